What follows belongs to an exercise in optimizing a design on an open flow for small area, a short achievable clock period and few clock cycles per item; a production flow would make more cautious choices.
RTL that was checked went through simulation tests only; none was proved equivalent to the original.
The runs stand in the order in which they began. Some may have run side by side, so a run need not build on the results above it, and the first need not be the original design.
Not every run is shown, and edits may drop behaviour that the tests do not exercise.
No functional check of the RTL was part of runs 4 and 5.
Power is estimated from default activity; no workload was simulated.

`flow/design.v`:
```
`timescale 1ns/1ns
module descriptor_dispatch #(
    parameter int NUM_ENGINES = 2,
    parameter int MODEL_DEPTH = 16
) (
    input  logic                   interface_clk,
    input  logic                   rst,
    input  logic                   i_load_valid,
    input  logic [72:0]            i_load_word,    
    input  logic [NUM_ENGINES-1:0] i_engine_busy,
    output logic                   o_load_ready,
    output logic                   o_wr_en,
    output logic [3:0]             o_wr_addr,
    output logic [63:0]            o_wr_desc,
    output logic [NUM_ENGINES-1:0] o_query_start,
    output logic [7:0]             o_query_id,
    output logic [63:0]            o_query_desc,
    output logic [4:0]             o_model_count
);
    localparam int PTR_WIDTH = (NUM_ENGINES > 1) ? $clog2(NUM_ENGINES) : 1;
    localparam logic [PTR_WIDTH-1:0] LAST_PTR = PTR_WIDTH'(NUM_ENGINES - 1);
    localparam logic [4:0] FULL_COUNT = 5'(MODEL_DEPTH);
    logic [PTR_WIDTH-1:0] engine_ptr;
    logic [4:0]           model_count;
    logic                 is_model;
    logic                 accept;
    assign is_model = ~i_load_word[72];
    assign o_load_ready = is_model ? ~|i_engine_busy : ~i_engine_busy[engine_ptr];
    assign accept       = i_load_valid & o_load_ready;
    assign o_wr_en   = accept & is_model & (model_count < FULL_COUNT);
    assign o_wr_addr = model_count[3:0];
    assign o_wr_desc = i_load_word[63:0];
    always_comb begin
        o_query_start = '0;
        if (accept && !is_model) begin
            o_query_start[engine_ptr] = 1'b1;
        end
    end
    assign o_query_id    = i_load_word[71:64];
    assign o_query_desc  = i_load_word[63:0];
    assign o_model_count = model_count;
    always_ff @(posedge interface_clk) begin
        if (rst) begin
            model_count <= '0;
            engine_ptr  <= '0;
        end else begin
            if (o_wr_en) begin
                model_count <= model_count + 1'b1;
            end
            if (accept && !is_model) begin
                if (engine_ptr == LAST_PTR) begin
                    engine_ptr <= '0;
                end else begin
                    engine_ptr <= engine_ptr + 1'b1;
                end
            end
        end
    end
endmodule
`timescale 1ns/1ns
module model_descriptor_memory #(
    parameter int MODEL_DEPTH = 16
) (
    input  logic        interface_clk,
    input  logic        i_wr_en,
    input  logic [3:0]  i_wr_addr,
    input  logic [63:0] i_wr_desc,
    input  logic [3:0]  i_rd_addr,
    output logic [63:0] o_rd_desc
);
    logic [63:0] mem [MODEL_DEPTH];
    always_ff @(posedge interface_clk) begin
        if (i_wr_en) begin
            mem[i_wr_addr] <= i_wr_desc;
        end
    end
    always_ff @(posedge interface_clk) begin
        o_rd_desc <= mem[i_rd_addr];
    end
endmodule
`timescale 1ns/1ns
module memory_read_arbiter #(
    parameter int NUM_ENGINES = 2
) (
    input  logic                     interface_clk,
    input  logic                     rst,
    input  logic [NUM_ENGINES-1:0]   i_req,
    input  logic [4*NUM_ENGINES-1:0] i_req_addr,    
    input  logic [63:0]              i_rd_desc,
    output logic [NUM_ENGINES-1:0]   o_ack,
    output logic [3:0]               o_rd_addr,
    output logic [63:0]              o_desc
);
    localparam int SEL_WIDTH = (NUM_ENGINES > 1) ? $clog2(NUM_ENGINES) : 1;
    localparam logic [SEL_WIDTH-1:0] LAST_SEL = SEL_WIDTH'(NUM_ENGINES - 1);
    localparam logic [1:0] IDLE    = 2'd0;
    localparam logic [1:0] READ    = 2'd1;
    localparam logic [1:0] ACK     = 2'd2;
    localparam logic [1:0] RELEASE = 2'd3;
    logic [1:0]           state;
    logic [SEL_WIDTH-1:0] grant_sel;
    logic [SEL_WIDTH-1:0] prio_ptr;
    logic [SEL_WIDTH-1:0] next_sel;
    logic                 next_found;
    logic [3:0]           rd_addr_q;
    always_comb begin : pick_next
        integer off;
        integer cand;
        next_sel   = '0;
        next_found = 1'b0;
        for (off = 0; off < NUM_ENGINES; off = off + 1) begin
            cand = prio_ptr + off;
            if (cand >= NUM_ENGINES) begin
                cand = cand - NUM_ENGINES;
            end
            if (!next_found && i_req[cand]) begin
                next_found = 1'b1;
                next_sel   = cand[SEL_WIDTH-1:0];
            end
        end
    end
    always_ff @(posedge interface_clk) begin
        if (rst) begin
            state     <= IDLE;
            grant_sel <= '0;
            prio_ptr  <= '0;
        end else begin
            case (state)
                IDLE: begin
                    if (next_found) begin
                        grant_sel <= next_sel;
                        prio_ptr  <= (next_sel == LAST_SEL) ? '0 : next_sel + 1'b1;
                        state     <= READ;
                    end
                end
                READ:    state <= ACK;
                ACK: begin
                    if (!i_req[grant_sel]) begin
                        state <= RELEASE;
                    end
                end
                RELEASE: state <= IDLE;
                default: state <= IDLE;
            endcase
        end
    end
    always_ff @(posedge interface_clk) begin
        if (state == IDLE && next_found) begin
            rd_addr_q <= i_req_addr[4*next_sel +: 4];
        end
    end
    always_comb begin
        o_ack = '0;
        if (state == ACK) begin
            o_ack[grant_sel] = 1'b1;
        end
    end
    assign o_rd_addr = rd_addr_q;
    assign o_desc    = i_rd_desc;
endmodule
`timescale 1ns/1ns
module match_engine (
    input  logic        interface_clk,
    input  logic        rst,
    input  logic        i_query_start,
    input  logic [7:0]  i_query_id,
    input  logic [63:0] i_query_desc,
    input  logic [4:0]  i_model_count,
    input  logic        i_ack,
    input  logic [63:0] i_desc,
    input  logic        i_match_ready,
    output logic        o_busy,
    output logic        o_req,
    output logic [3:0]  o_req_addr,
    output logic        o_match_valid,
    output logic [18:0] o_match         
);
    localparam logic [1:0] IDLE    = 2'd0;
    localparam logic [1:0] REQUEST = 2'd1;
    localparam logic [1:0] RELEASE = 2'd2;
    localparam logic [1:0] REPORT  = 2'd3;
    localparam logic [6:0] NO_MODEL_DIST = 7'h7f;
    logic [1:0]  state;
    logic [7:0]  query_id;
    logic [63:0] query_desc;
    logic [4:0]  model_count;
    logic [3:0]  model_addr;
    logic [3:0]  best_index;
    logic [6:0]  best_dist;
    logic [6:0]  cur_dist;
    logic        last_model;
    logic [63:0] diff;
    assign diff = query_desc ^ i_desc;
    always_comb begin : popcount
        integer k;
        cur_dist = '0;
        for (k = 0; k < 64; k = k + 1) begin
            cur_dist = cur_dist + {6'd0, diff[k]};
        end
    end
    assign last_model = (({1'b0, model_addr} + 5'd1) == model_count);
    always_ff @(posedge interface_clk) begin
        if (rst) begin
            state      <= IDLE;
            model_addr <= '0;
        end else begin
            case (state)
                IDLE: begin
                    if (i_query_start) begin
                        model_addr <= '0;
                        state      <= (i_model_count == '0) ? REPORT : REQUEST;
                    end
                end
                REQUEST: begin
                    if (i_ack) begin
                        state <= RELEASE;
                    end
                end
                RELEASE: begin
                    if (!i_ack) begin
                        if (last_model) begin
                            state <= REPORT;
                        end else begin
                            model_addr <= model_addr + 1'b1;
                            state      <= REQUEST;
                        end
                    end
                end
                REPORT: begin
                    if (i_match_ready) begin
                        state <= IDLE;
                    end
                end
                default: state <= IDLE;
            endcase
        end
    end
    always_ff @(posedge interface_clk) begin
        if (state == IDLE && i_query_start) begin
            query_id    <= i_query_id;
            query_desc  <= i_query_desc;
            model_count <= i_model_count;
            best_dist   <= NO_MODEL_DIST;
            best_index  <= '0;
        end else if (state == REQUEST && i_ack && cur_dist < best_dist) begin
            best_dist  <= cur_dist;
            best_index <= model_addr;
        end
    end
    assign o_busy        = (state != IDLE);
    assign o_req         = (state == REQUEST);
    assign o_req_addr    = model_addr;
    assign o_match_valid = (state == REPORT);
    assign o_match       = {query_id, best_index, best_dist};
endmodule
`timescale 1ns/1ns
module brute_force_matcher (
    input  logic        interface_clk,
    input  logic        rst,
    input  logic        i_load_valid,
    input  logic [72:0] i_load_word,     
    input  logic [1:0]  i_match_ready,
    output logic        o_load_ready,
    output logic [1:0]  o_match_valid,
    output logic [37:0] o_match          
);
    localparam int NUM_ENGINES = 2;
    localparam int MODEL_DEPTH = 16;
    logic                   wr_en;
    logic [3:0]             wr_addr;
    logic [63:0]            wr_desc;
    logic [NUM_ENGINES-1:0] query_start;
    logic [7:0]             query_id;
    logic [63:0]            query_desc;
    logic [4:0]             model_count;
    logic [NUM_ENGINES-1:0] engine_busy;
    logic [NUM_ENGINES-1:0]   req;
    logic [NUM_ENGINES-1:0]   ack;
    logic [4*NUM_ENGINES-1:0] req_addr;
    logic [3:0]               rd_addr;
    logic [63:0]              rd_desc;
    logic [63:0]              bus_desc;
    descriptor_dispatch #(
        .NUM_ENGINES (NUM_ENGINES),
        .MODEL_DEPTH (MODEL_DEPTH)
    ) u_dispatch (
        .interface_clk (interface_clk),
        .rst           (rst),
        .i_load_valid  (i_load_valid),
        .i_load_word   (i_load_word),
        .i_engine_busy (engine_busy),
        .o_load_ready  (o_load_ready),
        .o_wr_en       (wr_en),
        .o_wr_addr     (wr_addr),
        .o_wr_desc     (wr_desc),
        .o_query_start (query_start),
        .o_query_id    (query_id),
        .o_query_desc  (query_desc),
        .o_model_count (model_count)
    );
    model_descriptor_memory #(
        .MODEL_DEPTH (MODEL_DEPTH)
    ) u_memory (
        .interface_clk (interface_clk),
        .i_wr_en       (wr_en),
        .i_wr_addr     (wr_addr),
        .i_wr_desc     (wr_desc),
        .i_rd_addr     (rd_addr),
        .o_rd_desc     (rd_desc)
    );
    memory_read_arbiter #(
        .NUM_ENGINES (NUM_ENGINES)
    ) u_arbiter (
        .interface_clk (interface_clk),
        .rst           (rst),
        .i_req         (req),
        .i_req_addr    (req_addr),
        .i_rd_desc     (rd_desc),
        .o_ack         (ack),
        .o_rd_addr     (rd_addr),
        .o_desc        (bus_desc)
    );
    for (genvar i = 0; i < NUM_ENGINES; i++) begin : g_engine
        match_engine u_engine (
            .interface_clk (interface_clk),
            .rst           (rst),
            .i_query_start (query_start[i]),
            .i_query_id    (query_id),
            .i_query_desc  (query_desc),
            .i_model_count (model_count),
            .i_ack         (ack[i]),
            .i_desc        (bus_desc),
            .i_match_ready (i_match_ready[i]),
            .o_busy        (engine_busy[i]),
            .o_req         (req[i]),
            .o_req_addr    (req_addr[4*i +: 4]),
            .o_match_valid (o_match_valid[i]),
            .o_match       (o_match[19*i +: 19])
        );
    end
endmodule
```
`flow/run.sh`:
```
#!/bin/bash
# synth_recipe.tcl (not shown) runs the flow's synth.tcl, then flattens the netlist and writes it again
# the make line also repeats each setting of config.mk as NAME=value (left out here)
make -C /OpenROAD-flow-scripts/flow DESIGN_CONFIG=/design/flow/config.mk WORK_HOME=/design/flow/orfs CLKGATE_MAP_FILE= SYNTH_SCRIPT=/design/flow/synth_recipe.tcl finish
```
`flow/config.mk`:
```
export PLATFORM = sky130hd
export DESIGN_NAME = brute_force_matcher
export DESIGN_NICKNAME = brute_force_matcher
export VERILOG_FILES = /design/flow/design.v
export SDC_FILE = /design/flow/constraint.sdc
export NUM_CORES = 4
export LEC_CHECK = 0
export CAP_MARGIN = 20
export CORE_MARGIN = 2
export CORE_UTILIZATION = 40
export SLEW_MARGIN = 20
```
`flow/constraint.sdc`:
```
create_clock -name core_clock -period 9.5 [get_ports {interface_clk}]
set_input_delay 1.9000 -clock core_clock [delete_from_list [all_inputs] [get_ports {interface_clk}]]
set_output_delay 1.9000 -clock core_clock [all_outputs]
set_load 0.01 [all_outputs]
```
==> results of run 1 <==
-- layer usage --
metal	vias up	routed length (um)	GRT usage (%)	part of all wire, %
met5	-	13	0	0.011
met4	2	2090	4.39	1.8
met3	161	6260	3.04	5.3
met2	719	59100	30.3	50
met1	12752	50300	24.7	43
li1	9864	-	-	-
-- kinds of logic (layout without fill, tap and decap cells) --
kind of cell,Yosys count,after routing
flops,1290,1290
mux,339,339
buf+inv,215,525
fa+ha+maj,162,162
xor+xnor,149,149
simple gates,123,123
compound gates,83,83
other cells,0,2
-- state kept, by name (all words and copies together) (netlist names) --
| signal | flops |
|---|---|
| u_arbiter.state | 2 |
| g_engine.u_engine.model_addr | 8 |
| g_engine.u_engine.best_dist | 14 |
| u_arbiter.rd_addr_q | 4 |
| u_dispatch.model_count | 5 |
| g_engine.u_engine.model_count | 10 |
| u_arbiter.prio_ptr | 1 |
| u_memory.o_rd_desc | 64 |
| u_memory.mem | 1024 |
| u_dispatch.engine_ptr | 1 |
| g_engine.u_engine.best_index | 8 |
| g_engine.u_engine.query_id | 16 |
| g_engine.u_engine.state | 4 |
| g_engine.u_engine.query_desc | 128 |
| u_arbiter.grant_sel | 1 |
-- worst max path at each step --
stage	start	endpoint	slack [ps]	cells after the start
after floorplan	g_engine[0].u_engine.query_desc[0]	g_engine[0].u_engine.best_index[2]	1590	28
after CTS	g_engine[0].u_engine.query_desc[0]	g_engine[0].u_engine.best_dist[4]	620	26
after detailed placement	g_engine[0].u_engine.query_desc[0]	g_engine[0].u_engine.best_dist[4]	650	26
final	g_engine[0].u_engine.query_desc[0]	g_engine[0].u_engine.best_dist[4]	610	26
after global placement	g_engine[0].u_engine.query_desc[0]	g_engine[0].u_engine.best_dist[4]	840	25
after global routing	g_engine[0].u_engine.query_desc[0]	g_engine[0].u_engine.best_dist[4]	110	26
-- worst reg2reg max path, delay by kind of cell, from the launching register on --
family | cells | cell delay [ps]
simple gates | 3 | 270
buf+inv | 3 | 220
flops | 1 | 390
xor+xnor | 1 | 180
fa+ha+maj | 12 | 5620
compound gates | 7 | 2100
-- placed cells by master, fill, tap and decap left out, drive strengths merged, types with 3 or more instances in the layout --
cell type      count
edfxtp          1182
mux4             320
clkbuf           187
inv              132
clkdlybuf4s50    118
fa               108
dfxtp            108
xnor2             93
xor2              56
ha                54
nor2              43
clkinv            41
buf               36
nand2             21
a21oi             18
o21ai             15
mux2i             14
nand2b            12
nor3              10
bufinv             9
a211o              7
a21o               6
nand3              6
nor3b              5
a211oi             5
mux2               5
o21a               5
nor2b              4
and2               4
o211ai             4
and4               4
nor4b              3
and3               3
a31oi              3
a22o               3
a221oi             3
-- final cells by class --
cell class | count | area, um2
Tap cell | 1662 | 2080
Clock inverter | 59 | 589
Fill cell | 10449 | 68700
Antenna cell | 2 | 5.00
Clock buffer | 187 | 3760
Multi-Input combinational cell | 856 | 12900
Timing Repair Buffer | 154 | 1550
Sequential cell | 1290 | 37700
Inverter | 125 | 474
-- metrics by stage --
step / util, % / instances / hold WS [ps] / worst slack, ps
detailed placement: 42.8 / 4086 / 487 / 655
global placement: 42.8 / 4086 / 478 / 839
CTS: 46.2 / 4332 / 510 / 618
global route: 46.2 / 4333 / 539 / 113
finish: 46.2 / 4335 / 506 / 612
floorplan: - / 2361 / 424 / 1590
==> summary.md, run 1 <==
| Metric | Value |
|---|---|
| Status | complete, no violations |
| Compound-Gate Fraction of Synth Area | under 10% |
| Clock Skews | 42.0 ps |
| CTS H-tree depth | 4 |
| Port bufs | 118 |
| Worst Max-Slew Pin Slew | 1110 ps |
| Delay-heaviest family, CP | adder cells |
| Tot GR Track Use | between 10% and 20% |
| Worst reg2reg path startpoint | g_engine[0].u_engine.query_desc[0] |
| Leading area contributor after synthesis | edfxtp_1 |
| HP Start | g_engine[1].u_engine.best_index[0] |
| Post_cts resized | 0 |
| DR vias | approximately 23,000 |
| Postcts setup bufs | 0 |
| Clock Path Buffers | 3 |
| XOR/XNOR share of the synthesized area | under 10% |
| RePlAce Congestion | around 0.83 |
| Synth area leaders | edfxtp_1 (69%), mux4_2 (14%), dfxtp_1 (4.2%) |
| RR Endpoint | g_engine[0].u_engine.best_dist[4] |
| Nets | between 2,000 and 3,000 |
| Syn nets | about 2,600 |
| Area share of fa/ha/maj cells after synthesis | between 5 and 6% |
| Crit path DAT | between 9000 and 10,000 ps |
| Initial Utilization | 40.3% |
| Final antenna-violating net count | 0 |
| Period utilization | just over 90% |
| Setup TNS | 0 ps |
| Mux contribution to synthesized area | around 14% |
| # IOs | around 120 |
| Slowest cell on crit path | o21a_1 |
| Post-synthesis cell count | ~2,400 |
| Number of flops mapped to enable cells by yosys | about 1,200 |
| Grt ovf | 0 |
| Mapped Area | ~50,000 um2 |
| Most common cell in the netlist | edfxtp_1 |
| Post-detail-place hpwl | between 60 and 70 mm |
| Drt wl/cell | 27.2 um |
| Crit-path max cell delay | 630 ps |
| Vias in the first global route | approximately 25,000 |
| Largest net degree at the start of global routing | between 100 and 150 |
| Area Growth Syn to Fin | 14.6% |
| Synth Register Bits | roughly 1,300 |
| Max Freq | roughly 110 MHz |
| Worst skew pair latency | between 700 and 800 ps |
| Drt first-iter violations | 2,413 |
| Setup violations, final | 0 |
| Hold Fails Final Rpt | 0 |
| WL final | 118 mm |
| Reg clk slew, reported paths | approximately 60 ps |
| Post-synth top cells | edfxtp_1 (1,182), mux4_2 (320), inv_1 (124) |
| Mapped Avg Cell Area | 21.8 um2 |
| Fin. max-slew vios | 0 |
| Async S/R FF share, synth | 0% |
| Main synth FF type | edfxtp_1 |
| Clock Tree Root | clkbuf_16 |
| Antenna violations before repair | 6 |
| Cell area after layout | around 60,000 um2 |
| Max Cap Violations | 0 |
| DR DRC count | 0 |
| CTS Buf Count | about 130 |
| CP Buf/Inv Count | 3 |
| R2R cell count | 26 |
| Crit. End Element | flop |
| DR pass1 iterations | 5 |
| Vias per cell | 5.42 |
| Hold depth | 2 |
| CP Launch Type | flop |
| Worst Hold Class | reg2reg |
| Flop2flop setup slack | between 600 and 700 ps |
| Proportion of layout cells with a drive suffix above 1 | approximately 21% |
| Site Rows | roughly 130 |
| Most frequent CP cell | fa_1 |
| CTS tree | done |
| Die area | 132,000 um2 |
| Core area | between 100,000 and 150,000 um2 |
| Area share of and/or/nand/nor cells after synthesis | approximately 1.2% |
| RSZ-0062 raised after global routing | false |
| CTS Hold Buffers Added | 0 |
| Slew headroom | between 20 and 30% |
| Clock sinks | 1,290 |
| Hold Path End | g_engine[1].u_engine.best_index[0] |
| Setup Crit Path Kind | reg2reg |
| Sequential-to-total area share from yosys stat | 73.2% |
| Synth warn | 4 |
| Main combinational cell family by area after synthesis | multiplexers |
| Synth unique cells | 56 |
| Yosys top cell area share | 69.0% |
| DP Area | approximately 55,000 um2 |
| Die height | 363 um |
| Die X-Extent | 363 um |
| Min cycle time layout | 8890 ps |
| First-pass GRT wire length | roughly 170 mm |
| Crit Path Max Fanout | 17 |
| Worst EP required | between 10,000 and 15,000 ps |
Testbench counts, summed over its fixed seeds: cycles 72,954, queries 1,024.
Power of run 1 is left out: the tool's default activity adds up to more than one toggle a clock period on the data nets, which glitch-free logic cannot reach.
==> run 2, diff against run 1 <==
==> flow/design.v (replaced) <==
`timescale 1ns/1ns
module descriptor_dispatch #(
    parameter int MODEL_DEPTH = 16,
    parameter int MAX_OUT     = 3
) (
    input  logic        interface_clk,
    input  logic        rst,
    input  logic        i_load_valid,
    input  logic [72:0] i_load_word,    
    input  logic [1:0]  i_delivered,    
    output logic        o_load_ready,
    output logic        o_wr_en,
    output logic [3:0]  o_wr_addr,
    output logic        o_query_v,      
    output logic [7:0]  o_word_id,
    output logic [63:0] o_word_desc,
    output logic [4:0]  o_model_count   
);
    localparam logic [4:0] FULL_COUNT = 5'(MODEL_DEPTH);
    logic        ready_q;
    logic        accept;
    logic        accept_q;
    logic        model_v;
    logic        query_v;
    logic [7:0]  word_id;
    logic [63:0] word_desc;
    logic [4:0]  model_count;
    logic        port_ptr;
    logic [1:0]  out_cnt [2];
    logic [1:0]  out_cnt_d [2];
    logic        port_ptr_d;
    assign o_load_ready = ready_q;
    assign accept       = i_load_valid & ready_q;
    assign accept_q     = accept & i_load_word[72];
    always_comb begin
        port_ptr_d = port_ptr ^ accept_q;
        for (int e = 0; e < 2; e++) begin
            out_cnt_d[e] = out_cnt[e] + 2'((accept_q && port_ptr == 1'(e)) ? 1 : 0)
                                      - 2'(i_delivered[e] ? 1 : 0);
        end
    end
    always_ff @(posedge interface_clk) begin
        if (rst) begin
            ready_q     <= 1'b1;
            model_v     <= 1'b0;
            query_v     <= 1'b0;
            port_ptr    <= 1'b0;
            out_cnt[0]  <= '0;
            out_cnt[1]  <= '0;
            model_count <= '0;
        end else begin
            ready_q     <= (out_cnt_d[port_ptr_d] != 2'(MAX_OUT));
            model_v     <= accept & ~i_load_word[72];
            query_v     <= accept_q;
            port_ptr    <= port_ptr_d;
            out_cnt[0]  <= out_cnt_d[0];
            out_cnt[1]  <= out_cnt_d[1];
            if (o_wr_en) begin
                model_count <= model_count + 1'b1;
            end
        end
    end
    always_ff @(posedge interface_clk) begin
        word_id   <= i_load_word[71:64];
        word_desc <= i_load_word[63:0];
    end
    assign o_wr_en       = model_v & (model_count != FULL_COUNT);
    assign o_wr_addr     = model_count[3:0];
    assign o_query_v     = query_v;
    assign o_word_id     = word_id;
    assign o_word_desc   = word_desc;
    assign o_model_count = model_count;
endmodule
`timescale 1ns/1ns
module model_descriptor_memory #(
    parameter int MODEL_DEPTH = 16
) (
    input  logic                      interface_clk,
    input  logic                      i_wr_en,
    input  logic [3:0]                i_wr_addr,
    input  logic [63:0]               i_wr_desc,
    output logic [64*MODEL_DEPTH-1:0] o_models
);
    for (genvar i = 0; i < MODEL_DEPTH; i++) begin : g_entry
        always_ff @(posedge interface_clk) begin
            if (i_wr_en && i_wr_addr == 4'(i)) begin
                o_models[64*i +: 64] <= i_wr_desc;
            end
        end
    end
endmodule
`timescale 1ns/1ns
module memory_read_arbiter #(
    parameter int MODEL_DEPTH = 16
) (
    input  logic                     interface_clk,
    input  logic [7*MODEL_DEPTH-1:0] i_dist,
    input  logic [4:0]               i_model_count,
    output logic [3:0]               o_index,
    output logic [6:0]               o_dist
);
    localparam logic [6:0] NO_MODEL_DIST = 7'h7f;
    logic [6:0] d1 [8];
    logic       i1 [8];
    logic [6:0] d2 [4];
    logic [1:0] i2 [4];
    always_comb begin
        for (int j = 0; j < 8; j++) begin
            logic sel;
            sel   = (i_model_count > 5'(2*j+1)) && (i_dist[7*(2*j+1) +: 7] < i_dist[7*(2*j) +: 7]);
            d1[j] = sel ? i_dist[7*(2*j+1) +: 7] : i_dist[7*(2*j) +: 7];
            i1[j] = sel;
        end
        for (int k = 0; k < 4; k++) begin
            logic sel;
            sel   = (i_model_count > 5'(4*k+2)) && (d1[2*k+1] < d1[2*k]);
            d2[k] = sel ? d1[2*k+1] : d1[2*k];
            i2[k] = sel ? {1'b1, i1[2*k+1]} : {1'b0, i1[2*k]};
        end
    end
    logic [6:0] d2_q [4];
    logic [1:0] i2_q [4];
    logic       v4_q, v8_q, v12_q, none_q;
    always_ff @(posedge interface_clk) begin
        for (int k = 0; k < 4; k++) begin
            d2_q[k] <= d2[k];
            i2_q[k] <= i2[k];
        end
        v4_q   <= (i_model_count > 5'd4);
        v8_q   <= (i_model_count > 5'd8);
        v12_q  <= (i_model_count > 5'd12);
        none_q <= (i_model_count == 5'd0);
    end
    logic       s3a, s3b, s4;
    logic [6:0] d3a, d3b;
    logic [2:0] i3a, i3b;
    always_comb begin
        s3a = v4_q  && (d2_q[1] < d2_q[0]);
        d3a = s3a ? d2_q[1] : d2_q[0];
        i3a = s3a ? {1'b1, i2_q[1]} : {1'b0, i2_q[0]};
        s3b = v12_q && (d2_q[3] < d2_q[2]);
        d3b = s3b ? d2_q[3] : d2_q[2];
        i3b = s3b ? {1'b1, i2_q[3]} : {1'b0, i2_q[2]};
        s4  = v8_q  && (d3b < d3a);
        o_index = s4 ? {1'b1, i3b} : {1'b0, i3a};
        o_dist  = none_q ? NO_MODEL_DIST : (s4 ? d3b : d3a);
    end
endmodule
`timescale 1ns/1ns
module match_engine (
    input  logic        interface_clk,
    input  logic [63:0] i_query_desc,
    input  logic [63:0] i_model_desc,
    output logic [6:0]  o_dist
);
    logic [63:0] diff;
    logic [19:0] part_d;
    logic [19:0] part_q;
    logic [6:0]  dist_d;
    assign diff = i_query_desc ^ i_model_desc;
    for (genvar g = 0; g < 4; g++) begin : g_pc
        bfm_popcount16 u_pc (.a(diff[16*g +: 16]), .y(part_d[5*g +: 5]));
    end
    bfm_sum4x5 u_sum (
        .a0 (part_q[4:0]),
        .a1 (part_q[9:5]),
        .a2 (part_q[14:10]),
        .a3 (part_q[19:15]),
        .y  (dist_d)
    );
    always_ff @(posedge interface_clk) begin
        part_q <= part_d;
        o_dist <= dist_d;
    end
endmodule
module bfm_popcount16 (
    input  logic [15:0] a,
    output logic [4:0] y
);
    logic s1, c2, s3, c4, s5, c6, s7, c8, s9, c10, s11, c12, s13, c14, s15, c16, s17, c18, s19, c20, s21, c22, s23, c24, s25, c26, s27, c28, s29, c30;
    assign s1 = a[0] ^ a[1] ^ a[2];
    assign c2 = (a[0] & a[1]) | (a[0] & a[2]) | (a[1] & a[2]);
    assign s3 = a[3] ^ a[4] ^ a[5];
    assign c4 = (a[3] & a[4]) | (a[3] & a[5]) | (a[4] & a[5]);
    assign s5 = a[6] ^ a[7] ^ a[8];
    assign c6 = (a[6] & a[7]) | (a[6] & a[8]) | (a[7] & a[8]);
    assign s7 = a[9] ^ a[10] ^ a[11];
    assign c8 = (a[9] & a[10]) | (a[9] & a[11]) | (a[10] & a[11]);
    assign s9 = a[12] ^ a[13] ^ a[14];
    assign c10 = (a[12] & a[13]) | (a[12] & a[14]) | (a[13] & a[14]);
    assign s11 = a[15] ^ s1 ^ s3;
    assign c12 = (a[15] & s1) | (a[15] & s3) | (s1 & s3);
    assign s13 = s5 ^ s7 ^ s9;
    assign c14 = (s5 & s7) | (s5 & s9) | (s7 & s9);
    assign s15 = s11 ^ s13;
    assign c16 = s11 & s13;
    assign s17 = c2 ^ c4 ^ c6;
    assign c18 = (c2 & c4) | (c2 & c6) | (c4 & c6);
    assign s19 = c8 ^ c10 ^ c12;
    assign c20 = (c8 & c10) | (c8 & c12) | (c10 & c12);
    assign s21 = c14 ^ s17 ^ c16;
    assign c22 = (c14 & s17) | (c14 & c16) | (s17 & c16);
    assign s23 = s19 ^ s21;
    assign c24 = s19 & s21;
    assign s25 = c18 ^ c20 ^ c22;
    assign c26 = (c18 & c20) | (c18 & c22) | (c20 & c22);
    assign s27 = c24 ^ s25;
    assign c28 = c24 & s25;
    assign s29 = c26 ^ c28;
    assign c30 = c26 & c28;
    assign y[0] = s15;   
    assign y[1] = s23;   
    assign y[2] = s27;   
    assign y[3] = s29;   
    assign y[4] = c30;   
endmodule
module bfm_sum4x5 (
    input  logic [4:0] a0, a1, a2, a3,
    output logic [6:0] y
);
    logic s1, c2, s3, c4, s5, c6, s7, c8, s9, c10, s11, c12, s13, c14, s15, c16, s17, c18, s19, c20, s21, c22, s23, c24, s25, c26, s27, c28, s29, c30;
    assign s1 = a0[0] ^ a1[0] ^ a2[0];
    assign c2 = (a0[0] & a1[0]) | (a0[0] & a2[0]) | (a1[0] & a2[0]);
    assign s3 = a3[0] ^ s1;
    assign c4 = a3[0] & s1;
    assign s5 = a0[1] ^ a1[1] ^ a2[1];
    assign c6 = (a0[1] & a1[1]) | (a0[1] & a2[1]) | (a1[1] & a2[1]);
    assign s7 = a3[1] ^ c2 ^ s5;
    assign c8 = (a3[1] & c2) | (a3[1] & s5) | (c2 & s5);
    assign s9 = c4 ^ s7;
    assign c10 = c4 & s7;
    assign s11 = a0[2] ^ a1[2] ^ a2[2];
    assign c12 = (a0[2] & a1[2]) | (a0[2] & a2[2]) | (a1[2] & a2[2]);
    assign s13 = a3[2] ^ c6 ^ s11;
    assign c14 = (a3[2] & c6) | (a3[2] & s11) | (c6 & s11);
    assign s15 = c8 ^ s13 ^ c10;
    assign c16 = (c8 & s13) | (c8 & c10) | (s13 & c10);
    assign s17 = a0[3] ^ a1[3] ^ a2[3];
    assign c18 = (a0[3] & a1[3]) | (a0[3] & a2[3]) | (a1[3] & a2[3]);
    assign s19 = a3[3] ^ c12 ^ s17;
    assign c20 = (a3[3] & c12) | (a3[3] & s17) | (c12 & s17);
    assign s21 = c14 ^ s19 ^ c16;
    assign c22 = (c14 & s19) | (c14 & c16) | (s19 & c16);
    assign s23 = a0[4] ^ a1[4] ^ a2[4];
    assign c24 = (a0[4] & a1[4]) | (a0[4] & a2[4]) | (a1[4] & a2[4]);
    assign s25 = a3[4] ^ c18 ^ s23;
    assign c26 = (a3[4] & c18) | (a3[4] & s23) | (c18 & s23);
    assign s27 = c20 ^ s25 ^ c22;
    assign c28 = (c20 & s25) | (c20 & c22) | (s25 & c22);
    assign s29 = c24 ^ c26 ^ c28;
    assign c30 = (c24 & c26) | (c24 & c28) | (c26 & c28);
    assign y[0] = s3;   
    assign y[1] = s9;   
    assign y[2] = s15;   
    assign y[3] = s21;   
    assign y[4] = s27;   
    assign y[5] = s29;   
    assign y[6] = c30;   
endmodule
`timescale 1ns/1ns
module brute_force_matcher (
    input  logic        interface_clk,
    input  logic        rst,
    input  logic        i_load_valid,
    input  logic [72:0] i_load_word,     
    input  logic [1:0]  i_match_ready,
    output logic        o_load_ready,
    output logic [1:0]  o_match_valid,
    output logic [37:0] o_match          
);
    localparam int MODEL_DEPTH = 16;
    logic                      wr_en;
    logic [3:0]                wr_addr;
    logic                      q0_v;
    logic [7:0]                q0_id;
    logic [63:0]               word_desc;
    logic [4:0]                q0_cnt;
    logic [64*MODEL_DEPTH-1:0] models;
    logic [7*MODEL_DEPTH-1:0]  dists;
    logic [1:0]                delivered;
    assign delivered = o_match_valid & i_match_ready;
    descriptor_dispatch #(
        .MODEL_DEPTH (MODEL_DEPTH),
        .MAX_OUT     (3)
    ) u_dispatch (
        .interface_clk (interface_clk),
        .rst           (rst),
        .i_load_valid  (i_load_valid),
        .i_load_word   (i_load_word),
        .i_delivered   (delivered),
        .o_load_ready  (o_load_ready),
        .o_wr_en       (wr_en),
        .o_wr_addr     (wr_addr),
        .o_query_v     (q0_v),
        .o_word_id     (q0_id),
        .o_word_desc   (word_desc),
        .o_model_count (q0_cnt)
    );
    model_descriptor_memory #(
        .MODEL_DEPTH (MODEL_DEPTH)
    ) u_memory (
        .interface_clk (interface_clk),
        .i_wr_en       (wr_en),
        .i_wr_addr     (wr_addr),
        .i_wr_desc     (word_desc),
        .o_models      (models)
    );
    for (genvar i = 0; i < MODEL_DEPTH; i++) begin : g_engine
        match_engine u_engine (
            .interface_clk (interface_clk),
            .i_query_desc  (word_desc),
            .i_model_desc  (models[64*i +: 64]),
            .o_dist        (dists[7*i +: 7])
        );
    end
    logic       q1_v, q2_v, q3_v;
    logic [7:0] q1_id, q2_id, q3_id;
    logic [4:0] q1_cnt, q2_cnt;
    always_ff @(posedge interface_clk) begin
        if (rst) begin
            q1_v <= 1'b0;
            q2_v <= 1'b0;
            q3_v <= 1'b0;
        end else begin
            q1_v <= q0_v;
            q2_v <= q1_v;
            q3_v <= q2_v;
        end
    end
    always_ff @(posedge interface_clk) begin
        q1_id  <= q0_id;
        q2_id  <= q1_id;
        q3_id  <= q2_id;
        q1_cnt <= q0_cnt;
        q2_cnt <= q1_cnt;
    end
    logic [3:0] best_index;
    logic [6:0] best_dist;
    memory_read_arbiter #(
        .MODEL_DEPTH (MODEL_DEPTH)
    ) u_select (
        .interface_clk (interface_clk),
        .i_dist        (dists),
        .i_model_count (q2_cnt),
        .o_index       (best_index),
        .o_dist        (best_dist)
    );
    logic        res_port;
    logic [18:0] res;
    assign res = {q3_id, best_index, best_dist};
    always_ff @(posedge interface_clk) begin
        if (rst) begin
            res_port <= 1'b0;
        end else if (q3_v) begin
            res_port <= ~res_port;
        end
    end
    for (genvar e = 0; e < 2; e++) begin : g_port
        logic        push;
        logic        pop;
        logic        out_free;
        logic        moved;
        logic        out_v;
        logic [18:0] out_d;
        logic        s0_v, s1_v;
        logic [18:0] s0_d, s1_d;
        assign push     = q3_v & (res_port == 1'(e));
        assign pop      = out_v & i_match_ready[e];
        assign out_free = ~out_v | pop;
        assign moved    = out_free & s0_v;
        always_ff @(posedge interface_clk) begin
            if (rst) begin
                out_v <= 1'b0;
                s0_v  <= 1'b0;
                s1_v  <= 1'b0;
            end else begin
                out_v <= ~out_free | s0_v | push;
                if (moved) begin
                    s0_v <= s1_v | push;
                    s1_v <= s1_v & push;
                end else if (!(out_free && push)) begin
                    s0_v <= s0_v | push;
                    s1_v <= s1_v | (s0_v & push);
                end
            end
        end
        always_ff @(posedge interface_clk) begin
            if (out_free) begin
                out_d <= s0_v ? s0_d : res;
            end
            if (moved || !s0_v) begin
                s0_d <= (moved && s1_v) ? s1_d : res;
            end
            if (push) begin
                s1_d <= res;
            end
        end
        assign o_match_valid[e]   = out_v;
        assign o_match[19*e +: 19] = out_d;
    end
endmodule
==> run 2 against run 1 <==
  * Routed wire length rose by 73%
  * Worst hold slack got worse by 180 ps
  * Worst setup slack better by 4300 ps
  * Critical path depth decreased by 13
  * Design area increased by 67%
  * Cell count is 110% higher
  * Clock skew is 36 ps higher
  * Sequential share of layout area is 17 points lower
  * Non-clock buffer count up 21
  * Synthesized cell count grew to 2.6 times the previous value
  * Critical path type unchanged
  * Largest cell class unchanged
  * Maximum frequency grew 95%
  * Count of clock-buffer cells in the layout up 106
==> summary.md, run 2 <==
| Metric | Value |
|---|---|
| Status | complete, no violations |
| Slowest cell on crit path | mux2i_1 |
| Met3 global-route usage | 2.66% |
| Synth area leaders | edfxtp_1 (39%), fa_1 (21%), dfxtp_1 (14%) |
| RSZ-0062 raised after global routing | false |
| Port bufs | 118 |
| Main synth FF type | edfxtp_1 |
| DR vias | 42,459 |
| Worst EP required | 10,070 ps |
| Mapped Avg Cell Area | ~14 um2 |
| Min cycle time layout | about 4600 ps |
| Worst reg2reg path startpoint | u_select.d2_q[2][5] |
| Worst Max-Slew Pin Slew | between 1000 and 1500 ps |
| Hold Fails Final Rpt | 0 |
| Number of flops mapped to enable cells by yosys | 1,138 |
| Met2 usage | a little under a third |
| Finished Layout Cells | between 9,000 and 10,000 |
| Drt wl/cell | 21.9 um |
| Crit. End Element | flop |
| Max Freq | around 220 MHz |
| Proportion of layout cells with a drive suffix above 1 | under 10% |
| Setup violations, final | 0 |
| Synth Register Bits | between 1,500 and 2,000 |
| Largest registers | u_memory.o_models (1024), g_engine.u_engine.part_q (320), g_engine.u_engine.o_dist (112) |
| Async S/R FF share, synth | 0% |
| Site Rows | roughly 170 |
| Crit path DAT | between 5000 and 6000 ps |
| CP cell instances | inv_1 > ha_1 > and3_4 > a221o_1 > a31oi_4 > o21ai_0 > ha_1 > a211oi_1 > o21ai_0 > a211oi_1 > a31oi_2 > mux2i_1 > a21oi_1 |
| R2R cell count | 13 |
| Area Growth Syn to Fin | 13.2% |
| Yosys top cell area share | between 30% and 40% |
| Largest Register | u_memory.o_models |
| Crit Path Max Fanout | 16 |
| Met1 Use GR | 25.8% |
| DR pass1 iterations | 5 |
| Max FFs per register | between 1,000 and 1,500 |
| Leading area contributor after synthesis | edfxtp_1 |
| Die X-Extent | 471 um |
| Vias in the first global route | about 46,000 |
| Core area | between 200,000 and 250,000 um2 |
| Total power | 28.2 mW |
| Fin. max-slew vios | 0 |
| Syn nets | approximately 7,400 |
| CP Launch Point | u_select.d2_q[2][5] |
| Die area | about 220,000 um2 |
| Pleak | roughly 40 nW |
| CTS H-tree depth | 4 |
| WL final | about 200 mm |
| Max Cap Violations | 0 |
| Dpl cells | about 8,900 |
| Clock Path Buffers | 3 |
| Die height | between 400 and 500 um |
| Pwr/cell area | approximately 290 nW/um2 |
| Postcts setup bufs | 0 |
| Vias per cell | 4.58 |
| Synth unique cells | 68 |
| CTS Buf Count | ~190 |
| Setup Crit Path Kind | reg2reg |
| Most frequent cells in the layout | inv_1 (1,221), edfxtp_1 (1,138), fa_1 (912) |
| Post-detail-place hpwl | 147 mm |
| Flop2flop setup slack | 4940 ps |
| Post-synthesis cell count | about 6,000 |
| Post-synth top cells | inv_1 (1,221), edfxtp_1 (1,138), fa_1 (912) |
| First-pass GRT wire length | approximately 300 mm |
| Clock Tree Root | clkbuf_16 |
| Initial Utilization | between 40% and 50% |
| Pre-CTS WS | 4960 ps |
| Final antenna-violating net count | 0 |
| Delay-heaviest family, CP | compound AO/OA/AOI/OAI gates |
| Period utilization | between 40% and 50% |
| Tot GR Track Use | between 10% and 20% |
| DR DRC count | 0 |
| Post_cts resized | 0 |
| CP Launch Type | flop |
| Worst Hold Class | reg2reg |
| Clock sinks | between 1,500 and 2,000 |
| Clock Skews | a little under 80 ps |
| Mapped Area | between 80,000 and 90,000 um2 |
| Drt first-iter violations | 2,747 |
| RR Endpoint | g_port[0].s0_d[4] |
| Sequential-to-total area share from yosys stat | 53.0% |
| Antenna violations before repair | 15 |
| Worst skew pair latency | approximately 850 ps |
| Peak VDD IR | 206 uV |
| CTS Hold Buffers Added | 0 |
| Most common cell after layout, fill and taps aside | inv_1 |
| Crit path depth | 13 |
| Nets | around 7,600 |
| Reg clk slew, reported paths | 60 ps |
| Crit-path max cell delay | about 570 ps |
| Gr busiest metal | met2 |
| # IOs | roughly 120 |
| RePlAce Congestion | between 0.8 and 0.9 |
| Slew headroom | around 28% |
| Setup TNS | 0 ps |
| CP Buf/Inv Count | 1 |
| Largest net degree at the start of global routing | 65 |
| Most common cell in the netlist | inv_1 |
| CTS tree | done |
| Synth warn | 13 |
| Grt ovf | 0 |
| Fin worst setup slack | 4940 ps |
| Worst setup path end | g_port[0].s0_d[4] |
## run 2: worst min path at each step
| stage | from | to | slack (ps) | cells after the start |
|---|---|---|---|---|
| 2_1_floorplan | u_dispatch.word_id[0] | q1_id[0] | 310 | 0 |
| 3_3_place_gp | q1_id[4] | q2_id[4] | 310 | 0 |
| 3_5_place_dp | q1_id[3] | q2_id[3] | 310 | 0 |
| 4_1_cts | q1_cnt[2] | q2_cnt[2] | 320 | 0 |
| 5_1_grt | q2_id[4] | q3_id[4] | 330 | 0 |
| 6_report | q1_id[6] | q2_id[6] | 320 | 0 |
## run 2: layout make-up
cell class	instances	area (um2)
tap	2854	3570
multi-input combinational	2911	35900
clock buffer	293	5700
sequential	1739	46300
clock inverter	70	858
inverter	1221	4580
timing repair buffer	175	1800
antenna	3	7.51
fill	19266	118000
## run 2: logic make-up after synthesis
group	share of synthesized area, %
flops	53.0
compound gates	1.38
buf+inv	5.96
xor+xnor	10.4
fa+ha+maj	26.5
mux	1.24
simple gates	1.54
## run 2: worst register-to-register path, cell delays in order (launching register included)
cell and delay (ps):
dfxtp_1 390, inv_1 80, ha_1 290, and3_4 200, a221o_1 370, a31oi_4 440, o21ai_0 240, ha_1 340
a211oi_1 250, o21ai_0 150, a211oi_1 390, a31oi_2 430, mux2i_1 570, a21oi_1 150
## run 2: per-stage QoR
step / hold WS, ps / area (um2) / util, %
after floorplan: 310 / 87200 / -
after global placement: 312 / 91800 / 42.3
after detailed placement: 312 / 91900 / 42.4
after CTS: 324 / 98500 / 45.4
after global routing: 334 / 98700 / 45.5
final: 322 / 98700 / 45.5
## run 2: metal layers
metal / vias to the layer above / routed length (um)
li1: 19322 / -
met1: 22088 / 90900
met2: 770 / 98100
met3: 277 / 8290
met4: 2 / 5930
met5: - / 13
## run 2: power by group
part           internal [mW]  switching, mW  total (mW)
Clock                   4.44           3.14        7.58
Combinational           4.11           5.95        10.1
Sequential              9.34           1.18        10.5
Testbench counts for the RTL of run 2, summed over its fixed seeds: cycles 1,360, queries 1,024.
==> run 3, diff against run 2 <==
--- a/flow/design.v
+++ b/flow/design.v
@@ -180,32 +180,17 @@
     logic s1, c2, s3, c4, s5, c6, s7, c8, s9, c10, s11, c12, s13, c14, s15, c16, s17, c18, s19, c20, s21, c22, s23, c24, s25, c26, s27, c28, s29, c30;
-    assign s1 = a[0] ^ a[1] ^ a[2];
-    assign c2 = (a[0] & a[1]) | (a[0] & a[2]) | (a[1] & a[2]);
-    assign s3 = a[3] ^ a[4] ^ a[5];
-    assign c4 = (a[3] & a[4]) | (a[3] & a[5]) | (a[4] & a[5]);
-    assign s5 = a[6] ^ a[7] ^ a[8];
-    assign c6 = (a[6] & a[7]) | (a[6] & a[8]) | (a[7] & a[8]);
-    assign s7 = a[9] ^ a[10] ^ a[11];
-    assign c8 = (a[9] & a[10]) | (a[9] & a[11]) | (a[10] & a[11]);
-    assign s9 = a[12] ^ a[13] ^ a[14];
-    assign c10 = (a[12] & a[13]) | (a[12] & a[14]) | (a[13] & a[14]);
-    assign s11 = a[15] ^ s1 ^ s3;
-    assign c12 = (a[15] & s1) | (a[15] & s3) | (s1 & s3);
-    assign s13 = s5 ^ s7 ^ s9;
-    assign c14 = (s5 & s7) | (s5 & s9) | (s7 & s9);
-    assign s15 = s11 ^ s13;
-    assign c16 = s11 & s13;
-    assign s17 = c2 ^ c4 ^ c6;
-    assign c18 = (c2 & c4) | (c2 & c6) | (c4 & c6);
-    assign s19 = c8 ^ c10 ^ c12;
-    assign c20 = (c8 & c10) | (c8 & c12) | (c10 & c12);
-    assign s21 = c14 ^ s17 ^ c16;
-    assign c22 = (c14 & s17) | (c14 & c16) | (s17 & c16);
-    assign s23 = s19 ^ s21;
-    assign c24 = s19 & s21;
-    assign s25 = c18 ^ c20 ^ c22;
-    assign c26 = (c18 & c20) | (c18 & c22) | (c20 & c22);
-    assign s27 = c24 ^ s25;
-    assign c28 = c24 & s25;
-    assign s29 = c26 ^ c28;
-    assign c30 = c26 & c28;
+    assign {c2, s1} = a[0] + a[1] + a[2];
+    assign {c4, s3} = a[3] + a[4] + a[5];
+    assign {c6, s5} = a[6] + a[7] + a[8];
+    assign {c8, s7} = a[9] + a[10] + a[11];
+    assign {c10, s9} = a[12] + a[13] + a[14];
+    assign {c12, s11} = a[15] + s1 + s3;
+    assign {c14, s13} = s5 + s7 + s9;
+    assign {c16, s15} = s11 + s13;
+    assign {c18, s17} = c2 + c4 + c6;
+    assign {c20, s19} = c8 + c10 + c12;
+    assign {c22, s21} = c14 + s17 + c16;
+    assign {c24, s23} = s19 + s21;
+    assign {c26, s25} = c18 + c20 + c22;
+    assign {c28, s27} = c24 + s25;
+    assign {c30, s29} = c26 + c28;
     assign y[0] = s15;   
@@ -221,32 +206,17 @@
     logic s1, c2, s3, c4, s5, c6, s7, c8, s9, c10, s11, c12, s13, c14, s15, c16, s17, c18, s19, c20, s21, c22, s23, c24, s25, c26, s27, c28, s29, c30;
-    assign s1 = a0[0] ^ a1[0] ^ a2[0];
-    assign c2 = (a0[0] & a1[0]) | (a0[0] & a2[0]) | (a1[0] & a2[0]);
-    assign s3 = a3[0] ^ s1;
-    assign c4 = a3[0] & s1;
-    assign s5 = a0[1] ^ a1[1] ^ a2[1];
-    assign c6 = (a0[1] & a1[1]) | (a0[1] & a2[1]) | (a1[1] & a2[1]);
-    assign s7 = a3[1] ^ c2 ^ s5;
-    assign c8 = (a3[1] & c2) | (a3[1] & s5) | (c2 & s5);
-    assign s9 = c4 ^ s7;
-    assign c10 = c4 & s7;
-    assign s11 = a0[2] ^ a1[2] ^ a2[2];
-    assign c12 = (a0[2] & a1[2]) | (a0[2] & a2[2]) | (a1[2] & a2[2]);
-    assign s13 = a3[2] ^ c6 ^ s11;
-    assign c14 = (a3[2] & c6) | (a3[2] & s11) | (c6 & s11);
-    assign s15 = c8 ^ s13 ^ c10;
-    assign c16 = (c8 & s13) | (c8 & c10) | (s13 & c10);
-    assign s17 = a0[3] ^ a1[3] ^ a2[3];
-    assign c18 = (a0[3] & a1[3]) | (a0[3] & a2[3]) | (a1[3] & a2[3]);
-    assign s19 = a3[3] ^ c12 ^ s17;
-    assign c20 = (a3[3] & c12) | (a3[3] & s17) | (c12 & s17);
-    assign s21 = c14 ^ s19 ^ c16;
-    assign c22 = (c14 & s19) | (c14 & c16) | (s19 & c16);
-    assign s23 = a0[4] ^ a1[4] ^ a2[4];
-    assign c24 = (a0[4] & a1[4]) | (a0[4] & a2[4]) | (a1[4] & a2[4]);
-    assign s25 = a3[4] ^ c18 ^ s23;
-    assign c26 = (a3[4] & c18) | (a3[4] & s23) | (c18 & s23);
-    assign s27 = c20 ^ s25 ^ c22;
-    assign c28 = (c20 & s25) | (c20 & c22) | (s25 & c22);
-    assign s29 = c24 ^ c26 ^ c28;
-    assign c30 = (c24 & c26) | (c24 & c28) | (c26 & c28);
+    assign {c2, s1} = a0[0] + a1[0] + a2[0];
+    assign {c4, s3} = a3[0] + s1;
+    assign {c6, s5} = a0[1] + a1[1] + a2[1];
+    assign {c8, s7} = a3[1] + c2 + s5;
+    assign {c10, s9} = c4 + s7;
+    assign {c12, s11} = a0[2] + a1[2] + a2[2];
+    assign {c14, s13} = a3[2] + c6 + s11;
+    assign {c16, s15} = c8 + s13 + c10;
+    assign {c18, s17} = a0[3] + a1[3] + a2[3];
+    assign {c20, s19} = a3[3] + c12 + s17;
+    assign {c22, s21} = c14 + s19 + c16;
+    assign {c24, s23} = a0[4] + a1[4] + a2[4];
+    assign {c26, s25} = a3[4] + c18 + s23;
+    assign {c28, s27} = c20 + s25 + c22;
+    assign {c30, s29} = c24 + c26 + c28;
     assign y[0] = s3;   
--- a/flow/config.mk
+++ b/flow/config.mk
@@ -7,2 +7,3 @@
 export LEC_CHECK = 0
+export ABC_CLOCK_PERIOD_IN_PS = 3000
 export CAP_MARGIN = 20
@@ -10,2 +11,4 @@
 export CORE_UTILIZATION = 40
+export SETUP_SLACK_MARGIN = 5
 export SLEW_MARGIN = 20
+export TNS_END_PERCENT = 100
==> run 3 against run 2 <==
  * Still clean
  * Design area decreased by 1.9%
  * Maximum frequency is 7.7% higher
  * Core utilization grew 0.14 points
  * Area after synthesis is 2.0% lower
  * Non-clock buffer count up 3
  * Clock skew down 35 ps
  * Synthesized cell count fell by 8.5%
  * Sequential power barely moved
  * Cell count is 5.9% lower
  * Global-route usage rose by 0.56 points
  * Combinational power is 9% lower
  * Count of clock-buffer cells in the layout is 21 lower
  * Largest power group unchanged
==> summary.md, run 3 <==
| Metric | Value |
|---|---|
| Status | complete, no violations |
| Clock Skews | about 43 ps |
| Worst Max-Slew Pin Slew | around 1200 ps |
| Antenna violations before repair | 17 |
| Crit-path max cell delay | 670 ps |
| Peak VDD IR | approximately 260 uV |
| Synth unique cells | 59 |
| Core area | 212,000 um2 |
| Port bufs | 118 |
| RePlAce Congestion | between 0.8 and 0.9 |
| Mapped Avg Cell Area | 15.5 um2 |
| Cell area after layout | between 90,000 and 100,000 um2 |
| Final antenna-violating net count | 0 |
| Period utilization | between 40 and 50% |
| CTS tree | done |
| Worst EP required | about 10,000 ps |
| Async S/R FF share, synth | 0% |
| Post-synth top cells | edfxtp_1 (1,138), xnor2_1 (1,030), fa_1 (912) |
| Reg clk slew, reported paths | around 60 ps |
| RSZ-0062 raised after global routing | false |
| Site Rows | roughly 170 |
| Slew headroom | 22.1% |
| Dpl cells | about 8,400 |
| # IOs | ~120 |
| Max Freq | between 200 and 250 MHz |
| Number of flops mapped to enable cells by yosys | ~1,100 |
| Slowest cell on crit path | mux2i_1 |
| Post-synthesis cell count | 5,518 |
| Total power | about 28 mW |
| DR pass1 iterations | 5 |
| Largest net degree at the start of global routing | 65 |
| Syn nets | 6,896 |
| CTS H-tree depth | 4 |
| Tot GR Track Use | around a fifth |
| Delay-heaviest family, CP | compound AO/OA/AOI/OAI gates |
| CP Launch Type | flop |
| Mapped Area | about 85,000 um2 |
| Crit path DAT | just under 5000 ps |
| Flop2flop setup slack | 5260 ps |
| Post-detail-place hpwl | about 140 mm |
| Proportion of layout cells with a drive suffix above 1 | under 10% |
| Setup Crit Path Kind | reg2reg |
| Clock Path Buffers | 3 |
| Crit Path Max Fanout | 16 |
| Most frequent cells in the layout | edfxtp_1 (1,138), xnor2_1 (1,030), fa_1 (912) |
| Synth area leaders | edfxtp_1 (40%), fa_1 (21%), dfxtp_1 (14%) |
| Fin. max-slew vios | 0 |
| CP cell instances | nor2_1 > a221oi_1 > o21ai_4 > mux2i_1 > ha_1 > a21oi_1 > nor2b_1 > o21ai_0 > nand3_1 > o2bb2ai_1 > a311oi_1 |
| CP Buf/Inv Count | 0 |
| Max Cap Violations | 0 |
| Clock sinks | roughly 1,700 |
| DR vias | 41,256 |
| Pwr/cell area | approximately 290 nW/um2 |
| Worst Hold Class | reg2reg |
| Vias in the first global route | between 40,000 and 50,000 |
| Die area | around 220,000 um2 |
| Yosys top cell area share | approximately two fifths |
| Main synth FF type | edfxtp_1 |
| First-pass GRT wire length | slightly above 300 mm |
| Vias per cell | roughly 4.7 |
| Setup violations, final | 0 |
| Largest registers | u_memory.o_models (1024), g_engine.u_engine.part_q (320), g_engine.u_engine.o_dist (112) |
| DP Area | ~90,000 um2 |
| Die height | 466 um |
| Initial Utilization | around two fifths |
| Worst skew pair latency | a little over 800 ps |
| Finished Layout Cells | just under 9,000 |
| Area Growth Syn to Fin | 13.3% |
| CTS Buf Count | around 190 |
| Most common cell after layout, fill and taps aside | edfxtp_1 |
| WL final | 205 mm |
| Drt wl/cell | ~23 um |
| Grt ovf | 0 |
| Drt first-iter violations | roughly 2,800 |
| Sequential-to-total area share from yosys stat | between 50% and 60% |
| Synth Register Bits | 1,739 |
| Synth warn | 13 |
| Nets | roughly 7,100 |
| Crit. End Element | flop |
| Clock Tree Root | clkbuf_16 |
| Max FFs per register | ~1,000 |
| Pleak | 36.4 nW |
| Die X-Extent | between 400 and 500 um |
| Min cycle time layout | around 4200 ps |
| Setup TNS | 0 ps |
| Final core utilization | a little under half |
| Hold Fails Final Rpt | 0 |
| DR DRC count | 0 |
| Most common cell in the netlist | edfxtp_1 |
| Largest Register | u_memory.o_models |
| Leading area contributor after synthesis | edfxtp_1 |
run 3: cell count changes after synthesis, moves of 16 or more:
cell | previous run | this run
xor2_1 | 195 | 3
o21ai_0 | 38 | 21
a21oi_1 | 73 | 57
inv_1 | 1221 | 689
xnor2_1 | 837 | 1030
mux2_2 | 31 | 49
nor2_1 | 93 | 73
run 3: worst paths after layout:
path              depth (start not counted)                   from             endpoint
hold reg to reg                           0  u_dispatch.word_id[4]             q1_id[4]
setup / recovery                         11              q2_cnt[3]  u_select.d2_q[0][2]
setup reg to reg                         11              q2_cnt[3]  u_select.d2_q[0][2]
hold / removal                            0  u_dispatch.word_id[4]             q1_id[4]
run 3: worst reg2reg max path, delay by kind of cell, from the launching register on:
kind / cells / cell delay (ps)
flip-flops: 1 / 400
AND/OR/NAND/NOR: 3 / 1130
AO/OA/AOI/OAI: 6 / 1520
multiplexers: 1 / 670
adder cells (fa/ha/maj): 1 / 370
run 3: cells by family after synthesis:
logic type      Yosys count  synth area share [%]
fa+ha+maj              1300                  27.1
buf+inv                 855                  3.79
compound gates          197                  1.57
simple gates            287                  1.58
flops                  1739                  54.1
mux                     107                  1.33
xor+xnor               1033                  10.6
run 3: per-layer routing:
metal | global-route usage [%] | part of all wire, % | vias up | routed length [um]
met5 | 0 | 0.015 | - | 30
met4 | 5.87 | 3.0 | 4 | 6200
met3 | 2.88 | 4.6 | 268 | 9470
met2 | 30.9 | 47 | 906 | 96100
met1 | 27.3 | 45 | 21638 | 92900
li1 | - | - | 18440 | -
run 3: layout make-up:
class                           count  area, um2
Inverter                          696       2610
Antenna cell                        1       2.50
Tap cell                         2821       3530
Clock buffer                      272       5610
Clock inverter                     89        952
Multi-Input combinational cell   2924      36100
Sequential cell                  1739      46300
Fill cell                       18492     115000
Timing Repair Buffer              178       1630
run 3: repair_timing:
item                       CTS  global route
hold endpoints to repair     0             0
hold buffers                 0             0
resized for setup            0             6
setup buffers                0             4
setup endpoints to repair    0            37
run 3: power breakdown:
part           total [mW]  internal [mW]  switching (mW)  leakage (nW)
registers            10.8           9.34            1.46          15.3
logic                9.20           4.04            5.16          17.8
clock network        7.62           4.52            3.10          3.24
total                27.6           17.9            9.72          36.4
run 3: through the flow:
step	hold slack (ps)	worst slack, ps
after global placement	312	4750
final	324	5260
after detailed placement	312	4720
after global routing	325	5010
after floorplan	310	5300
after CTS	321	5030
Testbench counts for the RTL of run 3, summed over its fixed seeds: cycles 1,360, queries 1,024.
==> run 4, diff against run 3 <==
--- a/flow/design.v
+++ b/flow/design.v
@@ -92,2 +92,27 @@
 `timescale 1ns/1ns
+module bfm_min4 (
+    input  logic [27:0] i_dist,    
+    input  logic [3:1]  i_valid,   
+    output logic [6:0]  o_dist,
+    output logic [1:0]  o_index
+);
+    logic [6:0] d [4];
+    logic b10, b20, b30, b21, b31, b32;
+    logic w0, w1, w2, w3;
+    always_comb begin
+        for (int k = 0; k < 4; k++) d[k] = i_dist[7*k +: 7];
+    end
+    assign b10 = i_valid[1] & (d[1] < d[0]);
+    assign b20 = i_valid[2] & (d[2] < d[0]);
+    assign b30 = i_valid[3] & (d[3] < d[0]);
+    assign b21 = i_valid[2] & (d[2] < d[1]);
+    assign b31 = i_valid[3] & (d[3] < d[1]);
+    assign b32 = i_valid[3] & (d[3] < d[2]);
+    assign w0 = ~b10 & ~b20 & ~b30;
+    assign w1 =  b10 & ~b21 & ~b31;
+    assign w2 =  b20 &  b21 & ~b32;
+    assign w3 =  b30 &  b31 &  b32;
+    assign o_dist  = ({7{w0}} & d[0]) | ({7{w1}} & d[1]) | ({7{w2}} & d[2]) | ({7{w3}} & d[3]);
+    assign o_index = {w2 | w3, w1 | w3};
+endmodule
 module memory_read_arbiter #(
@@ -102,46 +127,35 @@
     localparam logic [6:0] NO_MODEL_DIST = 7'h7f;
-    logic [6:0] d1 [8];
-    logic       i1 [8];
-    logic [6:0] d2 [4];
-    logic [1:0] i2 [4];
-    always_comb begin
-        for (int j = 0; j < 8; j++) begin
-            logic sel;
-            sel   = (i_model_count > 5'(2*j+1)) && (i_dist[7*(2*j+1) +: 7] < i_dist[7*(2*j) +: 7]);
-            d1[j] = sel ? i_dist[7*(2*j+1) +: 7] : i_dist[7*(2*j) +: 7];
-            i1[j] = sel;
-        end
-        for (int k = 0; k < 4; k++) begin
-            logic sel;
-            sel   = (i_model_count > 5'(4*k+2)) && (d1[2*k+1] < d1[2*k]);
-            d2[k] = sel ? d1[2*k+1] : d1[2*k];
-            i2[k] = sel ? {1'b1, i1[2*k+1]} : {1'b0, i1[2*k]};
-        end
+    logic [6:0] d1 [4];
+    logic [1:0] i1 [4];
+    for (genvar g = 0; g < 4; g++) begin : g_l1
+        bfm_min4 u_min (
+            .i_dist  (i_dist[28*g +: 28]),
+            .i_valid ({i_model_count > 5'(4*g+3), i_model_count > 5'(4*g+2), i_model_count > 5'(4*g+1)}),
+            .o_dist  (d1[g]),
+            .o_index (i1[g])
+        );
     end
-    logic [6:0] d2_q [4];
-    logic [1:0] i2_q [4];
-    logic       v4_q, v8_q, v12_q, none_q;
+    logic [6:0] d1_q [4];
+    logic [1:0] i1_q [4];
+    logic [3:1] v_q;
+    logic       none_q;
     always_ff @(posedge interface_clk) begin
-        for (int k = 0; k < 4; k++) begin
-            d2_q[k] <= d2[k];
-            i2_q[k] <= i2[k];
+        for (int g = 0; g < 4; g++) begin
+            d1_q[g] <= d1[g];
+            i1_q[g] <= i1[g];
         end
-        v4_q   <= (i_model_count > 5'd4);
-        v8_q   <= (i_model_count > 5'd8);
-        v12_q  <= (i_model_count > 5'd12);
+        v_q    <= {i_model_count > 5'd12, i_model_count > 5'd8, i_model_count > 5'd4};
         none_q <= (i_model_count == 5'd0);
     end
-    logic       s3a, s3b, s4;
-    logic [6:0] d3a, d3b;
-    logic [2:0] i3a, i3b;
+    logic [6:0] d2;
+    logic [1:0] i2;
+    bfm_min4 u_min2 (
+        .i_dist  ({d1_q[3], d1_q[2], d1_q[1], d1_q[0]}),
+        .i_valid (v_q),
+        .o_dist  (d2),
+        .o_index (i2)
+    );
     always_comb begin
-        s3a = v4_q  && (d2_q[1] < d2_q[0]);
-        d3a = s3a ? d2_q[1] : d2_q[0];
-        i3a = s3a ? {1'b1, i2_q[1]} : {1'b0, i2_q[0]};
-        s3b = v12_q && (d2_q[3] < d2_q[2]);
-        d3b = s3b ? d2_q[3] : d2_q[2];
-        i3b = s3b ? {1'b1, i2_q[3]} : {1'b0, i2_q[2]};
-        s4  = v8_q  && (d3b < d3a);
-        o_index = s4 ? {1'b1, i3b} : {1'b0, i3a};
-        o_dist  = none_q ? NO_MODEL_DIST : (s4 ? d3b : d3a);
+        o_index = {i2, i1_q[i2]};
+        o_dist  = none_q ? NO_MODEL_DIST : d2;
     end
==> flow/flow/run.sh (new file) <==
#!/bin/bash
# Standard ORFS layout (standard.sh, standard synthesis unchanged), with the timing
# repair aimed below the clock period: repair_timing works until every path has this much
# setup slack at the design's 9.5 ns clock, i.e. a path of at most 9.5 - margin ns.
set -euo pipefail
MARGIN=6.0
bash standard.sh SETUP_SLACK_MARGIN=$MARGIN finish > standard_make.log 2>&1
==> flow/standard.sh (new file) <==
#!/bin/bash
# synth_recipe.tcl (not shown) runs the flow's synth.tcl, then flattens the netlist and writes it again
# the make line also repeats each setting of config.mk as NAME=value (left out here)
make -C /OpenROAD-flow-scripts/flow DESIGN_CONFIG=/design/flow/config.mk WORK_HOME=/design/flow/orfs CLKGATE_MAP_FILE= SYNTH_SCRIPT=/design/flow/synth_recipe.tcl "${@:-finish}"
removed: flow/run.sh
==> run 4 against run 3 <==
  * Non-clock buffer count rose by 353
  * Sequential power barely moved
  * Global-route usage rose by 3.4 points
==> summary.md, run 4 <==
| Metric | Value |
|---|---|
| Worst Hold Class | reg2reg |
| Post-synth top cells | edfxtp_1 (1,138), xnor2_1 (1,030), inv_1 (965) |
| DR pass1 iterations | 7 |
| CTS tree | done |
| Worst Max-Slew Pin Slew | approximately 1100 ps |
| Fin. max-slew vios | 0 |
| Setup violations, final | 0 |
| Pleak | between 40 and 50 nW |
| Crit. End Element | flop |
| Period utilization | ~38% |
| Vias in the first global route | between 40,000 and 50,000 |
| Grt ovf | 0 |
| Crit Path Max Fanout | 7 |
| Clock Tree Root | clkbuf_16 |
| Synth area leaders | edfxtp_1 (39%), fa_1 (21%), dfxtp_1 (14%) |
| Setup TNS | 0 ps |
| Synth Register Bits | between 1,500 and 2,000 |
| Worst EP required | between 10,000 and 15,000 ps |
| Fin worst setup slack | 5930 ps |
| Number of flops mapped to enable cells by yosys | ~1,100 |
| Proportion of layout cells with a drive suffix above 1 | a little under a quarter |
| Site Rows | 171 |
| Tot GR Track Use | a little under a quarter |
| Async S/R FF share, synth | 0% |
| Hold Fails Final Rpt | 0 |
| Most common cell in the netlist | edfxtp_1 |
| First-pass GRT wire length | about 360 mm |
| Antenna violations before repair | 22 |
| Mapped Avg Cell Area | around 15 um2 |
| DR vias | 46,596 |
| Most common cell after layout, fill and taps aside | edfxtp_1 |
| Pre-CTS WS | roughly 4700 ps |
| Total power | roughly 30 mW |
| Cell area after layout | approximately 110,000 um2 |
| CTS Buf Count | a little under 200 |
| Clock Path Buffers | 3 |
| Final antenna-violating net count | 0 |
| Fillers | roughly 18,000 |
| CTS Hold Buffers Added | 0 |
| Synth warn | 15 |
| CTS H-tree depth | 4 |
| Port bufs | between 100 and 150 |
| Vias per cell | roughly 5 |
| Min cycle time layout | ~3600 ps |
| Main synth FF type | edfxtp_1 |
| Reg clk slew, reported paths | around 60 ps |
| Syn nets | between 7,000 and 8,000 |
| Drt wl/cell | approximately 26 um |
| Nets | ~8,000 |
| Most frequent cells in the layout | edfxtp_1 (1,138), inv_1 (814), fa_1 (796) |
| Largest net degree at the start of global routing | 65 |
| Core area | approximately 220,000 um2 |
| Sequential-to-total area share from yosys stat | a little over half |
| DP Area | ~94,000 um2 |
| Mapped Area | around 88,000 um2 |
| Area Growth Syn to Fin | 25.2% |
| Slew headroom | 24.7% |
| Max Cap Violations | 0 |
| Peak VDD IR | 213 uV |
| Clock sinks | approximately 1,700 |
| Final hold slack | between 300 and 400 ps |
| Initial Utilization | between 40 and 50% |
| Leading area contributor after synthesis | edfxtp_1 |
| Max Freq | 280 MHz |
| RSZ-0062 raised after global routing | true |
| RePlAce Congestion | ~0.91 |
| Die X-Extent | approximately 470 um |
| # IOs | between 100 and 150 |
| Yosys top cell area share | 39.0% |
| Clock Skews | ~70 ps |
| Largest Register | u_memory.o_models |
| Drt first-iter violations | 4,022 |
| Status | complete, no violations |
| Post-detail-place hpwl | ~150 mm |
| Pwr/cell area | ~270 nW/um2 |
| Setup Crit Path Kind | reg2reg |
| Crit path DAT | between 4000 and 5000 ps |
| Synth unique cells | 60 |
| Max FFs per register | around 1,000 |
| Largest registers | u_memory.o_models (1024), g_engine.u_engine.part_q (320), g_engine.u_engine.o_dist (112) |
| Die height | between 400 and 500 um |
| Worst skew pair latency | about 860 ps |
| Post-synthesis cell count | around 6,000 |
| Die area | 223,000 um2 |
| WL final | around 250 mm |
| CP Launch Type | flop |
| DR DRC count | 0 |
[run 4: cell count changes after synthesis, sizes merged, moves of 16 or more]
cell / change
ha: +90
nand2b: +16
nand2: +40
inv: +269
a22oi: +18
a21o: +18
a31oi: +26
mux2i: -57
[run 4: worst paths after layout]
kind | from | end | slack (ps) | depth (start not counted)
setup / recovery | u_dispatch.word_desc[10] | g_engine[14].u_engine.part_q[3] | 5930 | 14
hold / removal | q1_cnt[3] | q2_cnt[3] | 310 | 0
hold reg to reg | q1_cnt[3] | q2_cnt[3] | 310 | 0
setup reg to reg | u_dispatch.word_desc[10] | g_engine[14].u_engine.part_q[3] | 5930 | 14
[run 4: cell type report]
class                           instances  area, um2  area share (%)
Tap cell                             2854       3570            3.26
Clock buffer                          276       5650            5.16
Timing Repair Buffer                  531       7430            6.79
Timing Repair inverter                  1       5.00         0.00457
Clock inverter                         93        886           0.809
Inverter                              965       3630            3.31
Sequential cell                      1739      46500            42.4
Multi-Input combinational cell       3048      41900            38.2
Antenna cell                            3       7.51         0.00685
[run 4: logic make-up after synthesis]
family	after synthesis	synth area share, %
AND/OR/NAND/NOR	306	1.63
flip-flops	1739	52.8
XOR/XNOR	1033	10.3
AO/OA/AOI/OAI	284	2.26
adder cells (fa/ha/maj)	1390	27.7
multiplexers	35	0.449
buffers and inverters	1124	4.84
[run 4: layer usage]
metal | wire, um | vias to the layer above | GRT usage (%)
li1 | - | 20307 | -
met1 | 107000 | 24650 | 31.0
met5 | 20 | - | 0
met4 | 7970 | 2 | 6.52
met3 | 13400 | 334 | 3.41
met2 | 122000 | 1303 | 37.7
[run 4: worst max-delay path, stage by stage (launching register included)]
cell and delay [ps]:
dfxtp_4 350, buf_12 150, buf_12 130, buf_8 130, xnor2_4 120, fa_1 560, inv_2 40, fa_1 510
ha_2 170, inv_2 40, fa_2 370, inv_2 60, fa_1 410, ha_2 210, ha_4 200
[run 4: power breakdown]
part | switching (mW) | total, mW | internal, mW
clock network | 3.21 | 7.63 | 4.42
registers | 1.48 | 10.8 | 9.35
logic | 5.99 | 11.1 | 5.14
[run 4: per-stage QoR]
step | utilization [%] | cells
final | 50.4 | 9510
after floorplan | - | 5911
after detailed placement | 43.2 | 8747
after global placement | 43.2 | 8747
after CTS | 49.0 | 9418
after global routing | 50.4 | 9508
[run 4: what timing repair did]
action / 4_1_cts / 5_1_grt
resized for setup: 342 / 418
setup endpoints to repair: 353 / 185
gates cloned: 8 / 3
setup buffers: 294 / 84
pin swaps: 153 / 321
==> run 5, diff against run 4 <==
--- a/flow/design.v
+++ b/flow/design.v
@@ -13,2 +13,3 @@
     output logic [3:0]  o_wr_addr,
+    output logic [63:0] o_wr_desc,
     output logic        o_query_v,      
@@ -22,3 +23,2 @@
     logic        accept_q;
-    logic        model_v;
     logic        query_v;
@@ -44,3 +44,2 @@
             ready_q     <= 1'b1;
-            model_v     <= 1'b0;
             query_v     <= 1'b0;
@@ -52,3 +51,2 @@
             ready_q     <= (out_cnt_d[port_ptr_d] != 2'(MAX_OUT));
-            model_v     <= accept & ~i_load_word[72];
             query_v     <= accept_q;
@@ -66,4 +64,5 @@
     end
-    assign o_wr_en       = model_v & (model_count != FULL_COUNT);
+    assign o_wr_en       = accept & ~i_load_word[72] & (model_count != FULL_COUNT);
     assign o_wr_addr     = model_count[3:0];
+    assign o_wr_desc     = i_load_word[63:0];
     assign o_query_v     = query_v;
@@ -219,25 +218,13 @@
 );
-    logic s1, c2, s3, c4, s5, c6, s7, c8, s9, c10, s11, c12, s13, c14, s15, c16, s17, c18, s19, c20, s21, c22, s23, c24, s25, c26, s27, c28, s29, c30;
+    logic s1, c2, s3, c4, s5, c6, s7, c8, s9, c10, s11, c12, s13, c14, s15, c16, s17, c18;
     assign {c2, s1} = a0[0] + a1[0] + a2[0];
-    assign {c4, s3} = a3[0] + s1;
-    assign {c6, s5} = a0[1] + a1[1] + a2[1];
-    assign {c8, s7} = a3[1] + c2 + s5;
-    assign {c10, s9} = c4 + s7;
-    assign {c12, s11} = a0[2] + a1[2] + a2[2];
-    assign {c14, s13} = a3[2] + c6 + s11;
-    assign {c16, s15} = c8 + s13 + c10;
-    assign {c18, s17} = a0[3] + a1[3] + a2[3];
-    assign {c20, s19} = a3[3] + c12 + s17;
-    assign {c22, s21} = c14 + s19 + c16;
-    assign {c24, s23} = a0[4] + a1[4] + a2[4];
-    assign {c26, s25} = a3[4] + c18 + s23;
-    assign {c28, s27} = c20 + s25 + c22;
-    assign {c30, s29} = c24 + c26 + c28;
-    assign y[0] = s3;   
-    assign y[1] = s9;   
-    assign y[2] = s15;   
-    assign y[3] = s21;   
-    assign y[4] = s27;   
-    assign y[5] = s29;   
-    assign y[6] = c30;   
+    assign {c4, s3} = a0[1] + a1[1] + a2[1];
+    assign {c6, s5} = a3[1] + c2 + s3;
+    assign {c8, s7} = a0[2] + a1[2] + a2[2];
+    assign {c10, s9} = a3[2] + c4 + s7;
+    assign {c12, s11} = a0[3] + a1[3] + a2[3];
+    assign {c14, s13} = a3[3] + c8 + s11;
+    assign {c16, s15} = a0[4] + a1[4] + a2[4];
+    assign {c18, s17} = a3[4] + c12 + s15;
+    assign y = {1'b0, c16, c14, c10, c6, s5, a3[0]} + {1'b0, c18, s17, s13, s9, 1'b0, s1};   
 endmodule
@@ -257,2 +244,3 @@
     logic [3:0]                wr_addr;
+    logic [63:0]               wr_desc;
     logic                      q0_v;
@@ -277,2 +265,3 @@
         .o_wr_addr     (wr_addr),
+        .o_wr_desc     (wr_desc),
         .o_query_v     (q0_v),
@@ -288,3 +277,3 @@
         .i_wr_addr     (wr_addr),
-        .i_wr_desc     (word_desc),
+        .i_wr_desc     (wr_desc),
         .o_models      (models)
==> run 5 against run 4 <==
  * Area after synthesis is 0.75% higher
  * Maximum frequency shrank 2.9%
  * Worst setup slack worse by 110 ps
  * Synthesized cell count up 1.4%
  * Flip-flop and latch count decreased by 1
  * Worst hold slack got worse by 16 ps
  * Cell count rose by 1.7%
  * Register-to-register slack lost 50 ps
  * Sequential share of layout area is 0.63 points lower
==> summary.md, run 5 <==
| Metric | Value |
|---|---|
| RR Endpoint | g_engine[12].u_engine.part_q[14] |
| WL final | 262 mm |
| RSZ-0062 raised after global routing | true |
| # IOs | about 120 |
| Setup violations, final | 0 |
| Synth Register Bits | approximately 1,700 |
| Setup Crit Path Kind | in2reg |
| Clock Skews | between 70 and 80 ps |
| Area share of fa/ha/maj cells after synthesis | between 20% and 30% |
| Crit path DAT | ~4100 ps |
| Worst skew pair latency | 860 ps |
| Antenna violations before repair | 35 |
| CP Launch Point | i_load_valid |
| Port bufs | between 100 and 150 |
| Post-synth top cells | edfxtp_1 (1,138), xnor2_1 (1,070), fa_1 (848) |
| Final antenna-violating net count | 0 |
| Synth area leaders | edfxtp_1 (39%), fa_1 (19%), dfxtp_1 (14%) |
| Proportion of layout cells with a drive suffix above 1 | 25.8% |
| Metal2 WL | around 130 mm |
| Flop2flop setup slack | around 5900 ps |
| Met3 WL | ~18 mm |
| Peak VDD IR | 484 uV |
| Max Cap Violations | 0 |
| CP cell instances | clkdlybuf4s50_1 > nand2_4 > nor2_4 > buf_12 > nand2_1 > nor2_1 > and2_4 |
| DR vias | approximately 48,000 |
| Finished Layout Cells | 9,674 |
| Worst Max-Slew Pin Slew | 1230 ps |
| Largest registers | u_memory.o_models (1024), g_engine.u_engine.part_q (320), g_engine.u_engine.o_dist (112) |
| Pre-CTS WS | between 4000 and 5000 ps |
| Tot GR Track Use | approximately a quarter |
| XOR/XNOR share of the synthesized area | a little over a tenth |
| Dpl cells | slightly below 9,000 |
| Cell area after layout | roughly 110,000 um2 |
| Initial Utilization | between 40 and 50% |
| Site Rows | about 170 |
| Reg clk slew, reported paths | approximately 60 ps |
| HP Start | q1_cnt[1] |
| Leading area contributor after synthesis | edfxtp_1 |
| Mux contribution to synthesized area | 0.267% |
| CTS H-tree depth | 4 |
| Main combinational cell family by area after synthesis | adder cells |
| Largest net degree at the start of global routing | 66 |
| Total power | around 34 mW |
| Final hold slack | a little under 300 ps |
| Most frequent cells in the layout | edfxtp_1 (1,138), fa_1 (764), xnor2_1 (686) |
| Sequential-to-total area share from yosys stat | 52.4% |
| Worst Hold Class | reg2reg |
| DR top layer | met5 |
| Largest Register | u_memory.o_models |
| Fin. max-slew vios | 0 |
| Max Freq | 272 MHz |
| Status | complete, no violations |
| Final core utilization | roughly half |
| Slowest cell on crit path | and2_4 |
| Crit-path max cell delay | 870 ps |
| Pwr/cell area | a little over 300 nW/um2 |
| DR DRC count | 0 |
| Wl on met1 | around 110 mm |
| Die X-Extent | between 400 and 500 um |
| Grt ovf | 0 |
| Fin worst setup slack | 5830 ps |
| Drt wl/cell | between 20 and 30 um |
| Number of flops mapped to enable cells by yosys | approximately 1,100 |
| Synth warn | 15 |
| Setup TNS | 0 ps |
| Max FFs per register | ~1,000 |
| Vias per cell | 4.96 |
| DP Area | slightly above 90,000 um2 |
| Nets | 8,088 |
| Worst setup path end | u_memory.o_models[456] |
| Clock Tree Root | clkbuf_16 |
| Vias in the first global route | between 50,000 and 60,000 |
| CTS Buf Count | ~190 |
| Pleak | 43.2 nW |
| Worst EP required | around 10000 ps |
| Crit Path Max Fanout | 64 |
| Area Growth Syn to Fin | 25.9% |
| Mapped Area | 88,200 um2 |
| CP Launch Type | input pin |
| Post-detail-place hpwl | about 170 mm |
| Async S/R FF share, synth | 0% |
| Clock Path Buffers | 3 |
| Crit. End Element | flop |
| Die height | between 400 and 500 um |
| Min cycle time layout | 3670 ps |
| Mapped Avg Cell Area | about 15 um2 |
| Worst reg2reg path startpoint | u_dispatch.word_desc[32] |
| Most common cell after layout, fill and taps aside | edfxtp_1 |
| Compound-Gate Fraction of Synth Area | 3.15% |
| Area share of and/or/nand/nor cells after synthesis | between 2 and 2.5% |
| Core area | 220,000 um2 |
| CTS Hold Buffers Added | 0 |
| Most common cell in the netlist | edfxtp_1 |
| CTS tree | done |
| Hold Fails Final Rpt | 0 |
| First-pass GRT wire length | between 300 and 400 mm |
| Main synth FF type | edfxtp_1 |
| Synth unique cells | 67 |
| Post-synthesis cell count | 5,995 |
| Slew headroom | ~18% |
| R2R cell count | 14 |
| Hold depth | 0 |
| Die area | about 220,000 um2 |
| Clock sinks | 1,738 |
| Syn nets | about 7,500 |
| Drt first-iter violations | roughly 4,300 |
| RePlAce Congestion | between 0.9 and 1 |
| Period utilization | 38.7% |
| Yosys top cell area share | approximately 39% |
| DR pass1 iterations | 6 |
[run 5: cell types whose count changed after synthesis, moves of 15 or more]
cell	change
a21o_1	+18
a21oi_1	+48
a22oi_1	-15
fa_1	-64
ha_1	+64
inv_1	-134
nand2_1	-22
nand2b_1	+24
nor2b_1	+26
xnor2_1	+40
xor2_1	+24
[run 5: how the worst min path moves through the flow]
stage,endpoint,slack (ps)
2_1_floorplan,q1_id[0],310
3_3_place_gp,q2_id[7],310
3_5_place_dp,q3_id[0],310
4_1_cts,q2_cnt[1],290
5_1_grt,q2_cnt[1],290
6_report,q2_cnt[1],300
[run 5: layout make-up]
class                      count  area (um2)
timing repair buffer         571        7240
fill                       18125      108000
tap                         2871        3590
antenna                       16        40.0
multi-input combinational   3289       44400
clock buffer                 264        5320
clock inverter                92         932
inverter                     831        3130
timing repair inverter         2        10.0
sequential                  1738       46400
[run 5: what timing repair did]
item                                    4_1_cts  5_1_grt
pin swaps                                   378      431
endpoints found under the setup margin     1269      674
setup buffers                               280       98
gates resized for setup                     851      491
gates cloned                                 37        5
[run 5: worst max-delay path: cells and delay by family]
family	cells	cell delay [ps]
simple gates	5	1430
buf+inv	2	670
[run 5: routing by layer]
layer  GRT usage, %  vias to the layer above
met4           7.83                        6
met2           39.3                     1680
met3           3.88                      357
met5              0                        -
li1               -                    21007
met1           31.0                    24943
[run 5: where the power goes]
group	switching, mW	total, mW	internal [mW]
Combinational	9.28	15.8	6.55
Sequential	1.43	10.8	9.38
Clock	3.17	7.34	4.17
Total	13.9	34.0	20.1
[run 5: cells by family (layout without fill, tap and decap cells)]
kind of cell	after synthesis	count (layout)
mux	21	21
flops	1738	1738
xor+xnor	1097	1097
compound gates	394	394
fa+ha+maj	1390	1390
other cells	0	16
simple gates	367	387
buf+inv	988	1760
==> run 6, diff against run 5 <==
--- a/flow/design.v
+++ b/flow/design.v
@@ -11,4 +11,3 @@
     output logic        o_load_ready,
-    output logic        o_wr_en,
-    output logic [3:0]  o_wr_addr,
+    output logic [MODEL_DEPTH-1:0] o_wr_en,    
     output logic [63:0] o_wr_desc,
@@ -27,2 +26,4 @@
     logic [4:0]  model_count;
+    logic [MODEL_DEPTH-1:0] wr_slot;    
+    logic        wr_model;
     logic        port_ptr;
@@ -49,2 +50,3 @@
             model_count <= '0;
+            wr_slot     <= MODEL_DEPTH'(1);
         end else begin
@@ -55,4 +57,5 @@
             out_cnt[1]  <= out_cnt_d[1];
-            if (o_wr_en) begin
+            if (wr_model && model_count != FULL_COUNT) begin
                 model_count <= model_count + 1'b1;
+                wr_slot     <= wr_slot << 1;
             end
@@ -64,4 +67,4 @@
     end
-    assign o_wr_en       = accept & ~i_load_word[72] & (model_count != FULL_COUNT);
-    assign o_wr_addr     = model_count[3:0];
+    assign wr_model      = accept & ~i_load_word[72];
+    assign o_wr_en       = {MODEL_DEPTH{wr_model}} & wr_slot;
     assign o_wr_desc     = i_load_word[63:0];
@@ -77,4 +80,3 @@
     input  logic                      interface_clk,
-    input  logic                      i_wr_en,
-    input  logic [3:0]                i_wr_addr,
+    input  logic [MODEL_DEPTH-1:0]    i_wr_en,     
     input  logic [63:0]               i_wr_desc,
@@ -84,3 +86,3 @@
         always_ff @(posedge interface_clk) begin
-            if (i_wr_en && i_wr_addr == 4'(i)) begin
+            if (i_wr_en[i]) begin
                 o_models[64*i +: 64] <= i_wr_desc;
@@ -174,9 +176,11 @@
     for (genvar g = 0; g < 4; g++) begin : g_pc
-        bfm_popcount16 u_pc (.a(diff[16*g +: 16]), .y(part_d[5*g +: 5]));
+        bfm_popcount13 u_pc (.a(diff[13*g +: 13]), .y(part_d[4*g +: 4]));
     end
-    bfm_sum4x5 u_sum (
-        .a0 (part_q[4:0]),
-        .a1 (part_q[9:5]),
-        .a2 (part_q[14:10]),
-        .a3 (part_q[19:15]),
+    bfm_popcount12 u_pc4 (.a(diff[63:52]), .y(part_d[19:16]));
+    bfm_sum5x4 u_sum (
+        .a0 (part_q[3:0]),
+        .a1 (part_q[7:4]),
+        .a2 (part_q[11:8]),
+        .a3 (part_q[15:12]),
+        .a4 (part_q[19:16]),
         .y  (dist_d)
@@ -188,7 +192,7 @@
 endmodule
-module bfm_popcount16 (
-    input  logic [15:0] a,
-    output logic [4:0] y
+module bfm_popcount13 (
+    input  logic [12:0] a,
+    output logic [3:0] y
 );
-    logic s1, c2, s3, c4, s5, c6, s7, c8, s9, c10, s11, c12, s13, c14, s15, c16, s17, c18, s19, c20, s21, c22, s23, c24, s25, c26, s27, c28, s29, c30;
+    logic s1, c2, s3, c4, s5, c6, s7, c8, s9, c10, s11, c12, s13, c14, s15, c16, s17, c18, s19, c20;
     assign {c2, s1} = a[0] + a[1] + a[2];
@@ -197,34 +201,51 @@
     assign {c8, s7} = a[9] + a[10] + a[11];
-    assign {c10, s9} = a[12] + a[13] + a[14];
-    assign {c12, s11} = a[15] + s1 + s3;
-    assign {c14, s13} = s5 + s7 + s9;
-    assign {c16, s15} = s11 + s13;
-    assign {c18, s17} = c2 + c4 + c6;
-    assign {c20, s19} = c8 + c10 + c12;
-    assign {c22, s21} = c14 + s17 + c16;
-    assign {c24, s23} = s19 + s21;
-    assign {c26, s25} = c18 + c20 + c22;
-    assign {c28, s27} = c24 + s25;
-    assign {c30, s29} = c26 + c28;
-    assign y[0] = s15;   
-    assign y[1] = s23;   
-    assign y[2] = s27;   
-    assign y[3] = s29;   
-    assign y[4] = c30;   
+    assign {c10, s9} = a[12] + s1 + s3;
+    assign {c12, s11} = s5 + s7 + s9;
+    assign {c14, s13} = c2 + c4 + c6;
+    assign {c16, s15} = c8 + c10 + s13;
+    assign {c18, s17} = c12 + s15;
+    assign {c20, s19} = c14 + c16 + c18;
+    assign y[0] = s11;   
+    assign y[1] = s17;   
+    assign y[2] = s19;   
+    assign y[3] = c20;   
 endmodule
-module bfm_sum4x5 (
-    input  logic [4:0] a0, a1, a2, a3,
+module bfm_popcount12 (
+    input  logic [11:0] a,
+    output logic [3:0] y
+);
+    logic s1, c2, s3, c4, s5, c6, s7, c8, s9, c10, s11, c12, s13, c14, s15, c16, s17, c18, s19, c20;
+    assign {c2, s1} = a[0] + a[1] + a[2];
+    assign {c4, s3} = a[3] + a[4] + a[5];
+    assign {c6, s5} = a[6] + a[7] + a[8];
+    assign {c8, s7} = a[9] + a[10] + a[11];
+    assign {c10, s9} = s1 + s3 + s5;
+    assign {c12, s11} = s7 + s9;
+    assign {c14, s13} = c2 + c4 + c6;
+    assign {c16, s15} = c8 + c10 + s13;
+    assign {c18, s17} = c12 + s15;
+    assign {c20, s19} = c14 + c16 + c18;
+    assign y[0] = s11;   
+    assign y[1] = s17;   
+    assign y[2] = s19;   
+    assign y[3] = c20;   
+endmodule
+module bfm_sum5x4 (
+    input  logic [3:0] a0, input  logic [3:0] a1, input  logic [3:0] a2, input  logic [3:0] a3, input  logic [3:0] a4,
     output logic [6:0] y
 );
-    logic s1, c2, s3, c4, s5, c6, s7, c8, s9, c10, s11, c12, s13, c14, s15, c16, s17, c18;
+    logic s1, c2, s3, c4, s5, c6, s7, c8, s9, c10, s11, c12, s13, c14, s15, c16, s17, c18, s19, c20, s21, c22, s23, c24;
     assign {c2, s1} = a0[0] + a1[0] + a2[0];
-    assign {c4, s3} = a0[1] + a1[1] + a2[1];
-    assign {c6, s5} = a3[1] + c2 + s3;
-    assign {c8, s7} = a0[2] + a1[2] + a2[2];
-    assign {c10, s9} = a3[2] + c4 + s7;
-    assign {c12, s11} = a0[3] + a1[3] + a2[3];
-    assign {c14, s13} = a3[3] + c8 + s11;
-    assign {c16, s15} = a0[4] + a1[4] + a2[4];
-    assign {c18, s17} = a3[4] + c12 + s15;
-    assign y = {1'b0, c16, c14, c10, c6, s5, a3[0]} + {1'b0, c18, s17, s13, s9, 1'b0, s1};   
+    assign {c4, s3} = a3[0] + a4[0] + s1;
+    assign {c6, s5} = a0[1] + a1[1] + a2[1];
+    assign {c8, s7} = a3[1] + a4[1] + c2;
+    assign {c10, s9} = s5 + c4 + s7;
+    assign {c12, s11} = a0[2] + a1[2] + a2[2];
+    assign {c14, s13} = a3[2] + a4[2] + c6;
+    assign {c16, s15} = s11 + c8 + s13;
+    assign {c18, s17} = a0[3] + a1[3] + a2[3];
+    assign {c20, s19} = a3[3] + a4[3] + c12;
+    assign {c22, s21} = s17 + c14 + s19;
+    assign {c24, s23} = c18 + c20 + c22;
+    assign y = {1'b0, c24, s23, c16, c10, s9, s3} + {1'b0, 1'b0, 1'b0, s21, s15, 1'b0, 1'b0};   
 endmodule
@@ -242,4 +263,3 @@
     localparam int MODEL_DEPTH = 16;
-    logic                      wr_en;
-    logic [3:0]                wr_addr;
+    logic [MODEL_DEPTH-1:0]    wr_en;
     logic [63:0]               wr_desc;
@@ -264,3 +284,2 @@
         .o_wr_en       (wr_en),
-        .o_wr_addr     (wr_addr),
         .o_wr_desc     (wr_desc),
@@ -276,3 +295,2 @@
         .i_wr_en       (wr_en),
-        .i_wr_addr     (wr_addr),
         .i_wr_desc     (wr_desc),
==> flow/flow/run.sh (replaced) <==
#!/bin/bash
# Layout flow: the standard synthesis, then a netlist clean-up of adder polarities
# (flow/fa_polarity.py: drops the inverters synthesis leaves between adder cells; registers
# and all other cells unchanged), then the standard ORFS steps from floorplan to finish,
# with the timing repair aimed below the clock period (SETUP_SLACK_MARGIN).
set -euo pipefail
MARGIN=6.0
R=orfs/results/sky130hd/brute_force_matcher/base
bash standard.sh synth > make_synth.log 2>&1
cp $R/1_2_yosys.v $R/1_2_yosys_std.v
python3 flow/fa_polarity.py $R/1_2_yosys_std.v $R/1_2_yosys.v > fa_polarity.log 2>&1
rm -f $R/1_synth.odb $R/1_synth.sdc
bash standard.sh SETUP_SLACK_MARGIN=$MARGIN finish > make_finish.log 2>&1
==> flow/flow/fa_polarity.py (new file) <==
#!/usr/bin/env python3
"""Drop the inverters that synthesis leaves around adder cells in a flat sky130hd netlist.

Yosys's extract_fa often builds full adders on complemented signals and puts inverters
between them. A full adder is self-dual, FA(~a,~b,~c) = (~sum, ~carry), so any adder can
be computed in the complemented polarity; XOR/XNOR gates and half adders can absorb the
polarity of their inputs and give either polarity at their outputs by changing gate type
(xor2<->xnor2, and a half adder split into an xor/xnor gate and an and/nand/nor/or-type gate).
This script chooses a polarity for every adder (local search that minimises the number of
nets that still need an inverted copy), rewires, and keeps one inverter per net whose
complement is still needed. Registers, ports and all other cells are left as they are, so the
netlist is logically the same design with the same registers.

usage: fa_polarity.py IN.v OUT.v
"""
import random
import re
import sys

OUT_PINS = {"X", "Y", "Q", "Q_N", "SUM", "COUT", "HI", "LO"}
LIB = "sky130_fd_sc_hd__"


def parse(text):
    pat = re.compile(r"(sky130_fd_sc_hd__\w+)\s+(\S+)\s*\((.*?)\);", re.S)
    m = re.search(r"^\s*sky130_fd_sc_hd__\w+\s+\S+\s*\(", text, re.M)
    head, body = text[:m.start()], text[m.start():]
    end = body.rfind("endmodule")
    tail, body = body[end:], body[:end]
    cells = []
    for cm in pat.finditer(body):
        pins = [[pm.group(1), pm.group(2).strip()]
                for pm in re.finditer(r"\.(\w+)\(\s*(.*?)\s*\)\s*(?:,|$)", cm.group(3), re.S)]
        cells.append({"type": cm.group(1), "name": cm.group(2), "pins": pins})
    if pat.sub("", body).strip():
        raise SystemExit("fa_polarity: unexpected text between cells")
    return head, cells, tail


def kind(t):
    t = t[len(LIB):]
    if re.match(r"(clk)?inv_\d+$", t):
        return "inv"
    if re.match(r"fa_\d+$", t):
        return "fa"
    if re.match(r"ha_\d+$", t):
        return "ha"
    if re.match(r"x(n)?or2_\d+$", t):
        return "xor2"
    return "other"


def is_const(n):
    return re.match(r"^\d+'[bhd]", n) is not None


def main():
    head, cells, tail = parse(open(sys.argv[1]).read())
    outports = set()
    for m in re.finditer(r"^\s*output\s+(\[(\d+):(\d+)\]\s+)?(\S+);", head, re.M):
        if m.group(1):
            a, b = int(m.group(2)), int(m.group(3))
            outports.update(f"{m.group(4)}[{i}]" for i in range(min(a, b), max(a, b) + 1))
        else:
            outports.add(m.group(4))
    for c in cells:
        c["kind"] = kind(c["type"])
    driver, loads = {}, {}
    for ci, c in enumerate(cells):
        for pi, (p, n) in enumerate(c["pins"]):
            if p in OUT_PINS:
                driver[n] = (ci, p)
            else:
                loads.setdefault(n, []).append((ci, pi))

    adderish = {"fa", "ha", "xor2"}

    def dkind(n):
        d = driver.get(n)
        return cells[d[0]]["kind"] if d else None

    removable = set()
    for ci, c in enumerate(cells):
        if c["kind"] != "inv":
            continue
        pins = dict(c["pins"])
        a, y = pins["A"], pins["Y"]
        if y in outports or is_const(a) or y not in loads:
            continue
        if dkind(a) in adderish or any(cells[l[0]]["kind"] in adderish for l in loads[y]):
            removable.add(ci)

    def literal(n):
        par = 0
        for _ in range(8):
            d = driver.get(n)
            if d is None or d[0] not in removable:
                break
            n = dict(cells[d[0]]["pins"])["A"]
            par ^= 1
        return n, par

    # cells whose polarity we may change
    def fa_ok(ci):
        pins = dict(cells[ci]["pins"])
        return not any(is_const(pins[p]) for p in ("A", "B", "CIN")) and \
            pins["SUM"] not in outports and pins["COUT"] not in outports
    flippable = {ci for ci, c in enumerate(cells) if c["kind"] == "fa" and fa_ok(ci)}
    free_src = set()   # nets whose driver can give either polarity
    free_cells = set()
    for ci, c in enumerate(cells):
        if c["kind"] in ("xor2", "ha"):
            pins = dict(c["pins"])
            if any(is_const(pins[p]) for p in ("A", "B")):
                continue
            outs = [n for p, n in c["pins"] if p in OUT_PINS]
            if any(n in outports for n in outs):
                continue
            free_cells.add(ci)
            free_src.update(outs)

    # strict uses: (cell, pin index, src, parity); cell None for an output port
    strict, soft = [], []
    for ci, c in enumerate(cells):
        if ci in removable:
            continue
        for pi, (p, n) in enumerate(c["pins"]):
            if p in OUT_PINS or is_const(n):
                continue
            src, par = literal(n)
            (soft if ci in free_cells else strict).append((ci, pi, src, par))
    for n in outports:
        src, par = literal(n)
        if src != n:
            strict.append((None, n, src, par))
    by_src = {}
    for u in strict:
        by_src.setdefault(u[2], []).append(u)
    cell_srcs = {}
    for u in strict:
        if u[0] is not None:
            cell_srcs.setdefault(u[0], set()).add(u[2])

    flip = {ci: 0 for ci in flippable}

    def ph_fixed(n):
        d = driver.get(n)
        return flip.get(d[0], 0) if d else 0

    def wants(u):
        ci, _, src, par = u
        return par ^ (flip.get(ci, 0) if ci is not None else 0)

    def net_cost(n):
        us = by_src.get(n)
        if not us:
            return 0
        w = {wants(u) for u in us}
        if n in free_src:
            return 1 if len(w) == 2 else 0
        return 1 if (w - {ph_fixed(n)}) else 0

    def touched(ci):
        nets = set(cell_srcs.get(ci, ()))
        pins = dict(cells[ci]["pins"])
        nets.add(pins["SUM"])
        nets.add(pins["COUT"])
        return nets

    nets_all = list(by_src)
    before = sum(net_cost(n) for n in nets_all)
    rng = random.Random(1)
    order = sorted(flippable)
    best_cost, best_flip = before, dict(flip)
    for restart in range(6):
        if restart:
            for ci in order:
                flip[ci] = rng.randint(0, 1) if restart > 2 else best_flip[ci] ^ (rng.random() < 0.1)
        for _ in range(30):
            changed = False
            rng.shuffle(order)
            for ci in order:
                nets = touched(ci)
                c0 = sum(net_cost(n) for n in nets)
                flip[ci] ^= 1
                c1 = sum(net_cost(n) for n in nets)
                if c1 < c0 or (c1 == c0 and rng.random() < 0.3):
                    changed = changed or c1 < c0
                else:
                    flip[ci] ^= 1
            if not changed:
                break
        cost = sum(net_cost(n) for n in nets_all)
        if cost < best_cost:
            best_cost, best_flip = cost, dict(flip)
    flip.update(best_flip)

    # physical polarity of every source net
    phys = {}
    for n in set(by_src) | free_src:
        if n in free_src:
            us = by_src.get(n, [])
            w = [wants(u) for u in us]
            phys[n] = 1 if (w and sum(w) * 2 > len(w)) else 0
        else:
            phys[n] = ph_fixed(n)

    def ph(n):
        return phys.get(n, ph_fixed(n))

    inv_net, new_cells, new_wires = {}, [], []

    def inverted(n):
        if n not in inv_net:
            w = f"_fapol_{len(inv_net)}_"
            inv_net[n] = w
            new_wires.append(w)
            new_cells.append({"type": LIB + "inv_1", "name": f"_fapol_inv_{len(inv_net)}_",
                              "pins": [["A", n], ["Y", w]], "kind": "inv"})
        return inv_net[n]

    for u in strict:
        ci, pi, src, par = u
        need = wants(u) ^ ph(src)
        if ci is None:
            new_cells.append({"type": LIB + ("inv_1" if need else "buf_1"), "name": f"_fapol_port_{len(new_cells)}_",
                              "pins": [["A", src], ["Y" if need else "X", pi]], "kind": "other"})
        else:
            cells[ci]["pins"][pi][1] = inverted(src) if need else src
    # free cells: connect sources directly, fix gate types
    soft_by_cell = {}
    for (ci, pi, src, par) in soft:
        soft_by_cell.setdefault(ci, {})[cells[ci]["pins"][pi][0]] = (src, par ^ ph(src))
    replaced = {}
    for ci in free_cells:
        c = cells[ci]
        pins = dict(c["pins"])
        ins = soft_by_cell.get(ci, {})
        a, ia = ins.get("A", (pins["A"], 0))
        b, ib = ins.get("B", (pins["B"], 0))
        drive = c["type"].rsplit("_", 1)[1]
        if c["kind"] == "xor2":
            out = pins["X"] if "X" in pins else pins["Y"]
            k = 1 if "xnor" in c["type"] else 0
            kk = k ^ ia ^ ib ^ ph(out)
            t = "xnor2_" if kk else "xor2_"
            replaced[ci] = [{"type": LIB + t + drive, "name": c["name"],
                             "pins": [["A", a], ["B", b], ["Y" if kk else "X", out]]}]
        else:
            s, co = pins["SUM"], pins["COUT"]
            hs, hc = ph(s), ph(co)
            if not (ia or ib or hs or hc):
                c["pins"] = [["A", a], ["B", b], ["COUT", co], ["SUM", s]]
                continue
            sx = ia ^ ib ^ hs
            cs = [{"type": LIB + ("xnor2_1" if sx else "xor2_1"), "name": c["name"] + "_s",
                   "pins": [["A", a], ["B", b], ["Y" if sx else "X", s]]}]
            # carry = (a^ia) & (b^ib), delivered as carry ^ hc
            if ia == ib:
                if ia == 0:
                    t, p = ("nand2_1", "Y") if hc else ("and2_1", "X")
                else:
                    t, p = ("or2_1", "X") if hc else ("nor2_1", "Y")
                cs.append({"type": LIB + t, "name": c["name"] + "_c", "pins": [["A", a], ["B", b], [p, co]]})
            else:
                x, y = (a, b) if ia else (b, a)       # carry = ~x & y
                if hc:
                    cs.append({"type": LIB + "or2b_1", "name": c["name"] + "_c",
                               "pins": [["A", x], ["B_N", y], ["X", co]]})
                else:
                    cs.append({"type": LIB + "nor2b_1", "name": c["name"] + "_c",
                               "pins": [["A", x], ["B_N", y], ["Y", co]]})
            replaced[ci] = cs
    kept = []
    for ci, c in enumerate(cells):
        if ci in removable:
            continue
        kept.extend(replaced.get(ci, [c]))
    kept.extend(new_cells)
    out = [head.rstrip("\n")] + [f"  wire {w};" for w in new_wires]
    for c in kept:
        out.append(f"  {c['type']} {c['name']} (")
        out.append(",\n".join(f"    .{p}({n}{' ' if n.startswith(chr(92)) else ''})" for p, n in c["pins"]))
        out.append("  );")
    out.append(tail)
    open(sys.argv[2], "w").write("\n".join(out))
    sys.stderr.write(f"fa_polarity: {len(flippable)} adders ({sum(flip.values())} flipped), "
                     f"{len(free_cells)} xor/half-adder cells ({len(replaced)} retyped), "
                     f"inverters: {len(removable)} removed, {len(inv_net)} added; "
                     f"complemented nets {before} -> {best_cost}\n")


if __name__ == "__main__":
    main()
==> run 6 against run 5 <==
  * Critical path type unchanged
  * Still clean on timing, DRC and antenna
  * Sequential share of layout area up 6.9 points
  * Largest power group unchanged
  * Worst setup slack better by 95 ps
  * Global-route usage down 2.3 points
  * Sequential power about the same
  * Non-clock buffer count down 373
  * Critical path depth down 2
  * Maximum frequency up 2.7%
  * Count of clock-buffer cells in the layout up 20
  * Synthesized cell count down 12%
==> summary.md, run 6 <==
| Metric | Value |
|---|---|
| Most frequent cells in the layout | edfxtp_1 (1,138), fa_1 (912), xor2_1 (724) |
| Met3 WL | ~13 mm |
| Final core utilization | 45.6% |
| CP Launch Type | input pin |
| Crit. End Element | flop |
| Mapped Avg Cell Area | between 15 and 20 um2 |
| Reg clk slew, reported paths | approximately 70 ps |
| Die area | around 210,000 um2 |
| DR top layer | met4 |
| Period utilization | 37.7% |
| Tot GR Track Use | between 20% and 30% |
| Fillers | between 15,000 and 20,000 |
| WL final | about 230 mm |
| Largest Register | u_memory.o_models |
| CTS tree | done |
| Worst Max-Slew Pin Slew | 1170 ps |
| Grt ovf | 0 |
| Min cycle time layout | ~3600 ps |
| Postcts setup bufs | 0 |
| Pleak | ~34 nW |
| Core area | between 200,000 and 250,000 um2 |
| Worst Hold Class | reg2reg |
| Multi-input logic area | approximately 37,000 um2 |
| Setup TNS | 0 ps |
| DR vias | around 42,000 |
| RePlAce Congestion | between 0.9 and 1 |
| CTS Hold Buffers Added | 0 |
| Fin worst setup slack | between 5000 and 6000 ps |
| Clock Tree Root | clkbuf_16 |
| Proportion of layout cells with a drive suffix above 1 | 9.48% |
| Mapped Area | 84,300 um2 |
| Vias in the first global route | approximately 44,000 |
| Max Freq | around 280 MHz |
| Clock sinks | roughly 1,800 |
| CTS Buf Count | around 190 |
| Final antenna-violating net count | 0 |
| Max Cap Violations | 0 |
| Syn nets | around 6,300 |
| Wl on met1 | 93.6 mm |
| # IOs | between 100 and 150 |
| DR pass1 iterations | 5 |
| Drt first-iter violations | between 3,000 and 4,000 |
| CTS H-tree depth | 4 |
| Pwr/cell area | between 300 and 400 nW/um2 |
| Synth warn | 15 |
| Worst skew pair latency | around 850 ps |
| Most common cell after layout, fill and taps aside | edfxtp_1 |
| Die height | 463 um |
| Initial Utilization | 40.2% |
| Dpl cells | a little over 8,000 |
| Pre-CTS WS | 4930 ps |
| Nets | 6,582 |
| Register area | about 47,000 um2 |
| Fin. max-slew vios | 0 |
| Finished Layout Cells | between 8,000 and 9,000 |
| Crit Path Max Fanout | 64 |
| Status | complete, no violations |
| Site Rows | between 150 and 200 |
| DR DRC count | 0 |
| Post-synthesis cell count | around 5,300 |
| Largest net degree at the start of global routing | 65 |
| Hold Fails Final Rpt | 0 |
| Slew headroom | 22.2% |
| Clock Skews | between 50 and 60 ps |
| Port bufs | between 100 and 150 |
| Setup Crit Path Kind | in2reg |
| First-pass GRT wire length | between 300 and 400 mm |
| Crit path DAT | around 4000 ps |
| Worst EP required | slightly below 10,000 ps |
| Antenna violations before repair | 3 |
| Peak VDD IR | roughly 320 uV |
| Post-detail-place hpwl | around 160 mm |
| Largest registers | u_memory.o_models (1024), g_engine.u_engine.part_q (320), g_engine.u_engine.o_dist (112) |
| Max FFs per register | about 1,000 |
| Metal2 WL | about 110 mm |
| Clock Path Buffers | 3 |
| Vias per cell | 4.91 |
| Drt wl/cell | 26.6 um |
| RSZ-0062 raised after global routing | true |
| Area Growth Syn to Fin | 13.5% |
| Die X-Extent | ~460 um |
| Setup violations, final | 0 |
run 6: cell count changes in the layout (fill, tap and decap cells not counted), moves of 148 or more:
cell     before  now
xnor2_2     270    0
inv_2       166    2
inv_1       663  160
nor2b_1      47  205
ha_1        355   93
buf_12      152    1
xor2_1       27  724
fa_1        764  912
run 6: critical path, cell delays in order:
cell             delay (ps)
clkdlybuf4s50_1         580
nand2_8                  90
nor2_1                   90
buf_4                   290
and2_4                  830
run 6: final cells by class:
cell class	instances	share of cell area (%)
inverter	163	0.644
multi-input combinational	3193	38.3
clock buffer	284	6.04
timing repair buffer	198	1.86
clock inverter	75	0.748
tap	2805	3.67
antenna	2	0.00523
sequential	1754	48.7
run 6: timing repair:
item	4_1_cts	5_1_grt
gates resized for setup	72	16
endpoints found under the setup margin	319	395
hold endpoints to repair	0	0
gates cloned	0	1
pin swaps	0	7
run 6: path summary, 6_finish.rpt:
path	from	to	slack (ps)	depth (start not counted)
max reg2reg	u_dispatch.word_desc[44]	g_engine[6].u_engine.part_q[14]	6130	7
min reg2reg	q1_id[7]	q2_id[7]	320	0
max	i_load_valid	u_memory.o_models[371]	5920	5
min	q1_id[7]	q2_id[7]	320	0
run 6: per-layer routing:
layer	vias up	GRT usage, %
met5	-	0
li1	18106	-
met4	0	6.00
met1	21998	28.2
met2	1251	35.5
met3	280	3.71
run 6: per-stage QoR:
step	instance area, um2	hold WS (ps)	power [mW]
2_1_floorplan	84400	310	18.0
4_1_cts	95500	327	31.2
6_report	95600	323	31.1
5_1_grt	95600	326	33.0
3_5_place_dp	89000	314	23.6
3_3_place_gp	89000	313	23.3
run 6: power by group:
| group | total (mW) | switching [mW] | internal [mW] |
|---|---|---|---|
| clock | 7.52 | 3.13 | 4.39 |
| sequential | 11.1 | 1.65 | 9.47 |
| combinational | 12.5 | 7.07 | 5.41 |
| total | 31.1 | 11.8 | 19.3 |
Testbench counts for the RTL of run 6, summed over its fixed seeds: cycles 1,360, queries 1,024.
==> run 7, diff against run 6 <==
==> flow/run.sh (new file) <==
#!/bin/bash
# synth_recipe.tcl (not shown) runs the flow's synth.tcl, then flattens the netlist and writes it again
# the make line also repeats each setting of config.mk as NAME=value (left out here)
make -C /OpenROAD-flow-scripts/flow DESIGN_CONFIG=/design/flow/config.mk WORK_HOME=/design/flow/orfs CLKGATE_MAP_FILE= SYNTH_SCRIPT=/design/flow/synth_recipe.tcl finish
removed: flow/flow/run.sh
removed: flow/flow/fa_polarity.py
removed: flow/standard.sh
==> run 7 against run 6 <==
  * Clock power rose by 0.8%
  * Global-route usage about the same
  * Area after synthesis is 2.5% higher
  * Clock skew rose by 2.9 ps
  * Sequential power fell by 5%
  * Synthesized cell count is 9.2% higher
  * Count of clock-buffer cells in the layout down 5
==> summary.md, run 7 <==
| Metric | Value |
|---|---|
| Clock Skews | 56.5 ps |
| Status | complete, no violations |
| Most common cell after layout, fill and taps aside | edfxtp_1 |
| Clock Tree Root | clkbuf_16 |
| DR vias | between 40,000 and 50,000 |
| Syn nets | between 7,000 and 8,000 |
| Hold depth | 0 |
| Number of flops mapped to enable cells by yosys | 1,138 |
| Synth unique cells | between 70 and 80 |
| First-pass GRT wire length | 328 mm |
| Leading area contributor after synthesis | edfxtp_1 |
| Die area | 220,000 um2 |
| RePlAce Congestion | between 0.9 and 1 |
| Async S/R FF share, synth | 0% |
| CP cell instances | clkdlybuf4s50_1 > nor2b_1 > inv_1 > nand3_1 > mux2_2 |
| Initial Utilization | about two fifths |
| Hold Fails Final Rpt | 0 |
| Pleak | 37.1 nW |
| Main synth FF type | edfxtp_1 |
| CTS Hold Buffers Added | 0 |
| Core area | between 200,000 and 250,000 um2 |
| Synth Register Bits | 1,754 |
| Max FFs per register | 1,024 |
| Postcts setup bufs | 0 |
| Crit path depth | 5 |
| Min cycle time layout | roughly 4000 ps |
| DR DRC count | 0 |
| Worst Max-Slew Pin Slew | 1190 ps |
| Die X-Extent | between 400 and 500 um |
| Mapped Area | 86,400 um2 |
| Die height | 469 um |
| Fin. max-slew vios | 0 |
| Final antenna-violating net count | 0 |
| Post_cts resized | 0 |
| CP Launch Type | input pin |
| Antenna violations before repair | 20 |
| Drt wl/cell | ~25 um |
| Tot GR Track Use | between 20% and 30% |
| Largest Register | u_memory.o_models |
| R2R cell count | 8 |
| Mapped Avg Cell Area | ~15 um2 |
| Crit-path max cell delay | approximately 810 ps |
| Setup violations, final | 0 |
| CP Buf/Inv Count | 2 |
| Post-synth top cells | edfxtp_1 (1,138), xnor2_1 (1,058), fa_1 (912) |
| Reg clk slew, reported paths | 60 ps |
| Delay-heaviest family, CP | buffers and inverters |
| Setup Crit Path Kind | in2reg |
| RSZ-0062 raised after global routing | false |
| Worst Hold Class | reg2reg |
| Period utilization | between 40% and 50% |
| Max Freq | ~260 MHz |
| Clock sinks | around 1,800 |
| Area Growth Syn to Fin | 13.1% |
| XOR/XNOR share of the synthesized area | between 10% and 20% |
| Worst EP required | slightly above 10,000 ps |
| Fillers | about 19,000 |
| WL final | around 230 mm |
| Crit Path Max Fanout | 24 |
| Post-synthesis cell count | ~5,800 |
| Post-detail-place hpwl | 162 mm |
| Drt first-iter violations | about 3,900 |
| Final hold slack | around 320 ps |
| Max Cap Violations | 0 |
| Clock Path Buffers | 3 |
| Pwr/cell area | ~320 nW/um2 |
| Area share of and/or/nand/nor cells after synthesis | under 10% |
| Grt ovf | 0 |
| Site Rows | 170 |
| Largest net degree at the start of global routing | 65 |
| Vias in the first global route | around 46,000 |
| Most frequent cells in the layout | edfxtp_1 (1,138), xnor2_1 (1,058), fa_1 (912) |
| Main combinational cell family by area after synthesis | adder cells |
| Crit path DAT | roughly 4500 ps |
| CTS Buf Count | approximately 190 |
| Sequential-to-total area share from yosys stat | 53.8% |
| CTS H-tree depth | 4 |
| Setup TNS | 0 ps |
| Port bufs | about 120 |
| Crit. End Element | flop |
| Worst skew pair latency | about 840 ps |
| CTS tree | done |
| Area share of fa/ha/maj cells after synthesis | 25.7% |
| Largest registers | u_memory.o_models (1024), g_engine.u_engine.part_q (320), g_engine.u_engine.o_dist (112) |
| Compound-Gate Fraction of Synth Area | between 2 and 3% |
| Peak VDD IR | a little under 300 uV |
| Vias per cell | ~4.8 |
| # IOs | around 120 |
| Proportion of layout cells with a drive suffix above 1 | under 10% |
| Slew headroom | roughly a fifth |
| Mux contribution to synthesized area | 0.841% |
| Yosys top cell area share | between 30% and 40% |
| Total power | about 31 mW |
| Synth warn | 15 |
| Slowest cell on crit path | nand3_1 |
| DR pass1 iterations | 7 |
| Synth area leaders | edfxtp_1 (40%), fa_1 (21%), dfxtp_1 (14%) |
| Most common cell in the netlist | edfxtp_1 |
| Nets | just over 7,000 |
## run 7: worst paths after layout
| kind | end | from | slack [ps] |
|---|---|---|---|
| setup / recovery | g_port[1].s0_d[2] | i_match_ready[1] | 5590 |
| hold / removal | q1_id[7] | u_dispatch.word_id[7] | 320 |
| setup reg to reg | g_engine[11].u_engine.part_q[6] | u_dispatch.word_desc[17] | 5870 |
| hold reg to reg | q1_id[7] | u_dispatch.word_id[7] | 320 |
## run 7: cell type report
type / instances / area [um2] / share of cell area [%]
well taps: 2838 / 3550 / 3.63
flip-flops and latches: 1754 / 46500 / 47.6
repair buffers: 187 / 1690 / 1.73
clock buffers: 279 / 5620 / 5.75
multi-input cells: 2969 / 36100 / 36.9
clock inverters: 78 / 901 / 0.921
inverters: 873 / 3280 / 3.35
diodes: 38 / 95.1 / 0.0973
## run 7: cell families after synthesis
kind of cell | count (synthesis)
compound gates | 290
fa+ha+maj | 1228
buf+inv | 1029
xor+xnor | 1065
simple gates | 320
flops | 1754
mux | 66
## run 7: metal layers
layer / track usage, % / up-vias / part of all wire, %
li1: - / 19093 / -
met1: 27.5 / 22716 / 41
met2: 36.5 / 1240 / 50
met3: 2.81 / 295 / 5.0
met4: 7.26 / 2 / 3.5
met5: 0 / - / 0.0031
## run 7: per-stage QoR
step	setup slack (ps)	utilization [%]	std cells	area, um2
finish	5590	45.6	9016	97800
global route	5440	45.5	9011	97800
CTS	5600	45.5	8976	97600
detailed placement	4740	42.4	8619	91100
global placement	4750	42.5	8619	91100
floorplan	5040	-	5752	86400
## run 7: power breakdown
group / switching, mW / internal, mW / leakage, nW / total (mW)
sequential: 1.12 / 9.47 / 15.5 / 10.6
combinational: 7.90 / 5.37 / 18.4 / 13.3
clock: 3.15 / 4.43 / 3.21 / 7.58
==> run 8, diff against run 7 <==
==> flow/flow/run.sh (new file) <==
#!/bin/bash
# Layout flow: the standard synthesis, then a netlist clean-up of adder polarities
# (flow/fa_polarity.py: drops the inverters synthesis leaves between adder cells; registers
# and all other cells unchanged), then the standard ORFS steps from floorplan to finish,
# with the timing repair aimed below the clock period (SETUP_SLACK_MARGIN) and every
# port buffered with buf_4.
set -euo pipefail
MARGIN=6.2
R=orfs/results/sky130hd/brute_force_matcher/base
bash standard.sh synth > make_synth.log 2>&1
cp $R/1_2_yosys.v $R/1_2_yosys_std.v
python3 flow/fa_polarity.py $R/1_2_yosys_std.v $R/1_2_yosys.v > fa_polarity.log 2>&1
rm -f $R/1_synth.odb $R/1_synth.sdc
bash standard.sh SETUP_SLACK_MARGIN=$MARGIN "BUFFER_PORTS_ARGS=-buffer_cell sky130_fd_sc_hd__buf_4" finish > make_finish.log 2>&1
==> flow/flow/fa_polarity.py: back to that of run 6 <==
==> flow/standard.sh (new file) <==
#!/bin/bash
# synth_recipe.tcl (not shown) runs the flow's synth.tcl, then flattens the netlist and writes it again
# the make line also repeats each setting of config.mk as NAME=value (left out here)
make -C /OpenROAD-flow-scripts/flow DESIGN_CONFIG=/design/flow/config.mk WORK_HOME=/design/flow/orfs CLKGATE_MAP_FILE= SYNTH_SCRIPT=/design/flow/synth_recipe.tcl "${@:-finish}"
--- a/flow/config.mk
+++ b/flow/config.mk
@@ -10,3 +10,3 @@
 export CORE_MARGIN = 2
-export CORE_UTILIZATION = 40
+export CORE_UTILIZATION = 60
 export SETUP_SLACK_MARGIN = 5
removed: flow/run.sh
==> run 8 against run 7 <==
  * Die area down 35%
  * Largest cell class unchanged
  * First-iteration DRC count is 6.9% lower
  * Still clean
  * Highest routed layer is now met4
  * Area after synthesis is 2.5% lower
  * Synthesized cell count shrank 8.5%
  * Power is 1.5% lower
  * Largest power group unchanged
==> summary.md, run 8 <==
| Metric | Value |
|---|---|
| Max Freq | around 300 MHz |
| Slew headroom | ~21% |
| DR vias | 41,547 |
| R2R cell count | 7 |
| First-pass GRT wire length | a little over 300 mm |
| Clock Tree Root | clkbuf_16 |
| Area Growth Syn to Fin | 11.7% |
| Met3 global-route usage | 5.21% |
| Most frequent CP cell | fa_1 |
| Synth warn | 15 |
| Largest Register | u_memory.o_models |
| RR Endpoint | g_engine[0].u_engine.o_dist[5] |
| Hold Fails Final Rpt | 0 |
| Crit path DAT | between 4000 and 5000 ps |
| Peak VDD IR | approximately 340 uV |
| CTS tree | done |
| Int Pwr | 19.0 mW |
| Worst EP required | just over 10,000 ps |
| Syn nets | 6,348 |
| WL final | 216 mm |
| Die area | 143,000 um2 |
| Setup violations, final | 0 |
| Met1 Use GR | approximately 41% |
| CP Launch Type | flop |
| Nets | around 6,600 |
| Pwr/cell area | about 330 nW/um2 |
| Tot GR Track Use | 31.1% |
| Post-synthesis cell count | 5,265 |
| Clock Skews | between 20 and 25 ps |
| Setup Crit Path Kind | reg2reg |
| Initial Utilization | approximately three fifths |
| Worst skew pair latency | roughly 800 ps |
| DR DRC count | 0 |
| Reg clk slew, reported paths | 60 ps |
| Drt first-iter violations | 3,602 |
| Vias per cell | 5.51 |
| Finished Layout Cells | 7,534 |
| Max FFs per register | a little over 1,000 |
| Clock Path Buffers | 3 |
| RSZ-0062 raised after global routing | true |
| DR pass1 iterations | 6 |
| RePlAce Congestion | approximately 0.94 |
| Final antenna-violating net count | 0 |
| Total power | just over 30 mW |
| Fillers | 9,747 |
| Antenna violations before repair | 5 |
| Most frequent cells in the layout | edfxtp_1 (1,138), fa_1 (908), xor2_1 (723) |
| Min cycle time layout | ~3300 ps |
| Post-detail-place hpwl | 150 mm |
| Largest net degree at the start of global routing | 65 |
| NetSw | about 12 mW |
| Flop2flop setup slack | ~6200 ps |
| Crit. End Element | flop |
| Period utilization | 34.8% |
| Pleak | 34.4 nW |
| Site Rows | 137 |
| Port bufs | 118 |
| Sequential fraction of design power | approximately 36% |
| Status | complete, no violations |
| Vias in the first global route | between 40,000 and 50,000 |
| Die X-Extent | around 380 um |
| Sw frac | 38.5% |
| Clk network pwr share | between 20% and 30% |
| Crit-path max cell delay | between 600 and 700 ps |
| Multi-input logic area | roughly 37,000 um2 |
| Combinational power share | between 40 and 50% |
| HP Start | q2_id[3] |
| Largest registers | u_memory.o_models (1024), g_engine.u_engine.part_q (320), g_engine.u_engine.o_dist (112) |
| Proportion of layout cells with a drive suffix above 1 | about 11% |
| Gr busiest metal | met2 |
| Hold depth | 0 |
| Die height | around 380 um |
| Dpl cells | 7,157 |
| Most common cell after layout, fill and taps aside | edfxtp_1 |
| Mapped Area | about 84,000 um2 |
| Crit Path Max Fanout | 2 |
| # IOs | approximately 120 |
| Slowest cell on crit path | fa_1 |
| Hold Path End | q3_id[3] |
| Fin. max-slew vios | 0 |
| CP cell instances | fa_1 > fa_1 > fa_1 > fa_1 > inv_1 > nor2_1 > xor2_1 |
| Max Cap Violations | 0 |
| CTS Hold Buffers Added | 0 |
| Worst Max-Slew Pin Slew | roughly 1200 ps |
| Worst Hold Class | reg2reg |
| Clock sinks | 1,754 |
| Mapped Avg Cell Area | around 16 um2 |
| Met2 usage | 50.9% |
| CTS H-tree depth | 4 |
| Drt wl/cell | roughly 29 um |
| Grt ovf | 0 |
| Register area | roughly 47,000 um2 |
| Worst reg2reg path startpoint | g_engine[0].u_engine.part_q[6] |
| CTS Buf Count | roughly 180 |
| Setup TNS | 0 ps |
| Core area | approximately 140,000 um2 |
-- run 8: layout make-up --
| type | instances | share of cell area, % |
|---|---|---|
| well taps | 1876 | 2.49 |
| inverters | 163 | 0.654 |
| multi-input cells | 3192 | 39.0 |
| repair buffers | 207 | 1.99 |
| flip-flops and latches | 1754 | 49.5 |
| clock inverters | 71 | 0.687 |
| diodes | 5 | 0.0133 |
| clock buffers | 266 | 5.69 |
-- run 8: worst max-delay path: cells and delay by family (launching register included) --
kind	cells	cell delay, ps
xor+xnor	1	150
fa+ha+maj	4	2230
buf+inv	1	80
flops	1	610
simple gates	1	130
-- run 8: repair_timing --
item | 4_1_cts | 5_1_grt
resized for setup | 55 | 38
setup buffers | 0 | 32
setup endpoints to repair | 613 | 30
-- run 8: how the worst max path moves through the flow --
stage / from / to / cells after the start
2_1_floorplan: i_load_valid / u_memory.o_models[0] / 2
5_1_grt: u_dispatch.word_desc[4] / g_engine[8].u_engine.part_q[2] / 8
6_report: g_engine[0].u_engine.part_q[6] / g_engine[0].u_engine.o_dist[5] / 7
3_5_place_dp: i_load_valid / u_memory.o_models[6] / 4
3_3_place_gp: i_load_valid / u_memory.o_models[967] / 5
4_1_cts: u_dispatch.word_desc[4] / g_engine[8].u_engine.part_q[2] / 8
-- run 8: per-stage QoR --
stage / hold slack, ps / utilization, % / area, um2 / setup slack (ps)
floorplan: 310 / - / 84600 / 5600
global placement: 310 / 62.7 / 87400 / 5200
detailed placement: 312 / 62.7 / 87400 / 5170
CTS: 326 / 67.1 / 93600 / 6180
global route: 329 / 67.5 / 94100 / 6150
finish: 323 / 67.5 / 94100 / 6200
-- run 8: power groups by stage --
stage	Clock, mW	Combinational, mW	Sequential (mW)
after floorplan	0	7.65	10.4
after global placement	0	12.2	11.3
after detailed placement	0	12.5	11.3
after CTS	7.16	12.6	11.1
after global routing	7.45	14.1	11.2
final	7.06	12.8	11.1
-- run 8: routing by layer --
layer	vias up	wire length, um
met3	333	14200
li1	18111	-
met2	1383	105000
met1	21720	86400
met4	0	10800
met5	-	0
==> run 9, diff against run 8 <==
--- a/flow/flow/run.sh
+++ b/flow/flow/run.sh
@@ -7,3 +7,3 @@
 set -euo pipefail
-MARGIN=6.2
+MARGIN=6.3
 R=orfs/results/sky130hd/brute_force_matcher/base
--- a/flow/config.mk
+++ b/flow/config.mk
@@ -10,3 +10,4 @@
 export CORE_MARGIN = 2
-export CORE_UTILIZATION = 60
+export CORE_UTILIZATION = 40
+export CTS_BUF_LIST = sky130_fd_sc_hd__clkbuf_8
 export SETUP_SLACK_MARGIN = 5
==> run 9 against run 8 <==
  * Via count rose by 1.8%
  * Routed wire length increased by 4.2%
  * Synthesized cell count unchanged
  * Clock power fell by 3.4%
  * Critical path depth shrank 6
  * First-iteration DRC count down 0.31%
  * Count of clock-buffer cells in the layout rose by 108
  * Cell count rose by 16%
  * Clock skew up 72 ps
  * Core utilization decreased by 21 points
  * Power down 1.6%
  * Largest cell class unchanged
==> summary.md, run 9 <==
| Metric | Value |
|---|---|
| Crit Path Max Fanout | 1 |
| Fin worst setup slack | 6070 ps |
| CTS tree | done |
| RePlAce Congestion | 0.946 |
| Peak VDD IR | 336 uV |
| Post-detail-place hpwl | 159 mm |
| Largest net degree at the start of global routing | 65 |
| Vias in the first global route | between 40,000 and 50,000 |
| Max FFs per register | approximately 1,000 |
| Delay-heaviest family, CP | flip-flops |
| First-pass GRT wire length | 320 mm |
| Final hold slack | ~320 ps |
| Status | complete, no violations |
| Mapped Area | 84,300 um2 |
| Pleak | between 30 and 40 nW |
| Register area | between 40,000 and 50,000 um2 |
| Worst Hold Class | reg2reg |
| Slowest cell on crit path | edfxtp_1 |
| Worst EP required | approximately 7600 ps |
| Die X-Extent | between 400 and 500 um |
| Clock sinks | between 1,500 and 2,000 |
| DR pass1 iterations | 7 |
| RSZ-0062 raised after global routing | true |
| Mapped Avg Cell Area | 16.0 um2 |
| Crit. End Element | primary output |
| DR DRC count | 0 |
| Nets | ~7,000 |
| Largest registers | u_memory.o_models (1024), g_engine.u_engine.part_q (320), g_engine.u_engine.o_dist (112) |
| CP Buf/Inv Count | 1 |
| Setup Crit Path Kind | reg2out |
| # IOs | about 120 |
| Total power | between 30 and 40 mW |
| Clock Tree Root | clkbuf_8 |
| Setup TNS | 0 ps |
| Min cycle time layout | between 3000 and 4000 ps |
| WL final | ~230 mm |
| Post-synthesis cell count | 5,265 |
| Final antenna-violating net count | 0 |
| Pre-CTS WS | between 5000 and 6000 ps |
| DR vias | 42,288 |
| CTS H-tree depth | 5 |
| Pwr/cell area | 315 nW/um2 |
| Reg clk slew, reported paths | 60 ps |
| Most frequent cells in the layout | edfxtp_1 (1,138), fa_1 (898), xor2_1 (707) |
| Die height | between 400 and 500 um |
| Crit-path max cell delay | 420 ps |
| Clock Skews | between 90 and 100 ps |
| Slew headroom | between 20% and 30% |
| CTS Hold Buffers Added | 0 |
| Period utilization | a little over a third |
| Core area | between 200,000 and 250,000 um2 |
| Worst skew pair latency | 1020 ps |
| Worst Max-Slew Pin Slew | 1180 ps |
| Die area | roughly 210,000 um2 |
| Port bufs | ~120 |
| Antenna violations before repair | 9 |
| Most common cell after layout, fill and taps aside | edfxtp_1 |
| Initial Utilization | between 40% and 50% |
| Drt first-iter violations | around 3,600 |
| Synth warn | 15 |
| Fin. max-slew vios | 0 |
| CP Launch Type | flop |
| CP cell instances | buf_6 |
| Site Rows | roughly 170 |
| Fillers | 18,086 |
| Tot GR Track Use | a little over a fifth |
| Setup violations, final | 0 |
| Multi-input logic area | around 37,000 um2 |
| Largest Register | u_memory.o_models |
| CTS Buf Count | 320 |
| Vias per cell | approximately 4.8 |
| Area Growth Syn to Fin | 14.7% |
| Clock Path Buffers | 4 |
| Proportion of layout cells with a drive suffix above 1 | 15.3% |
| Max Freq | around 290 MHz |
| Max Cap Violations | 0 |
| Crit path DAT | roughly 1500 ps |
| Drt wl/cell | about 26 um |
| Syn nets | 6,348 |
| Hold Fails Final Rpt | 0 |
| Grt ovf | 0 |
==> run 9: cell type report <==
type,instances,area share (%)
clock inverters,191,0.949
repair buffers,287,2.89
inverters,163,0.639
well taps,2805,3.63
clock buffers,374,5.32
multi-input cells,3193,38.3
diodes,5,0.0129
flip-flops and latches,1754,48.2
==> run 9: power breakdown <==
part           total [mW]  internal, mW  leakage [nW]  switching (mW)
logic                12.5          5.51          16.6            7.03
registers            11.1          9.47          15.5            1.64
clock network        6.82          3.70          3.61            3.12
==> run 9: metal layers <==
metal  wire (um)  global-route usage, %  vias to the layer above
li1            -                      -                    18574
met1       95200                   28.2                    21959
met2      108000                   34.1                     1360
met3       13800                   4.15                      391
met4        8310                   7.52                        4
met5          14                      0                        -
==> run 9: path summary, 6_finish.rpt <==
path / startpoint / end / slack (ps) / depth (start not counted)
setup / recovery: g_port[0].out_d[12] / o_match[12] / 6070 / 1
hold reg to reg: q1_id[2] / q2_id[2] / 320 / 0
hold / removal: q1_id[2] / q2_id[2] / 320 / 0
setup reg to reg: u_dispatch.word_desc[52] / g_engine[4].u_engine.part_q[18] / 6280 / 8
==> run 9: repair_timing <==
item / CTS / global route
pin swaps: 0 / 19
gates resized for setup: 117 / 104
setup endpoints to repair: 260 / 100
setup buffers: 10 / 97
gates cloned: 0 / 5
==> run 9: metrics by stage <==
step / cell area (um2) / utilization, % / instances
detailed placement: 88600 / 42.3 / 8088
floorplan: 84600 / - / 5265
CTS: 95100 / 45.4 / 8663
finish: 96700 / 46.1 / 8772
global placement: 88600 / 42.3 / 8088
global route: 96700 / 46.1 / 8771
==> run 10, diff against run 9 <==
--- a/flow/config.mk
+++ b/flow/config.mk
@@ -11,3 +11,4 @@
 export CORE_UTILIZATION = 40
-export CTS_BUF_LIST = sky130_fd_sc_hd__clkbuf_8
+export CTS_CLUSTER_DIAMETER = 60
+export CTS_CLUSTER_SIZE = 24
 export SETUP_SLACK_MARGIN = 5
==> run 10 against run 9 <==
  * Worst hold slack got worse by 2.1 ps
  * Core utilization decreased by 0.73 points
  * Flip-flop and latch count is the same
  * Clock skew is 24 ps lower
  * Sequential share of layout area increased by 0.77 points
  * Count of clock-buffer cells in the layout shrank 213
  * Power down 1.5%
  * Non-clock buffer count is 20 lower
  * Largest cell class unchanged
  * Critical endpoint is now u_memory.o_models[604]
  * Largest power group unchanged
  * Clock power shrank 6.9%
  * Routed wire length down 1.1%
  * Critical path depth is 4 higher
  * Area after synthesis unchanged
  * Critical path type is now in2reg
==> summary.md, run 10 <==
| Metric | Value |
|---|---|
| Status | complete, no violations |
| Setup Crit Path Kind | in2reg |
| Max FFs per register | 1,024 |
| Cell area after layout | approximately 95,000 um2 |
| Min cycle time layout | 3360 ps |
| CTS Buf Count | approximately 140 |
| Core area | roughly 210,000 um2 |
| Grt ovf | 0 |
| CTS Hold Buffers Added | 0 |
| CTS tree | done |
| Most frequent cells in the layout | edfxtp_1 (1,138), fa_1 (899), xor2_1 (717) |
| Site Rows | between 150 and 200 |
| Mapped Area | 84,300 um2 |
| Clock Skews | approximately 73 ps |
| # IOs | ~120 |
| First-pass GRT wire length | around 310 mm |
| Nets | approximately 6,600 |
| Crit Path Max Fanout | 64 |
| Synth warn | 15 |
| DR pass1 iterations | 6 |
| Die area | ~210,000 um2 |
| Peak VDD IR | about 330 uV |
| Fillers | ~18,000 |
| Setup violations, final | 0 |
| Crit. End Element | flop |
| DP Area | slightly below 90,000 um2 |
| Mapped Avg Cell Area | 16.0 um2 |
| Worst skew pair latency | between 800 and 900 ps |
| Register area | roughly 47,000 um2 |
| Period utilization | 35.4% |
| Clock Tree Root | clkbuf_16 |
| Clock Path Buffers | 3 |
| RePlAce Congestion | around 0.95 |
| Syn nets | between 6,000 and 7,000 |
| Drt wl/cell | ~26 um |
| CP Launch Type | input pin |
| Largest registers | u_memory.o_models (1024), g_engine.u_engine.part_q (320), g_engine.u_engine.o_dist (112) |
| Drt first-iter violations | between 3,000 and 4,000 |
| Most common cell after layout, fill and taps aside | edfxtp_1 |
| Vias in the first global route | between 40,000 and 50,000 |
| RSZ-0062 raised after global routing | true |
| Max Cap Violations | 0 |
| Hold Fails Final Rpt | 0 |
| Vias per cell | about 4.9 |
| Pwr/cell area | 315 nW/um2 |
| Setup TNS | 0 ps |
| Slew headroom | roughly 22% |
| Max Freq | 298 MHz |
| Largest net degree at the start of global routing | 65 |
| DR DRC count | 0 |
| Antenna violations before repair | 10 |
| Die X-Extent | between 400 and 500 um |
| Multi-input logic area | about 37,000 um2 |
| Clock sinks | roughly 1,800 |
| Die height | ~460 um |
| Worst Max-Slew Pin Slew | ~1200 ps |
| WL final | about 220 mm |
| Worst EP required | 9920 ps |
| Initial Utilization | between 40% and 50% |
| CTS H-tree depth | 4 |
| Crit path DAT | roughly 3800 ps |
| Proportion of layout cells with a drive suffix above 1 | between 10 and 15% |
| Area Growth Syn to Fin | 12.9% |
| Worst Hold Class | reg2reg |
| Post-synthesis cell count | 5,265 |
| Post-detail-place hpwl | around 160 mm |
| Pleak | 34.3 nW |
| Tot GR Track Use | ~21% |
| Port bufs | ~120 |
| Final antenna-violating net count | 0 |
| DR vias | just over 40,000 |
| Largest Register | u_memory.o_models |
| Fin. max-slew vios | 0 |
| Reg clk slew, reported paths | around 90 ps |
==> run 10: final cells by class <==
class	instances	area share, %
flip-flops and latches	1754	49.0
multi-input cells	3198	38.8
clock buffers	161	3.93
inverters	163	0.650
diodes	4	0.0105
clock inverters	94	1.26
well taps	2805	3.69
repair buffers	267	2.71
==> run 10: layer usage <==
metal | share of wire (%) | wire [um] | global-route usage (%)
met5 | 0.0031 | 7 | 0
met4 | 3.8 | 8450 | 7.18
met3 | 5.4 | 12000 | 3.43
met2 | 48 | 106000 | 33.7
met1 | 43 | 96000 | 28.2
==> run 10: worst paths after layout <==
check / from / endpoint / slack [ps] / depth (start not counted)
setup reg to reg: g_engine[2].u_engine.part_q[2] / g_engine[2].u_engine.o_dist[5] / 6300 / 7
hold reg to reg: q1_cnt[4] / q2_cnt[4] / 320 / 0
hold / removal: q1_cnt[4] / q2_cnt[4] / 320 / 0
setup / recovery: i_load_valid / u_memory.o_models[604] / 6140 / 5
==> run 10: where the power goes <==
part / internal (mW) / leakage (nW) / switching (mW)
clock: 3.28 / 2.40 / 3.07
sequential: 9.45 / 15.5 / 1.65
combinational: 5.50 / 16.4 / 7.05
total: 18.2 / 34.3 / 11.8
==> run 10: worst max-delay path, cell delays in order <==
cell and delay (ps):
buf_4 140, nand2_8 60, nor2_1 120, buf_4 430, and2_4 930
==> run 10: stage by stage <==
stage | utilization [%] | setup slack, ps | hold slack [ps] | instances | power (mW)
floorplan | - | 5600 | 310 | 5265 | 18.1
global placement | 42.3 | 5210 | 315 | 8088 | 23.1
detailed placement | 42.3 | 5230 | 312 | 8088 | 23.5
CTS | 44.8 | 6140 | 325 | 8352 | 29.9
global route | 45.4 | 6150 | 329 | 8443 | 31.7
finish | 45.4 | 6140 | 321 | 8446 | 30.0
==> run 10: timing repair <==
item | 4_1_cts | 5_1_grt
resized for setup | 110 | 87
pin swaps | 1 | 12
setup endpoints to repair | 451 | 302
gates cloned | 1 | 6
setup buffers | 8 | 82
hold endpoints to repair | 0 | 0
==> run 11, diff against run 10 <==
--- a/flow/flow/run.sh
+++ b/flow/flow/run.sh
@@ -7,3 +7,3 @@
 set -euo pipefail
-MARGIN=6.3
+MARGIN=6.2
 R=orfs/results/sky130hd/brute_force_matcher/base
--- a/flow/config.mk
+++ b/flow/config.mk
@@ -11,4 +11,2 @@
 export CORE_UTILIZATION = 40
-export CTS_CLUSTER_DIAMETER = 60
-export CTS_CLUSTER_SIZE = 24
 export SETUP_SLACK_MARGIN = 5
==> run 11 against run 10 <==
  * Still clean on timing, DRC and antenna
  * Design area grew 0.71%
  * Worst hold slack gained 5.2 ps
  * Flip-flop and latch count is the same
  * Worst setup slack gained 77 ps
  * Combinational power is essentially flat
  * Count of clock-buffer cells in the layout grew 118
  * Area after synthesis is the same
  * Non-clock buffer count shrank 61
  * Clock skew grew 3.7 ps
  * Routed wire length grew 0.38%
  * Sequential share of layout area shrank 0.37 points
  * Critical endpoint is now o_match[15]
  * Largest power group unchanged
==> summary.md, run 11 <==
| Metric | Value |
|---|---|
| Pleak | about 35 nW |
| CTS Buf Count | 186 |
| NetSw | 11.9 mW |
| Sequential fraction of design power | a little over a third |
| Syn nets | around 6,300 |
| Worst Hold Class | reg2reg |
| Area Growth Syn to Fin | 13.7% |
| RSZ-0062 raised after global routing | true |
| Clk network pwr share | 23.8% |
| Proportion of layout cells with a drive suffix above 1 | ~11% |
| Worst skew pair latency | 850 ps |
| RR Endpoint | g_engine[14].u_engine.o_dist[6] |
| R2R cell count | 6 |
| Clock Path Buffers | 3 |
| Cell area after layout | ~96,000 um2 |
| First-pass GRT wire length | roughly 320 mm |
| Largest Register | u_memory.o_models |
| Synth warn | 15 |
| Dpl cells | approximately 8,000 |
| Worst EP required | 7600 ps |
| Port bufs | approximately 120 |
| CP Launch Type | flop |
| Clock Skews | just under 80 ps |
| Largest registers | u_memory.o_models (1024), g_engine.u_engine.part_q (320), g_engine.u_engine.o_dist (112) |
| DR pass1 iterations | 6 |
| Die height | about 460 um |
| Worst setup path end | o_match[15] |
| DR DRC count | 0 |
| Worst Max-Slew Pin Slew | ~1200 ps |
| Worst reg2reg path startpoint | g_engine[14].u_engine.part_q[2] |
| Total power | about 31 mW |
| Grt ovf | 0 |
| Mapped Area | between 80,000 and 90,000 um2 |
| CTS Hold Buffers Added | 0 |
| Core area | 210,000 um2 |
| CTS H-tree depth | 4 |
| Reg clk slew, reported paths | approximately 60 ps |
| DP Area | slightly below 90,000 um2 |
| Crit Path Max Fanout | 1 |
| # IOs | 119 |
| Status | complete, no violations |
| Initial Utilization | between 40% and 50% |
| Combinational power share | between 40% and 50% |
| CP Launch Point | g_port[0].out_d[15] |
| RePlAce Congestion | between 0.8 and 0.9 |
| Crit. End Element | primary output |
| Tot GR Track Use | 21.0% |
| CTS tree | done |
| Clock Tree Root | clkbuf_16 |
| CP cell instances | buf_6 |
| Vias per cell | slightly below 5 |
| Drt wl/cell | roughly 26 um |
| Mapped Avg Cell Area | 16.0 um2 |
| Max Freq | slightly above 300 MHz |
| Post-synthesis cell count | around 5,300 |
| Delay-heaviest family, CP | flip-flops |
| Max Cap Violations | 0 |
| Vias in the first global route | around 44,000 |
| CP Buf/Inv Count | 1 |
| WL final | 224 mm |
| Most frequent cells in the layout | edfxtp_1 (1,138), fa_1 (907), xor2_1 (720) |
| Multi-input logic area | around 37,000 um2 |
| Min cycle time layout | approximately 3300 ps |
| Fillers | about 18,000 |
| Sw frac | around two fifths |
| Crit-path max cell delay | 410 ps |
| Setup Crit Path Kind | reg2out |
| Peak VDD IR | 294 uV |
| Int Pwr | 19.2 mW |
| Crit path DAT | 1380 ps |
| Most common cell after layout, fill and taps aside | edfxtp_1 |
| Slowest cell on crit path | edfxtp_1 |
| Die area | ~210,000 um2 |
| Finished Layout Cells | about 8,500 |
| Period utilization | between 30% and 40% |
| Nets | between 6,000 and 7,000 |
| Drt first-iter violations | 3,648 |
| Largest net degree at the start of global routing | between 60 and 70 |
| Hold Fails Final Rpt | 0 |
| Final core utilization | between 40% and 50% |
| Setup TNS | 0 ps |
| Flop2flop setup slack | roughly 6300 ps |
| Clock sinks | 1,754 |
| Post-detail-place hpwl | 158 mm |
| Setup violations, final | 0 |
| Max FFs per register | slightly above 1,000 |
| Final antenna-violating net count | 0 |
| Crit path depth | 1 |
| DR vias | slightly above 40,000 |
| Slew headroom | 22.3% |
| Fin. max-slew vios | 0 |
| Die X-Extent | between 400 and 500 um |
| Pwr/cell area | 324 nW/um2 |
| Site Rows | 168 |
| Register area | 46,600 um2 |
| Antenna violations before repair | 5 |
==> run 11: final cells by class <==
| type | instances | share of cell area [%] |
|---|---|---|
| Antenna cell | 1 | 0.00261 |
| Clock buffer | 279 | 5.71 |
| Clock inverter | 74 | 0.887 |
| Inverter | 163 | 0.642 |
| Multi-Input combinational cell | 3192 | 38.3 |
| Sequential cell | 1754 | 48.6 |
| Tap cell | 2805 | 3.66 |
| Timing Repair Buffer | 206 | 2.15 |
==> run 11: power groups by stage <==
stage / combinational (mW) / clock, mW / sequential [mW]
floorplan: 7.65 / 0 / 10.4
global placement: 12.0 / 0 / 11.3
detailed placement: 12.3 / 0 / 11.3
CTS: 12.4 / 7.53 / 11.2
global route: 13.8 / 7.82 / 11.2
finish: 12.5 / 7.38 / 11.1
==> run 11: through the flow <==
stage / hold WS, ps / setup slack (ps)
6_report: 326 / 6220
3_3_place_gp: 315 / 5020
2_1_floorplan: 310 / 5600
5_1_grt: 334 / 6140
4_1_cts: 327 / 6140
3_5_place_dp: 312 / 5010
==> run 11: layer usage <==
metal  vias up  wire length, um  GRT usage, %
met2      1163           109000          34.9
met1     21894            94000          27.8
met3       295            11800          3.54
li1      18119                -             -
met4         2             8940          7.79
met5         -               19             0
==> run 11: repair_timing <==
action                     4_1_cts  5_1_grt
setup buffers                    1       14
setup endpoints to repair      879      146
gates resized for setup         84       61
cloned                           0        0
==> run 11: worst min-delay path by stage <==
stage,depth (start not counted),to,slack (ps),start
finish,0,q1_id[5],330,u_dispatch.word_id[5]
global route,0,q2_id[0],330,q1_id[0]
CTS,0,q3_id[5],330,q2_id[5]
detailed placement,0,q3_id[0],310,q2_id[0]
global placement,0,q2_id[5],310,q1_id[5]
floorplan,0,q1_id[0],310,u_dispatch.word_id[0]
==> run 12, diff against run 11 <==
--- a/flow/flow/run.sh
+++ b/flow/flow/run.sh
@@ -7,3 +7,3 @@
 set -euo pipefail
-MARGIN=6.2
+MARGIN=6.4
 R=orfs/results/sky130hd/brute_force_matcher/base
==> run 12 against run 11 <==
  * Critical path type unchanged
  * Die area unchanged
  * Flip-flop and latch count unchanged
  * Combinational power increased by 3%
  * Largest power group unchanged
  * Still clean on timing, DRC and antenna
==> summary.md, run 12 <==
| Metric | Value |
|---|---|
| Status | complete, no violations |
| Fillers | about 18,000 |
| CP Buf/Inv Count | 1 |
| Max FFs per register | just over 1,000 |
| First-pass GRT wire length | ~320 mm |
| Post-detail-place hpwl | 155 mm |
| Slowest cell on crit path | edfxtp_1 |
| Post-synthesis cell count | ~5,300 |
| Core area | between 200,000 and 250,000 um2 |
| Mapped Avg Cell Area | around 16 um2 |
| Crit path DAT | about 1400 ps |
| Hold depth | 0 |
| CTS Buf Count | between 150 and 200 |
| Die height | 463 um |
| HP Start | u_dispatch.word_id[6] |
| Grt ovf | 0 |
| Peak VDD IR | ~320 uV |
| Die X-Extent | 463 um |
| RePlAce Congestion | roughly 0.92 |
| Nets | 6,767 |
| Area Growth Syn to Fin | 18.5% |
| Proportion of layout cells with a drive suffix above 1 | roughly a fifth |
| DR pass1 iterations | 8 |
| RR Endpoint | g_engine[5].u_engine.o_dist[6] |
| Die area | approximately 210,000 um2 |
| Clock Skews | between 60 and 70 ps |
| Initial Utilization | between 40% and 50% |
| Clock Path Buffers | 3 |
| Delay-heaviest family, CP | flip-flops |
| Antenna violations before repair | 6 |
| CTS tree | done |
| Clock Tree Root | clkbuf_16 |
| Drt wl/cell | roughly 27 um |
| Largest net degree at the start of global routing | 65 |
| Flop2flop setup slack | 6360 ps |
| Worst EP required | 7600 ps |
| Crit Path Max Fanout | 1 |
| Final antenna-violating net count | 0 |
| Setup Crit Path Kind | reg2out |
| Pleak | between 30 and 40 nW |
| Syn nets | around 6,300 |
| Most frequent cells in the layout | edfxtp_1 (1,138), fa_1 (797), xor2_1 (637) |
| Mapped Area | about 84,000 um2 |
| Clock sinks | about 1,800 |
| Hold Path End | q1_id[6] |
| Register area | roughly 47,000 um2 |
| Fin. max-slew vios | 0 |
| Min cycle time layout | 3280 ps |
| Worst Max-Slew Pin Slew | between 1000 and 1500 ps |
| Tot GR Track Use | 21.4% |
| Worst reg2reg path startpoint | g_engine[5].u_engine.part_q[2] |
| Crit. End Element | primary output |
| Final hold slack | between 300 and 400 ps |
| Multi-input logic area | 38,800 um2 |
| Final core utilization | a little under half |
| RSZ-0062 raised after global routing | true |
| Period utilization | ~35% |
| Slew headroom | 23.8% |
| WL final | around 230 mm |
| CTS Hold Buffers Added | 0 |
| Max Cap Violations | 0 |
| Most common cell after layout, fill and taps aside | edfxtp_1 |
| Crit-path max cell delay | around 420 ps |
| Vias per cell | a little under 5 |
| Drt first-iter violations | 4,235 |
| Vias in the first global route | between 40,000 and 50,000 |
| Reg clk slew, reported paths | about 60 ps |
| CP Launch Type | flop |
| CP cell instances | buf_6 |
| DR DRC count | 0 |
| Max Freq | a little over 300 MHz |
| Largest registers | u_memory.o_models (1024), g_engine.u_engine.part_q (320), g_engine.u_engine.o_dist (112) |
| DR vias | between 40,000 and 50,000 |
| Setup TNS | 0 ps |
| Worst Hold Class | reg2reg |
| Hold Fails Final Rpt | 0 |
| Synth warn | 15 |
| Setup violations, final | 0 |
| # IOs | ~120 |
| Site Rows | around 170 |
| Worst skew pair latency | around 850 ps |
| CTS H-tree depth | 4 |
| Largest Register | u_memory.o_models |
| Pwr/cell area | between 300 and 400 nW/um2 |
| Port bufs | approximately 120 |
| R2R cell count | 6 |
==> run 12: what timing repair did <==
action                                  CTS  global route
pin swaps                                11           126
gates resized for setup                 206           352
cloned                                    3             8
endpoints found under the setup margin  319           198
setup buffers                            89           106
==> run 12: area by class of cell <==
class / instances / share of cell area [%]
inverter: 163 / 0.619
sequential: 1754 / 46.7
timing repair buffer: 384 / 4.11
tap: 2805 / 3.51
clock buffer: 277 / 5.42
antenna: 3 / 0.00752
multi-input combinational: 3194 / 38.8
clock inverter: 76 / 0.746
==> run 12: through the flow <==
step	cell area [um2]	power, mW	instances	setup WS [ps]
floorplan	85000	18.1	5265	5600
global placement	88800	23.3	8091	5430
detailed placement	88800	23.7	8091	5400
CTS	96800	31.1	8536	6160
global route	99900	33.2	8653	6150
finish	99900	31.4	8656	6220
==> run 12: layer usage <==
layer  global-route usage [%]  up-vias  routed length [um]
li1                         -    18416                   -
met1                     28.6    22660               97200
met2                     36.0     1214              115000
met3                     3.56      308               13100
met4                     6.44        4                7320
met5                        0        -                  23
==> run 12: worst max-delay path by stage <==
stage	startpoint	endpoint	slack, ps	cells after the start
6_report	g_port[0].out_d[18]	o_match[18]	6220	1
4_1_cts	g_port[0].out_d[18]	o_match[18]	6160	1
2_1_floorplan	i_load_valid	u_memory.o_models[0]	5600	2
3_5_place_dp	i_load_valid	u_memory.o_models[648]	5400	6
3_3_place_gp	i_load_valid	u_memory.o_models[648]	5430	6
5_1_grt	g_port[0].out_d[18]	o_match[18]	6150	1
==> run 12: power breakdown <==
group	leakage (nW)	total [mW]	switching (mW)	internal [mW]
combinational	17.8	12.9	7.29	5.66
clock	3.00	7.28	3.08	4.20
sequential	15.5	11.2	1.69	9.46
==> run 13, diff against run 12 <==
--- a/flow/design.v
+++ b/flow/design.v
@@ -128,11 +128,19 @@
     localparam logic [6:0] NO_MODEL_DIST = 7'h7f;
+    logic [6:0] d0 [8];
+    logic       i0 [8];
     logic [6:0] d1 [4];
     logic [1:0] i1 [4];
-    for (genvar g = 0; g < 4; g++) begin : g_l1
-        bfm_min4 u_min (
-            .i_dist  (i_dist[28*g +: 28]),
-            .i_valid ({i_model_count > 5'(4*g+3), i_model_count > 5'(4*g+2), i_model_count > 5'(4*g+1)}),
-            .o_dist  (d1[g]),
-            .o_index (i1[g])
-        );
+    always_comb begin
+        for (int j = 0; j < 8; j++) begin
+            logic sel;
+            sel   = (i_model_count > 5'(2*j+1)) && (i_dist[7*(2*j+1) +: 7] < i_dist[7*(2*j) +: 7]);
+            d0[j] = sel ? i_dist[7*(2*j+1) +: 7] : i_dist[7*(2*j) +: 7];
+            i0[j] = sel;
+        end
+        for (int g = 0; g < 4; g++) begin
+            logic sel;
+            sel   = (i_model_count > 5'(4*g+2)) && (d0[2*g+1] < d0[2*g]);
+            d1[g] = sel ? d0[2*g+1] : d0[2*g];
+            i1[g] = sel ? {1'b1, i0[2*g+1]} : {1'b0, i0[2*g]};
+        end
     end
--- a/flow/flow/run.sh
+++ b/flow/flow/run.sh
@@ -7,3 +7,3 @@
 set -euo pipefail
-MARGIN=6.4
+MARGIN=6.2
 R=orfs/results/sky130hd/brute_force_matcher/base
==> run 13 against run 12 <==
  * Clock power about the same
  * Maximum frequency up 0.19%
  * Synthesized cell count down 3.8%
  * Largest cell class unchanged
  * Largest power group unchanged
  * Highest routed layer unchanged
==> summary.md, run 13 <==
| Metric | Value |
|---|---|
| Status | complete, no violations |
| Met1 Use GR | between 20 and 30% |
| Vias in the first global route | about 42,000 |
| Largest net degree at the start of global routing | between 60 and 70 |
| Met3 global-route usage | around 3.3% |
| Final hold slack | roughly 320 ps |
| Post-synthesis cell count | 5,066 |
| Die height | 459 um |
| CP cell instances | buf_6 |
| Setup violations, final | 0 |
| Die area | 211,000 um2 |
| Fin worst setup slack | 6220 ps |
| Vias per cell | between 4 and 5 |
| Fin. max-slew vios | 0 |
| Gr busiest metal | met2 |
| Met2 usage | about a third |
| Period utilization | between 30% and 40% |
| Most frequent cells in the layout | edfxtp_1 (1,138), fa_1 (911), xor2_1 (787) |
| Crit. End Element | primary output |
| CTS H-tree depth | 4 |
| Nets | ~6,400 |
| RSZ-0062 raised after global routing | true |
| Initial Utilization | approximately two fifths |
| Crit Path Max Fanout | 1 |
| Slowest cell on crit path | edfxtp_1 |
| Die X-Extent | ~460 um |
| Worst skew pair latency | 830 ps |
| Setup Crit Path Kind | reg2out |
| First-pass GRT wire length | between 300 and 400 mm |
| CP Launch Type | flop |
| Hold Fails Final Rpt | 0 |
| Worst Max-Slew Pin Slew | between 1000 and 1500 ps |
| Peak VDD IR | approximately 250 uV |
| DR pass1 iterations | 5 |
| Delay-heaviest family, CP | flip-flops |
| Clock Tree Root | clkbuf_16 |
| CP Buf/Inv Count | 1 |
| Max Freq | about 310 MHz |
| Clock Skews | around 55 ps |
| Tot GR Track Use | 20.9% |
| Drt first-iter violations | 3,779 |
| Pleak | approximately 34 nW |
| Clock Path Buffers | 3 |
| CTS Buf Count | 185 |
| Max Cap Violations | 0 |
| Pwr/cell area | between 300 and 400 nW/um2 |
| WL final | 219 mm |
| Post-detail-place hpwl | between 100 and 150 mm |
| Mapped Avg Cell Area | between 15 and 20 um2 |
| Synth warn | 15 |
| Largest Register | u_memory.o_models |
| DR DRC count | 0 |
| Core area | around 210,000 um2 |
| # IOs | ~120 |
| Syn nets | 6,159 |
| RePlAce Congestion | about 0.93 |
| Pre-CTS WS | just under 5000 ps |
| Port bufs | approximately 120 |
| Slew headroom | a little over a fifth |
| Clock sinks | around 1,800 |
| Mapped Area | between 80,000 and 90,000 um2 |
| Site Rows | approximately 170 |
| Largest registers | u_memory.o_models (1024), g_engine.u_engine.part_q (320), g_engine.u_engine.o_dist (112) |
| Reg clk slew, reported paths | about 60 ps |
| Fillers | roughly 18,000 |
| Antenna violations before repair | 2 |
| Crit-path max cell delay | 430 ps |
| CTS Hold Buffers Added | 0 |
| Most common cell after layout, fill and taps aside | edfxtp_1 |
| Worst Hold Class | reg2reg |
| Worst EP required | 7600 ps |
| Min cycle time layout | 3280 ps |
| Final antenna-violating net count | 0 |
| Max FFs per register | 1,024 |
| Drt wl/cell | between 20 and 30 um |
| Crit path DAT | 1380 ps |
| CTS tree | done |
| Grt ovf | 0 |
| Proportion of layout cells with a drive suffix above 1 | approximately 13% |
| Setup TNS | 0 ps |
| DR vias | 40,070 |
| Area Growth Syn to Fin | 13.9% |
## run 13: final timing paths
kind / start / endpoint / slack (ps) / cells after the start
worst min-delay path: q1_id[6] / q2_id[6] / 320 / 0
worst max register to register: q2_cnt[4] / u_select.d1_q[0][4] / 6280 / 13
worst max-delay path: g_port[1].out_d[5] / o_match[24] / 6220 / 1
worst min register to register: q1_id[6] / q2_id[6] / 320 / 0
## run 13: per-stage QoR
stage | instance area, um2 | std cells | utilization (%) | total power [mW]
finish | 94300 | 8186 | 45.7 | 30.0
global route | 94300 | 8184 | 45.7 | 31.7
CTS | 93700 | 8161 | 45.4 | 30.0
detailed placement | 87100 | 7798 | 42.2 | 22.6
global placement | 87100 | 7798 | 42.2 | 22.4
floorplan | 83100 | 5066 | - | 17.5
## run 13: metal layers
layer,part of all wire [%],vias up
met5,0.0096,-
met4,2.7,4
met3,5.5,266
met2,49,1103
met1,43,21242
li1,-,17455
## run 13: worst register-to-register path: stages, from the launching register on
cell	delay (ps)
dfxtp_2	380
or3_1	430
o21bai_2	270
a211oi_2	80
buf_4	160
buf_4	190
a21oi_2	300
xnor2_1	180
nand4_1	150
o211ai_1	300
nor2_1	130
a21oi_4	170
buf_12	150
mux2i_1	230
## run 13: cell type report
type                    count  area (um2)  area share, %
diodes                      2        5.00        0.00531
inverters                 133         503          0.533
repair buffers            226        2030           2.15
flip-flops and latches   1754       46600           49.4
well taps                2704        3380           3.59
multi-input cells        3019       35600           37.8
clock inverters            70         663          0.703
clock buffers             278        5530           5.86
## run 13: power by group
| part | switching, mW | leakage [nW] | internal, mW |
|---|---|---|---|
| clock network | 3.04 | 3.05 | 4.22 |
| registers | 1.21 | 15.5 | 9.47 |
| logic | 6.94 | 15.8 | 5.09 |
## run 13: repair_timing
| item | in CTS | in global routing |
|---|---|---|
| gates resized for setup | 94 | 91 |
| pin swaps | 4 | 9 |
| setup endpoints to repair | 1094 | 403 |
| setup buffers | 15 | 22 |
Testbench counts for the RTL of run 13, summed over its fixed seeds: cycles 1,360, queries 1,024.
==> run 14, diff against run 13 <==
--- a/flow/flow/run.sh
+++ b/flow/flow/run.sh
@@ -7,3 +7,3 @@
 set -euo pipefail
-MARGIN=6.2
+MARGIN=6.25
 R=orfs/results/sky130hd/brute_force_matcher/base
==> run 14 against run 13 <==
  * Clock power rose by 2%
  * Register-to-register slack barely moved
  * Design area rose by 1.2%
  * Core utilization rose by 0.57 points
  * Maximum frequency barely moved
  * Clock skew fell by 4.7 ps
  * Worst hold slack barely moved
  * Global-route usage rose by 0.052 points
  * Die area did not move
  * Count of clock-buffer cells in the layout fell by 14
  * Area after synthesis did not move
  * Critical path depth did not move
  * Critical path type unchanged
==> summary.md, run 14 <==
| Metric | Value |
|---|---|
| Fin. max-slew vios | 0 |
| Total power | 30.2 mW |
| Dpl cells | 7,790 |
| Largest registers | u_memory.o_models (1024), g_engine.u_engine.part_q (320), g_engine.u_engine.o_dist (112) |
| Hold Fails Final Rpt | 0 |
| Slowest cell on crit path | edfxtp_1 |
| Area Growth Syn to Fin | 15.3% |
| Mapped Area | 82,800 um2 |
| Die height | 459 um |
| Vias in the first global route | 41,920 |
| Max Freq | between 300 and 400 MHz |
| Core area | approximately 210,000 um2 |
| Crit path DAT | 1380 ps |
| Drt wl/cell | 26.6 um |
| CP Launch Type | flop |
| Most frequent cells in the layout | edfxtp_1 (1,138), fa_1 (907), xor2_1 (785) |
| Post-synthesis cell count | between 5,000 and 6,000 |
| Proportion of layout cells with a drive suffix above 1 | between 10% and 20% |
| Reg clk slew, reported paths | around 60 ps |
| Crit. End Element | primary output |
| Worst Hold Class | reg2reg |
| Min cycle time layout | ~3300 ps |
| Slew headroom | roughly 25% |
| CP cell instances | buf_6 |
| Antenna violations before repair | 10 |
| Finished Layout Cells | approximately 8,300 |
| Worst EP required | ~7600 ps |
| RePlAce Congestion | slightly above 0.9 |
| Die area | 211,000 um2 |
| Crit-path max cell delay | 420 ps |
| Delay-heaviest family, CP | flip-flops |
| Synth warn | 15 |
| Crit Path Max Fanout | 1 |
| Nets | roughly 6,500 |
| CTS tree | done |
| Clock Skews | around 50 ps |
| Max FFs per register | about 1,000 |
| Final core utilization | 46.3% |
| Post-detail-place hpwl | 155 mm |
| DR pass1 iterations | 6 |
| Drt first-iter violations | between 3,000 and 4,000 |
| CTS Buf Count | between 150 and 200 |
| Status | complete, no violations |
| Tot GR Track Use | between 20% and 30% |
| Initial Utilization | ~40% |
| Syn nets | a little over 6,000 |
| Clock Tree Root | clkbuf_16 |
| Die X-Extent | between 400 and 500 um |
| CTS H-tree depth | 4 |
| Worst Max-Slew Pin Slew | 1130 ps |
| # IOs | 119 |
| Largest Register | u_memory.o_models |
| Vias per cell | roughly 4.9 |
| Max Cap Violations | 0 |
| Pwr/cell area | around 320 nW/um2 |
| WL final | ~220 mm |
| Worst skew pair latency | between 800 and 900 ps |
| CP Buf/Inv Count | 1 |
| First-pass GRT wire length | 309 mm |
| Clock sinks | approximately 1,800 |
| Setup TNS | 0 ps |
| Mapped Avg Cell Area | 16.4 um2 |
| Peak VDD IR | 349 uV |
| Period utilization | between 30% and 40% |
| Pleak | roughly 35 nW |
| DR vias | roughly 40,000 |
| Port bufs | 118 |
| Grt ovf | 0 |
| RSZ-0062 raised after global routing | true |
| Largest net degree at the start of global routing | 65 |
| Pre-CTS WS | a little over 5000 ps |
| Setup Crit Path Kind | reg2out |
| DR DRC count | 0 |
| Most common cell after layout, fill and taps aside | edfxtp_1 |
| Site Rows | 167 |
| Clock Path Buffers | 3 |
| Fin worst setup slack | a little over 6000 ps |
| Final antenna-violating net count | 0 |
| Setup violations, final | 0 |
-- run 14: final cells by class --
cell class / count / area [um2]
diodes: 2 / 5.00
clock buffers: 264 / 5290
clock inverters: 89 / 1010
fillers: 17676 / 111000
inverters: 133 / 503
multi-input cells: 3020 / 35800
flip-flops and latches: 1754 / 46600
well taps: 2704 / 3380
repair buffers: 293 / 2880
-- run 14: final timing paths --
check | start | end | slack, ps | cells after the start
max | g_port[1].out_d[9] | o_match[28] | 6220 | 1
min | q2_id[4] | q3_id[4] | 320 | 0
max reg2reg | g_engine[0].u_engine.part_q[2] | g_engine[0].u_engine.o_dist[5] | 6280 | 7
min reg2reg | q2_id[4] | q3_id[4] | 320 | 0
-- run 14: power by group --
part / internal, mW / switching [mW] / total [mW]
Sequential: 9.47 / 1.32 / 10.8
Combinational: 5.17 / 6.84 / 12.0
Clock: 4.29 / 3.09 / 7.37
-- run 14: layer usage --
layer | vias up | GRT usage (%) | wire [um] | part of all wire [%]
li1 | 17604 | - | - | -
met1 | 21371 | 29.2 | 94800 | 43
met2 | 1202 | 34.1 | 106000 | 48
met3 | 238 | 3.69 | 13500 | 6.1
met4 | 0 | 5.51 | 5460 | 2.5
met5 | - | 0 | 0 | 0
-- run 14: timing repair --
action	4_1_cts	5_1_grt
gates cloned	1	2
setup buffers	25	84
resized for setup	139	131
hold buffers	0	0
endpoints found under the setup margin	631	516
pin swaps	7	15
-- run 14: per-stage QoR --
step                instance area (um2)  hold slack, ps
finish                            95500             321
global route                      95500             323
global placement                  87100             312
floorplan                         83100             310
CTS                               94100             322
detailed placement                87100             314
==> run 15, diff against run 14 <==
--- a/flow/flow/run.sh
+++ b/flow/flow/run.sh
@@ -7,3 +7,3 @@
 set -euo pipefail
-MARGIN=6.25
+MARGIN=6.2
 R=orfs/results/sky130hd/brute_force_matcher/base
--- a/flow/config.mk
+++ b/flow/config.mk
@@ -11,2 +11,4 @@
 export CORE_UTILIZATION = 40
+export CTS_CLUSTER_DIAMETER = 60
+export CTS_CLUSTER_SIZE = 24
 export SETUP_SLACK_MARGIN = 5
==> run 15 against run 14 <==
  * Via count decreased by 1.5%
  * Clock power decreased by 18%
  * Critical path depth increased by 3
  * Worst setup slack got worse by 39 ps
  * First-iteration DRC count decreased by 3.8%
  * Synthesized cell count unchanged
==> summary.md, run 15 <==
| Metric | Value |
|---|---|
| Status | complete, no violations |
| Drt first-iter violations | 3,608 |
| DR pass1 iterations | 5 |
| Clock Tree Root | clkbuf_16 |
| First-pass GRT wire length | between 300 and 400 mm |
| CP Launch Type | input pin |
| Initial Utilization | 40.1% |
| Tot GR Track Use | roughly a fifth |
| RePlAce Congestion | a little over 0.9 |
| Sw frac | between 30% and 40% |
| Die height | ~460 um |
| Hold depth | 0 |
| Worst skew pair latency | roughly 800 ps |
| Die X-Extent | between 400 and 500 um |
| Area Growth Syn to Fin | 12.5% |
| DR vias | 39,809 |
| Max FFs per register | ~1,000 |
| Setup Crit Path Kind | in2reg |
| Antenna violations before repair | 2 |
| Vias in the first global route | slightly above 40,000 |
| Max Freq | between 300 and 400 MHz |
| Crit path DAT | 3700 ps |
| RSZ-0062 raised after global routing | true |
| Clock sinks | around 1,800 |
| Int Pwr | ~18 mW |
| Clk network pwr share | a little over a fifth |
| HP Start | q1_id[6] |
| Post-synthesis cell count | 5,066 |
| Pwr/cell area | 308 nW/um2 |
| CTS Hold Buffers Added | 0 |
| Hold Fails Final Rpt | 0 |
| Proportion of layout cells with a drive suffix above 1 | roughly an eighth |
| RR Endpoint | g_engine[4].u_engine.part_q[18] |
| Fin. max-slew vios | 0 |
| Min cycle time layout | about 3300 ps |
| Port bufs | ~120 |
| Core area | 206,000 um2 |
| NetSw | 11.1 mW |
| Worst Max-Slew Pin Slew | around 1200 ps |
| Pleak | approximately 34 nW |
| Crit. End Element | flop |
| Largest Register | u_memory.o_models |
| Clock Skews | 37.8 ps |
| Die area | between 200,000 and 250,000 um2 |
| R2R cell count | 8 |
| Site Rows | roughly 170 |
| Flop2flop setup slack | between 6000 and 7000 ps |
| Most frequent cells in the layout | edfxtp_1 (1,138), fa_1 (911), xor2_1 (787) |
| CTS H-tree depth | 4 |
| Total power | 28.7 mW |
| Worst EP required | 9890 ps |
| Worst reg2reg path startpoint | u_dispatch.word_desc[58] |
| Clock Path Buffers | 3 |
| Post-detail-place hpwl | between 100 and 150 mm |
| Vias per cell | just under 5 |
| Period utilization | 34.9% |
| Setup violations, final | 0 |
| CTS Buf Count | 132 |
| CTS tree | done |
| Crit Path Max Fanout | 64 |
| DR DRC count | 0 |
| Slew headroom | between 20 and 25% |
| Peak VDD IR | 260 uV |
| # IOs | ~120 |
| Largest net degree at the start of global routing | 65 |
| WL final | 218 mm |
| Reg clk slew, reported paths | 80 ps |
| Mapped Avg Cell Area | about 16 um2 |
| Worst Hold Class | reg2reg |
| Mapped Area | 82,800 um2 |
| Grt ovf | 0 |
| Drt wl/cell | ~27 um |
| Setup TNS | 0 ps |
| Nets | between 6,000 and 7,000 |
| Combinational power share | a little over two fifths |
| Syn nets | between 6,000 and 7,000 |
| Synth warn | 15 |
| Max Cap Violations | 0 |
| Final antenna-violating net count | 0 |
| Sequential fraction of design power | a little under two fifths |
| Largest registers | u_memory.o_models (1024), g_engine.u_engine.part_q (320), g_engine.u_engine.o_dist (112) |
| Hold Path End | q2_id[6] |
| Most common cell after layout, fill and taps aside | edfxtp_1 |
run 15: power by group through the flow:
stage	Combinational (mW)	Sequential, mW	Clock, mW
after floorplan	7.27	10.2	0
final	12.0	10.7	6.05
after global routing	13.3	10.8	6.48
after CTS	11.9	10.7	6.19
after global placement	11.6	10.8	0
after detailed placement	11.7	10.9	0
run 15: cell type report:
cell class / instances / area (um2)
sequential: 1754 / 46600
clock inverter: 91 / 1060
fill: 17876 / 113000
multi-input combinational: 3020 / 35700
clock buffer: 154 / 3620
tap: 2704 / 3380
timing repair buffer: 262 / 2380
antenna: 3 / 7.51
inverter: 133 / 503
run 15: layer usage:
metal / GRT usage (%) / up-vias / wire [um] / share of wire, %
met5: 0 / - / 27 / 0.012
met4: 4.78 / 4 / 4970 / 2.3
met3: 3.33 / 219 / 12200 / 5.6
met2: 34.9 / 1039 / 108000 / 49
met1: 28.5 / 21147 / 93300 / 43
li1: - / 17400 / - / -
run 15: through the flow:
stage | setup slack (ps) | hold slack (ps) | util, % | cells | area, um2
after global placement | 4880 | 313 | 42.2 | 7798 | 87100
final | 6180 | 321 | 45.2 | 8121 | 93200
after detailed placement | 4880 | 312 | 42.2 | 7798 | 87100
after CTS | 6160 | 324 | 44.7 | 8057 | 92200
after floorplan | 6190 | 310 | - | 5066 | 83100
after global routing | 6160 | 325 | 45.2 | 8118 | 93200
run 15: critical path: stages:
cell and delay, ps:
buf_4 90, nand2_2 60, nor2_4 540, and2_4 920
run 15: how the worst max path moves through the flow:
stage | from | end | slack (ps) | cells after the start
final | i_load_valid | u_memory.o_models[752] | 6180 | 4
after global routing | g_port[1].out_d[11] | o_match[30] | 6160 | 1
after floorplan | i_load_valid | u_memory.o_models[0] | 6190 | 5
after CTS | g_port[1].out_d[9] | o_match[28] | 6160 | 1
after global placement | i_load_valid | u_memory.o_models[265] | 4880 | 5
after detailed placement | i_load_valid | u_memory.o_models[521] | 4880 | 5
run 15: repair_timing:
item,in CTS,in global routing
setup endpoints to repair,1101,299
setup buffers,14,58
endpoints found under the hold margin,0,0
gates cloned,0,1
gates resized for setup,98,104
pin swaps,5,14
==> run 16, diff against run 15 <==
--- a/flow/config.mk
+++ b/flow/config.mk
@@ -13,2 +13,3 @@
 export CTS_CLUSTER_SIZE = 24
+export PLACE_DENSITY = 0.75
 export SETUP_SLACK_MARGIN = 5
==> run 16 against run 15 <==
  * Still clean
  * Clock skew rose by 61 ps
  * Worst hold slack improved by 9.6 ps
  * Clock power shrank 13%
  * Design area is 1.4% lower
  * Flip-flop and latch count is the same
  * Count of clock-buffer cells in the layout fell by 24
  * Synthesized cell count unchanged
  * Power is 2.7% lower
  * Area after synthesis did not move
  * Core utilization shrank 0.64 points
  * Combinational power barely moved
  * Critical endpoint is now u_memory.o_models[807]
  * Largest cell class unchanged
  * Highest routed layer unchanged
==> summary.md, run 16 <==
| Metric | Value |
|---|---|
| Setup Crit Path Kind | in2reg |
| Setup TNS | 0 ps |
| Max Cap Violations | 0 |
| Largest registers | u_memory.o_models (1024), g_engine.u_engine.part_q (320), g_engine.u_engine.o_dist (112) |
| Grt ovf | 0 |
| Peak VDD IR | 295 uV |
| DR pass1 iterations | 5 |
| Fin. max-slew vios | 0 |
| Hold depth | 0 |
| Mapped Avg Cell Area | about 16 um2 |
| Drt wl/cell | 26.0 um |
| Worst skew pair latency | approximately 800 ps |
| Initial Utilization | between 40% and 50% |
| Post-detail-place hpwl | approximately 140 mm |
| Cell area after layout | just over 90,000 um2 |
| Largest net degree at the start of global routing | 65 |
| Min cycle time layout | roughly 3500 ps |
| Die area | ~210,000 um2 |
| Final core utilization | 44.5% |
| DR DRC count | 0 |
| Pwr/cell area | about 300 nW/um2 |
| Reg clk slew, reported paths | roughly 90 ps |
| Vias in the first global route | approximately 43,000 |
| Area Growth Syn to Fin | 10.9% |
| Worst Max-Slew Pin Slew | about 1200 ps |
| Flop2flop setup slack | between 6000 and 7000 ps |
| Drt first-iter violations | 4,005 |
| Crit path DAT | 3890 ps |
| Max Freq | slightly below 300 MHz |
| Synth warn | 15 |
| Mapped Area | between 80,000 and 90,000 um2 |
| First-pass GRT wire length | around 300 mm |
| Worst reg2reg path startpoint | g_engine[1].u_engine.o_dist[4] |
| Clock sinks | approximately 1,800 |
| CP Launch Type | input pin |
| Nets | 6,341 |
| CTS Buf Count | 109 |
| HP Start | u_dispatch.word_id[0] |
| Vias per cell | between 5 and 6 |
| Max FFs per register | 1,024 |
| RSZ-0062 raised after global routing | true |
| CTS H-tree depth | 3 |
| Slew headroom | approximately a fifth |
| Hold Fails Final Rpt | 0 |
| CTS Hold Buffers Added | 0 |
| DP Area | approximately 87,000 um2 |
| Proportion of layout cells with a drive suffix above 1 | 11.5% |
| Crit Path Max Fanout | between 50 and 60 |
| Port bufs | between 100 and 150 |
| Die X-Extent | roughly 460 um |
| Most common cell after layout, fill and taps aside | edfxtp_1 |
| R2R cell count | 14 |
| Period utilization | between 30% and 40% |
| Core area | 206,000 um2 |
| Crit. End Element | flop |
| WL final | 209 mm |
| Site Rows | 167 |
| Antenna violations before repair | 6 |
| RR Endpoint | u_select.d1_q[0][4] |
| Clock Tree Root | clkbuf_16 |
| Syn nets | slightly above 6,000 |
| Die height | 459 um |
| Clock Skews | around 99 ps |
| Setup violations, final | 0 |
| Hold Path End | q1_id[0] |
| Clock Path Buffers | 3 |
| RePlAce Congestion | 0.944 |
| Pleak | roughly 33 nW |
| Most frequent cells in the layout | edfxtp_1 (1,138), fa_1 (912), xor2_1 (787) |
| Largest Register | u_memory.o_models |
| Worst EP required | 9920 ps |
| DR vias | 40,656 |
| Tot GR Track Use | between 15 and 20% |
| Final antenna-violating net count | 0 |
| Status | complete, no violations |
| Post-synthesis cell count | a little over 5,000 |
| CTS tree | done |
| # IOs | ~120 |
| Worst Hold Class | reg2reg |
-- run 16: layout make-up --
| cell class | count | area, um2 |
|---|---|---|
| Fill cell | 17664 | 115000 |
| Sequential cell | 1754 | 46600 |
| Multi-Input combinational cell | 3023 | 35600 |
| Tap cell | 2704 | 3380 |
| Clock buffer | 130 | 2890 |
| Timing Repair Buffer | 227 | 1930 |
| Clock inverter | 78 | 958 |
| Inverter | 133 | 503 |
| Antenna cell | 2 | 5.00 |
-- run 16: how the worst max path moves through the flow --
stage | start | endpoint | cells past startpoint
2_1_floorplan | i_load_valid | u_memory.o_models[0] | 5
3_3_place_gp | i_load_valid | u_memory.o_models[807] | 5
3_5_place_dp | i_load_valid | u_memory.o_models[814] | 5
4_1_cts | i_load_valid | u_memory.o_models[777] | 5
5_1_grt | i_load_valid | u_memory.o_models[777] | 5
6_report | i_load_valid | u_memory.o_models[807] | 5
-- run 16: timing repair --
item / CTS / global route
gates cloned: 4 / 1
setup endpoints to repair: 1192 / 769
endpoints found under the hold margin: 0 / 0
resized for setup: 69 / 82
pin swaps: 11 / 18
setup buffers: 15 / 29
-- run 16: through the flow --
stage	total power, mW	setup WS (ps)	hold WS, ps	instances
4_1_cts	27.8	6140	335	8018
3_3_place_gp	22.0	5090	313	7791
6_report	28.0	6040	331	8051
2_1_floorplan	17.5	6190	310	5066
3_5_place_dp	22.5	5030	313	7791
5_1_grt	29.6	6030	340	8049
-- run 16: report_power, final --
part	total, mW	internal, mW	switching [mW]	leakage [nW]
Combinational	12.0	5.10	6.88	15.7
Sequential	10.7	9.45	1.28	15.5
Clock	5.25	2.40	2.84	1.87
-- run 16: metal layers --
layer / vias up / track usage (%) / share of wire, %
met4: 4 / 7.46 / 4.4
met3: 347 / 3.76 / 7.6
met2: 1588 / 33.1 / 49
met1: 21433 / 25.8 / 39
li1: 17284 / - / -
met5: - / 0 / 0.011
-- run 16: worst max-delay path, cell delays in order --
cell	delay [ps]
buf_4	90
nand2_2	60
nor2_4	640
and2_4	390
buf_4	610
==> run 17, diff against run 16 <==
--- a/flow/config.mk
+++ b/flow/config.mk
@@ -8,3 +8,3 @@
 export ABC_CLOCK_PERIOD_IN_PS = 3000
-export CAP_MARGIN = 20
+export CAP_MARGIN = 5
 export CORE_MARGIN = 2
@@ -13,5 +13,4 @@
 export CTS_CLUSTER_SIZE = 24
-export PLACE_DENSITY = 0.75
 export SETUP_SLACK_MARGIN = 5
-export SLEW_MARGIN = 20
+export SLEW_MARGIN = 5
 export TNS_END_PERCENT = 100
==> run 17 against run 16 <==
  * Still clean on timing, DRC and antenna
  * Via count is 2.6% lower
  * Sequential power hardly changed
  * Maximum frequency is 3.3% higher
  * Sequential share of layout area is 0.58 points lower
  * Count of clock-buffer cells in the layout is 22 higher
  * Core utilization is 0.51 points higher
  * Worst setup slack better by 110 ps
  * Power is 2.8% higher
  * Non-clock buffer count is 22 higher
  * Worst hold slack worse by 0.51 ps
  * Design area is 1.1% higher
  * Global-route usage is 0.86 points higher
  * Critical path type unchanged
  * Highest routed layer unchanged
==> summary.md, run 17 <==
| Metric | Value |
|---|---|
| Antenna violations before repair | 1 |
| Fin. max-slew vios | 0 |
| Die height | about 460 um |
| Dpl cells | 7,798 |
| CTS tree | done |
| Proportion of layout cells with a drive suffix above 1 | between 10 and 15% |
| Worst EP required | around 9900 ps |
| Mapped Area | ~83,000 um2 |
| WL final | between 200 and 250 mm |
| Tot GR Track Use | roughly 21% |
| Vias per cell | between 4 and 5 |
| Worst Max-Slew Pin Slew | approximately 1200 ps |
| Total power | 28.7 mW |
| Setup TNS | 0 ps |
| Synth warn | 15 |
| DR pass1 iterations | 5 |
| Core area | approximately 210,000 um2 |
| Largest net degree at the start of global routing | 65 |
| Max Freq | just under 300 MHz |
| Hold Fails Final Rpt | 0 |
| Peak VDD IR | 250 uV |
| Crit. End Element | flop |
| CTS Hold Buffers Added | 0 |
| Largest registers | u_memory.o_models (1024), g_engine.u_engine.part_q (320), g_engine.u_engine.o_dist (112) |
| Worst skew pair latency | ~800 ps |
| Final antenna-violating net count | 0 |
| Final hold slack | between 300 and 400 ps |
| Die X-Extent | ~460 um |
| Die area | roughly 210,000 um2 |
| DR vias | roughly 40,000 |
| Max FFs per register | 1,024 |
| Largest Register | u_memory.o_models |
| # IOs | roughly 120 |
| CTS H-tree depth | 4 |
| Status | complete, no violations |
| Area Growth Syn to Fin | 12.2% |
| Max Cap Violations | 0 |
| Crit path DAT | between 3000 and 4000 ps |
| RSZ-0062 raised after global routing | true |
| Clock Tree Root | clkbuf_16 |
| CTS Buf Count | 133 |
| Reg clk slew, reported paths | around 70 ps |
| Initial Utilization | roughly 40% |
| Drt first-iter violations | 3,344 |
| CP Launch Type | input pin |
| Clock sinks | around 1,800 |
| Pwr/cell area | slightly above 300 nW/um2 |
| Min cycle time layout | approximately 3400 ps |
| Most frequent cells in the layout | edfxtp_1 (1,138), fa_1 (911), xor2_1 (787) |
| Vias in the first global route | slightly above 40,000 |
| Drt wl/cell | approximately 27 um |
| Slew headroom | between 20 and 25% |
| First-pass GRT wire length | 305 mm |
| Mapped Avg Cell Area | 16.4 um2 |
| DR DRC count | 0 |
| Nets | roughly 6,400 |
| Clock Path Buffers | 3 |
| Post-synthesis cell count | around 5,100 |
| Syn nets | 6,159 |
| RePlAce Congestion | roughly 0.93 |
| Crit Path Max Fanout | 64 |
| Post-detail-place hpwl | between 100 and 150 mm |
| Grt ovf | 0 |
| Site Rows | ~170 |
| Pleak | 33.7 nW |
| Worst Hold Class | reg2reg |
| Setup Crit Path Kind | in2reg |
| Setup violations, final | 0 |
| Clock Skews | between 30 and 40 ps |
| Most common cell after layout, fill and taps aside | edfxtp_1 |
| Port bufs | between 100 and 150 |
| Period utilization | a little over a third |
| Finished Layout Cells | about 8,100 |
[run 17: per-layer routing]
metal / global-route usage [%] / vias up / wire [um]
met2: 34.6 / 968 / 107000
li1: - / 17366 / -
met4: 5.22 / 2 / 5590
met5: 0 / - / 13
met3: 3.60 / 221 / 12000
met1: 28.1 / 21049 / 93100
[run 17: per-stage QoR]
stage          area (um2)  utilization (%)  setup slack (ps)
4_1_cts             92300             44.7              6180
2_1_floorplan       83100                -              6190
6_report            93000             45.0              6150
5_1_grt             93000             45.0              6140
3_3_place_gp        87100             42.2              4880
3_5_place_dp        87100             42.2              4860
[run 17: power breakdown]
group	switching [mW]	leakage (nW)	internal (mW)
registers	1.20	15.5	9.45
clock network	3.04	2.31	3.06
logic	6.91	15.9	5.07
total	11.2	33.7	17.6
[run 17: final timing paths]
kind / cells after the start / end / from / slack [ps]
min: 0 / q3_id[6] / q2_id[6] / 330
max: 4 / u_memory.o_models[451] / i_load_valid / 6150
max reg2reg: 7 / g_engine[13].u_engine.part_q[14] / u_dispatch.word_desc[43] / 6270
min reg2reg: 0 / q3_id[6] / q2_id[6] / 330
[run 17: final cells by class]
type	instances	area (um2)
sequential	1754	46600
multi-input combinational	3019	35600
clock buffer	152	3600
fill	17836	113000
timing repair buffer	249	2160
tap	2704	3380
antenna	3	7.51
inverter	133	503
clock inverter	95	1130
[run 17: timing repair]
action	CTS	global route
setup endpoints to repair	1082	419
gates resized for setup	97	84
setup buffers	13	48
pin swaps	5	8
[run 17: critical path, stage by stage]
cell and delay [ps]:
buf_4 90, nand2_2 60, nor2_4 540, and2_4 970
==> run 18, diff against run 17 <==
--- a/flow/flow/run.sh
+++ b/flow/flow/run.sh
@@ -7,3 +7,3 @@
 set -euo pipefail
-MARGIN=6.2
+MARGIN=6.3
 R=orfs/results/sky130hd/brute_force_matcher/base
--- a/flow/config.mk
+++ b/flow/config.mk
@@ -8,3 +8,3 @@
 export ABC_CLOCK_PERIOD_IN_PS = 3000
-export CAP_MARGIN = 5
+export CAP_MARGIN = 20
 export CORE_MARGIN = 2
@@ -14,3 +14,3 @@
 export SETUP_SLACK_MARGIN = 5
-export SLEW_MARGIN = 5
+export SLEW_MARGIN = 20
 export TNS_END_PERCENT = 100
==> run 18 against run 17 <==
  * Still clean on timing, DRC and antenna
  * Worst hold slack worse by 4.8 ps
  * First-iteration DRC count grew 11%
  * Non-clock buffer count grew 54
  * Area after synthesis stayed put
  * Sequential share of layout area shrank 0.69 points
  * Clock skew increased by 5.9 ps
  * Routed wire length up 1.2%
  * Global-route usage up 0.16 points
  * Highest routed layer is now met4
==> summary.md, run 18 <==
| Metric | Value |
|---|---|
| Crit path DAT | 1390 ps |
| Initial Utilization | approximately 40% |
| Vias per cell | a little under 5 |
| Post-detail-place hpwl | roughly 150 mm |
| Die X-Extent | about 460 um |
| Setup violations, final | 0 |
| Clock Tree Root | clkbuf_16 |
| Final core utilization | 45.7% |
| Drt first-iter violations | 3,724 |
| Setup TNS | 0 ps |
| Dpl cells | just under 8,000 |
| Grt ovf | 0 |
| RePlAce Congestion | between 0.9 and 1 |
| Max Cap Violations | 0 |
| Setup Crit Path Kind | reg2out |
| Core area | between 200,000 and 250,000 um2 |
| CP cell instances | buf_6 |
| Largest registers | u_memory.o_models (1024), g_engine.u_engine.part_q (320), g_engine.u_engine.o_dist (112) |
| Crit. End Element | primary output |
| # IOs | approximately 120 |
| Peak VDD IR | approximately 340 uV |
| Min cycle time layout | around 3300 ps |
| Most frequent cells in the layout | edfxtp_1 (1,138), fa_1 (904), xor2_1 (783) |
| Slowest cell on crit path | edfxtp_1 |
| DP Area | slightly below 90,000 um2 |
| CP Launch Type | flop |
| Proportion of layout cells with a drive suffix above 1 | about 14% |
| Die area | about 210,000 um2 |
| WL final | 220 mm |
| NetSw | approximately 12 mW |
| Worst skew pair latency | about 800 ps |
| Nets | 6,443 |
| Largest Register | u_memory.o_models |
| Clk network pwr share | a little over a fifth |
| Clock sinks | 1,754 |
| Worst Max-Slew Pin Slew | ~1200 ps |
| Register area | ~47,000 um2 |
| Multi-input logic area | 36,000 um2 |
| Crit Path Max Fanout | 1 |
| Pre-CTS WS | 5210 ps |
| DR vias | just over 40,000 |
| Sequential fraction of design power | 36.8% |
| Max Freq | approximately 300 MHz |
| Hold Fails Final Rpt | 0 |
| Mapped Area | between 80,000 and 90,000 um2 |
| Site Rows | ~170 |
| Clock Skews | about 45 ps |
| Reg clk slew, reported paths | around 90 ps |
| Fin worst setup slack | 6210 ps |
| Slew headroom | ~23% |
| Final antenna-violating net count | 0 |
| Largest net degree at the start of global routing | 65 |
| CTS Buf Count | ~140 |
| Delay-heaviest family, CP | flip-flops |
| Pleak | ~34 nW |
| Vias in the first global route | between 40,000 and 50,000 |
| Post-synthesis cell count | roughly 5,100 |
| Status | complete, no violations |
| Mapped Avg Cell Area | roughly 16 um2 |
| DR DRC count | 0 |
| Tot GR Track Use | 20.9% |
| Combinational power share | 42.1% |
| Drt wl/cell | between 20 and 30 um |
| CP Buf/Inv Count | 1 |
| CTS H-tree depth | 4 |
| Fin. max-slew vios | 0 |
| Syn nets | around 6,200 |
| Die height | 459 um |
| Cell area after layout | about 94,000 um2 |
| Final hold slack | approximately 330 ps |
| Worst Hold Class | reg2reg |
| DR pass1 iterations | 5 |
| Sw frac | 39.4% |
| Crit-path max cell delay | around 440 ps |
| Total power | 29.3 mW |
| First-pass GRT wire length | ~310 mm |
| Worst EP required | roughly 7600 ps |
| CTS tree | done |
| Fillers | about 18,000 |
| Max FFs per register | 1,024 |
| Area Growth Syn to Fin | 13.9% |
| Finished Layout Cells | 8,171 |
| CTS Hold Buffers Added | 0 |
| Port bufs | about 120 |
| Pwr/cell area | 310 nW/um2 |
| RSZ-0062 raised after global routing | true |
| Antenna violations before repair | 3 |
| Int Pwr | 17.7 mW |
| Period utilization | 34.6% |
| Clock Path Buffers | 3 |
| Most common cell after layout, fill and taps aside | edfxtp_1 |
| Synth warn | 15 |
-- run 18: final timing paths --
check                                       from                              to  slack (ps)  cells after the start
setup / recovery             g_port[0].out_d[10]                     o_match[10]        6210                      1
setup reg to reg  g_engine[0].u_engine.part_q[2]  g_engine[0].u_engine.o_dist[5]        6330                      7
hold reg to reg                         q2_id[6]                        q3_id[6]         330                      0
hold / removal                          q2_id[6]                        q3_id[6]         330                      0
-- run 18: final cells by class --
type | count | area share [%]
tap | 2704 | 3.59
timing repair buffer | 303 | 3.17
sequential | 1754 | 49.4
clock buffer | 155 | 3.86
clock inverter | 99 | 1.26
antenna | 1 | 0.00265
inverter | 133 | 0.533
multi-input combinational | 3022 | 38.2
-- run 18: what timing repair did --
| action | 4_1_cts | 5_1_grt |
|---|---|---|
| resized for setup | 157 | 134 |
| setup buffers | 37 | 79 |
| cloned | 2 | 3 |
| pin swaps | 12 | 26 |
| endpoints found under the setup margin | 766 | 860 |
-- run 18: routing by layer --
metal	up-vias	wire length (um)	GRT usage, %
met5	-	0	0
met2	1209	107000	34.5
li1	17491	-	-
met3	236	13200	3.53
met1	21326	93800	28.5
met4	0	5870	5.63
-- run 18: power by group through the flow --
| stage | logic [mW] | registers (mW) | clock network [mW] |
|---|---|---|---|
| after detailed placement | 11.8 | 11.0 | 0 |
| after CTS | 12.0 | 10.8 | 6.31 |
| after floorplan | 7.28 | 10.2 | 0 |
| final | 12.3 | 10.8 | 6.18 |
| after global routing | 13.5 | 10.8 | 6.58 |
| after global placement | 11.6 | 10.9 | 0 |

==> what the ideal ports hide <==
In the flow no input, the clock included, has a driving cell. The finished layouts below were timed again as built, in two steps. Step 1: set_driving_cell puts a clkbuf_16 on interface_clk and a buf_2 on each other input, an assumption about the parent block. Step 2, shift: input delay + t, output delay - t, t = (earliest + latest rising clock arrival at the registers) / 2. This alone moves slack from input paths to output paths. Three values: ideal, step 1, step 2; two values: the first two.
run	shift t [ns]	setup slack, ns	hold WS [ns]	worst setup path at the end	worst register clock-pin slew, ns
run 1	0.809	0.612 / 0.612 / 0.612	0.506 / 0.506 / 0.506	register to register	0.07 / 0.07
run 2	0.901	4.937 / 4.937 / 4.937	0.322 / 0.322 / 0.322	register to register	0.07 / 0.07
run 3	0.894	5.263 / 5.263 / 4.722	0.324 / 0.324 / 0.324	input to register	0.07 / 0.07
run 4	0.910	5.933 / 5.933 / 5.334	0.312 / 0.312 / 0.312	input to register	0.07 / 0.07
run 5	0.917	5.825 / 5.880 / 4.973	0.296 / 0.296 / 0.296	input to register	0.07 / 0.07
run 6	0.917	5.920 / 5.971 / 5.054	0.323 / 0.323 / 0.323	input to register	0.07 / 0.07
run 7	0.893	5.591 / 5.650 / 4.757	0.324 / 0.324 / 0.324	input to register	0.06 / 0.06
run 8	0.874	6.198 / 6.174 / 5.452	0.323 / 0.323 / 0.323	input to register	0.07 / 0.07
run 9	1.058	6.075 / 5.994 / 5.247	0.323 / 0.323 / 0.323	input to register	0.07 / 0.07
run 10	0.884	6.139 / 6.131 / 5.304	0.321 / 0.321 / 0.321	input to register	0.09 / 0.09
run 11	0.902	6.217 / 6.124 / 5.491	0.326 / 0.326 / 0.326	input to register	0.07 / 0.07
run 12	0.906	6.217 / 6.126 / 5.562	0.322 / 0.322 / 0.322	input to register	0.07 / 0.07
run 13	0.896	6.224 / 6.129 / 5.401	0.322 / 0.322 / 0.322	input to register	0.07 / 0.07
run 14	0.883	6.224 / 6.138 / 5.420	0.321 / 0.321 / 0.321	input to register	0.07 / 0.07
run 15	0.869	6.185 / 6.138 / 5.379	0.321 / 0.321 / 0.321	input to register	0.09 / 0.09
run 16	0.838	6.039 / 6.096 / 5.258	0.331 / 0.331 / 0.331	input to register	0.10 / 0.10
run 17	0.861	6.149 / 6.147 / 5.351	0.330 / 0.330 / 0.330	input to register	0.10 / 0.10
run 18	0.880	6.209 / 6.126 / 5.479	0.325 / 0.325 / 0.325	input to register	0.09 / 0.09
After both steps setup and hold are still met in every run listed. The setup slack of run 6, which loses most, moves by +0.051 ns with the drivers and by -0.866 ns with both steps.
